Background: an optimization exercise with open tools, aiming at a short achievable clock period and few clock cycles per item. Do not read the settings as production practice.
Function was checked by simulation only, so behaviour that the tests miss may differ from the original.
Order is by start time. A run may have started before the one above it ended, and the first run may already hold edits.
Some runs may be left out. An edit can pass the tests and still lose a function that they never use.
No activity file was given, so power comes from the tool's default toggle rates.

===== run.sh =====
#!/bin/bash
# synth_recipe.tcl (not shown) runs the flow's synth.tcl, then flattens the netlist and writes it again
# the make line also repeats each setting of config.mk as NAME=value (left out here)
make -C /OpenROAD-flow-scripts/flow DESIGN_CONFIG=/design/flow/config.mk WORK_HOME=/design/flow/orfs CLKGATE_MAP_FILE= SYNTH_SCRIPT=/design/flow/synth_recipe.tcl finish

===== config.mk =====
export PLATFORM = sky130hd
export DESIGN_NAME = pipelinedCpu
export DESIGN_NICKNAME = pipelinedCpu
export VERILOG_FILES = /design/flow/design.v
export SDC_FILE = /design/flow/constraint.sdc
export NUM_CORES = 4
export LEC_CHECK = 0
export CAP_MARGIN = 40
export CORE_MARGIN = 2
export CORE_UTILIZATION = 30
export SETUP_SLACK_MARGIN = 0.8
export SLEW_MARGIN = 40

===== constraint.sdc =====
create_clock -name core_clock -period 6.0 [get_ports {clk}]
set_input_delay 1.2000 -clock core_clock [delete_from_list [all_inputs] [get_ports {clk}]]
set_output_delay 1.2000 -clock core_clock [all_outputs]
set_load 0.01 [all_outputs]

===== design.v =====
package cpuPkg;
    localparam int DataWidth = 8;
    localparam int RegCount = 8;
    typedef logic [DataWidth-1:0] data_t;
    typedef logic [$clog2(RegCount)-1:0] regIdx_t;
    typedef enum logic [3:0] {
        RType = 4'd0,
        Load  = 4'd2,
        Store = 4'd3,
        Jump  = 4'd4,
        Addi  = 4'd8,
        Beq   = 4'd9
    } opcode_t;
    typedef enum logic [2:0] {
        Add = 3'd0,
        Sub = 3'd1,
        And = 3'd4,
        Or  = 3'd5,
        Xor = 3'd6,
        Slt = 3'd7
    } funct_t;
    typedef enum logic [2:0] {
        AluAdd,
        AluSub,
        AluAnd,
        AluOr,
        AluXor,
        AluSlt
    } aluOp_t;
    typedef struct packed {
        opcode_t opcode;
        funct_t  funct;
        regIdx_t rd;      
        regIdx_t rs1;     
        regIdx_t rs2;     
    } rFormat_t;
    typedef struct packed {
        opcode_t    opcode;
        funct_t     funct;
        regIdx_t    rd;       
        regIdx_t    rs1;
        logic [2:0] imm3;
    } iFormat_t;
    typedef struct packed {
        opcode_t    opcode;
        logic [5:0] spare;
        logic [5:0] off6;     
    } jFormat_t;
    typedef union packed {
        rFormat_t r;
        iFormat_t i;
        jFormat_t j;
    } instrWord_t;
    typedef struct packed {
        logic   regWrite;
        logic   memWrite;
        logic   memToReg;
        logic   useImm;
        logic   isBranch;
        logic   isJump;
        aluOp_t aluOp;
    } ctrl_t;
    typedef struct packed {
        data_t   pc;
        ctrl_t   ctrl;
        data_t   rs1Val;
        data_t   rs2Val;
        data_t   imm;       
        regIdx_t rd;
        regIdx_t rs1Idx;
        regIdx_t rs2Idx;
    } idEx_t;
    typedef struct packed {
        data_t   aluResult;
        data_t   storeData;
        regIdx_t rd;
        logic    regWrite;
        logic    memWrite;
        logic    memToReg;
    } exMem_t;
    typedef struct packed {
        logic    valid;
        regIdx_t regIdx;
        data_t   data;
    } wbResult_t;
    typedef struct packed {
        logic  taken;
        data_t target;
    } redirect_t;
    typedef enum logic [1:0] {
        None,
        FromMem,
        FromWb
    } forwardSel_t;
endpackage
`timescale 1ns/10ps
module pipelinedCpu #(
    parameter int DataWords = 256
) (
    input  logic               clk,
    input  logic               reset,
    input  cpuPkg::instrWord_t instr,
    output cpuPkg::data_t      instrAddr,
    output cpuPkg::wbResult_t  wb
);
    localparam logic [3:0] OpR = 4'd0, OpLoad = 4'd2, OpStore = 4'd3, OpJump = 4'd4,
                           OpAddi = 4'd8, OpBeq = 4'd9;
    localparam logic [2:0] AluAdd = 3'd0, AluSub = 3'd1, AluAnd = 3'd4, AluOr = 3'd5,
                           AluXor = 3'd6, AluSlt = 3'd7;
    logic [7:0] pc;
    logic [7:0] regs [1:7];
    logic [7:0] mem [DataWords];
    logic       wrE, loadE, storeE, beqE, useImmE;
    logic [2:0] aluOpE;
    logic [2:0] rdE;
    logic [7:0] aE, bE, immE, targetE;
    logic       fAmE, fAwE, fBmE, fBwE;
    logic       wrM, loadM, storeM;
    logic [2:0] rdM;
    logic [7:0] aluM, storeDataM;
    logic [15:0] loM, hiM;
    logic       wbValid;
    logic [2:0] wbIdx;
    logic [7:0] wbData;
    assign instrAddr = pc;
    assign wb = {wbValid, wbIdx, wbData};
    logic [3:0] op;
    logic [2:0] funct, rdF, rs1F, rs2F;
    logic [7:0] imm3x, off6x;
    assign op    = instr[15:12];
    assign funct = instr[11:9];
    assign rdF   = instr[8:6];
    assign rs1F  = instr[5:3];
    assign rs2F  = instr[2:0];
    assign imm3x = {{5{instr[2]}}, instr[2:0]};
    assign off6x = {{2{instr[5]}}, instr[5:0]};
    logic       isR, rValid, isAddi, isLoad, isStore, isBeq, isJump;
    logic       beqStatic, beqDyn;
    logic       wrF, useA, useB;
    logic [2:0] srcB;
    assign isR     = (op == OpR);
    assign rValid  = isR && (funct != 3'd2) && (funct != 3'd3);
    assign isAddi  = (op == OpAddi);
    assign isLoad  = (op == OpLoad);
    assign isStore = (op == OpStore);
    assign isBeq   = (op == OpBeq);
    assign isJump  = (op == OpJump);
    assign beqStatic = isBeq && (rs1F == rdF);
    assign beqDyn    = isBeq && (rs1F != rdF) && (instr[2:0] != 3'd1);
    assign wrF  = (rValid || isAddi || isLoad) && (rdF != 3'd0);
    assign useA = rValid || isAddi || isLoad || isStore || beqDyn;
    assign useB = rValid || isStore || beqDyn;
    assign srcB = isR ? rs2F : rdF;
    function automatic logic [7:0] readReg(input logic [2:0] idx, input logic [7:0] r1,
        input logic [7:0] r2, input logic [7:0] r3, input logic [7:0] r4,
        input logic [7:0] r5, input logic [7:0] r6, input logic [7:0] r7,
        input logic wv, input logic [2:0] wi, input logic [7:0] wd);
        if (idx == 3'd0) readReg = 8'd0;
        else if (wv && wi == idx) readReg = wd;
        else begin
            case (idx)
                3'd1: readReg = r1;
                3'd2: readReg = r2;
                3'd3: readReg = r3;
                3'd4: readReg = r4;
                3'd5: readReg = r5;
                3'd6: readReg = r6;
                default: readReg = r7;
            endcase
        end
    endfunction
    logic [7:0] aF, bF;
    assign aF = readReg(rs1F, regs[1], regs[2], regs[3], regs[4], regs[5], regs[6], regs[7],
                        wbValid, wbIdx, wbData);
    assign bF = readReg(srcB, regs[1], regs[2], regs[3], regs[4], regs[5], regs[6], regs[7],
                        wbValid, wbIdx, wbData);
    logic stall;
    assign stall = loadE && wrE &&
                   ((useA && rs1F == rdE) || (useB && srcB == rdE));
    logic fAm, fAw, fBm, fBw;
    assign fAm = useA && wrE && (rdE == rs1F);
    assign fAw = useA && !fAm && wrM && (rdM == rs1F);
    assign fBm = useB && wrE && (rdE == srcB);
    assign fBw = useB && !fBm && wrM && (rdM == srcB);
    logic [7:0] srcAE, srcBE, opBE, aluE, addrE;
    logic       takenE;
    assign srcAE = fAmE ? aluM : fAwE ? wbData : aE;
    assign srcBE = fBmE ? aluM : fBwE ? wbData : bE;
    assign opBE  = useImmE ? immE : srcBE;
    assign addrE = srcAE + immE;
    always_comb begin
        case (aluOpE)
            AluSub:  aluE = srcAE - opBE;
            AluAnd:  aluE = srcAE & opBE;
            AluOr:   aluE = srcAE | opBE;
            AluXor:  aluE = srcAE ^ opBE;
            AluSlt:  aluE = ($signed(srcAE) < $signed(opBE)) ? 8'd1 : 8'd0;
            default: aluE = srcAE + opBE;
        endcase
    end
    assign takenE = beqE && (srcAE == srcBE);
    logic [7:0] pcNext;
    always_comb begin
        if (takenE)                  pcNext = targetE;
        else if (stall)              pcNext = pc;
        else if (isJump)             pcNext = pc + off6x;
        else if (beqStatic)          pcNext = pc + imm3x;
        else                         pcNext = pc + 8'd1;
    end
    always_ff @(posedge clk or posedge reset) begin
        if (reset) pc <= 8'd0;
        else       pc <= pcNext;
    end
    logic issue;
    assign issue = !takenE && !stall;
    always_ff @(posedge clk or posedge reset) begin
        if (reset) begin
            wrE <= 1'b0;
            loadE <= 1'b0;
            storeE <= 1'b0;
            beqE <= 1'b0;
        end else begin
            wrE <= issue && wrF;
            loadE <= issue && isLoad;
            storeE <= issue && isStore;
            beqE <= issue && beqDyn;
        end
    end
    always_ff @(posedge clk) begin
        useImmE <= !isR;
        aluOpE <= isR ? funct : AluAdd;
        rdE <= rdF;
        aE <= aF;
        bE <= bF;
        immE <= imm3x;
        targetE <= pc + imm3x;
        fAmE <= fAm;
        fAwE <= fAw;
        fBmE <= fBm;
        fBwE <= fBw;
    end
    always_ff @(posedge clk or posedge reset) begin
        if (reset) begin
            wrM <= 1'b0;
            loadM <= 1'b0;
            storeM <= 1'b0;
        end else begin
            wrM <= wrE;
            loadM <= loadE;
            storeM <= storeE;
        end
    end
    always_ff @(posedge clk) begin
        rdM <= rdE;
        aluM <= aluE;
        storeDataM <= srcBE;
        for (int k = 0; k < 16; k++) begin
            loM[k] <= (addrE[3:0] == 4'(k));
            hiM[k] <= (addrE[7:4] == 4'(k));
        end
    end
    logic [7:0] rowData [16];
    logic [7:0] rdataM;
    always_comb begin
        for (int j = 0; j < 16; j++) begin
            rowData[j] = 8'd0;
            for (int k = 0; k < 16; k++) begin
                rowData[j] = rowData[j] | (loM[k] ? mem[16 * j + k] : 8'd0);
            end
        end
        rdataM = 8'd0;
        for (int j = 0; j < 16; j++) begin
            rdataM = rdataM | (hiM[j] ? rowData[j] : 8'd0);
        end
    end
    always_ff @(posedge clk or posedge reset) begin
        if (reset) begin
            for (int i = 0; i < DataWords; i++) mem[i] <= 8'd0;
        end else begin
            for (int i = 0; i < DataWords; i++) begin
                if (storeM && hiM[i / 16] && loM[i % 16]) mem[i] <= storeDataM;
            end
        end
    end
    always_ff @(posedge clk or posedge reset) begin
        if (reset) wbValid <= 1'b0;
        else       wbValid <= wrM;
    end
    always_ff @(posedge clk) begin
        wbIdx <= rdM;
        wbData <= loadM ? rdataM : aluM;
    end
    always_ff @(posedge clk or posedge reset) begin
        if (reset) begin
            for (int i = 1; i < 8; i++) regs[i] <= 8'(i);
        end else if (wbValid) begin
            for (int i = 1; i < 8; i++) begin
                if (wbIdx == 3'(i)) regs[i] <= wbData;
            end
        end
    end
endmodule

==> impl_results.html, run 1 <==
<table>
<tr><th>Metric</th><th>Value</th></tr>
<tr><th colspan="2">Status</th></tr>
<tr><td>Run status</td><td>finished clean</td></tr>
<tr><th colspan="2">Pwr</th></tr>
<tr><td>IR Drop Worst-Case VDD</td><td>407 uV</td></tr>
<tr><td>Part of the total power dissipated in the clock network</td><td>between 30% and 40%</td></tr>
<tr><td>Proportion of total power due to net switching</td><td>31.7%</td></tr>
<tr><td>Cell-internal power</td><td>25.6 mW</td></tr>
<tr><td>P_leak</td><td>around 53 nW</td></tr>
<tr><td>Power density normalized to cell area</td><td>roughly 340 mW/mm2</td></tr>
<tr><td>Overall power after layout</td><td>~37 mW</td></tr>
<tr><td>Psw</td><td>roughly 12 mW</td></tr>
<tr><td>Combinational cell fraction of total power</td><td>15.3%</td></tr>
<tr><td>Flop pwr share</td><td>between 40% and 50%</td></tr>
<tr><th colspan="2">Clock tree</th></tr>
<tr><td>Post-CTS Hold Buffers</td><td>0</td></tr>
<tr><td>Worst-Skew Late Latency</td><td>between 0.9 and 1 ns</td></tr>
<tr><td>Number of buffers created by CTS</td><td>232</td></tr>
<tr><td>Buffers inserted by post-CTS timing repair</td><td>0</td></tr>
<tr><td>Number of gates given a new drive strength after cts</td><td>0</td></tr>
<tr><td>Clock slew at the register clock pins of the worst setup and hold paths</td><td>0.06 ns</td></tr>
<tr><td>Clk sink count</td><td>roughly 2200</td></tr>
<tr><td>Max Buffers Root-to-Sink</td><td>3</td></tr>
<tr><td>Cell at the root of the clock tree</td><td>clkbuf_16</td></tr>
<tr><td>Maximum level of the CTS H-tree</td><td>4</td></tr>
<tr><td>Clock tree from TritonCTS</td><td>built</td></tr>
<tr><th colspan="2">Route</th></tr>
<tr><td># DRC</td><td>0</td></tr>
<tr><td>Mean number of vias per cell</td><td>5.54</td></tr>
<tr><td>Vias after detailed routing</td><td>around 64000</td></tr>
<tr><td>DRT antenna net count</td><td>0</td></tr>
<tr><td>Count of routing violations after the opening detailed-route iteration</td><td>5441</td></tr>
<tr><td>Routed wire per std cell</td><td>26.1 um</td></tr>
<tr><td>Pre-Repair DR Iteration Count</td><td>6</td></tr>
<tr><td>Total length of routed wires</td><td>between 300000 and 400000 um</td></tr>
<tr><th colspan="2">Floorplan</th></tr>
<tr><td>Number of standard-cell rows in the floorplan</td><td>between 200 and 250</td></tr>
<tr><td>Core Footprint</td><td>approximately 0.32 mm2</td></tr>
<tr><td>Die ar.</td><td>0.328 mm2</td></tr>
<tr><td>Initial Util</td><td>a little under a third</td></tr>
<tr><td>Chip width</td><td>about 570 um</td></tr>
<tr><td>IO Count</td><td>38</td></tr>
<tr><td>Die extent in y</td><td>~570 um</td></tr>
<tr><th colspan="2">Global route</th></tr>
<tr><td>Number of antenna violations at the first check in global routing</td><td>5</td></tr>
<tr><td>Vias in the first global route</td><td>66600</td></tr>
<tr><td>Most Crowded Layer GR</td><td>met2</td></tr>
<tr><td>Pin count of the biggest net entering global routing</td><td>about 140</td></tr>
<tr><td>Met1 Use GR</td><td>24.5%</td></tr>
<tr><td>Global-route wire length before repair</td><td>between 400000 and 500000 um</td></tr>
<tr><td>Sum of overflow across all layers after global routing</td><td>0</td></tr>
<tr><td>Global router's overall resource usage</td><td>between 15 and 20%</td></tr>
<tr><td>Grt met3 use</td><td>about 3%</td></tr>
<tr><td>Global Route met2 Usage</td><td>around 29%</td></tr>
<tr><th colspan="2">Synthesis</th></tr>
<tr><td>Synth Flop Type</td><td>dfrtp_1</td></tr>
<tr><td>Avg Synthesized Cell Area</td><td>about 14 um2</td></tr>
<tr><td>Ys Warns</td><td>4</td></tr>
<tr><td>Most numerous cell types in the synthesized netlist</td><td>mux2_2 (2130), dfrtp_1 (2108), clkbuf_1 (430), a221oi_1 (371), a22o_1 (361)</td></tr>
<tr><td>Yosys top cell area share</td><td>54.3%</td></tr>
<tr><td>Post-Synthesis Cells</td><td>between 7000 and 8000</td></tr>
<tr><td>Syn Std Cell Area</td><td>0.0971 mm2</td></tr>
<tr><td>Most frequent cell after synthesis</td><td>mux2_2</td></tr>
<tr><td>Area leader, netlist</td><td>dfrtp_1</td></tr>
<tr><td>Number of register bits inferred by synthesis</td><td>2220</td></tr>
<tr><td>Share of synthesized flip-flops with an asynchronous set or reset</td><td>roughly 95%</td></tr>
<tr><td>Count of flip-flops with a built-in enable after synthesis</td><td>0</td></tr>
<tr><td>Synth unique cells</td><td>74</td></tr>
<tr><td>Top post-synthesis cells by area</td><td>dfrtp_1 (54%), mux2_2 (25%), a221oi_1 (3.3%), a22o_1 (3.3%), a22oi_1 (2.7%)</td></tr>
<tr><td>Fraction of the yosys area taken by sequential cells</td><td>a little under three fifths</td></tr>
<tr><td>Post-synthesis net count</td><td>around 7300</td></tr>
<tr><th colspan="2">Timing</th></tr>
<tr><td>Period Utilization, post-route</td><td>about two thirds</td></tr>
<tr><td>Max-slew headroom at the worst pin</td><td>40.9%</td></tr>
<tr><td>Worst Max-Slew Pin Slew</td><td>a little under 0.9 ns</td></tr>
<tr><td>Highest clock rate</td><td>0.252 GHz</td></tr>
<tr><td>Pins over their slew limit</td><td>0</td></tr>
<tr><td>Final TNS setup</td><td>0 ns</td></tr>
<tr><td>Post-layout min period</td><td>between 3 and 4 ns</td></tr>
<tr><td>Finish-stage setup viols</td><td>0</td></tr>
<tr><td>Final hold vios</td><td>0</td></tr>
<tr><td>Hold_ws</td><td>slightly below 0.4 ns</td></tr>
<tr><td>Smallest setup slack after layout</td><td>2.04 ns</td></tr>
<tr><td>Clock Skew</td><td>between 0.06 and 0.07 ns</td></tr>
<tr><td>Setup repair after global routing missed its margin</td><td>no</td></tr>
<tr><th colspan="2">Worst setup path</th></tr>
<tr><td>Slack of the worst reg-to-reg path</td><td>around 2 ns</td></tr>
<tr><td>Category of the worst setup path capture point</td><td>flip-flop</td></tr>
<tr><td>Worst Setup Start Kind</td><td>flip-flop</td></tr>
<tr><td>Worst Setup Path Type</td><td>reg2reg</td></tr>
<tr><td>Peak fanout along the critical path</td><td>8</td></tr>
<tr><td>Data required time at the worst endpoint</td><td>a little under 7 ns</td></tr>
<tr><td>Arrival time at the worst endpoint</td><td>between 4 and 5 ns</td></tr>
<tr><th colspan="2">Layout</th></tr>
<tr><td>Number of nets in the layout</td><td>around 7100</td></tr>
<tr><td>Post-synthesis to final-layout area growth</td><td>13.9%</td></tr>
<tr><td>Layout cell share with drive strength beyond 1</td><td>37.7%</td></tr>
<tr><th colspan="2">Min path</th></tr>
<tr><td>Worst hold path type</td><td>reg2reg</td></tr>
<tr><th colspan="2">Placement</th></tr>
<tr><td>HPWL reported at the end of detailed placement</td><td>around 190000 um</td></tr>
<tr><td>Count of buffers from port buffering</td><td>37</td></tr>
<tr><td>Routability-driven placement congestion ratio</td><td>0.834</td></tr>
<tr><td>Worst-case setup slack after placement</td><td>1.31 ns</td></tr>
<tr><th colspan="2">Job</th></tr>
<tr><td>Max Cap Violations</td><td>0</td></tr>
</table>
## sequential cells by signal, indices dropped and copies added, names as in the netlist, 8 cells and up
name and flops:
aE 8, hiM 16, regs 56, storeDataM 8
bE 8, aluM 8, wbData 8, loM 16
mem 2048, targetE 8, pc 8
## power by group through the flow
stage | Combinational, mW | Clock [mW] | Sequential, mW
6_report | 5.74 | 14.7 | 17.1
5_1_grt | 6.08 | 15.5 | 17.1
4_1_cts | 5.58 | 14.9 | 17.1
3_3_place_gp | 5.38 | 0 | 17.4
3_5_place_dp | 5.56 | 0 | 17.4
2_1_floorplan | 3.66 | 0 | 16.3
## cell usage in the layout (no fill, tap or decap), drive strengths merged, types with 9 or more instances in the layout
| cell | count |
|---|---|
| a22o | 361 |
| nand2 | 317 |
| nor2 | 85 |
| bufinv | 11 |
| nor2b | 9 |
| ha | 43 |
| dfstp | 12 |
| a2111oi | 9 |
| dfxtp | 100 |
| clkdlybuf4s50 | 37 |
| a22oi | 343 |
| o21ai | 103 |
| a221oi | 371 |
| clkbuf | 351 |
| inv | 50 |
| a21oi | 61 |
| xnor2 | 45 |
| buf | 176 |
| mux2 | 2132 |
| nor3 | 41 |
| nand4 | 130 |
| and2 | 23 |
| o21a | 16 |
| clkinv | 61 |
| mux2i | 33 |
| dfrtp | 2108 |
| xor2 | 20 |
| nand3 | 91 |
## layer usage
metal  part of all wire [%]  wire length (um)
met5                      0                 0
met2                     46            140000
met4                    3.6             11000
met1                     44            132000
met3                    6.3             19100
## final timing paths
path	from	end	cells past startpoint
max	fAwE$_DFF_P_	hiM[8]$_DFF_P_	11
min	rdM[0]$_DFF_P_	wbIdx[0]$_DFF_P_	0
max reg2reg	fAwE$_DFF_P_	hiM[8]$_DFF_P_	11
min reg2reg	rdM[0]$_DFF_P_	wbIdx[0]$_DFF_P_	0
max in group asynchronous	reset	mem[7][5]$_DFFE_PP0P_	7
min in group asynchronous	reset	mem[92][6]$_DFFE_PP0P_	3
## critical path: stages (launching register included)
cell,delay [ns]
dfxtp_1,0.53
mux2_2,0.38
mux2i_1,0.40
inv_1,0.26
ha_1,0.33
a21o_1,0.16
a21oi_1,0.30
o21bai_1,0.13
a2111oi_0,0.43
or3_1,0.24
xor2_1,0.50
nor3_1,0.14
## kinds of logic (layout without fill, tap and decap cells)
group / Yosys count / in the layout / share of synthesized area [%]
xor gates and xnor gates: 65 / 65 / 0.586
muxes: 2167 / 2167 / 25.1
other: 0 / 4 / 0
buffers and inverters: 622 / 691 / 2.50
adders and majority gates: 47 / 47 / 0.636
and+or+nand+nor: 739 / 739 / 3.64
DFF: 2220 / 2220 / 56.7
AOI/OAI and AO/OA: 1327 / 1327 / 10.8
## area by class of cell
cell class / instances / area [um2]
inverters: 47 / 180
multi-input cells: 4345 / 39700
clock inverters: 80 / 970
diodes: 4 / 10.0
well taps: 4305 / 5390
flip-flops and latches: 2220 / 55200
fillers: 31100 / 211000
repair buffers: 213 / 2360
clock buffers: 351 / 6880
## metrics by stage
stage | instances | instance area (um2) | util [%]
global placement | 11100 | 102000 | 31.8
global route | 11600 | 111000 | 34.4
floorplan | 7187 | 97100 | -
detailed placement | 11100 | 103000 | 31.9
CTS | 11600 | 110000 | 34.3
finish | 11600 | 111000 | 34.4
Testbench counts, summed over its fixed seeds: cycles 126,236, instrs 118,231.
==> inputs of run 2 (changes only) <==
--- a/config.mk
+++ b/config.mk
@@ -6,7 +6,8 @@
 export NUM_CORES = 4
 export LEC_CHECK = 0
+export ABC_CLOCK_PERIOD_IN_PS = 2500
 export CAP_MARGIN = 40
 export CORE_MARGIN = 2
 export CORE_UTILIZATION = 30
-export SETUP_SLACK_MARGIN = 0.8
+export SETUP_SLACK_MARGIN = 3.5
 export SLEW_MARGIN = 40
==> impl_results.html, run 2 <==
<table>
<tr><th>Metric</th><th>Value</th></tr>
<tr><th colspan="2">Synthesis</th></tr>
<tr><td>Synth unique cells</td><td>74 (unchanged)</td></tr>
<tr><td>Area fraction in compound gates after synthesis</td><td>10.8% (unchanged)</td></tr>
<tr><td>Area leader, netlist</td><td>dfrtp_1 (unchanged)</td></tr>
<tr><td>Post-Synthesis Cells</td><td>7187 (unchanged)</td></tr>
<tr><td>Number of register bits inferred by synthesis</td><td>2220 (unchanged)</td></tr>
<tr><td>Post-synthesis mux area share</td><td>25.1% (unchanged)</td></tr>
<tr><td>Fraction of the yosys area taken by sequential cells</td><td>56.7% (unchanged)</td></tr>
<tr><td>Yosys top cell area share</td><td>54.3% (unchanged)</td></tr>
<tr><td>Avg Synthesized Cell Area</td><td>13.5 um2 (unchanged)</td></tr>
<tr><td>Xor/xnor share of the synthesized area</td><td>0.586% (unchanged)</td></tr>
<tr><td>Combinational family with the most area after synthesis</td><td>multiplexers (unchanged)</td></tr>
<tr><td>Post-synthesis net count</td><td>7252 (unchanged)</td></tr>
<tr><td>Most numerous cell types in the synthesized netlist</td><td>mux2_2 (2130), dfrtp_1 (2108), clkbuf_1 (430), a221oi_1 (371), a22o_1 (361) (unchanged)</td></tr>
<tr><td>Basic-gate share of the synthesized area counting and, or, nand and nor cells</td><td>3.64% (unchanged)</td></tr>
<tr><td>Syn Std Cell Area</td><td>0.0971 mm2 (unchanged)</td></tr>
<tr><td>Adder-cell share of the synthesized area</td><td>0.636% (unchanged)</td></tr>
<tr><td>Synth Flop Type</td><td>dfrtp_1 (unchanged)</td></tr>
<tr><td>Top post-synthesis cells by area</td><td>dfrtp_1 (54%), mux2_2 (25%), a221oi_1 (3.3%), a22o_1 (3.3%), a22oi_1 (2.7%) (unchanged)</td></tr>
<tr><td>Count of flip-flops with a built-in enable after synthesis</td><td>0 (unchanged)</td></tr>
<tr><td>Most frequent cell after synthesis</td><td>mux2_2 (unchanged)</td></tr>
<tr><td>Share of synthesized flip-flops with an asynchronous set or reset</td><td>95.5% (unchanged)</td></tr>
<tr><td>Ys Warns</td><td>4 (unchanged)</td></tr>
<tr><th colspan="2">Placement</th></tr>
<tr><td>Count of buffers from port buffering</td><td>37 (unchanged)</td></tr>
<tr><td>Cell Area, Placed</td><td>0.103 mm2 (unchanged)</td></tr>
<tr><td>HPWL reported at the end of detailed placement</td><td>186000 um (unchanged)</td></tr>
<tr><td>Routability-driven placement congestion ratio</td><td>0.834 (unchanged)</td></tr>
<tr><th colspan="2">Worst setup path</th></tr>
<tr><td>Category of the worst setup path capture point</td><td>flip-flop (unchanged)</td></tr>
<tr><td>Arrival time at the worst endpoint</td><td>3.60 ns (was 4.70 ns)</td></tr>
<tr><td>Worst Setup Start Kind</td><td>flip-flop (unchanged)</td></tr>
<tr><td>Slack of the worst reg-to-reg path</td><td>3.12 ns (was 2.04 ns)</td></tr>
<tr><td>Data required time at the worst endpoint</td><td>6.73 ns (was 6.74 ns)</td></tr>
<tr><td>Logic depth of the worst register-to-register path</td><td>7 (was 11)</td></tr>
<tr><td>Worst Setup Path Type</td><td>reg2reg (unchanged)</td></tr>
<tr><td>Endpoint of the lowest-slack register-to-register path</td><td>wbData[6]$_DFF_P_ (was hiM[8]$_DFF_P_)</td></tr>
<tr><td>Peak fanout along the critical path</td><td>48 (was 8)</td></tr>
<tr><td>R2r startpoint</td><td>loM[6]$_DFF_P_ (was fAwE$_DFF_P_)</td></tr>
<tr><th colspan="2">Min path</th></tr>
<tr><td>Worst hold path type</td><td>reg2reg (unchanged)</td></tr>
<tr><td>Launch instance of the worst min-delay path</td><td>rdM[0]$_DFF_P_ (unchanged)</td></tr>
<tr><td>Worst hold path stage count</td><td>0 (unchanged)</td></tr>
<tr><td>Worst-case hold path end point</td><td>wbIdx[0]$_DFF_P_ (unchanged)</td></tr>
<tr><th colspan="2">Clock tree</th></tr>
<tr><td>Worst-Skew Late Latency</td><td>0.91 ns (about the same)</td></tr>
<tr><td>Cell at the root of the clock tree</td><td>clkbuf_16 (unchanged)</td></tr>
<tr><td>Number of buffers created by CTS</td><td>232 (unchanged)</td></tr>
<tr><td>Max Buffers Root-to-Sink</td><td>3 (unchanged)</td></tr>
<tr><td>Clock tree from TritonCTS</td><td>built (unchanged)</td></tr>
<tr><td>Clk sink count</td><td>2220 (unchanged)</td></tr>
<tr><td>Maximum level of the CTS H-tree</td><td>4 (unchanged)</td></tr>
<tr><td>Clock slew at the register clock pins of the worst setup and hold paths</td><td>0.06 ns (about the same)</td></tr>
<tr><td>Post-CTS Hold Buffers</td><td>0 (unchanged)</td></tr>
<tr><th colspan="2">Global route</th></tr>
<tr><td>Global router's overall resource usage</td><td>19.1% (was 18.0%)</td></tr>
<tr><td>Number of antenna violations at the first check in global routing</td><td>9 (was 5)</td></tr>
<tr><td>Vias in the first global route</td><td>68100 (was 66600)</td></tr>
<tr><td>Sum of overflow across all layers after global routing</td><td>0 (unchanged)</td></tr>
<tr><td>Pin count of the biggest net entering global routing</td><td>142 (unchanged)</td></tr>
<tr><td>Global-route wire length before repair</td><td>474000 um (was 452000 um)</td></tr>
<tr><th colspan="2">Route</th></tr>
<tr><td>Pre-Repair DR Iteration Count</td><td>6 (unchanged)</td></tr>
<tr><td>Vias after detailed routing</td><td>66200 (was 64100)</td></tr>
<tr><td>Total length of routed wires</td><td>324000 um (was 302000 um)</td></tr>
<tr><td>Mean number of vias per cell</td><td>5.60 (was 5.54)</td></tr>
<tr><td>DRT antenna net count</td><td>0 (unchanged)</td></tr>
<tr><td>Routed wire per std cell</td><td>27.4 um (was 26.1 um)</td></tr>
<tr><td># DRC</td><td>0 (unchanged)</td></tr>
<tr><td>Count of routing violations after the opening detailed-route iteration</td><td>5980 (was 5441)</td></tr>
<tr><th colspan="2">Floorplan</th></tr>
<tr><td>IO Count</td><td>38 (unchanged)</td></tr>
<tr><td>Initial Util</td><td>30.2% (unchanged)</td></tr>
<tr><td>Core Footprint</td><td>0.322 mm2 (unchanged)</td></tr>
<tr><td>Chip width</td><td>573 um (unchanged)</td></tr>
<tr><td>Number of standard-cell rows in the floorplan</td><td>208 (unchanged)</td></tr>
<tr><td>Die ar.</td><td>0.328 mm2 (unchanged)</td></tr>
<tr><td>Die extent in y</td><td>573 um (unchanged)</td></tr>
<tr><th colspan="2">Pwr</th></tr>
<tr><td>P_leak</td><td>55.1 nW (was 52.8 nW)</td></tr>
<tr><td>IR Drop Worst-Case VDD</td><td>413 uV (was 407 uV)</td></tr>
<tr><td>Overall power after layout</td><td>39.5 mW (was 37.5 mW)</td></tr>
<tr><td>Power density normalized to cell area</td><td>340 mW/mm2 (was 339 mW/mm2)</td></tr>
<tr><th colspan="2">Layout</th></tr>
<tr><td>Biggest regs</td><td>mem x2048, regs x56 (unchanged)</td></tr>
<tr><td>Leading cell type in the layout, fill and taps excluded</td><td>mux2_2 (unchanged)</td></tr>
<tr><td>Largest Register</td><td>mem (unchanged)</td></tr>
<tr><td>Number of nets in the layout</td><td>7374 (was 7124)</td></tr>
<tr><td>Most frequent cells in the layout</td><td>mux2_2 (2125), dfrtp_1 (2099), a22o_1 (357) (was mux2_2 (2130), dfrtp_1 (2108), a221oi_1 (371))</td></tr>
<tr><td>Final design utilization</td><td>36.1% (was 34.4%)</td></tr>
<tr><td>Post-synthesis to final-layout area growth</td><td>19.6% (was 13.9%)</td></tr>
<tr><td>Layout cell share with drive strength beyond 1</td><td>44.8% (was 37.7%)</td></tr>
<tr><td>Post-route cell area</td><td>0.116 mm2 (was 0.111 mm2)</td></tr>
<tr><td>Largest register FFs</td><td>2048 (unchanged)</td></tr>
<tr><th colspan="2">Timing</th></tr>
<tr><td>Final TNS setup</td><td>0 ns (unchanged)</td></tr>
<tr><td>Pins over their slew limit</td><td>0 (unchanged)</td></tr>
<tr><td>Post-layout min period</td><td>2.88 ns (was 3.96 ns)</td></tr>
<tr><td>Highest clock rate</td><td>0.348 GHz (was 0.252 GHz)</td></tr>
<tr><td>Max-slew headroom at the worst pin</td><td>37.6% (was 40.9%)</td></tr>
<tr><td>Final hold vios</td><td>0 (unchanged)</td></tr>
<tr><td>Setup repair after global routing missed its margin</td><td>yes (was no)</td></tr>
<tr><td>Clock Skew</td><td>0.0672 ns (was 0.0687 ns)</td></tr>
<tr><td>Hold_ws</td><td>0.382 ns (was 0.391 ns)</td></tr>
<tr><td>Finish-stage setup viols</td><td>0 (unchanged)</td></tr>
<tr><td>Period Utilization, post-route</td><td>47.9% (was 66.1%)</td></tr>
<tr><td>Worst Max-Slew Pin Slew</td><td>0.936 ns (was 0.885 ns)</td></tr>
<tr><th colspan="2">Status</th></tr>
<tr><td>Run status</td><td>finished clean (unchanged)</td></tr>
<tr><th colspan="2">Job</th></tr>
<tr><td>Max Cap Violations</td><td>0 (unchanged)</td></tr>
</table>
run 2: cell counts after synthesis:
No cell type changed its count.
run 2: per-layer routing:
| metal | wire length, um | track usage, % |
|---|---|---|
| met1 | 137000 | 25.6 |
| met5 | 45 | 0 |
| met2 | 150000 | 30.3 |
| met3 | 23500 | 3.59 |
| met4 | 14000 | 7.59 |
run 2: how the worst max path moves through the flow:
stage | from | cells past startpoint | endpoint | slack [ns]
floorplan | reset | 1 | beqE$_DFF_PP0_ | -24.63
global placement | instr[12] | 9 | wrE$_DFF_PP0_ | 1.35
detailed placement | instr[13] | 9 | wrE$_DFF_PP0_ | 1.31
CTS | loM[0]$_DFF_P_ | 10 | wbData[0]$_DFF_P_ | 3.18
global route | fAwE$_DFF_P_ | 12 | hiM[7]$_DFF_P_ | 3.13
finish | loM[6]$_DFF_P_ | 7 | wbData[6]$_DFF_P_ | 3.12
run 2: where the power goes:
group / internal, mW / switching [mW]
registers: 15.7 / 1.05
clock network: 8.40 / 6.30
logic: 2.58 / 5.51
run 2: area by class of cell:
| type | count | area, um2 |
|---|---|---|
| Sequential cell | 2220 | 55200 |
| Timing Repair Buffer | 462 | 5660 |
| Clock buffer | 351 | 6880 |
| Tap cell | 4305 | 5390 |
| Inverter | 47 | 180 |
| Clock inverter | 80 | 970 |
| Antenna cell | 15 | 37.5 |
| Multi-Input combinational cell | 4346 | 41800 |
| Fill cell | 30600 | 205000 |
run 2: cell families (layout without fill, tap and decap cells):
kind of cell    Yosys count  in the layout
compound gates         1327           1327
simple gates            739            740
fa+ha+maj                47             47
buf+inv                 622            940
mux                    2167           2167
flops                  2220           2220
xor+xnor                 65             65
other cells               0             15
run 2: repair_timing:
item,CTS,global route
pin swaps,140,116
resized for setup,547,195
endpoints found under the setup margin,559,335
cloned,13,9
setup buffers,167,62
run 2: through the flow:
step / std cells / setup slack, ns
2_1_floorplan: 7187 / -24.63
3_3_place_gp: 11100 / 1.35
3_5_place_dp: 11100 / 1.31
4_1_cts: 11700 / 3.18
5_1_grt: 11800 / 3.13
6_report: 11800 / 3.12
run 2: worst max-delay path, stage by stage, from the launching register on:
cell and delay, ns:
dfxtp_4 0.43, buf_12 0.21, a22o_1 0.32, a221oi_1 0.42
nand4_1 0.46, a22oi_1 0.31, and4_1 0.30, a41oi_1 0.14
==> inputs of run 3 (changes only) <==
==> config.mk (replaced) <==
export PLATFORM = sky130hd
export DESIGN_NAME = pipelinedCpu
export DESIGN_NICKNAME = pipelinedCpu
export VERILOG_FILES = /design/flow/design.v
export SDC_FILE = /design/flow/constraint.sdc
export NUM_CORES = 4
export LEC_CHECK = 0
export CAP_MARGIN = 20
export CORE_MARGIN = 2
export CORE_UTILIZATION = 60
export SETUP_SLACK_MARGIN = 3.6
export SLEW_MARGIN = 20
==> impl_results.html, run 3 <==
<table>
<tr><th>Metric</th><th>Value</th></tr>
<tr><th colspan="2">Worst setup path</th></tr>
<tr><td>Category of the worst setup path capture point</td><td>flip-flop (unchanged)</td></tr>
<tr><td>Arrival time at the worst endpoint</td><td>3.69 ns (was 3.60 ns)</td></tr>
<tr><td>Worst Setup Path Type</td><td>reg2reg (unchanged)</td></tr>
<tr><td>Data required time at the worst endpoint</td><td>6.69 ns (was 6.73 ns)</td></tr>
<tr><td>CP cell instances</td><td>buf_12, a22o_1, a221oi_2, nand4_1, a22oi_2, and4_1, a41oi_1 (was buf_12, a22o_1, a221oi_1, nand4_1, a22oi_1, and4_1, a41oi_1)</td></tr>
<tr><td>Max stage delay on crit path</td><td>0.62 ns (was 0.46 ns)</td></tr>
<tr><td>Worst Setup Start Kind</td><td>flip-flop (unchanged)</td></tr>
<tr><td>Peak fanout along the critical path</td><td>40 (was 48)</td></tr>
<tr><td>Top delay family on crit path</td><td>compound AO/OA/AOI/OAI gates (unchanged)</td></tr>
<tr><td>Critical-path top delay cell</td><td>nand4_1 (unchanged)</td></tr>
<tr><td>Crit path buffers/inverters</td><td>1 (unchanged)</td></tr>
<tr><th colspan="2">Global route</th></tr>
<tr><td>Sum of overflow across all layers after global routing</td><td>0 (unchanged)</td></tr>
<tr><td>Vias in the first global route</td><td>66800 (was 68100)</td></tr>
<tr><td>Pin count of the biggest net entering global routing</td><td>185 (was 142)</td></tr>
<tr><td>Global-route wire length before repair</td><td>467000 um (was 474000 um)</td></tr>
<tr><td>Global router's overall resource usage</td><td>38.8% (was 19.1%)</td></tr>
<tr><td>Number of antenna violations at the first check in global routing</td><td>7 (was 9)</td></tr>
<tr><th colspan="2">Min path</th></tr>
<tr><td>Worst hold path type</td><td>reg2reg (unchanged)</td></tr>
<tr><th colspan="2">Clock tree</th></tr>
<tr><td>Max Buffers Root-to-Sink</td><td>3 (unchanged)</td></tr>
<tr><td>Cell at the root of the clock tree</td><td>clkbuf_16 (unchanged)</td></tr>
<tr><td>Maximum level of the CTS H-tree</td><td>4 (unchanged)</td></tr>
<tr><td>Clock tree from TritonCTS</td><td>built (unchanged)</td></tr>
<tr><td>Number of buffers created by CTS</td><td>222 (was 232)</td></tr>
<tr><td>Post-CTS Hold Buffers</td><td>0 (unchanged)</td></tr>
<tr><td>Worst-Skew Late Latency</td><td>0.87 ns (was 0.91 ns)</td></tr>
<tr><td>Clk sink count</td><td>2220 (unchanged)</td></tr>
<tr><td>Clock slew at the register clock pins of the worst setup and hold paths</td><td>0.07 ns (was 0.06 ns)</td></tr>
<tr><th colspan="2">Floorplan</th></tr>
<tr><td>Chip width</td><td>406 um (was 573 um)</td></tr>
<tr><td>Number of standard-cell rows in the floorplan</td><td>147 (was 208)</td></tr>
<tr><td>Core Footprint</td><td>0.161 mm2 (was 0.322 mm2)</td></tr>
<tr><td>Initial Util</td><td>60.4% (was 30.2%)</td></tr>
<tr><td>Die extent in y</td><td>406 um (was 573 um)</td></tr>
<tr><td>IO Count</td><td>38 (unchanged)</td></tr>
<tr><td>Die ar.</td><td>0.165 mm2 (was 0.328 mm2)</td></tr>
<tr><th colspan="2">Layout</th></tr>
<tr><td>Most frequent cells in the layout</td><td>mux2_2 (2124), dfrtp_1 (2098), a22o_1 (358) (was mux2_2 (2125), dfrtp_1 (2099), a22o_1 (357))</td></tr>
<tr><td>Leading cell type in the layout, fill and taps excluded</td><td>mux2_2 (unchanged)</td></tr>
<tr><td>Layout cell share with drive strength beyond 1</td><td>44.6% (was 44.8%)</td></tr>
<tr><td>Largest Register</td><td>mem (unchanged)</td></tr>
<tr><td>Post-route cell area</td><td>0.113 mm2 (was 0.116 mm2)</td></tr>
<tr><td>Non-Filler Instances</td><td>9662 (was 11800)</td></tr>
<tr><td>Largest register FFs</td><td>2048 (unchanged)</td></tr>
<tr><td>Biggest regs</td><td>mem x2048, regs x56 (unchanged)</td></tr>
<tr><td>Number of nets in the layout</td><td>7387 (was 7374)</td></tr>
<tr><td>Final design utilization</td><td>70.3% (was 36.1%)</td></tr>
<tr><td>Post-synthesis to final-layout area growth</td><td>16.4% (was 19.6%)</td></tr>
<tr><th colspan="2">Placement</th></tr>
<tr><td>Cell Area, Placed</td><td>0.100 mm2 (was 0.103 mm2)</td></tr>
<tr><td>Worst-case setup slack after placement</td><td>1.12 ns (was 1.31 ns)</td></tr>
<tr><td># placed instances</td><td>8979 (was 11100)</td></tr>
<tr><td>Routability-driven placement congestion ratio</td><td>0.857 (was 0.834)</td></tr>
<tr><td>Count of buffers from port buffering</td><td>37 (unchanged)</td></tr>
<tr><td>HPWL reported at the end of detailed placement</td><td>179000 um (was 186000 um)</td></tr>
<tr><th colspan="2">Route</th></tr>
<tr><td>Vias after detailed routing</td><td>66800 (was 66200)</td></tr>
<tr><td>DRT antenna net count</td><td>0 (unchanged)</td></tr>
<tr><td>Routed wire per std cell</td><td>33.4 um (was 27.4 um)</td></tr>
<tr><td>Total length of routed wires</td><td>322000 um (was 324000 um)</td></tr>
<tr><td>Pre-Repair DR Iteration Count</td><td>5 (was 6)</td></tr>
<tr><td>Count of routing violations after the opening detailed-route iteration</td><td>6891 (was 5980)</td></tr>
<tr><td># DRC</td><td>0 (unchanged)</td></tr>
<tr><td>Mean number of vias per cell</td><td>6.91 (was 5.60)</td></tr>
<tr><th colspan="2">Pwr</th></tr>
<tr><td>Psw</td><td>12.6 mW (was 12.9 mW)</td></tr>
<tr><td>Power density normalized to cell area</td><td>346 mW/mm2 (was 340 mW/mm2)</td></tr>
<tr><td>Proportion of total power due to net switching</td><td>32.2% (was 32.5%)</td></tr>
<tr><td>Combinational cell fraction of total power</td><td>21.1% (was 20.5%)</td></tr>
<tr><td>IR Drop Worst-Case VDD</td><td>340 uV (was 413 uV)</td></tr>
<tr><td>Flop pwr share</td><td>43.0% (was 42.4%)</td></tr>
<tr><td>P_leak</td><td>55.0 nW (was 55.1 nW)</td></tr>
<tr><td>Part of the total power dissipated in the clock network</td><td>35.9% (was 37.2%)</td></tr>
<tr><td>Cell-internal power</td><td>26.5 mW (was 26.7 mW)</td></tr>
<tr><td>Overall power after layout</td><td>39.1 mW (was 39.5 mW)</td></tr>
<tr><th colspan="2">Timing</th></tr>
<tr><td>Final hold vios</td><td>0 (unchanged)</td></tr>
<tr><td>Post-layout min period</td><td>3.00 ns (was 2.88 ns)</td></tr>
<tr><td>Period Utilization, post-route</td><td>50.0% (was 47.9%)</td></tr>
<tr><td>Clock Skew</td><td>0.0268 ns (was 0.0672 ns)</td></tr>
<tr><td>Finish-stage setup viols</td><td>0 (unchanged)</td></tr>
<tr><td>Hold_ws</td><td>0.353 ns (was 0.382 ns)</td></tr>
<tr><td>Final TNS setup</td><td>0 ns (unchanged)</td></tr>
<tr><td>Setup repair after global routing missed its margin</td><td>yes (unchanged)</td></tr>
<tr><td>Highest clock rate</td><td>0.334 GHz (was 0.348 GHz)</td></tr>
<tr><td>Worst Max-Slew Pin Slew</td><td>1.14 ns (was 0.936 ns)</td></tr>
<tr><td>Max-slew headroom at the worst pin</td><td>24.0% (was 37.6%)</td></tr>
<tr><td>Smallest setup slack after layout</td><td>3.00 ns (was 3.12 ns)</td></tr>
<tr><td>Pins over their slew limit</td><td>0 (unchanged)</td></tr>
<tr><th colspan="2">Synthesis</th></tr>
<tr><td>Post-synthesis net count</td><td>7252 (unchanged)</td></tr>
<tr><td>Yosys top cell area share</td><td>54.3% (unchanged)</td></tr>
<tr><td>Avg Synthesized Cell Area</td><td>13.5 um2 (unchanged)</td></tr>
<tr><td>Fraction of the yosys area taken by sequential cells</td><td>56.7% (unchanged)</td></tr>
<tr><td>Area leader, netlist</td><td>dfrtp_1 (unchanged)</td></tr>
<tr><td>Ys Warns</td><td>4 (unchanged)</td></tr>
<tr><td>Number of register bits inferred by synthesis</td><td>2220 (unchanged)</td></tr>
<tr><td>Count of flip-flops with a built-in enable after synthesis</td><td>0 (unchanged)</td></tr>
<tr><td>Share of synthesized flip-flops with an asynchronous set or reset</td><td>95.5% (unchanged)</td></tr>
<tr><td>Syn Std Cell Area</td><td>0.0971 mm2 (unchanged)</td></tr>
<tr><td>Synth unique cells</td><td>74 (unchanged)</td></tr>
<tr><td>Post-Synthesis Cells</td><td>7187 (unchanged)</td></tr>
<tr><td>Most frequent cell after synthesis</td><td>mux2_2 (unchanged)</td></tr>
<tr><td>Most numerous cell types in the synthesized netlist</td><td>mux2_2 (2130), dfrtp_1 (2108), clkbuf_1 (430), a221oi_1 (371), a22o_1 (361) (unchanged)</td></tr>
<tr><td>Synth Flop Type</td><td>dfrtp_1 (unchanged)</td></tr>
<tr><td>Top post-synthesis cells by area</td><td>dfrtp_1 (54%), mux2_2 (25%), a221oi_1 (3.3%), a22o_1 (3.3%), a22oi_1 (2.7%) (unchanged)</td></tr>
<tr><th colspan="2">Status</th></tr>
<tr><td>Run status</td><td>finished clean (unchanged)</td></tr>
<tr><th colspan="2">Job</th></tr>
<tr><td>Max Cap Violations</td><td>0 (unchanged)</td></tr>
</table>
==> run 3: path summary, 6_finish.rpt <==
kind | start | to | slack (ns) | cells past startpoint
setup / recovery | loM[5]$_DFF_P_ | wbData[6]$_DFF_P_ | 3.00 | 7
setup reg to reg | loM[5]$_DFF_P_ | wbData[6]$_DFF_P_ | 3.00 | 7
hold reg to reg | storeE$_DFF_PP0_ | storeM$_DFF_PP0_ | 0.35 | 0
hold / removal | storeE$_DFF_PP0_ | storeM$_DFF_PP0_ | 0.35 | 0
max in group asynchronous | reset | mem[231][3]$_DFFE_PP0P_ | 4.00 | 6
min in group asynchronous | reset | mem[213][0]$_DFFE_PP0P_ | 0.75 | 3
==> run 3: kinds of logic after synthesis <==
group	after synthesis	synth area share, %
buffers and inverters	622	2.50
flip-flops	2220	56.7
AND/OR/NAND/NOR	739	3.64
XOR/XNOR	65	0.586
AO/OA/AOI/OAI	1327	10.8
multiplexers	2167	25.1
adder cells (fa/ha/maj)	47	0.636
==> run 3: final cells by class <==
cell class	count	area, um2
multi-input combinational	4345	41700
tap	2160	2700
inverter	47	185
clock inverter	48	499
antenna	2	5.00
timing repair buffer	486	5830
fill	11300	47700
clock buffer	354	6820
sequential	2220	55200
==> run 3: repair_timing <==
action,4_1_cts,5_1_grt
endpoints found under the setup margin,1706,1529
setup buffers,199,57
cloned,20,2
pin swaps,104,85
gates resized for setup,522,228
==> run 3: metal layers <==
metal / global-route usage [%] / share of wire [%]
met5: 0 / 0.0081
met4: 16.1 / 4.5
met3: 7.56 / 8.4
met2: 60.0 / 46
met1: 54.1 / 41
==> run 3: power by group through the flow <==
stage          clock (mW)  combinational [mW]  sequential (mW)
2_1_floorplan           0                3.66             16.3
3_3_place_gp            0                5.40             17.4
3_5_place_dp            0                5.46             17.4
4_1_cts              14.1                7.42             16.8
5_1_grt              14.8                8.50             16.9
6_report             14.1                8.26             16.8
==> inputs of run 4 (changes only) <==
--- a/design.v
+++ b/design.v
@@ -111,5 +111,5 @@
     logic [7:0] regs [1:7];
     logic [7:0] mem [DataWords];
-    logic       wrE, loadE, storeE, beqE, useImmE;
+    logic       wrE, loadE, storeE, beqE;
     logic [2:0] aluOpE;
     logic [2:0] rdE;
@@ -118,6 +118,6 @@
     logic       wrM, loadM, storeM;
     logic [2:0] rdM;
-    logic [7:0] aluM, storeDataM;
-    logic [15:0] loM, hiM;
+    logic [7:0] aluM, addrM, storeDataM;
+    logic [15:0] loM;
     logic       wbValid;
     logic [2:0] wbIdx;
@@ -150,5 +150,5 @@
     assign wrF  = (rValid || isAddi || isLoad) && (rdF != 3'd0);
     assign useA = rValid || isAddi || isLoad || isStore || beqDyn;
-    assign useB = rValid || isStore || beqDyn;
+    assign useB = rValid || isStore || beqDyn;    
     assign srcB = isR ? rs2F : rdF;
     function automatic logic [7:0] readReg(input logic [2:0] idx, input logic [7:0] r1,
@@ -183,18 +183,19 @@
     assign fBm = useB && wrE && (rdE == srcB);
     assign fBw = useB && !fBm && wrM && (rdM == srcB);
-    logic [7:0] srcAE, srcBE, opBE, aluE, addrE;
+    logic [7:0] bOpF;
+    assign bOpF = isR || isStore || isBeq ? bF : imm3x;
+    logic [7:0] srcAE, srcBE, aluE, addrE;
     logic       takenE;
     assign srcAE = fAmE ? aluM : fAwE ? wbData : aE;
     assign srcBE = fBmE ? aluM : fBwE ? wbData : bE;
-    assign opBE  = useImmE ? immE : srcBE;
-    assign addrE = srcAE + immE;
+    assign addrE = srcAE + immE;    
     always_comb begin
         case (aluOpE)
-            AluSub:  aluE = srcAE - opBE;
-            AluAnd:  aluE = srcAE & opBE;
-            AluOr:   aluE = srcAE | opBE;
-            AluXor:  aluE = srcAE ^ opBE;
-            AluSlt:  aluE = ($signed(srcAE) < $signed(opBE)) ? 8'd1 : 8'd0;
-            default: aluE = srcAE + opBE;
+            AluSub:  aluE = srcAE - srcBE;
+            AluAnd:  aluE = srcAE & srcBE;
+            AluOr:   aluE = srcAE | srcBE;
+            AluXor:  aluE = srcAE ^ srcBE;
+            AluSlt:  aluE = ($signed(srcAE) < $signed(srcBE)) ? 8'd1 : 8'd0;
+            default: aluE = srcAE + srcBE;
         endcase
     end
@@ -228,9 +229,8 @@
     end
     always_ff @(posedge clk) begin
-        useImmE <= !isR;
         aluOpE <= isR ? funct : AluAdd;
         rdE <= rdF;
         aE <= aF;
-        bE <= bF;
+        bE <= bOpF;
         immE <= imm3x;
         targetE <= pc + imm3x;
@@ -254,13 +254,13 @@
         rdM <= rdE;
         aluM <= aluE;
+        addrM <= addrE;
         storeDataM <= srcBE;
-        for (int k = 0; k < 16; k++) begin
-            loM[k] <= (addrE[3:0] == 4'(k));
-            hiM[k] <= (addrE[7:4] == 4'(k));
-        end
+        for (int k = 0; k < 16; k++) loM[k] <= (addrE[3:0] == 4'(k));
     end
     logic [7:0] rowData [16];
     logic [7:0] rdataM;
+    logic [15:0] hiM;
     always_comb begin
+        for (int j = 0; j < 16; j++) hiM[j] = (addrM[7:4] == 4'(j));
         for (int j = 0; j < 16; j++) begin
             rowData[j] = 8'd0;
==> impl_results.html, run 4 <==
<table>
<tr><th>Metric</th><th>Value</th></tr>
<tr><th colspan="2">Global route</th></tr>
<tr><td>Sum of overflow across all layers after global routing</td><td>0 (unchanged)</td></tr>
<tr><td>Number of antenna violations at the first check in global routing</td><td>7 (unchanged)</td></tr>
<tr><td>Pin count of the biggest net entering global routing</td><td>205 (was 185)</td></tr>
<tr><td>Global-route wire length before repair</td><td>459000 um (was 467000 um)</td></tr>
<tr><td>Global router's overall resource usage</td><td>37.8% (was 38.8%)</td></tr>
<tr><td>Vias in the first global route</td><td>66900 (was 66800)</td></tr>
<tr><th colspan="2">Synthesis</th></tr>
<tr><td>Ys Warns</td><td>4 (unchanged)</td></tr>
<tr><td>Number of register bits inferred by synthesis</td><td>2207 (was 2220)</td></tr>
<tr><td>Fraction of the yosys area taken by sequential cells</td><td>56.6% (was 56.7%)</td></tr>
<tr><td>Area leader, netlist</td><td>dfrtp_1 (unchanged)</td></tr>
<tr><td>Synth unique cells</td><td>80 (was 74)</td></tr>
<tr><td>Syn Std Cell Area</td><td>0.0968 mm2 (was 0.0971 mm2)</td></tr>
<tr><td>Most numerous cell types in the synthesized netlist</td><td>dfrtp_1 (2108), mux2_2 (2061), a22oi_1 (589), clkbuf_1 (474), nand2_1 (360) (was mux2_2 (2130), dfrtp_1 (2108), clkbuf_1 (430), a221oi_1 (371), a22o_1 (361))</td></tr>
<tr><td>Post-Synthesis Cells</td><td>7317 (was 7187)</td></tr>
<tr><td>Most frequent cell after synthesis</td><td>dfrtp_1 (was mux2_2)</td></tr>
<tr><td>Post-synthesis net count</td><td>7382 (was 7252)</td></tr>
<tr><td>Top post-synthesis cells by area</td><td>dfrtp_1 (55%), mux2_2 (24%), a22oi_1 (4.6%), a221oi_1 (2.1%), a22o_1 (2.1%) (was dfrtp_1 (54%), mux2_2 (25%), a221oi_1 (3.3%), a22o_1 (3.3%), a22oi_1 (2.7%))</td></tr>
<tr><td>Avg Synthesized Cell Area</td><td>13.2 um2 (was 13.5 um2)</td></tr>
<tr><td>Yosys top cell area share</td><td>54.5% (was 54.3%)</td></tr>
<tr><td>Count of flip-flops with a built-in enable after synthesis</td><td>0 (unchanged)</td></tr>
<tr><td>Share of synthesized flip-flops with an asynchronous set or reset</td><td>96.1% (was 95.5%)</td></tr>
<tr><td>Synth Flop Type</td><td>dfrtp_1 (unchanged)</td></tr>
<tr><th colspan="2">Timing</th></tr>
<tr><td>Post-layout min period</td><td>3.11 ns (was 3.00 ns)</td></tr>
<tr><td>Pins over their slew limit</td><td>0 (unchanged)</td></tr>
<tr><td>Final TNS setup</td><td>0 ns (unchanged)</td></tr>
<tr><td>Period Utilization, post-route</td><td>51.8% (was 50.0%)</td></tr>
<tr><td>Final hold vios</td><td>0 (unchanged)</td></tr>
<tr><td>Clock Skew</td><td>0.0291 ns (was 0.0268 ns)</td></tr>
<tr><td>Worst Max-Slew Pin Slew</td><td>1.29 ns (was 1.14 ns)</td></tr>
<tr><td>Finish-stage setup viols</td><td>0 (unchanged)</td></tr>
<tr><td>Highest clock rate</td><td>0.322 GHz (was 0.334 GHz)</td></tr>
<tr><td>Hold_ws</td><td>0.390 ns (was 0.353 ns)</td></tr>
<tr><td>Setup repair after global routing missed its margin</td><td>yes (unchanged)</td></tr>
<tr><td>Max-slew headroom at the worst pin</td><td>13.9% (was 24.0%)</td></tr>
<tr><th colspan="2">Placement</th></tr>
<tr><td>HPWL reported at the end of detailed placement</td><td>178000 um (was 179000 um)</td></tr>
<tr><td>Routability-driven placement congestion ratio</td><td>0.865 (was 0.857)</td></tr>
<tr><td>Count of buffers from port buffering</td><td>37 (unchanged)</td></tr>
<tr><th colspan="2">Pwr</th></tr>
<tr><td>Flop pwr share</td><td>44.1% (was 43.0%)</td></tr>
<tr><td>Combinational cell fraction of total power</td><td>18.1% (was 21.1%)</td></tr>
<tr><td>Power density normalized to cell area</td><td>332 mW/mm2 (was 346 mW/mm2)</td></tr>
<tr><td>Cell-internal power</td><td>26.1 mW (was 26.5 mW)</td></tr>
<tr><td>Proportion of total power due to net switching</td><td>30.3% (was 32.2%)</td></tr>
<tr><td>P_leak</td><td>54.9 nW (was 55.0 nW)</td></tr>
<tr><td>IR Drop Worst-Case VDD</td><td>383 uV (was 340 uV)</td></tr>
<tr><td>Part of the total power dissipated in the clock network</td><td>37.8% (was 35.9%)</td></tr>
<tr><td>Psw</td><td>11.4 mW (was 12.6 mW)</td></tr>
<tr><td>Overall power after layout</td><td>37.5 mW (was 39.1 mW)</td></tr>
<tr><th colspan="2">Route</th></tr>
<tr><td># DRC</td><td>0 (unchanged)</td></tr>
<tr><td>Routed wire per std cell</td><td>32.0 um (was 33.4 um)</td></tr>
<tr><td>Total length of routed wires</td><td>312000 um (was 322000 um)</td></tr>
<tr><td>Vias after detailed routing</td><td>66900 (was 66800)</td></tr>
<tr><td>Pre-Repair DR Iteration Count</td><td>5 (unchanged)</td></tr>
<tr><td>Mean number of vias per cell</td><td>6.85 (was 6.91)</td></tr>
<tr><td>DRT antenna net count</td><td>0 (unchanged)</td></tr>
<tr><td>Count of routing violations after the opening detailed-route iteration</td><td>7265 (was 6891)</td></tr>
<tr><th colspan="2">Floorplan</th></tr>
<tr><td>Die ar.</td><td>0.165 mm2 (about the same)</td></tr>
<tr><td>Initial Util</td><td>60.3% (was 60.4%)</td></tr>
<tr><td>Core Footprint</td><td>0.160 mm2 (was 0.161 mm2)</td></tr>
<tr><td>Number of standard-cell rows in the floorplan</td><td>147 (unchanged)</td></tr>
<tr><td>Die extent in y</td><td>406 um (about the same)</td></tr>
<tr><td>IO Count</td><td>38 (unchanged)</td></tr>
<tr><td>Chip width</td><td>406 um (about the same)</td></tr>
<tr><th colspan="2">Layout</th></tr>
<tr><td>Count of fill cells added during filler insertion</td><td>11200 (was 11300)</td></tr>
<tr><td>Final design utilization</td><td>70.3% (about the same)</td></tr>
<tr><td>Largest register FFs</td><td>2048 (unchanged)</td></tr>
<tr><td>Number of nets in the layout</td><td>7473 (was 7387)</td></tr>
<tr><td>Leading cell type in the layout, fill and taps excluded</td><td>dfrtp_1 (was mux2_2)</td></tr>
<tr><td>Post-synthesis to final-layout area growth</td><td>16.5% (was 16.4%)</td></tr>
<tr><td>Biggest regs</td><td>mem x2048, regs x56, loM x16 (was mem x2048, regs x56)</td></tr>
<tr><td>Layout cell share with drive strength beyond 1</td><td>45.5% (was 44.6%)</td></tr>
<tr><td>Most frequent cells in the layout</td><td>dfrtp_1 (2098), mux2_2 (2058), a22oi_1 (576) (was mux2_2 (2124), dfrtp_1 (2098), a22o_1 (358))</td></tr>
<tr><td>Largest Register</td><td>mem (unchanged)</td></tr>
<tr><th colspan="2">Worst setup path</th></tr>
<tr><td>R2r startpoint</td><td>loM[15]$_DFF_P_ (was loM[5]$_DFF_P_)</td></tr>
<tr><td>Peak fanout along the critical path</td><td>18 (was 40)</td></tr>
<tr><td>Data required time at the worst endpoint</td><td>6.71 ns (was 6.69 ns)</td></tr>
<tr><td>Worst Setup Path Type</td><td>reg2reg (unchanged)</td></tr>
<tr><td>Category of the worst setup path capture point</td><td>flip-flop (unchanged)</td></tr>
<tr><td>Logic depth of the worst register-to-register path</td><td>8 (was 7)</td></tr>
<tr><td>Arrival time at the worst endpoint</td><td>3.82 ns (was 3.69 ns)</td></tr>
<tr><td>Slack of the worst reg-to-reg path</td><td>2.89 ns (was 3.00 ns)</td></tr>
<tr><td>Endpoint of the lowest-slack register-to-register path</td><td>wbData[0]$_DFF_P_ (was wbData[6]$_DFF_P_)</td></tr>
<tr><td>Worst Setup Start Kind</td><td>flip-flop (unchanged)</td></tr>
<tr><td>Critical path origin</td><td>loM[15]$_DFF_P_ (was loM[5]$_DFF_P_)</td></tr>
<tr><th colspan="2">Clock tree</th></tr>
<tr><td>Clock tree from TritonCTS</td><td>built (unchanged)</td></tr>
<tr><td>Post-CTS Hold Buffers</td><td>0 (unchanged)</td></tr>
<tr><td>Number of buffers created by CTS</td><td>222 (unchanged)</td></tr>
<tr><td>Maximum level of the CTS H-tree</td><td>4 (unchanged)</td></tr>
<tr><td>Worst-Skew Late Latency</td><td>0.89 ns (was 0.87 ns)</td></tr>
<tr><td>Max Buffers Root-to-Sink</td><td>3 (unchanged)</td></tr>
<tr><td>Cell at the root of the clock tree</td><td>clkbuf_16 (unchanged)</td></tr>
<tr><td>Clock slew at the register clock pins of the worst setup and hold paths</td><td>0.07 ns (about the same)</td></tr>
<tr><td>Clk sink count</td><td>2207 (was 2220)</td></tr>
<tr><th colspan="2">Job</th></tr>
<tr><td>Max Cap Violations</td><td>0 (unchanged)</td></tr>
<tr><th colspan="2">Status</th></tr>
<tr><td>Run status</td><td>finished clean (unchanged)</td></tr>
<tr><th colspan="2">Min path</th></tr>
<tr><td>Worst hold path stage count</td><td>0 (unchanged)</td></tr>
<tr><td>Worst hold path type</td><td>reg2reg (unchanged)</td></tr>
<tr><td>Launch instance of the worst min-delay path</td><td>rdM[0]$_DFF_P_ (was storeE$_DFF_PP0_)</td></tr>
<tr><td>Worst-case hold path end point</td><td>wbIdx[0]$_DFF_P_ (was storeM$_DFF_PP0_)</td></tr>
</table>
## run 4: changes by cell type after synthesis, sizes merged, moves of 55 or more
cell    change
a221oi    -135
o21ai      +86
nand3      +55
a22o      -132
a22oi     +246
## run 4: metal layers
| layer | track usage (%) | part of all wire, % | vias up |
|---|---|---|---|
| li1 | - | - | 27700 |
| met3 | 6.92 | 7.7 | 715 |
| met4 | 14.4 | 4.3 | 6 |
| met1 | 53.2 | 42 | 35700 |
| met5 | 0 | 0.0077 | - |
| met2 | 58.7 | 46 | 2746 |
## run 4: what timing repair did
action	CTS	global route
setup endpoints to repair	2247	979
pin swaps	109	117
gates resized for setup	784	265
setup buffers	140	69
cloned	15	5
## run 4: kinds of logic after synthesis
| kind of cell | Yosys count | share of synthesized area [%] |
|---|---|---|
| buf+inv | 620 | 2.43 |
| simple gates | 858 | 4.23 |
| fa+ha+maj | 47 | 0.639 |
| flops | 2207 | 56.6 |
| xor+xnor | 48 | 0.434 |
| compound gates | 1423 | 11.0 |
| mux | 2114 | 24.6 |
## run 4: power groups by stage
stage / Clock [mW] / Combinational, mW / Sequential [mW]
finish: 14.1 / 6.78 / 16.5
detailed placement: 0 / 4.68 / 17.0
CTS: 14.3 / 6.22 / 16.5
floorplan: 0 / 2.96 / 16.4
global route: 14.9 / 7.02 / 16.6
global placement: 0 / 4.63 / 17.0
## run 4: layout make-up
| cell class | instances | area, um2 | share of cell area [%] |
|---|---|---|---|
| sequential | 2207 | 55000 | 48.7 |
| multi-input combinational | 4493 | 42200 | 37.5 |
| clock buffer | 343 | 6750 | 5.98 |
| timing repair buffer | 433 | 5180 | 4.59 |
| tap | 2160 | 2700 | 2.40 |
| clock inverter | 68 | 723 | 0.641 |
| inverter | 50 | 199 | 0.176 |
| antenna | 4 | 10.0 | 0.00888 |
| timing repair inverter | 1 | 5.00 | 0.00444 |
## run 4: worst max-delay path by stage
stage | endpoint | slack, ns | depth (start not counted)
after floorplan | beqE$_DFF_PP0_ | -24.63 | 1
after global placement | wbData[0]$_DFF_P_ | 1.49 | 8
after detailed placement | bE[2]$_DFF_P_ | 1.46 | 7
after CTS | wbData[0]$_DFF_P_ | 2.99 | 8
after global routing | wbData[0]$_DFF_P_ | 2.86 | 8
final | wbData[0]$_DFF_P_ | 2.89 | 8
## run 4: through the flow
stage                     area (um2)  instances  setup slack (ns)
after floorplan                96800       7317            -24.63
after global placement         99600       9113              1.49
after detailed placement       99600       9114              1.46
after CTS                     111000       9680              2.99
after global routing          113000       9757              2.86
final                         113000       9759              2.89
## run 4: worst max-delay path: stages (launching register included)
cell and delay, ns:
dfxtp_4 0.46, buf_8 0.22, a22o_1 0.20, a221oi_1 0.28, nand3_1 0.23, o21ai_2 0.26
nand4_1 0.47, nor4_4 0.64, a21oi_2 0.16
Testbench counts for the RTL of run 4, summed over its fixed seeds: cycles 126,236, instrs 118,231.
==> inputs of run 5 (changes only) <==
--- a/config.mk
+++ b/config.mk
@@ -6,7 +6,7 @@
 export NUM_CORES = 4
 export LEC_CHECK = 0
-export CAP_MARGIN = 20
+export CAP_MARGIN = 40
 export CORE_MARGIN = 2
-export CORE_UTILIZATION = 60
-export SETUP_SLACK_MARGIN = 3.6
-export SLEW_MARGIN = 20
+export CORE_UTILIZATION = 30
+export SETUP_SLACK_MARGIN = 3.5
+export SLEW_MARGIN = 40
==> impl_results.html, run 5 <==
<table>
<tr><th>Metric</th><th>Value</th></tr>
<tr><th colspan="2">Layout</th></tr>
<tr><td>Post-synthesis to final-layout area growth</td><td>20.0% (was 16.5%)</td></tr>
<tr><td>Biggest regs</td><td>mem x2048, regs x56, loM x16 (unchanged)</td></tr>
<tr><td>Layout cell share with drive strength beyond 1</td><td>44.9% (was 45.5%)</td></tr>
<tr><td>Leading cell type in the layout, fill and taps excluded</td><td>dfrtp_1 (unchanged)</td></tr>
<tr><td>FF/Latch Area</td><td>0.0550 mm2 (about the same)</td></tr>
<tr><td>Number of nets in the layout</td><td>7552 (was 7473)</td></tr>
<tr><td>Largest Register</td><td>mem (unchanged)</td></tr>
<tr><td>Most frequent cells in the layout</td><td>dfrtp_1 (2099), mux2_2 (2060), a22oi_1 (568) (was dfrtp_1 (2098), mux2_2 (2058), a22oi_1 (576))</td></tr>
<tr><td>Post-route cell area</td><td>0.116 mm2 (was 0.113 mm2)</td></tr>
<tr><td>Largest register FFs</td><td>2048 (unchanged)</td></tr>
<tr><td>Combined area of the multi-input logic cells</td><td>0.0419 mm2 (was 0.0422 mm2)</td></tr>
<tr><td>Count of fill cells added during filler insertion</td><td>30700 (was 11200)</td></tr>
<tr><th colspan="2">Synthesis</th></tr>
<tr><td>Most frequent cell after synthesis</td><td>dfrtp_1 (unchanged)</td></tr>
<tr><td>Post-Synthesis Cells</td><td>7317 (unchanged)</td></tr>
<tr><td>Top post-synthesis cells by area</td><td>dfrtp_1 (55%), mux2_2 (24%), a22oi_1 (4.6%), a221oi_1 (2.1%), a22o_1 (2.1%) (unchanged)</td></tr>
<tr><td>Number of register bits inferred by synthesis</td><td>2207 (unchanged)</td></tr>
<tr><td>Share of synthesized flip-flops with an asynchronous set or reset</td><td>96.1% (unchanged)</td></tr>
<tr><td>Ys Warns</td><td>4 (unchanged)</td></tr>
<tr><td>Count of flip-flops with a built-in enable after synthesis</td><td>0 (unchanged)</td></tr>
<tr><td>Most numerous cell types in the synthesized netlist</td><td>dfrtp_1 (2108), mux2_2 (2061), a22oi_1 (589), clkbuf_1 (474), nand2_1 (360) (unchanged)</td></tr>
<tr><td>Fraction of the yosys area taken by sequential cells</td><td>56.6% (unchanged)</td></tr>
<tr><td>Post-synthesis net count</td><td>7382 (unchanged)</td></tr>
<tr><td>Area leader, netlist</td><td>dfrtp_1 (unchanged)</td></tr>
<tr><td>Yosys top cell area share</td><td>54.5% (unchanged)</td></tr>
<tr><td>Synth Flop Type</td><td>dfrtp_1 (unchanged)</td></tr>
<tr><td>Synth unique cells</td><td>80 (unchanged)</td></tr>
<tr><td>Syn Std Cell Area</td><td>0.0968 mm2 (unchanged)</td></tr>
<tr><td>Avg Synthesized Cell Area</td><td>13.2 um2 (unchanged)</td></tr>
<tr><th colspan="2">Timing</th></tr>
<tr><td>Final hold vios</td><td>0 (unchanged)</td></tr>
<tr><td>Period Utilization, post-route</td><td>55.6% (was 51.8%)</td></tr>
<tr><td>Highest clock rate</td><td>0.300 GHz (was 0.322 GHz)</td></tr>
<tr><td>Max-slew headroom at the worst pin</td><td>42.3% (was 13.9%)</td></tr>
<tr><td>Pins over their slew limit</td><td>0 (unchanged)</td></tr>
<tr><td>Post-layout min period</td><td>3.33 ns (was 3.11 ns)</td></tr>
<tr><td>Final TNS setup</td><td>0 ns (unchanged)</td></tr>
<tr><td>Finish-stage setup viols</td><td>0 (unchanged)</td></tr>
<tr><td>Worst Max-Slew Pin Slew</td><td>0.865 ns (was 1.29 ns)</td></tr>
<tr><td>Setup repair after global routing missed its margin</td><td>yes (unchanged)</td></tr>
<tr><td>Clock Skew</td><td>0.0624 ns (was 0.0291 ns)</td></tr>
<tr><th colspan="2">Route</th></tr>
<tr><td>DRT antenna net count</td><td>0 (unchanged)</td></tr>
<tr><td>Highest layer used for signal routing</td><td>met5 (unchanged)</td></tr>
<tr><td>Met3 wire length</td><td>28200 um (was 24100 um)</td></tr>
<tr><td>Total length of routed wires</td><td>336000 um (was 312000 um)</td></tr>
<tr><td>Mean number of vias per cell</td><td>5.64 (was 6.85)</td></tr>
<tr><td>Count of routing violations after the opening detailed-route iteration</td><td>6767 (was 7265)</td></tr>
<tr><td>Wire length on met1</td><td>144000 um (was 130000 um)</td></tr>
<tr><td>Pre-Repair DR Iteration Count</td><td>6 (was 5)</td></tr>
<tr><td>Vias after detailed routing</td><td>67500 (was 66900)</td></tr>
<tr><td>WL met2</td><td>151000 um (was 144000 um)</td></tr>
<tr><td>Routed wire per std cell</td><td>28.1 um (was 32.0 um)</td></tr>
<tr><td># DRC</td><td>0 (unchanged)</td></tr>
<tr><th colspan="2">Clock tree</th></tr>
<tr><td>Cell at the root of the clock tree</td><td>clkbuf_16 (unchanged)</td></tr>
<tr><td>Maximum level of the CTS H-tree</td><td>4 (unchanged)</td></tr>
<tr><td>Worst-Skew Late Latency</td><td>0.89 ns (about the same)</td></tr>
<tr><td>Clock slew at the register clock pins of the worst setup and hold paths</td><td>0.06 ns (was 0.07 ns)</td></tr>
<tr><td>Clock tree from TritonCTS</td><td>built (unchanged)</td></tr>
<tr><td>Number of buffers created by CTS</td><td>228 (was 222)</td></tr>
<tr><td>Max Buffers Root-to-Sink</td><td>4 (was 3)</td></tr>
<tr><td>Clk sink count</td><td>2207 (unchanged)</td></tr>
<tr><td>Post-CTS Hold Buffers</td><td>0 (unchanged)</td></tr>
<tr><th colspan="2">Floorplan</th></tr>
<tr><td>Die extent in y</td><td>572 um (was 406 um)</td></tr>
<tr><td>Die ar.</td><td>0.327 mm2 (was 0.165 mm2)</td></tr>
<tr><td>Number of standard-cell rows in the floorplan</td><td>208 (was 147)</td></tr>
<tr><td>IO Count</td><td>38 (unchanged)</td></tr>
<tr><td>Chip width</td><td>572 um (was 406 um)</td></tr>
<tr><td>Core Footprint</td><td>0.321 mm2 (was 0.160 mm2)</td></tr>
<tr><td>Initial Util</td><td>30.1% (was 60.3%)</td></tr>
<tr><th colspan="2">Min path</th></tr>
<tr><td>Worst hold path type</td><td>reg2reg (unchanged)</td></tr>
<tr><td>Worst hold path stage count</td><td>0 (unchanged)</td></tr>
<tr><th colspan="2">Job</th></tr>
<tr><td>Max Cap Violations</td><td>0 (unchanged)</td></tr>
<tr><th colspan="2">Status</th></tr>
<tr><td>Run status</td><td>finished clean (unchanged)</td></tr>
<tr><th colspan="2">Global route</th></tr>
<tr><td>Global-route wire length before repair</td><td>489000 um (was 459000 um)</td></tr>
<tr><td>Pin count of the biggest net entering global routing</td><td>182 (was 205)</td></tr>
<tr><td>Number of antenna violations at the first check in global routing</td><td>13 (was 7)</td></tr>
<tr><td>Global router's overall resource usage</td><td>20.0% (was 37.8%)</td></tr>
<tr><td>Vias in the first global route</td><td>68900 (was 66900)</td></tr>
<tr><td>Sum of overflow across all layers after global routing</td><td>0 (unchanged)</td></tr>
<tr><th colspan="2">Pwr</th></tr>
<tr><td>Power density normalized to cell area</td><td>329 mW/mm2 (was 332 mW/mm2)</td></tr>
<tr><td>IR Drop Worst-Case VDD</td><td>249 uV (was 383 uV)</td></tr>
<tr><td>Overall power after layout</td><td>38.2 mW (was 37.5 mW)</td></tr>
<tr><td>P_leak</td><td>55.3 nW (was 54.9 nW)</td></tr>
<tr><th colspan="2">Worst setup path</th></tr>
<tr><td>Category of the worst setup path capture point</td><td>flip-flop (unchanged)</td></tr>
<tr><td>Arrival time at the worst endpoint</td><td>4.04 ns (was 3.82 ns)</td></tr>
<tr><td>Worst Setup Path Type</td><td>reg2reg (unchanged)</td></tr>
<tr><td>Data required time at the worst endpoint</td><td>6.71 ns (about the same)</td></tr>
<tr><td>Logic depth of the worst register-to-register path</td><td>9 (was 8)</td></tr>
<tr><td>Peak fanout along the critical path</td><td>22 (was 18)</td></tr>
<tr><td>Worst Setup Start Kind</td><td>flip-flop (unchanged)</td></tr>
<tr><th colspan="2">Placement</th></tr>
<tr><td>HPWL reported at the end of detailed placement</td><td>190000 um (was 178000 um)</td></tr>
<tr><td>Routability-driven placement congestion ratio</td><td>0.836 (was 0.865)</td></tr>
<tr><td>Cell Area, Placed</td><td>0.103 mm2 (was 0.0996 mm2)</td></tr>
<tr><td>Count of buffers from port buffering</td><td>37 (unchanged)</td></tr>
</table>
-- run 5: cell count changes in the layout (fill, tap and decap cells not counted), moves of 10 or more --
cell / before / now
nand2_1: 114 / 163
clkbuf_1: 53 / 63
buf_4: 237 / 263
nand2_2: 240 / 197
buf_16: 12 / 30
clkinv_2: 38 / 26
buf_6: 63 / 78
-- run 5: cells by family after synthesis --
family | Yosys count | share of synthesized area [%]
XOR/XNOR | 48 | 0.434
multiplexers | 2114 | 24.6
buffers and inverters | 620 | 2.43
adder cells (fa/ha/maj) | 47 | 0.639
AND/OR/NAND/NOR | 858 | 4.23
AO/OA/AOI/OAI | 1423 | 11.0
flip-flops | 2207 | 56.6
-- run 5: worst max-delay path, cell delays in order, from the launching register on --
cell	delay (ns)
dfxtp_4	0.40
buf_12	0.17
buf_6	0.22
a22o_1	0.26
a221oi_1	0.29
nand4_1	0.47
a22oi_2	0.38
nand4_1	0.40
nor3_4	0.44
a21oi_1	0.11
-- run 5: repair_timing --
action | CTS | global route
setup endpoints to repair | 2000 | 1464
setup buffers | 185 | 56
resized for setup | 740 | 192
cloned | 20 | 7
pin swaps | 101 | 77
-- run 5: final cells by class --
class / count / area share (%)
Clock buffer: 348 / 5.80
Tap cell: 4305 / 4.64
Multi-Input combinational cell: 4493 / 36.1
Timing Repair Buffer: 507 / 5.48
Clock inverter: 50 / 0.538
Inverter: 50 / 0.167
Sequential cell: 2207 / 47.3
Antenna cell: 3 / 0.00646
-- run 5: per-layer routing --
metal,vias to the layer above,global-route usage (%)
met5,-,0
met4,12,7.35
met3,640,4.21
met2,2812,30.9
met1,36200,27.5
li1,27900,-
-- run 5: worst paths after layout --
check	from	to	slack, ns
max	loM[0]$_DFF_P_	wbData[7]$_DFF_P_	2.67
min	rdM[1]$_DFF_P_	wbIdx[1]$_DFF_P_	0.39
max reg2reg	loM[0]$_DFF_P_	wbData[7]$_DFF_P_	2.67
min reg2reg	rdM[1]$_DFF_P_	wbIdx[1]$_DFF_P_	0.39
max in group asynchronous	reset	mem[50][2]$_DFFE_PP0P_	3.67
min in group asynchronous	reset	mem[122][2]$_DFFE_PP0P_	0.87
-- run 5: report_power, final --
group | switching [mW] | leakage, nW | internal [mW]
clock | 6.06 | 3.63 | 8.20
sequential | 0.807 | 30.2 | 15.7
combinational | 4.91 | 21.4 | 2.53
total | 11.8 | 55.3 | 26.4
-- run 5: metrics by stage --
stage                     hold WS (ns)  setup WS [ns]  instances  utilization [%]
after floorplan                  0.331         -24.63       7317                -
after global placement           0.386          0.724      11300             31.9
after detailed placement         0.380           1.49      11300             32.0
after CTS                        0.385           2.89      11900             35.7
after global routing             0.404           2.82      12000             36.2
final                            0.393           2.67      12000             36.2
==> inputs of run 6 (changes only) <==
--- a/design.v
+++ b/design.v
@@ -112,5 +112,7 @@
     logic [7:0] mem [DataWords];
     logic       wrE, loadE, storeE, beqE;
-    logic [2:0] aluOpE;
+    logic       opAddE, opSubE, opAndE, opOrE, opXorE, opSltE;
+    logic [15:0] loE;
+    logic [7:0] baseLE, addrLE;
     logic [2:0] rdE;
     logic [7:0] aE, bE, immE, targetE;
@@ -119,5 +121,8 @@
     logic [2:0] rdM;
     logic [7:0] aluM, addrM, storeDataM;
-    logic [15:0] loM;
+    logic [7:0] rowM [16];
+    logic [15:0] hiM;
+    logic       stFwdM;
+    logic [7:0] stDataFwdM;
     logic       wbValid;
     logic [2:0] wbIdx;
@@ -175,7 +180,15 @@
     assign bF = readReg(srcB, regs[1], regs[2], regs[3], regs[4], regs[5], regs[6], regs[7],
                         wbValid, wbIdx, wbData);
+    logic [7:0] baseF;
+    logic [15:0] loF;
+    logic       loadSlow;
+    assign baseF = (wrM && !loadM && rdM == rs1F) ? aluM : aF;
+    always_comb begin
+        for (int k = 0; k < 16; k++) loF[k] = (baseF[3:0] == 4'(4'(k) - imm3x[3:0]));
+    end
+    assign loadSlow = isLoad && ((wrE && rdE == rs1F) || (loadM && wrM && rdM == rs1F));
     logic stall;
-    assign stall = loadE && wrE &&
-                   ((useA && rs1F == rdE) || (useB && srcB == rdE));
+    assign stall = (loadE && wrE &&
+                    ((useA && rs1F == rdE) || (useB && srcB == rdE))) || loadSlow;
     logic fAm, fAw, fBm, fBw;
     assign fAm = useA && wrE && (rdE == rs1F);
@@ -190,15 +203,23 @@
     assign srcBE = fBmE ? aluM : fBwE ? wbData : bE;
     assign addrE = srcAE + immE;    
+    logic [7:0] sumE, diffE;
+    logic       ltE;
+    assign sumE = srcAE + srcBE;
+    assign diffE = srcAE - srcBE;
+    assign ltE = (srcAE[7] != srcBE[7]) ? srcAE[7] : diffE[7];    
+    assign aluE = ({8{opAddE}} & sumE) | ({8{opSubE}} & diffE) | ({8{opAndE}} & (srcAE & srcBE))
+                | ({8{opOrE}} & (srcAE | srcBE)) | ({8{opXorE}} & (srcAE ^ srcBE))
+                | {7'd0, opSltE & ltE};
+    assign takenE = beqE && (srcAE == srcBE);
+    assign addrLE = baseLE + immE;
+    logic [7:0] rowE [16];
     always_comb begin
-        case (aluOpE)
-            AluSub:  aluE = srcAE - srcBE;
-            AluAnd:  aluE = srcAE & srcBE;
-            AluOr:   aluE = srcAE | srcBE;
-            AluXor:  aluE = srcAE ^ srcBE;
-            AluSlt:  aluE = ($signed(srcAE) < $signed(srcBE)) ? 8'd1 : 8'd0;
-            default: aluE = srcAE + srcBE;
-        endcase
+        for (int j = 0; j < 16; j++) begin
+            rowE[j] = 8'd0;
+            for (int k = 0; k < 16; k++) begin
+                rowE[j] = rowE[j] | (loE[k] ? mem[16 * j + k] : 8'd0);
+            end
+        end
     end
-    assign takenE = beqE && (srcAE == srcBE);
     logic [7:0] pcNext;
     always_comb begin
@@ -229,5 +250,12 @@
     end
     always_ff @(posedge clk) begin
-        aluOpE <= isR ? funct : AluAdd;
+        opAddE <= !isR || funct == AluAdd;
+        opSubE <= isR && funct == AluSub;
+        opAndE <= isR && funct == AluAnd;
+        opOrE <= isR && funct == AluOr;
+        opXorE <= isR && funct == AluXor;
+        opSltE <= isR && funct == AluSlt;
+        baseLE <= baseF;
+        loE <= loF;
         rdE <= rdF;
         aE <= aF;
@@ -256,21 +284,16 @@
         addrM <= addrE;
         storeDataM <= srcBE;
-        for (int k = 0; k < 16; k++) loM[k] <= (addrE[3:0] == 4'(k));
+        for (int j = 0; j < 16; j++) rowM[j] <= rowE[j];
+        for (int j = 0; j < 16; j++) hiM[j] <= (addrLE[7:4] == 4'(j));
+        stFwdM <= storeM && (addrM == addrLE);
+        stDataFwdM <= storeDataM;
     end
-    logic [7:0] rowData [16];
     logic [7:0] rdataM;
-    logic [15:0] hiM;
     always_comb begin
-        for (int j = 0; j < 16; j++) hiM[j] = (addrM[7:4] == 4'(j));
-        for (int j = 0; j < 16; j++) begin
-            rowData[j] = 8'd0;
-            for (int k = 0; k < 16; k++) begin
-                rowData[j] = rowData[j] | (loM[k] ? mem[16 * j + k] : 8'd0);
-            end
-        end
         rdataM = 8'd0;
         for (int j = 0; j < 16; j++) begin
-            rdataM = rdataM | (hiM[j] ? rowData[j] : 8'd0);
+            rdataM = rdataM | (hiM[j] ? rowM[j] : 8'd0);
         end
+        if (stFwdM) rdataM = stDataFwdM;
     end
     always_ff @(posedge clk or posedge reset) begin
@@ -279,5 +302,5 @@
         end else begin
             for (int i = 0; i < DataWords; i++) begin
-                if (storeM && hiM[i / 16] && loM[i % 16]) mem[i] <= storeDataM;
+                if (storeM && addrM == 8'(i)) mem[i] <= storeDataM;
             end
         end
==> impl_results.html, run 6 <==
<table>
<tr><th>Metric</th><th>Value</th></tr>
<tr><th colspan="2">Clock tree</th></tr>
<tr><td>Clock slew at the register clock pins of the worst setup and hold paths</td><td>0.06 ns (about the same)</td></tr>
<tr><td>Clk sink count</td><td>2375 (was 2207)</td></tr>
<tr><td>Post-CTS Hold Buffers</td><td>0 (unchanged)</td></tr>
<tr><td>Cell at the root of the clock tree</td><td>clkbuf_16 (unchanged)</td></tr>
<tr><td>Max Buffers Root-to-Sink</td><td>4 (unchanged)</td></tr>
<tr><td>Worst-Skew Late Latency</td><td>0.98 ns (was 0.89 ns)</td></tr>
<tr><td>Number of buffers created by CTS</td><td>277 (was 228)</td></tr>
<tr><td>Clock tree from TritonCTS</td><td>built (unchanged)</td></tr>
<tr><td>Maximum level of the CTS H-tree</td><td>5 (was 4)</td></tr>
<tr><th colspan="2">Synthesis</th></tr>
<tr><td>Yosys top cell area share</td><td>52.0% (was 54.5%)</td></tr>
<tr><td>Xor/xnor share of the synthesized area</td><td>0.725% (was 0.434%)</td></tr>
<tr><td>Post-synthesis net count</td><td>7502 (was 7382)</td></tr>
<tr><td>Share of synthesized flip-flops with an asynchronous set or reset</td><td>89.3% (was 96.1%)</td></tr>
<tr><td>Count of flip-flops with a built-in enable after synthesis</td><td>0 (unchanged)</td></tr>
<tr><td>Fraction of the yosys area taken by sequential cells</td><td>57.3% (was 56.6%)</td></tr>
<tr><td>Post-Synthesis Cells</td><td>7419 (was 7317)</td></tr>
<tr><td>Basic-gate share of the synthesized area counting and, or, nand and nor cells</td><td>3.82% (was 4.23%)</td></tr>
<tr><td>Top post-synthesis cells by area</td><td>dfrtp_1 (52%), mux2_2 (24%), dfxtp_1 (5.0%), a221oi_1 (4.6%), a22o_1 (4.5%) (was dfrtp_1 (55%), mux2_2 (24%), a22oi_1 (4.6%), a221oi_1 (2.1%), a22o_1 (2.1%))</td></tr>
<tr><td>Most numerous cell types in the synthesized netlist</td><td>mux2_2 (2122), dfrtp_1 (2108), a221oi_1 (528), a22o_1 (522), clkbuf_1 (492) (was dfrtp_1 (2108), mux2_2 (2061), a22oi_1 (589), clkbuf_1 (474), nand2_1 (360))</td></tr>
<tr><td>Most frequent cell after synthesis</td><td>mux2_2 (was dfrtp_1)</td></tr>
<tr><td>Combinational family with the most area after synthesis</td><td>multiplexers (unchanged)</td></tr>
<tr><td>Area leader, netlist</td><td>dfrtp_1 (unchanged)</td></tr>
<tr><td>Number of register bits inferred by synthesis</td><td>2375 (was 2207)</td></tr>
<tr><td>Synth unique cells</td><td>89 (was 80)</td></tr>
<tr><td>Avg Synthesized Cell Area</td><td>13.7 um2 (was 13.2 um2)</td></tr>
<tr><td>Syn Std Cell Area</td><td>0.101 mm2 (was 0.0968 mm2)</td></tr>
<tr><td>Synth Flop Type</td><td>dfrtp_1 (unchanged)</td></tr>
<tr><td>Ys Warns</td><td>5 (was 4)</td></tr>
<tr><td>Area fraction in compound gates after synthesis</td><td>10.9% (was 11.0%)</td></tr>
<tr><td>Adder-cell share of the synthesized area</td><td>0.846% (was 0.639%)</td></tr>
<tr><td>Post-synthesis mux area share</td><td>24.0% (was 24.6%)</td></tr>
<tr><th colspan="2">Placement</th></tr>
<tr><td>Routability-driven placement congestion ratio</td><td>0.895 (was 0.836)</td></tr>
<tr><td>Cell Area, Placed</td><td>0.107 mm2 (was 0.103 mm2)</td></tr>
<tr><td>Count of buffers from port buffering</td><td>37 (unchanged)</td></tr>
<tr><td>HPWL reported at the end of detailed placement</td><td>203000 um (was 190000 um)</td></tr>
<tr><td>Worst-case setup slack after placement</td><td>1.41 ns (was 1.49 ns)</td></tr>
<tr><td># placed instances</td><td>11600 (was 11300)</td></tr>
<tr><th colspan="2">Timing</th></tr>
<tr><td>Highest clock rate</td><td>0.345 GHz (was 0.300 GHz)</td></tr>
<tr><td>Finish-stage setup viols</td><td>0 (unchanged)</td></tr>
<tr><td>Worst Max-Slew Pin Slew</td><td>0.931 ns (was 0.865 ns)</td></tr>
<tr><td>Pins over their slew limit</td><td>0 (unchanged)</td></tr>
<tr><td>Period Utilization, post-route</td><td>48.2% (was 55.6%)</td></tr>
<tr><td>Final TNS setup</td><td>0 ns (unchanged)</td></tr>
<tr><td>Final hold vios</td><td>0 (unchanged)</td></tr>
<tr><td>Post-layout min period</td><td>2.89 ns (was 3.33 ns)</td></tr>
<tr><td>Setup repair after global routing missed its margin</td><td>yes (unchanged)</td></tr>
<tr><td>Max-slew headroom at the worst pin</td><td>37.9% (was 42.3%)</td></tr>
<tr><td>Hold_ws</td><td>0.383 ns (was 0.393 ns)</td></tr>
<tr><td>Smallest setup slack after layout</td><td>3.11 ns (was 2.67 ns)</td></tr>
<tr><td>Clock Skew</td><td>0.0655 ns (was 0.0624 ns)</td></tr>
<tr><th colspan="2">Route</th></tr>
<tr><td>Vias after detailed routing</td><td>68200 (was 67500)</td></tr>
<tr><td>Pre-Repair DR Iteration Count</td><td>6 (unchanged)</td></tr>
<tr><td>DRT antenna net count</td><td>0 (unchanged)</td></tr>
<tr><td># DRC</td><td>0 (unchanged)</td></tr>
<tr><td>Mean number of vias per cell</td><td>5.60 (was 5.64)</td></tr>
<tr><td>Count of routing violations after the opening detailed-route iteration</td><td>6230 (was 6767)</td></tr>
<tr><td>Routed wire per std cell</td><td>27.9 um (was 28.1 um)</td></tr>
<tr><td>Total length of routed wires</td><td>340000 um (was 336000 um)</td></tr>
<tr><th colspan="2">Global route</th></tr>
<tr><td>Global router's overall resource usage</td><td>19.5% (was 20.0%)</td></tr>
<tr><td>Pin count of the biggest net entering global routing</td><td>166 (was 182)</td></tr>
<tr><td>Global-route wire length before repair</td><td>497000 um (was 489000 um)</td></tr>
<tr><td>Vias in the first global route</td><td>70600 (was 68900)</td></tr>
<tr><td>Number of antenna violations at the first check in global routing</td><td>11 (was 13)</td></tr>
<tr><td>Sum of overflow across all layers after global routing</td><td>0 (unchanged)</td></tr>
<tr><th colspan="2">Pwr</th></tr>
<tr><td>P_leak</td><td>56.4 nW (was 55.3 nW)</td></tr>
<tr><td>Power density normalized to cell area</td><td>341 mW/mm2 (was 329 mW/mm2)</td></tr>
<tr><td>Overall power after layout</td><td>40.8 mW (was 38.2 mW)</td></tr>
<tr><td>IR Drop Worst-Case VDD</td><td>377 uV (was 249 uV)</td></tr>
<tr><th colspan="2">Worst setup path</th></tr>
<tr><td>Critical-path top delay cell</td><td>fa_1 (was nand4_1)</td></tr>
<tr><td>CP cell instances</td><td>buf_4, mux2i_1, o21a_1, ha_1, inv_1, a21oi_2, nor2_1, nor2_1, o21bai_1, fa_1, nand2_1, o21ai_1, a221oi_2, nand3_1 (was buf_12, buf_6, a22o_1, a221oi_1, nand4_1, a22oi_2, nand4_1, nor3_4, a21oi_1)</td></tr>
<tr><td>Most frequent CP cell</td><td>nor2_1 (was nand4_1)</td></tr>
<tr><td>Worst Setup Start Kind</td><td>flip-flop (unchanged)</td></tr>
<tr><td>Arrival time at the worst endpoint</td><td>3.69 ns (was 4.04 ns)</td></tr>
<tr><td>Peak fanout along the critical path</td><td>6 (was 22)</td></tr>
<tr><td>Max stage delay on crit path</td><td>0.45 ns (was 0.47 ns)</td></tr>
<tr><td>Category of the worst setup path capture point</td><td>flip-flop (unchanged)</td></tr>
<tr><td>Data required time at the worst endpoint</td><td>6.80 ns (was 6.71 ns)</td></tr>
<tr><td>Worst Setup Path Type</td><td>reg2reg (unchanged)</td></tr>
<tr><th colspan="2">Layout</th></tr>
<tr><td>Non-Filler Instances</td><td>12200 (was 12000)</td></tr>
<tr><td>Post-route cell area</td><td>0.120 mm2 (was 0.116 mm2)</td></tr>
<tr><td>Leading cell type in the layout, fill and taps excluded</td><td>mux2_2 (was dfrtp_1)</td></tr>
<tr><td>Largest register FFs</td><td>2048 (unchanged)</td></tr>
<tr><td>Most frequent cells in the layout</td><td>mux2_2 (2120), dfrtp_1 (2098), a221oi_1 (522) (was dfrtp_1 (2099), mux2_2 (2060), a22oi_1 (568))</td></tr>
<tr><td>Combined area of the multi-input logic cells</td><td>0.0426 mm2 (was 0.0419 mm2)</td></tr>
<tr><td>Final design utilization</td><td>35.5% (was 36.2%)</td></tr>
<tr><td>Count of fill cells added during filler insertion</td><td>32000 (was 30700)</td></tr>
<tr><td>Post-synthesis to final-layout area growth</td><td>17.9% (was 20.0%)</td></tr>
<tr><td>Largest Register</td><td>mem (unchanged)</td></tr>
<tr><td>Layout cell share with drive strength beyond 1</td><td>43.0% (was 44.9%)</td></tr>
<tr><td>Number of nets in the layout</td><td>7561 (was 7552)</td></tr>
<tr><td>FF/Latch Area</td><td>0.0583 mm2 (was 0.0550 mm2)</td></tr>
<tr><td>Biggest regs</td><td>mem x2048, rowM x128, regs x56 (was mem x2048, regs x56, loM x16)</td></tr>
<tr><th colspan="2">Job</th></tr>
<tr><td>Max Cap Violations</td><td>0 (unchanged)</td></tr>
<tr><th colspan="2">Floorplan</th></tr>
<tr><td>IO Count</td><td>38 (unchanged)</td></tr>
<tr><td>Initial Util</td><td>30.1% (about the same)</td></tr>
<tr><td>Die extent in y</td><td>586 um (was 572 um)</td></tr>
<tr><td>Chip width</td><td>586 um (was 572 um)</td></tr>
<tr><td>Die ar.</td><td>0.343 mm2 (was 0.327 mm2)</td></tr>
<tr><td>Core Footprint</td><td>0.337 mm2 (was 0.321 mm2)</td></tr>
<tr><td>Number of standard-cell rows in the floorplan</td><td>213 (was 208)</td></tr>
<tr><th colspan="2">Min path</th></tr>
<tr><td>Worst hold path type</td><td>reg2reg (unchanged)</td></tr>
<tr><th colspan="2">Status</th></tr>
<tr><td>Run status</td><td>finished clean (unchanged)</td></tr>
</table>
==> run 6: changes by cell type in the layout (fill, tap and decap cells not counted), moves of 69 or more <==
| cell | change |
|---|---|
| nand2_2 | -69 |
| a22o_1 | +292 |
| a221oi_1 | +355 |
| dfxtp_1 | +164 |
| a22oi_1 | -520 |
| nand3_1 | -92 |
==> run 6: logic make-up (layout without fill, tap and decap cells) <==
| family | Yosys count | in the layout |
|---|---|---|
| AOI/OAI and AO/OA | 1314 | 1315 |
| xor gates and xnor gates | 80 | 80 |
| adders and majority gates | 65 | 65 |
| buffers and inverters | 618 | 871 |
| DFF | 2375 | 2375 |
| muxes | 2159 | 2159 |
| other | 0 | 3 |
| and+or+nand+nor | 808 | 808 |
==> run 6: worst paths after layout <==
kind / from / end / slack, ns / cells after the start
setup / recovery: fBwE$_DFF_P_ / aluM[7]$_DFF_P_ / 3.11 / 14
hold / removal: loadE$_DFF_PP0_ / loadM$_DFF_PP0_ / 0.38 / 0
setup reg to reg: fBwE$_DFF_P_ / aluM[7]$_DFF_P_ / 3.11 / 14
hold reg to reg: loadE$_DFF_PP0_ / loadM$_DFF_PP0_ / 0.38 / 0
max in group asynchronous: reset / mem[211][0]$_DFFE_PP0P_ / 3.84 / 6
min in group asynchronous: reset / mem[60][2]$_DFFE_PP0P_ / 0.59 / 3
==> run 6: power by group <==
group / switching (mW) / internal [mW]
sequential: 1.28 / 16.9
clock: 6.65 / 9.85
combinational: 4.06 / 2.05
total: 12.0 / 28.8
==> run 6: critical path: cells and delay by family, from the launching register on <==
family	cells	cell delay, ns
buf+inv	2	0.28
flops	1	0.38
mux	1	0.12
compound gates	5	0.76
simple gates	4	0.34
fa+ha+maj	2	0.86
==> run 6: cell type report <==
class / count / area share (%)
antenna: 3 / 0.00628
clock buffer: 410 / 6.88
clock inverter: 64 / 0.502
inverter: 46 / 0.154
multi-input combinational: 4427 / 35.6
sequential: 2375 / 48.8
tap: 4515 / 4.72
timing repair buffer: 351 / 3.32
==> run 6: timing repair <==
action | CTS | global route
hold endpoints to repair | 0 | 0
setup buffers | 116 | 38
setup endpoints to repair | 2101 | 621
resized for setup | 480 | 178
pin swaps | 49 | 46
cloned | 5 | 1
==> run 6: per-layer routing <==
metal / track usage (%) / vias up / share of wire [%]
met1: 25.6 / 36500 / 41
met4: 8.41 / 2 / 4.6
li1: - / 28200 / -
met3: 3.94 / 793 / 7.6
met2: 31.1 / 2740 / 46
met5: 0 / - / 0.0038
Testbench counts for the RTL of run 6, summed over its fixed seeds: cycles 127,269, instrs 118,231.
==> inputs of run 7 (changes only) <==
--- a/design.v
+++ b/design.v
@@ -117,8 +117,9 @@
     logic [2:0] rdE;
     logic [7:0] aE, bE, immE, targetE;
-    logic       fAmE, fAwE, fBmE, fBwE;
+    logic       fAmE, fBmE;
     logic       wrM, loadM, storeM;
     logic [2:0] rdM;
     logic [7:0] aluM, addrM, storeDataM;
+    logic [15:0] wloM;    
     logic [7:0] rowM [16];
     logic [15:0] hiM;
@@ -175,13 +176,16 @@
         end
     endfunction
-    logic [7:0] aF, bF;
-    assign aF = readReg(rs1F, regs[1], regs[2], regs[3], regs[4], regs[5], regs[6], regs[7],
+    logic [7:0] aR, bR, aF, bF;
+    assign aR = readReg(rs1F, regs[1], regs[2], regs[3], regs[4], regs[5], regs[6], regs[7],
                         wbValid, wbIdx, wbData);
-    assign bF = readReg(srcB, regs[1], regs[2], regs[3], regs[4], regs[5], regs[6], regs[7],
+    assign bR = readReg(srcB, regs[1], regs[2], regs[3], regs[4], regs[5], regs[6], regs[7],
                         wbValid, wbIdx, wbData);
+    logic [7:0] resultM;
+    assign aF = (wrM && rdM == rs1F) ? resultM : aR;
+    assign bF = (wrM && rdM == srcB) ? resultM : bR;
     logic [7:0] baseF;
     logic [15:0] loF;
     logic       loadSlow;
-    assign baseF = (wrM && !loadM && rdM == rs1F) ? aluM : aF;
+    assign baseF = (wrM && rdM == rs1F) ? aluM : aR;
     always_comb begin
         for (int k = 0; k < 16; k++) loF[k] = (baseF[3:0] == 4'(4'(k) - imm3x[3:0]));
@@ -191,26 +195,63 @@
     assign stall = (loadE && wrE &&
                     ((useA && rs1F == rdE) || (useB && srcB == rdE))) || loadSlow;
-    logic fAm, fAw, fBm, fBw;
+    logic fAm, fBm;
     assign fAm = useA && wrE && (rdE == rs1F);
-    assign fAw = useA && !fAm && wrM && (rdM == rs1F);
     assign fBm = useB && wrE && (rdE == srcB);
-    assign fBw = useB && !fBm && wrM && (rdM == srcB);
     logic [7:0] bOpF;
     assign bOpF = isR || isStore || isBeq ? bF : imm3x;
     logic [7:0] srcAE, srcBE, aluE, addrE;
     logic       takenE;
-    assign srcAE = fAmE ? aluM : fAwE ? wbData : aE;
-    assign srcBE = fBmE ? aluM : fBwE ? wbData : bE;
-    assign addrE = srcAE + immE;    
+    assign srcAE = fAmE ? aluM : aE;
+    assign srcBE = fBmE ? aluM : bE;
+    assign addrE = addPrefix(srcAE, immE, 1'b0);    
+    function automatic logic [7:0] addPrefix(input logic [7:0] x, input logic [7:0] y,
+                                             input logic cin);
+        logic [7:0] p, g, gg, pp, gn, pn;
+        p = x ^ y;
+        g = x & y;
+        g[0] = g[0] | (p[0] & cin);
+        gg = g;
+        pp = p;
+        for (int d = 1; d < 8; d = d * 2) begin
+            gn = gg;
+            pn = pp;
+            for (int i = d; i < 8; i++) begin
+                gn[i] = gg[i] | (pp[i] & gg[i - d]);
+                pn[i] = pp[i] & pp[i - d];
+            end
+            gg = gn;
+            pp = pn;
+        end
+        addPrefix = p ^ {gg[6:0], cin};
+    endfunction
+    function automatic logic carry7(input logic [6:0] x, input logic [6:0] y);
+        logic [6:0] p, g, gg, pp, gn, pn;
+        p = x | y;
+        g = x & y;
+        g[0] = p[0];
+        gg = g;
+        pp = p;
+        for (int d = 1; d < 7; d = d * 2) begin
+            gn = gg;
+            pn = pp;
+            for (int i = d; i < 7; i++) begin
+                gn[i] = gg[i] | (pp[i] & gg[i - d]);
+                pn[i] = pp[i] & pp[i - d];
+            end
+            gg = gn;
+            pp = pn;
+        end
+        carry7 = gg[6];
+    endfunction
     logic [7:0] sumE, diffE;
     logic       ltE;
-    assign sumE = srcAE + srcBE;
-    assign diffE = srcAE - srcBE;
-    assign ltE = (srcAE[7] != srcBE[7]) ? srcAE[7] : diffE[7];    
+    assign sumE = addPrefix(srcAE, srcBE, 1'b0);
+    assign diffE = addPrefix(srcAE, ~srcBE, 1'b1);
+    assign ltE = (srcAE[7] != srcBE[7]) ? srcAE[7] : !carry7(srcAE[6:0], ~srcBE[6:0]);
     assign aluE = ({8{opAddE}} & sumE) | ({8{opSubE}} & diffE) | ({8{opAndE}} & (srcAE & srcBE))
                 | ({8{opOrE}} & (srcAE | srcBE)) | ({8{opXorE}} & (srcAE ^ srcBE))
                 | {7'd0, opSltE & ltE};
     assign takenE = beqE && (srcAE == srcBE);
-    assign addrLE = baseLE + immE;
+    assign addrLE = addPrefix(baseLE, immE, 1'b0);
     logic [7:0] rowE [16];
     always_comb begin
@@ -264,7 +305,5 @@
         targetE <= pc + imm3x;
         fAmE <= fAm;
-        fAwE <= fAw;
         fBmE <= fBm;
-        fBwE <= fBw;
     end
     always_ff @(posedge clk or posedge reset) begin
@@ -283,4 +322,5 @@
         aluM <= aluE;
         addrM <= addrE;
+        for (int k = 0; k < 16; k++) wloM[k] <= (addrE[3:0] == 4'(k));
         storeDataM <= srcBE;
         for (int j = 0; j < 16; j++) rowM[j] <= rowE[j];
@@ -297,4 +337,9 @@
         if (stFwdM) rdataM = stDataFwdM;
     end
+    assign resultM = loadM ? rdataM : aluM;
+    logic [15:0] whiM;
+    always_comb begin
+        for (int j = 0; j < 16; j++) whiM[j] = (addrM[7:4] == 4'(j));
+    end
     always_ff @(posedge clk or posedge reset) begin
         if (reset) begin
@@ -302,5 +347,5 @@
         end else begin
             for (int i = 0; i < DataWords; i++) begin
-                if (storeM && addrM == 8'(i)) mem[i] <= storeDataM;
+                if (storeM && whiM[i / 16] && wloM[i % 16]) mem[i] <= storeDataM;
             end
         end
@@ -312,5 +357,5 @@
     always_ff @(posedge clk) begin
         wbIdx <= rdM;
-        wbData <= loadM ? rdataM : aluM;
+        wbData <= resultM;
     end
     always_ff @(posedge clk or posedge reset) begin
==> impl_results.html, run 7 <==
<table>
<tr><th>Metric</th><th>Value</th></tr>
<tr><th colspan="2">Timing</th></tr>
<tr><td>Post-layout min period</td><td>2.71 ns (was 2.89 ns)</td></tr>
<tr><td>Highest clock rate</td><td>0.369 GHz (was 0.345 GHz)</td></tr>
<tr><td>Pins over their slew limit</td><td>0 (unchanged)</td></tr>
<tr><td>Clock Skew</td><td>0.0810 ns (was 0.0655 ns)</td></tr>
<tr><td>Smallest setup slack after layout</td><td>3.29 ns (was 3.11 ns)</td></tr>
<tr><td>Worst Max-Slew Pin Slew</td><td>0.883 ns (was 0.931 ns)</td></tr>
<tr><td>Finish-stage setup viols</td><td>0 (unchanged)</td></tr>
<tr><td>Setup repair after global routing missed its margin</td><td>yes (unchanged)</td></tr>
<tr><td>Max-slew headroom at the worst pin</td><td>41.1% (was 37.9%)</td></tr>
<tr><td>Period Utilization, post-route</td><td>45.2% (was 48.2%)</td></tr>
<tr><td>Final hold vios</td><td>0 (unchanged)</td></tr>
<tr><td>Final TNS setup</td><td>0 ns (unchanged)</td></tr>
<tr><th colspan="2">Worst setup path</th></tr>
<tr><td>Worst Setup Start Kind</td><td>flip-flop (unchanged)</td></tr>
<tr><td>R2r startpoint</td><td>fBmE$_DFF_P_ (was fBwE$_DFF_P_)</td></tr>
<tr><td>Worst Setup Path Type</td><td>reg2out (was reg2reg)</td></tr>
<tr><td>Peak fanout along the critical path</td><td>2 (was 6)</td></tr>
<tr><td>Arrival time at the worst endpoint</td><td>1.51 ns (was 3.69 ns)</td></tr>
<tr><td>Data required time at the worst endpoint</td><td>4.80 ns (was 6.80 ns)</td></tr>
<tr><td>Slack of the worst reg-to-reg path</td><td>3.31 ns (was 3.11 ns)</td></tr>
<tr><td>CP cell instances</td><td>buf_6 (was buf_4, mux2i_1, o21a_1, ha_1, inv_1, a21oi_2, nor2_1, nor2_1, o21bai_1, fa_1, nand2_1, o21ai_1, a221oi_2, nand3_1)</td></tr>
<tr><td>Endpoint of the lowest-slack register-to-register path</td><td>aluM[6]$_DFF_P_ (was aluM[7]$_DFF_P_)</td></tr>
<tr><td>Logic depth of the worst register-to-register path</td><td>11 (was 14)</td></tr>
<tr><td>Critical-path top delay cell</td><td>dfrtp_2 (was fa_1)</td></tr>
<tr><td>Crit path buffers/inverters</td><td>1 (was 2)</td></tr>
<tr><td>Max stage delay on crit path</td><td>0.44 ns (was 0.45 ns)</td></tr>
<tr><td>Category of the worst setup path capture point</td><td>primary output (was flip-flop)</td></tr>
<tr><td>Top delay family on crit path</td><td>flip-flops (was adder cells)</td></tr>
<tr><th colspan="2">Placement</th></tr>
<tr><td>Cell Area, Placed</td><td>0.108 mm2 (was 0.107 mm2)</td></tr>
<tr><td>Routability-driven placement congestion ratio</td><td>0.887 (was 0.895)</td></tr>
<tr><td>Worst-case setup slack after placement</td><td>1.35 ns (was 1.41 ns)</td></tr>
<tr><td>Count of buffers from port buffering</td><td>37 (unchanged)</td></tr>
<tr><td># placed instances</td><td>11500 (was 11600)</td></tr>
<tr><td>HPWL reported at the end of detailed placement</td><td>200000 um (was 203000 um)</td></tr>
<tr><th colspan="2">Pwr</th></tr>
<tr><td>Combinational cell fraction of total power</td><td>15.8% (was 15.0%)</td></tr>
<tr><td>Flop pwr share</td><td>45.2% (was 44.6%)</td></tr>
<tr><td>P_leak</td><td>56.7 nW (was 56.4 nW)</td></tr>
<tr><td>Proportion of total power due to net switching</td><td>30.2% (was 29.4%)</td></tr>
<tr><td>IR Drop Worst-Case VDD</td><td>334 uV (was 377 uV)</td></tr>
<tr><td>Power density normalized to cell area</td><td>349 mW/mm2 (was 341 mW/mm2)</td></tr>
<tr><td>Overall power after layout</td><td>41.8 mW (was 40.8 mW)</td></tr>
<tr><td>Cell-internal power</td><td>29.2 mW (was 28.8 mW)</td></tr>
<tr><td>Part of the total power dissipated in the clock network</td><td>39.0% (was 40.4%)</td></tr>
<tr><td>Psw</td><td>12.6 mW (was 12.0 mW)</td></tr>
<tr><th colspan="2">Synthesis</th></tr>
<tr><td>Top post-synthesis cells by area</td><td>dfrtp_1 (52%), mux2_2 (23%), dfxtp_1 (5.3%), a221oi_1 (4.6%), a22o_1 (4.5%) (was dfrtp_1 (52%), mux2_2 (24%), dfxtp_1 (5.0%), a221oi_1 (4.6%), a22o_1 (4.5%))</td></tr>
<tr><td>Area leader, netlist</td><td>dfrtp_1 (unchanged)</td></tr>
<tr><td>Number of register bits inferred by synthesis</td><td>2389 (was 2375)</td></tr>
<tr><td>Syn Std Cell Area</td><td>0.102 mm2 (was 0.101 mm2)</td></tr>
<tr><td>Share of synthesized flip-flops with an asynchronous set or reset</td><td>88.7% (was 89.3%)</td></tr>
<tr><td>Post-Synthesis Cells</td><td>7404 (was 7419)</td></tr>
<tr><td>Synth Flop Type</td><td>dfrtp_1 (unchanged)</td></tr>
<tr><td>Count of flip-flops with a built-in enable after synthesis</td><td>0 (unchanged)</td></tr>
<tr><td>Yosys top cell area share</td><td>51.8% (was 52.0%)</td></tr>
<tr><td>Post-synthesis net count</td><td>7493 (was 7502)</td></tr>
<tr><td>Ys Warns</td><td>5 (unchanged)</td></tr>
<tr><td>Fraction of the yosys area taken by sequential cells</td><td>57.4% (was 57.3%)</td></tr>
<tr><td>Avg Synthesized Cell Area</td><td>13.7 um2 (about the same)</td></tr>
<tr><td>Synth unique cells</td><td>97 (was 89)</td></tr>
<tr><td>Most numerous cell types in the synthesized netlist</td><td>dfrtp_1 (2108), mux2_2 (2108), a221oi_1 (540), a22o_1 (524), clkbuf_1 (483) (was mux2_2 (2122), dfrtp_1 (2108), a221oi_1 (528), a22o_1 (522), clkbuf_1 (492))</td></tr>
<tr><th colspan="2">Floorplan</th></tr>
<tr><td>IO Count</td><td>38 (unchanged)</td></tr>
<tr><td>Number of standard-cell rows in the floorplan</td><td>213 (unchanged)</td></tr>
<tr><td>Die ar.</td><td>0.344 mm2 (was 0.343 mm2)</td></tr>
<tr><td>Core Footprint</td><td>0.337 mm2 (about the same)</td></tr>
<tr><td>Die extent in y</td><td>586 um (about the same)</td></tr>
<tr><td>Initial Util</td><td>30.2% (was 30.1%)</td></tr>
<tr><td>Chip width</td><td>586 um (about the same)</td></tr>
<tr><th colspan="2">Clock tree</th></tr>
<tr><td>Clk sink count</td><td>2389 (was 2375)</td></tr>
<tr><td>Max Buffers Root-to-Sink</td><td>4 (unchanged)</td></tr>
<tr><td>Maximum level of the CTS H-tree</td><td>5 (unchanged)</td></tr>
<tr><td>Cell at the root of the clock tree</td><td>clkbuf_16 (unchanged)</td></tr>
<tr><td>Worst-Skew Late Latency</td><td>0.94 ns (was 0.98 ns)</td></tr>
<tr><td>Clock slew at the register clock pins of the worst setup and hold paths</td><td>0.06 ns (about the same)</td></tr>
<tr><td>Number of buffers created by CTS</td><td>277 (unchanged)</td></tr>
<tr><td>Clock tree from TritonCTS</td><td>built (unchanged)</td></tr>
<tr><th colspan="2">Global route</th></tr>
<tr><td>Pin count of the biggest net entering global routing</td><td>153 (was 166)</td></tr>
<tr><td>Sum of overflow across all layers after global routing</td><td>0 (unchanged)</td></tr>
<tr><td>Global-route wire length before repair</td><td>496000 um (was 497000 um)</td></tr>
<tr><td>Global router's overall resource usage</td><td>19.5% (about the same)</td></tr>
<tr><td>Number of antenna violations at the first check in global routing</td><td>12 (was 11)</td></tr>
<tr><td>Vias in the first global route</td><td>69800 (was 70600)</td></tr>
<tr><th colspan="2">Route</th></tr>
<tr><td>Vias after detailed routing</td><td>68400 (was 68200)</td></tr>
<tr><td>DRT antenna net count</td><td>0 (unchanged)</td></tr>
<tr><td>Total length of routed wires</td><td>341000 um (was 340000 um)</td></tr>
<tr><td>Pre-Repair DR Iteration Count</td><td>6 (unchanged)</td></tr>
<tr><td>Mean number of vias per cell</td><td>5.61 (was 5.60)</td></tr>
<tr><td>Count of routing violations after the opening detailed-route iteration</td><td>6217 (was 6230)</td></tr>
<tr><td>Routed wire per std cell</td><td>27.9 um (about the same)</td></tr>
<tr><td># DRC</td><td>0 (unchanged)</td></tr>
<tr><th colspan="2">Layout</th></tr>
<tr><td>Biggest regs</td><td>mem x2048, rowM x128, regs x56 (unchanged)</td></tr>
<tr><td>Largest register FFs</td><td>2048 (unchanged)</td></tr>
<tr><td>Largest Register</td><td>mem (unchanged)</td></tr>
<tr><td>Leading cell type in the layout, fill and taps excluded</td><td>mux2_2 (unchanged)</td></tr>
<tr><td>Post-route cell area</td><td>0.120 mm2 (about the same)</td></tr>
<tr><td>Post-synthesis to final-layout area growth</td><td>17.7% (was 17.9%)</td></tr>
<tr><td>Most frequent cells in the layout</td><td>mux2_2 (2105), dfrtp_1 (2098), a22o_1 (522) (was mux2_2 (2120), dfrtp_1 (2098), a221oi_1 (522))</td></tr>
<tr><td>Number of nets in the layout</td><td>7574 (was 7561)</td></tr>
<tr><td>Layout cell share with drive strength beyond 1</td><td>41.7% (was 43.0%)</td></tr>
<tr><td>Non-Filler Instances</td><td>12200 (about the same)</td></tr>
<tr><th colspan="2">Min path</th></tr>
<tr><td>Launch instance of the worst min-delay path</td><td>storeDataM[2]$_DFF_P_ (was loadE$_DFF_PP0_)</td></tr>
<tr><td>Worst hold path type</td><td>reg2reg (unchanged)</td></tr>
<tr><td>Worst-case hold path end point</td><td>stDataFwdM[2]$_DFF_P_ (was loadM$_DFF_PP0_)</td></tr>
<tr><td>Worst hold path stage count</td><td>0 (unchanged)</td></tr>
<tr><th colspan="2">Job</th></tr>
<tr><td>Max Cap Violations</td><td>0 (unchanged)</td></tr>
<tr><th colspan="2">Status</th></tr>
<tr><td>Run status</td><td>finished clean (unchanged)</td></tr>
</table>
## run 7: changes by cell type after synthesis, moves of 8 or more
| cell | previous run | this run |
|---|---|---|
| nor3_1 | 52 | 43 |
| clkbuf_1 | 492 | 483 |
| and2_1 | 17 | 9 |
| a221oi_1 | 528 | 540 |
| nand3_1 | 55 | 34 |
| a222oi_1 | 0 | 10 |
| o21a_1 | 19 | 4 |
| buf_1 | 51 | 62 |
| inv_1 | 44 | 69 |
| nand2_1 | 328 | 336 |
| a2111oi_0 | 0 | 9 |
| dfxtp_1 | 255 | 269 |
| mux2_2 | 2122 | 2108 |
| nor2_1 | 125 | 78 |
## run 7: worst max-delay path by stage
stage / start / end / cells after the start
CTS: pc[4]$_DFFE_PP0P_ / instrAddr[4] / 1
detailed placement: instr[4] / loE[6]$_DFF_P_ / 9
global placement: instr[4] / loE[6]$_DFF_P_ / 9
global route: fBmE$_DFF_P_ / aluM[6]$_DFF_P_ / 11
finish: pc[0]$_DFFE_PP0P_ / instrAddr[0] / 1
floorplan: reset / beqE$_DFF_PP0_ / 1
## run 7: layout make-up
cell class | instances | area (um2)
tap | 4515 | 5650
sequential | 2389 | 58700
fill | 31900 | 217000
multi-input combinational | 4378 | 42300
clock buffer | 429 | 8310
clock inverter | 51 | 404
timing repair buffer | 368 | 4130
inverter | 71 | 285
antenna | 4 | 10.0
## run 7: metrics by stage
step | utilization, % | hold WS (ns)
finish | 35.5 | 0.386
global route | 35.5 | 0.393
CTS | 35.1 | 0.387
detailed placement | 31.9 | 0.372
global placement | 31.8 | 0.403
floorplan | - | 0.331
## run 7: cells by family after synthesis
group / after synthesis / share of synthesized area (%)
flip-flops: 2389 / 57.4
multiplexers: 2148 / 23.8
AO/OA/AOI/OAI: 1335 / 11.1
adder cells (fa/ha/maj): 71 / 0.910
AND/OR/NAND/NOR: 742 / 3.57
buffers and inverters: 638 / 2.42
XOR/XNOR: 81 / 0.773
## run 7: power by group through the flow
| stage | sequential (mW) | combinational, mW | clock [mW] |
|---|---|---|---|
| 2_1_floorplan | 18.0 | 3.58 | 0 |
| 3_3_place_gp | 19.2 | 5.23 | 0 |
| 3_5_place_dp | 19.2 | 5.44 | 0 |
| 4_1_cts | 18.8 | 6.13 | 16.5 |
| 5_1_grt | 18.9 | 6.91 | 17.3 |
| 6_report | 18.9 | 6.61 | 16.3 |
## run 7: repair_timing
item                       in CTS  in global routing
pin swaps                      47                 73
hold buffers                    0                  0
setup buffers                  94                 66
cloned                          8                  1
gates resized for setup       358                184
setup endpoints to repair     619                597
## run 7: per-layer routing
layer	part of all wire, %	global-route usage, %	up-vias	wire (um)
met5	0.0041	0	-	14
met4	4.1	7.54	2	13900
met3	7.3	3.83	732	24900
met2	45	30.4	2661	155000
met1	43	26.5	36800	147000
li1	-	-	28200	-
Testbench counts for the RTL of run 7, summed over its fixed seeds: cycles 127,269, instrs 118,231.
==> inputs of run 8 (changes only) <==
--- a/config.mk
+++ b/config.mk
@@ -9,4 +9,6 @@
 export CORE_MARGIN = 2
 export CORE_UTILIZATION = 30
+export CTS_CLUSTER_DIAMETER = 100
+export CTS_CLUSTER_SIZE = 24
 export SETUP_SLACK_MARGIN = 3.5
 export SLEW_MARGIN = 40
==> impl_results.html, run 8 <==
<table>
<tr><th>Metric</th><th>Value</th></tr>
<tr><th colspan="2">Pwr</th></tr>
<tr><td>IR Drop Worst-Case VDD</td><td>258 uV (was 334 uV)</td></tr>
<tr><td>P_leak</td><td>54.0 nW (was 56.7 nW)</td></tr>
<tr><td>Proportion of total power due to net switching</td><td>32.9% (was 30.2%)</td></tr>
<tr><td>Cell-internal power</td><td>23.2 mW (was 29.2 mW)</td></tr>
<tr><td>Flop pwr share</td><td>54.4% (was 45.2%)</td></tr>
<tr><td>Part of the total power dissipated in the clock network</td><td>26.6% (was 39.0%)</td></tr>
<tr><td>Power density normalized to cell area</td><td>303 mW/mm2 (was 349 mW/mm2)</td></tr>
<tr><td>Psw</td><td>11.4 mW (was 12.6 mW)</td></tr>
<tr><td>Combinational cell fraction of total power</td><td>19.0% (was 15.8%)</td></tr>
<tr><th colspan="2">Route</th></tr>
<tr><td>DRT antenna net count</td><td>0 (unchanged)</td></tr>
<tr><td>Mean number of vias per cell</td><td>5.63 (was 5.61)</td></tr>
<tr><td>Vias after detailed routing</td><td>67100 (was 68400)</td></tr>
<tr><td>Routed wire per std cell</td><td>27.9 um (about the same)</td></tr>
<tr><td>Pre-Repair DR Iteration Count</td><td>7 (was 6)</td></tr>
<tr><td># DRC</td><td>0 (unchanged)</td></tr>
<tr><td>Total length of routed wires</td><td>333000 um (was 341000 um)</td></tr>
<tr><td>Count of routing violations after the opening detailed-route iteration</td><td>6702 (was 6217)</td></tr>
<tr><th colspan="2">Worst setup path</th></tr>
<tr><td>Data required time at the worst endpoint</td><td>6.71 ns (was 4.80 ns)</td></tr>
<tr><td>Category of the worst setup path capture point</td><td>flip-flop (was primary output)</td></tr>
<tr><td>Peak fanout along the critical path</td><td>8 (was 2)</td></tr>
<tr><td>Worst Setup Start Kind</td><td>input port (was flip-flop)</td></tr>
<tr><td>Arrival time at the worst endpoint</td><td>3.38 ns (was 1.51 ns)</td></tr>
<tr><td>Worst Setup Path Type</td><td>in2reg (was reg2out)</td></tr>
<tr><td>Slack of the worst reg-to-reg path</td><td>3.41 ns (was 3.31 ns)</td></tr>
<tr><th colspan="2">Synthesis</th></tr>
<tr><td>Post-synthesis net count</td><td>7493 (unchanged)</td></tr>
<tr><td>Share of synthesized flip-flops with an asynchronous set or reset</td><td>88.7% (unchanged)</td></tr>
<tr><td>Number of register bits inferred by synthesis</td><td>2389 (unchanged)</td></tr>
<tr><td>Count of flip-flops with a built-in enable after synthesis</td><td>0 (unchanged)</td></tr>
<tr><td>Avg Synthesized Cell Area</td><td>13.7 um2 (unchanged)</td></tr>
<tr><td>Syn Std Cell Area</td><td>0.102 mm2 (unchanged)</td></tr>
<tr><td>Yosys top cell area share</td><td>51.8% (unchanged)</td></tr>
<tr><td>Most numerous cell types in the synthesized netlist</td><td>dfrtp_1 (2108), mux2_2 (2108), a221oi_1 (540), a22o_1 (524), clkbuf_1 (483) (unchanged)</td></tr>
<tr><td>Top post-synthesis cells by area</td><td>dfrtp_1 (52%), mux2_2 (23%), dfxtp_1 (5.3%), a221oi_1 (4.6%), a22o_1 (4.5%) (unchanged)</td></tr>
<tr><td>Ys Warns</td><td>5 (unchanged)</td></tr>
<tr><td>Area leader, netlist</td><td>dfrtp_1 (unchanged)</td></tr>
<tr><td>Synth Flop Type</td><td>dfrtp_1 (unchanged)</td></tr>
<tr><td>Fraction of the yosys area taken by sequential cells</td><td>57.4% (unchanged)</td></tr>
<tr><td>Synth unique cells</td><td>97 (unchanged)</td></tr>
<tr><td>Post-Synthesis Cells</td><td>7404 (unchanged)</td></tr>
<tr><th colspan="2">Timing</th></tr>
<tr><td>Clock Skew</td><td>0.0786 ns (was 0.0810 ns)</td></tr>
<tr><td>Highest clock rate</td><td>0.374 GHz (was 0.369 GHz)</td></tr>
<tr><td>Hold_ws</td><td>0.393 ns (was 0.386 ns)</td></tr>
<tr><td>Final TNS setup</td><td>0 ns (unchanged)</td></tr>
<tr><td>Period Utilization, post-route</td><td>44.5% (was 45.2%)</td></tr>
<tr><td>Finish-stage setup viols</td><td>0 (unchanged)</td></tr>
<tr><td>Worst Max-Slew Pin Slew</td><td>1.14 ns (was 0.883 ns)</td></tr>
<tr><td>Pins over their slew limit</td><td>0 (unchanged)</td></tr>
<tr><td>Setup repair after global routing missed its margin</td><td>yes (unchanged)</td></tr>
<tr><td>Max-slew headroom at the worst pin</td><td>23.7% (was 41.1%)</td></tr>
<tr><td>Post-layout min period</td><td>2.67 ns (was 2.71 ns)</td></tr>
<tr><td>Final hold vios</td><td>0 (unchanged)</td></tr>
<tr><th colspan="2">Global route</th></tr>
<tr><td>Global router's overall resource usage</td><td>19.0% (was 19.5%)</td></tr>
<tr><td>Pin count of the biggest net entering global routing</td><td>153 (unchanged)</td></tr>
<tr><td>Sum of overflow across all layers after global routing</td><td>0 (unchanged)</td></tr>
<tr><td>Number of antenna violations at the first check in global routing</td><td>12 (unchanged)</td></tr>
<tr><td>Vias in the first global route</td><td>68100 (was 69800)</td></tr>
<tr><td>Global-route wire length before repair</td><td>485000 um (was 496000 um)</td></tr>
<tr><th colspan="2">Clock tree</th></tr>
<tr><td>Number of buffers created by CTS</td><td>114 (was 277)</td></tr>
<tr><td>Clk sink count</td><td>2389 (unchanged)</td></tr>
<tr><td>Clock tree from TritonCTS</td><td>built (unchanged)</td></tr>
<tr><td>Post-CTS Hold Buffers</td><td>0 (unchanged)</td></tr>
<tr><td>Maximum level of the CTS H-tree</td><td>3 (was 5)</td></tr>
<tr><td>Max Buffers Root-to-Sink</td><td>3 (was 4)</td></tr>
<tr><td>Worst-Skew Late Latency</td><td>0.86 ns (was 0.94 ns)</td></tr>
<tr><td>Cell at the root of the clock tree</td><td>clkbuf_16 (unchanged)</td></tr>
<tr><td>Clock slew at the register clock pins of the worst setup and hold paths</td><td>0.10 ns (was 0.06 ns)</td></tr>
<tr><th colspan="2">Layout</th></tr>
<tr><td>Largest register FFs</td><td>2048 (unchanged)</td></tr>
<tr><td>Post-synthesis to final-layout area growth</td><td>12.4% (was 17.7%)</td></tr>
<tr><td>Biggest regs</td><td>mem x2048, rowM x128, regs x56 (unchanged)</td></tr>
<tr><td>Leading cell type in the layout, fill and taps excluded</td><td>mux2_2 (unchanged)</td></tr>
<tr><td>Final design utilization</td><td>33.9% (was 35.5%)</td></tr>
<tr><td>Non-Filler Instances</td><td>11900 (was 12200)</td></tr>
<tr><td>Most frequent cells in the layout</td><td>mux2_2 (2105), dfrtp_1 (2098), a22o_1 (522) (unchanged)</td></tr>
<tr><td>Post-route cell area</td><td>0.114 mm2 (was 0.120 mm2)</td></tr>
<tr><td>Number of nets in the layout</td><td>7396 (was 7574)</td></tr>
<tr><td>Largest Register</td><td>mem (unchanged)</td></tr>
<tr><td>Layout cell share with drive strength beyond 1</td><td>39.3% (was 41.7%)</td></tr>
<tr><th colspan="2">Floorplan</th></tr>
<tr><td>IO Count</td><td>38 (unchanged)</td></tr>
<tr><td>Die extent in y</td><td>586 um (unchanged)</td></tr>
<tr><td>Die ar.</td><td>0.344 mm2 (unchanged)</td></tr>
<tr><td>Number of standard-cell rows in the floorplan</td><td>213 (unchanged)</td></tr>
<tr><td>Chip width</td><td>586 um (unchanged)</td></tr>
<tr><td>Core Footprint</td><td>0.337 mm2 (unchanged)</td></tr>
<tr><td>Initial Util</td><td>30.2% (unchanged)</td></tr>
<tr><th colspan="2">Placement</th></tr>
<tr><td>HPWL reported at the end of detailed placement</td><td>200000 um (unchanged)</td></tr>
<tr><td>Count of buffers from port buffering</td><td>37 (unchanged)</td></tr>
<tr><td># placed instances</td><td>11500 (unchanged)</td></tr>
<tr><td>Cell Area, Placed</td><td>0.108 mm2 (unchanged)</td></tr>
<tr><td>Routability-driven placement congestion ratio</td><td>0.887 (unchanged)</td></tr>
<tr><th colspan="2">Job</th></tr>
<tr><td>Max Cap Violations</td><td>0 (unchanged)</td></tr>
<tr><th colspan="2">Status</th></tr>
<tr><td>Run status</td><td>finished clean (unchanged)</td></tr>
<tr><th colspan="2">Min path</th></tr>
<tr><td>Worst hold path type</td><td>reg2reg (unchanged)</td></tr>
</table>
-- run 8: critical path, cell delays in order --
cell and delay (ns):
buf_12 0.11, nor4_4 0.28, buf_6 0.19, mux2i_4 0.25, buf_6 0.14, xor2_1 0.15, nand4_1 0.20, buf_4 0.20
a22o_4 0.25, mux2i_1 0.13, mux2_4 0.27
-- run 8: cell type report --
cell class              count  area (um2)
inverters                  71         282
clock inverters            17         305
fillers                 32400      223000
clock buffers             196        3210
repair buffers            353        3950
multi-input cells        4378       42300
flip-flops and latches   2389       58600
well taps                4515        5650
diodes                      5        12.5
-- run 8: logic make-up after synthesis --
logic type      after synthesis  share of synthesized area (%)
flops                      2389                           57.4
mux                        2148                           23.8
compound gates             1335                           11.1
simple gates                742                           3.57
buf+inv                     638                           2.42
xor+xnor                     81                          0.773
fa+ha+maj                    71                          0.910
-- run 8: stage by stage --
step                total power, mW  setup WS [ns]
detailed placement             24.6           1.35
finish                         34.7           3.33
global placement               24.4           1.35
global route                   35.8           3.27
CTS                            34.4           3.33
floorplan                      21.6         -24.63
-- run 8: worst paths after layout --
path                       cells past startpoint                 endpoint                   from
max                                           11        pc[1]$_DFFE_PP0P_              instr[12]
min                                            0    stDataFwdM[2]$_DFF_P_  storeDataM[2]$_DFF_P_
max reg2reg                                   11        pc[3]$_DFFE_PP0P_           fBmE$_DFF_P_
min reg2reg                                    0    stDataFwdM[2]$_DFF_P_  storeDataM[2]$_DFF_P_
max in group asynchronous                      5   mem[52][3]$_DFFE_PP0P_                  reset
min in group asynchronous                      2  mem[190][5]$_DFFE_PP0P_                  reset
-- run 8: power groups by stage --
stage	clock, mW	combinational, mW	sequential [mW]
2_1_floorplan	0	3.58	18.0
3_3_place_gp	0	5.23	19.2
3_5_place_dp	0	5.44	19.2
4_1_cts	9.39	6.16	18.8
5_1_grt	10.0	6.90	18.9
6_report	9.21	6.58	18.9
-- run 8: repair_timing --
action,4_1_cts,5_1_grt
setup buffers,116,30
pin swaps,69,70
gates resized for setup,417,131
setup endpoints to repair,533,572
cloned,8,1
-- run 8: layer usage --
layer	global-route usage, %	wire, um	part of all wire (%)
met1	26.3	145000	44
met2	29.8	152000	46
met3	3.16	22900	6.9
met4	6.78	13100	3.9
met5	0	40	0.012
==> inputs of run 9 (changes only) <==
--- a/design.v
+++ b/design.v
@@ -114,5 +114,5 @@
     logic       opAddE, opSubE, opAndE, opOrE, opXorE, opSltE;
     logic [15:0] loE;
-    logic [7:0] baseLE, addrLE;
+    logic [7:0] baseLE;
     logic [2:0] rdE;
     logic [7:0] aE, bE, immE, targetE;
@@ -160,8 +160,6 @@
     function automatic logic [7:0] readReg(input logic [2:0] idx, input logic [7:0] r1,
         input logic [7:0] r2, input logic [7:0] r3, input logic [7:0] r4,
-        input logic [7:0] r5, input logic [7:0] r6, input logic [7:0] r7,
-        input logic wv, input logic [2:0] wi, input logic [7:0] wd);
+        input logic [7:0] r5, input logic [7:0] r6, input logic [7:0] r7);
         if (idx == 3'd0) readReg = 8'd0;
-        else if (wv && wi == idx) readReg = wd;
         else begin
             case (idx)
@@ -177,8 +175,6 @@
     endfunction
     logic [7:0] aR, bR, aF, bF;
-    assign aR = readReg(rs1F, regs[1], regs[2], regs[3], regs[4], regs[5], regs[6], regs[7],
-                        wbValid, wbIdx, wbData);
-    assign bR = readReg(srcB, regs[1], regs[2], regs[3], regs[4], regs[5], regs[6], regs[7],
-                        wbValid, wbIdx, wbData);
+    assign aR = readReg(rs1F, regs[1], regs[2], regs[3], regs[4], regs[5], regs[6], regs[7]);
+    assign bR = readReg(srcB, regs[1], regs[2], regs[3], regs[4], regs[5], regs[6], regs[7]);
     logic [7:0] resultM;
     assign aF = (wrM && rdM == rs1F) ? resultM : aR;
@@ -252,6 +248,17 @@
                 | ({8{opOrE}} & (srcAE | srcBE)) | ({8{opXorE}} & (srcAE ^ srcBE))
                 | {7'd0, opSltE & ltE};
-    assign takenE = beqE && (srcAE == srcBE);
-    assign addrLE = addPrefix(baseLE, immE, 1'b0);
+    assign takenE = beqE && (fAmE ? (aluM == bE) : fBmE ? (aE == aluM) : (aE == bE));
+    logic [15:0] baseHiE, hiE;
+    logic [4:0]  loSumE;
+    logic        upE, downE;
+    assign loSumE = {1'b0, baseLE[3:0]} + {1'b0, immE[3:0]};
+    assign upE = loSumE[4] && !immE[7];
+    assign downE = !loSumE[4] && immE[7];
+    always_comb begin
+        for (int j = 0; j < 16; j++) baseHiE[j] = (baseLE[7:4] == 4'(j));
+        for (int j = 0; j < 16; j++) begin
+            hiE[j] = upE ? baseHiE[(j + 15) % 16] : downE ? baseHiE[(j + 1) % 16] : baseHiE[j];
+        end
+    end
     logic [7:0] rowE [16];
     always_comb begin
@@ -271,7 +278,6 @@
         else                         pcNext = pc + 8'd1;
     end
-    always_ff @(posedge clk or posedge reset) begin
-        if (reset) pc <= 8'd0;
-        else       pc <= pcNext;
+    always_ff @(posedge clk) begin
+        pc <= reset ? 8'd0 : pcNext;
     end
     logic issue;
@@ -325,6 +331,6 @@
         storeDataM <= srcBE;
         for (int j = 0; j < 16; j++) rowM[j] <= rowE[j];
-        for (int j = 0; j < 16; j++) hiM[j] <= (addrLE[7:4] == 4'(j));
-        stFwdM <= storeM && (addrM == addrLE);
+        hiM <= hiE;
+        stFwdM <= storeM && ((loE & wloM) != 16'd0) && ((hiE & whiM) != 16'd0);
         stDataFwdM <= storeDataM;
     end
@@ -362,7 +368,7 @@
         if (reset) begin
             for (int i = 1; i < 8; i++) regs[i] <= 8'(i);
-        end else if (wbValid) begin
+        end else if (wrM) begin
             for (int i = 1; i < 8; i++) begin
-                if (wbIdx == 3'(i)) regs[i] <= wbData;
+                if (rdM == 3'(i)) regs[i] <= resultM;
             end
         end
==> impl_results.html, run 9 <==
<table>
<tr><th>Metric</th><th>Value</th></tr>
<tr><th colspan="2">Status</th></tr>
<tr><td>Run status</td><td>finished clean (unchanged)</td></tr>
<tr><th colspan="2">Worst setup path</th></tr>
<tr><td>Worst Setup Path Type</td><td>reg2reg (was in2reg)</td></tr>
<tr><td>Arrival time at the worst endpoint</td><td>3.30 ns (was 3.38 ns)</td></tr>
<tr><td>Data required time at the worst endpoint</td><td>6.70 ns (was 6.71 ns)</td></tr>
<tr><td>Peak fanout along the critical path</td><td>3 (was 8)</td></tr>
<tr><td>Category of the worst setup path capture point</td><td>flip-flop (unchanged)</td></tr>
<tr><td>Worst Setup Start Kind</td><td>flip-flop (was input port)</td></tr>
<tr><th colspan="2">Synthesis</th></tr>
<tr><td>Combinational family with the most area after synthesis</td><td>multiplexers (unchanged)</td></tr>
<tr><td>Post-synthesis net count</td><td>7568 (was 7493)</td></tr>
<tr><td>Ys Warns</td><td>5 (unchanged)</td></tr>
<tr><td>Xor/xnor share of the synthesized area</td><td>0.740% (was 0.773%)</td></tr>
<tr><td>Syn Std Cell Area</td><td>0.101 mm2 (was 0.102 mm2)</td></tr>
<tr><td>Synth Flop Type</td><td>dfrtp_1 (unchanged)</td></tr>
<tr><td>Fraction of the yosys area taken by sequential cells</td><td>57.6% (was 57.4%)</td></tr>
<tr><td>Synth unique cells</td><td>79 (was 97)</td></tr>
<tr><td>Post-Synthesis Cells</td><td>7484 (was 7404)</td></tr>
<tr><td>Basic-gate share of the synthesized area counting and, or, nand and nor cells</td><td>3.75% (was 3.57%)</td></tr>
<tr><td>Yosys top cell area share</td><td>51.9% (was 51.8%)</td></tr>
<tr><td>Area fraction in compound gates after synthesis</td><td>11.5% (was 11.1%)</td></tr>
<tr><td>Post-synthesis mux area share</td><td>23.2% (was 23.8%)</td></tr>
<tr><td>Adder-cell share of the synthesized area</td><td>0.845% (was 0.910%)</td></tr>
<tr><td>Top post-synthesis cells by area</td><td>dfrtp_1 (52%), mux2_2 (23%), dfxtp_1 (5.4%), a221oi_1 (4.7%), a22o_1 (4.6%) (was dfrtp_1 (52%), mux2_2 (23%), dfxtp_1 (5.3%), a221oi_1 (4.6%), a22o_1 (4.5%))</td></tr>
<tr><td>Number of register bits inferred by synthesis</td><td>2385 (was 2389)</td></tr>
<tr><td>Avg Synthesized Cell Area</td><td>13.5 um2 (was 13.7 um2)</td></tr>
<tr><td>Area leader, netlist</td><td>dfrtp_1 (unchanged)</td></tr>
<tr><td>Share of synthesized flip-flops with an asynchronous set or reset</td><td>88.6% (was 88.7%)</td></tr>
<tr><td>Count of flip-flops with a built-in enable after synthesis</td><td>0 (unchanged)</td></tr>
<tr><td>Most numerous cell types in the synthesized netlist</td><td>dfrtp_1 (2100), mux2_2 (2054), a221oi_1 (538), a22o_1 (534), clkbuf_1 (515) (was dfrtp_1 (2108), mux2_2 (2108), a221oi_1 (540), a22o_1 (524), clkbuf_1 (483))</td></tr>
<tr><td>Most frequent cell after synthesis</td><td>dfrtp_1</td></tr>
<tr><th colspan="2">Job</th></tr>
<tr><td>Max Cap Violations</td><td>0 (unchanged)</td></tr>
<tr><th colspan="2">Timing</th></tr>
<tr><td>Clock Skew</td><td>0.0655 ns (was 0.0786 ns)</td></tr>
<tr><td>Final TNS setup</td><td>0 ns (unchanged)</td></tr>
<tr><td>Highest clock rate</td><td>0.385 GHz (was 0.374 GHz)</td></tr>
<tr><td>Hold_ws</td><td>0.421 ns (was 0.393 ns)</td></tr>
<tr><td>Post-layout min period</td><td>2.60 ns (was 2.67 ns)</td></tr>
<tr><td>Final hold vios</td><td>0 (unchanged)</td></tr>
<tr><td>Max-slew headroom at the worst pin</td><td>31.8% (was 23.7%)</td></tr>
<tr><td>Pins over their slew limit</td><td>0 (unchanged)</td></tr>
<tr><td>Worst Max-Slew Pin Slew</td><td>1.02 ns (was 1.14 ns)</td></tr>
<tr><td>Period Utilization, post-route</td><td>43.3% (was 44.5%)</td></tr>
<tr><td>Finish-stage setup viols</td><td>0 (unchanged)</td></tr>
<tr><td>Setup repair after global routing missed its margin</td><td>yes (unchanged)</td></tr>
<tr><th colspan="2">Layout</th></tr>
<tr><td>Leading cell type in the layout, fill and taps excluded</td><td>dfrtp_1 (was mux2_2)</td></tr>
<tr><td>Number of nets in the layout</td><td>7394 (was 7396)</td></tr>
<tr><td>Non-Filler Instances</td><td>11900 (about the same)</td></tr>
<tr><td>Most frequent cells in the layout</td><td>dfrtp_1 (2100), mux2_2 (2050), a22o_1 (534) (was mux2_2 (2105), dfrtp_1 (2098), a22o_1 (522))</td></tr>
<tr><td>Post-route cell area</td><td>0.112 mm2 (was 0.114 mm2)</td></tr>
<tr><td>Biggest regs</td><td>mem x2048, rowM x128, regs x56 (unchanged)</td></tr>
<tr><td>Largest Register</td><td>mem (unchanged)</td></tr>
<tr><td>Largest register FFs</td><td>2048 (unchanged)</td></tr>
<tr><td>Post-synthesis to final-layout area growth</td><td>11.0% (was 12.4%)</td></tr>
<tr><td>Layout cell share with drive strength beyond 1</td><td>36.7% (was 39.3%)</td></tr>
<tr><th colspan="2">Pwr</th></tr>
<tr><td>Power density normalized to cell area</td><td>278 mW/mm2 (was 303 mW/mm2)</td></tr>
<tr><td>IR Drop Worst-Case VDD</td><td>283 uV (was 258 uV)</td></tr>
<tr><td>P_leak</td><td>53.1 nW (was 54.0 nW)</td></tr>
<tr><th colspan="2">Global route</th></tr>
<tr><td>Vias in the first global route</td><td>68100 (about the same)</td></tr>
<tr><td>Global router's overall resource usage</td><td>18.7% (was 19.0%)</td></tr>
<tr><td>Global-route wire length before repair</td><td>479000 um (was 485000 um)</td></tr>
<tr><td>Pin count of the biggest net entering global routing</td><td>167 (was 153)</td></tr>
<tr><td>Sum of overflow across all layers after global routing</td><td>0 (unchanged)</td></tr>
<tr><td>Number of antenna violations at the first check in global routing</td><td>18 (was 12)</td></tr>
<tr><th colspan="2">Clock tree</th></tr>
<tr><td>Cell at the root of the clock tree</td><td>clkbuf_16 (unchanged)</td></tr>
<tr><td>Clk sink count</td><td>2385 (was 2389)</td></tr>
<tr><td>Max Buffers Root-to-Sink</td><td>3 (unchanged)</td></tr>
<tr><td>Post-CTS Hold Buffers</td><td>0 (unchanged)</td></tr>
<tr><td>Worst-Skew Late Latency</td><td>0.85 ns (was 0.86 ns)</td></tr>
<tr><td>Number of buffers created by CTS</td><td>111 (was 114)</td></tr>
<tr><td>Maximum level of the CTS H-tree</td><td>3 (unchanged)</td></tr>
<tr><td>Clock slew at the register clock pins of the worst setup and hold paths</td><td>0.10 ns (about the same)</td></tr>
<tr><td>Clock tree from TritonCTS</td><td>built (unchanged)</td></tr>
<tr><th colspan="2">Min path</th></tr>
<tr><td>Worst hold path type</td><td>reg2reg (unchanged)</td></tr>
<tr><th colspan="2">Route</th></tr>
<tr><td>Total length of routed wires</td><td>328000 um (was 333000 um)</td></tr>
<tr><td># DRC</td><td>0 (unchanged)</td></tr>
<tr><td>Vias after detailed routing</td><td>66800 (was 67100)</td></tr>
<tr><td>Pre-Repair DR Iteration Count</td><td>6 (was 7)</td></tr>
<tr><td>Mean number of vias per cell</td><td>5.60 (was 5.63)</td></tr>
<tr><td>Count of routing violations after the opening detailed-route iteration</td><td>6509 (was 6702)</td></tr>
<tr><td>DRT antenna net count</td><td>0 (unchanged)</td></tr>
<tr><td>Routed wire per std cell</td><td>27.5 um (was 27.9 um)</td></tr>
<tr><th colspan="2">Floorplan</th></tr>
<tr><td>Chip width</td><td>585 um (was 586 um)</td></tr>
<tr><td>Number of standard-cell rows in the floorplan</td><td>213 (unchanged)</td></tr>
<tr><td>Initial Util</td><td>30.1% (was 30.2%)</td></tr>
<tr><td>Die ar.</td><td>0.342 mm2 (was 0.344 mm2)</td></tr>
<tr><td>Core Footprint</td><td>0.336 mm2 (was 0.337 mm2)</td></tr>
<tr><td>Die extent in y</td><td>585 um (was 586 um)</td></tr>
<tr><td>IO Count</td><td>38 (unchanged)</td></tr>
<tr><th colspan="2">Placement</th></tr>
<tr><td># placed instances</td><td>11600 (was 11500)</td></tr>
<tr><td>Count of buffers from port buffering</td><td>37 (unchanged)</td></tr>
<tr><td>Routability-driven placement congestion ratio</td><td>0.906 (was 0.887)</td></tr>
<tr><td>HPWL reported at the end of detailed placement</td><td>199000 um (was 200000 um)</td></tr>
<tr><td>Cell Area, Placed</td><td>0.107 mm2 (was 0.108 mm2)</td></tr>
</table>
## run 9: changes by cell type after synthesis, sizes merged, moves of 18 or more
cell	before	now
mux2	2109	2054
a21oi	54	75
a31oi	2	20
nor2	78	125
o21ai	45	87
buf	83	57
nand2	337	379
clkbuf	484	515
## run 9: final timing paths
check | from | end | slack, ns | cells after the start
setup / recovery | immE[1]$_DFF_P_ | stFwdM$_DFF_P_ | 3.40 | 9
hold / removal | rdE[0]$_DFF_P_ | rdM[0]$_DFF_P_ | 0.42 | 0
setup reg to reg | immE[1]$_DFF_P_ | stFwdM$_DFF_P_ | 3.40 | 9
hold reg to reg | rdE[0]$_DFF_P_ | rdM[0]$_DFF_P_ | 0.42 | 0
max in group asynchronous | reset | mem[15][3]$_DFFE_PP0P_ | 3.60 | 5
min in group asynchronous | reset | mem[139][1]$_DFFE_PP0P_ | 1.06 | 2
## run 9: cell type report
cell class | count | area, um2
fill | 33000 | 224000
clock inverter | 10 | 193
clock buffer | 202 | 3190
antenna | 1 | 2.50
timing repair buffer | 282 | 3180
multi-input combinational | 4467 | 41500
inverter | 62 | 243
sequential | 2385 | 58500
tap | 4515 | 5650
timing repair inverter | 1 | 5.00
## run 9: power by group
group,switching [mW],internal (mW)
logic,2.94,1.32
clock network,5.37,3.69
registers,1.08,16.9
total,9.39,21.9
## run 9: worst max-delay path, stage by stage (launching register included)
cell and delay (ns):
dfxtp_4 0.37, ha_1 0.29, nand3_2 0.13, a211o_4 0.41, xnor2_2 0.16, nor3_1 0.11
a221oi_1 0.37, o211a_1 0.24, nand3_1 0.09, o311a_1 0.34
## run 9: logic make-up (layout without fill, tap and decap cells)
| logic type | after synthesis | after routing |
|---|---|---|
| buf+inv | 634 | 557 |
| xor+xnor | 83 | 83 |
| flops | 2385 | 2385 |
| other cells | 0 | 1 |
| mux | 2087 | 2088 |
| simple gates | 812 | 813 |
| fa+ha+maj | 66 | 66 |
| compound gates | 1417 | 1417 |
## run 9: metal layers
metal	track usage, %	share of wire, %	vias to the layer above
met1	25.6	43	36200
li1	-	-	27800
met5	0	0.017	-
met2	29.7	46	2292
met4	6.48	3.8	8
met3	3.38	6.8	552
## run 9: through the flow
step	setup slack (ns)	util, %	power, mW
5_1_grt	3.32	33.4	32.4
4_1_cts	3.38	33.1	31.2
3_3_place_gp	1.31	31.7	22.0
6_report	3.40	33.4	31.3
3_5_place_dp	1.23	31.8	22.1
2_1_floorplan	-30.24	-	20.1
## run 9: repair_timing
| action | 4_1_cts | 5_1_grt |
|---|---|---|
| setup buffers | 67 | 29 |
| setup endpoints to repair | 1279 | 1254 |
| pin swaps | 34 | 38 |
| gates resized for setup | 296 | 138 |
| gates cloned | 2 | 8 |
Testbench counts for the RTL of run 9, summed over its fixed seeds: cycles 127,269, instrs 118,231.
==> inputs of run 10 (changes only) <==
--- a/design.v
+++ b/design.v
@@ -110,4 +110,5 @@
     logic [7:0] pc;
     logic [7:0] regs [1:7];
+    logic [7:1] regZ;            
     logic [7:0] mem [DataWords];
     logic       wrE, loadE, storeE, beqE;
@@ -123,4 +124,5 @@
     logic [15:0] wloM;    
     logic [7:0] rowM [16];
+    logic [15:0] rowNzM;         
     logic [15:0] hiM;
     logic       stFwdM;
@@ -188,4 +190,12 @@
     end
     assign loadSlow = isLoad && ((wrE && rdE == rs1F) || (loadM && wrM && rdM == rs1F));
+    logic       zeroBeq, earlyRes, earlyTaken;
+    logic [7:1] knownR, zeroR;
+    logic [7:0] knownX, zeroX;
+    assign knownX = {knownR, 1'b1};
+    assign zeroX = {zeroR, 1'b1};
+    assign zeroBeq = beqDyn && (rs1F == 3'd0 || rdF == 3'd0);
+    assign earlyRes = zeroBeq && knownX[rs1F] && knownX[rdF];
+    assign earlyTaken = zeroBeq && zeroX[rs1F] && zeroX[rdF];
     logic stall;
     assign stall = (loadE && wrE &&
@@ -270,12 +280,15 @@
         end
     end
-    logic [7:0] pcNext;
+    logic [7:0] pcImm, pcSeq;
+    assign pcImm = addPrefix(pc, imm3x, 1'b0);
     always_comb begin
-        if (takenE)                  pcNext = targetE;
-        else if (stall)              pcNext = pc;
-        else if (isJump)             pcNext = pc + off6x;
-        else if (beqStatic)          pcNext = pc + imm3x;
-        else                         pcNext = pc + 8'd1;
+        if (takenE)                  pcSeq = targetE;
+        else if (stall)              pcSeq = pc;
+        else if (isJump)             pcSeq = addPrefix(pc, off6x, 1'b0);
+        else if (beqStatic)          pcSeq = pcImm;
+        else                         pcSeq = addPrefix(pc, 8'd0, 1'b1);
     end
+    logic [7:0] pcNext;
+    assign pcNext = (earlyTaken && !takenE) ? pcImm : pcSeq;
     always_ff @(posedge clk) begin
         pc <= reset ? 8'd0 : pcNext;
@@ -293,5 +306,5 @@
             loadE <= issue && isLoad;
             storeE <= issue && isStore;
-            beqE <= issue && beqDyn;
+            beqE <= issue && beqDyn && !earlyRes;
         end
     end
@@ -309,5 +322,5 @@
         bE <= bOpF;
         immE <= imm3x;
-        targetE <= pc + imm3x;
+        targetE <= pcImm;
         fAmE <= fAm;
         fBmE <= fBm;
@@ -331,4 +344,5 @@
         storeDataM <= srcBE;
         for (int j = 0; j < 16; j++) rowM[j] <= rowE[j];
+        for (int j = 0; j < 16; j++) rowNzM[j] <= (rowE[j] != 8'd0);
         hiM <= hiE;
         stFwdM <= storeM && ((loE & wloM) != 16'd0) && ((hiE & whiM) != 16'd0);
@@ -344,4 +358,7 @@
     end
     assign resultM = loadM ? rdataM : aluM;
+    logic resZeroM;
+    assign resZeroM = !loadM ? (aluM == 8'd0)
+                    : stFwdM ? (stDataFwdM == 8'd0) : ((hiM & rowNzM) == 16'd0);
     logic [15:0] whiM;
     always_comb begin
@@ -365,10 +382,43 @@
         wbData <= resultM;
     end
+    logic addiOkF, addiZeroF;
+    logic [7:1] knownN, zeroN;
+    assign addiOkF = isAddi && !fAm && !(wrM && rdM == rs1F);
+    assign addiZeroF = (aR == 8'd0 - imm3x);
+    always_comb begin
+        for (int i = 1; i < 8; i++) begin
+            if (wrF && rdF == 3'(i)) begin
+                knownN[i] = addiOkF;
+                zeroN[i] = addiOkF && addiZeroF;
+            end else if (wrE && rdE == 3'(i)) begin
+                knownN[i] = 1'b0;
+                zeroN[i] = 1'b0;
+            end else begin
+                knownN[i] = 1'b1;
+                zeroN[i] = (wrM && rdM == 3'(i)) ? resZeroM : regZ[i];
+            end
+        end
+    end
     always_ff @(posedge clk or posedge reset) begin
         if (reset) begin
-            for (int i = 1; i < 8; i++) regs[i] <= 8'(i);
+            knownR <= '1;
+            zeroR <= '0;
+        end else begin
+            knownR <= takenE ? 7'd0 : knownN;
+            zeroR <= takenE ? 7'd0 : zeroN;
+        end
+    end
+    always_ff @(posedge clk or posedge reset) begin
+        if (reset) begin
+            for (int i = 1; i < 8; i++) begin
+                regs[i] <= 8'(i);
+                regZ[i] <= 1'b0;
+            end
         end else if (wrM) begin
             for (int i = 1; i < 8; i++) begin
-                if (rdM == 3'(i)) regs[i] <= resultM;
+                if (rdM == 3'(i)) begin
+                    regs[i] <= resultM;
+                    regZ[i] <= resZeroM;
+                end
             end
         end
==> impl_results.html, run 10 <==
<table>
<tr><th>Metric</th><th>Value</th></tr>
<tr><th colspan="2">Global route</th></tr>
<tr><td>Grt met3 use</td><td>3.01% (was 3.38%)</td></tr>
<tr><td>Vias in the first global route</td><td>70900 (was 68100)</td></tr>
<tr><td>Global router's overall resource usage</td><td>18.9% (was 18.7%)</td></tr>
<tr><td>Global-route wire length before repair</td><td>498000 um (was 479000 um)</td></tr>
<tr><td>Number of antenna violations at the first check in global routing</td><td>8 (was 18)</td></tr>
<tr><td>Global Route met2 Usage</td><td>30.2% (was 29.7%)</td></tr>
<tr><td>Sum of overflow across all layers after global routing</td><td>0 (unchanged)</td></tr>
<tr><td>Met1 Use GR</td><td>26.1% (was 25.6%)</td></tr>
<tr><td>Pin count of the biggest net entering global routing</td><td>178 (was 167)</td></tr>
<tr><td>Most Crowded Layer GR</td><td>met2 (unchanged)</td></tr>
<tr><th colspan="2">Synthesis</th></tr>
<tr><td>Top post-synthesis cells by area</td><td>dfrtp_1 (51%), mux2_2 (22%), dfxtp_1 (5.6%), a22oi_1 (4.1%), a221oi_1 (2.4%) (was dfrtp_1 (52%), mux2_2 (23%), dfxtp_1 (5.4%), a221oi_1 (4.7%), a22o_1 (4.6%))</td></tr>
<tr><td>Ys Warns</td><td>5 (unchanged)</td></tr>
<tr><td>Post-synthesis net count</td><td>7949 (was 7568)</td></tr>
<tr><td>Avg Synthesized Cell Area</td><td>13.2 um2 (was 13.5 um2)</td></tr>
<tr><td>Most frequent cell after synthesis</td><td>dfrtp_1 (unchanged)</td></tr>
<tr><td>Yosys top cell area share</td><td>50.9% (was 51.9%)</td></tr>
<tr><td>Count of flip-flops with a built-in enable after synthesis</td><td>0 (unchanged)</td></tr>
<tr><td>Post-Synthesis Cells</td><td>7865 (was 7484)</td></tr>
<tr><td>Basic-gate share of the synthesized area counting and, or, nand and nor cells</td><td>5.17% (was 3.75%)</td></tr>
<tr><td>Number of register bits inferred by synthesis</td><td>2422 (was 2385)</td></tr>
<tr><td>Syn Std Cell Area</td><td>0.104 mm2 (was 0.101 mm2)</td></tr>
<tr><td>Fraction of the yosys area taken by sequential cells</td><td>57.0% (was 57.6%)</td></tr>
<tr><td>Adder-cell share of the synthesized area</td><td>0.824% (was 0.845%)</td></tr>
<tr><td>Area fraction in compound gates after synthesis</td><td>10.9% (was 11.5%)</td></tr>
<tr><td>Most numerous cell types in the synthesized netlist</td><td>dfrtp_1 (2114), mux2_2 (2055), a22oi_1 (569), clkbuf_1 (458), nand2_1 (402) (was dfrtp_1 (2100), mux2_2 (2054), a221oi_1 (538), a22o_1 (534), clkbuf_1 (515))</td></tr>
<tr><td>Xor/xnor share of the synthesized area</td><td>0.718% (was 0.740%)</td></tr>
<tr><td>Post-synthesis mux area share</td><td>22.9% (was 23.2%)</td></tr>
<tr><td>Synth Flop Type</td><td>dfrtp_1 (unchanged)</td></tr>
<tr><td>Share of synthesized flip-flops with an asynchronous set or reset</td><td>88.1% (was 88.6%)</td></tr>
<tr><td>Synth unique cells</td><td>95 (was 79)</td></tr>
<tr><td>Area leader, netlist</td><td>dfrtp_1 (unchanged)</td></tr>
<tr><td>Combinational family with the most area after synthesis</td><td>multiplexers (unchanged)</td></tr>
<tr><th colspan="2">Layout</th></tr>
<tr><td>Most frequent cells in the layout</td><td>dfrtp_1 (2113), mux2_2 (2054), a22oi_1 (565) (was dfrtp_1 (2100), mux2_2 (2050), a22o_1 (534))</td></tr>
<tr><td>Non-Filler Instances</td><td>12500 (was 11900)</td></tr>
<tr><td>Post-synthesis to final-layout area growth</td><td>13.1% (was 11.0%)</td></tr>
<tr><td>Biggest regs</td><td>mem x2048, rowM x128, regs x56 (unchanged)</td></tr>
<tr><td>Largest Register</td><td>mem (unchanged)</td></tr>
<tr><td>Number of nets in the layout</td><td>7906 (was 7394)</td></tr>
<tr><td>Final design utilization</td><td>34.0% (was 33.4%)</td></tr>
<tr><td>Count of fill cells added during filler insertion</td><td>33700 (was 33000)</td></tr>
<tr><td>Leading cell type in the layout, fill and taps excluded</td><td>dfrtp_1 (unchanged)</td></tr>
<tr><td>Layout cell share with drive strength beyond 1</td><td>38.2% (was 36.7%)</td></tr>
<tr><td>Largest register FFs</td><td>2048 (unchanged)</td></tr>
<tr><td>Post-route cell area</td><td>0.117 mm2 (was 0.112 mm2)</td></tr>
<tr><th colspan="2">Timing</th></tr>
<tr><td>Clock Skew</td><td>0.0637 ns (was 0.0655 ns)</td></tr>
<tr><td>Highest clock rate</td><td>0.380 GHz (was 0.385 GHz)</td></tr>
<tr><td>Max-slew headroom at the worst pin</td><td>40.2% (was 31.8%)</td></tr>
<tr><td>Worst Max-Slew Pin Slew</td><td>0.898 ns (was 1.02 ns)</td></tr>
<tr><td>Final TNS setup</td><td>0 ns (unchanged)</td></tr>
<tr><td>Setup repair after global routing missed its margin</td><td>yes (unchanged)</td></tr>
<tr><td>Pins over their slew limit</td><td>0 (unchanged)</td></tr>
<tr><td>Finish-stage setup viols</td><td>0 (unchanged)</td></tr>
<tr><td>Period Utilization, post-route</td><td>43.8% (was 43.3%)</td></tr>
<tr><td>Final hold vios</td><td>0 (unchanged)</td></tr>
<tr><td>Post-layout min period</td><td>2.63 ns (was 2.60 ns)</td></tr>
<tr><th colspan="2">Floorplan</th></tr>
<tr><td>Chip width</td><td>592 um (was 585 um)</td></tr>
<tr><td>Die ar.</td><td>0.351 mm2 (was 0.342 mm2)</td></tr>
<tr><td>Initial Util</td><td>30.1% (about the same)</td></tr>
<tr><td>Number of standard-cell rows in the floorplan</td><td>216 (was 213)</td></tr>
<tr><td>Die extent in y</td><td>592 um (was 585 um)</td></tr>
<tr><td>IO Count</td><td>38 (unchanged)</td></tr>
<tr><td>Core Footprint</td><td>0.345 mm2 (was 0.336 mm2)</td></tr>
<tr><th colspan="2">Pwr</th></tr>
<tr><td>P_leak</td><td>54.6 nW (was 53.1 nW)</td></tr>
<tr><td>Power density normalized to cell area</td><td>295 mW/mm2 (was 278 mW/mm2)</td></tr>
<tr><td>IR Drop Worst-Case VDD</td><td>262 uV (was 283 uV)</td></tr>
<tr><th colspan="2">Route</th></tr>
<tr><td>Mean number of vias per cell</td><td>5.65 (was 5.60)</td></tr>
<tr><td>DRT antenna net count</td><td>0 (unchanged)</td></tr>
<tr><td>Count of routing violations after the opening detailed-route iteration</td><td>6676 (was 6509)</td></tr>
<tr><td># DRC</td><td>0 (unchanged)</td></tr>
<tr><td>Total length of routed wires</td><td>345000 um (was 328000 um)</td></tr>
<tr><td>Routed wire per std cell</td><td>27.6 um (was 27.5 um)</td></tr>
<tr><td>Pre-Repair DR Iteration Count</td><td>6 (unchanged)</td></tr>
<tr><td>Vias after detailed routing</td><td>70600 (was 66800)</td></tr>
<tr><th colspan="2">Worst setup path</th></tr>
<tr><td>Critical-path top delay cell</td><td>dfrtp_1 (was a211o_4)</td></tr>
<tr><td>CP cell instances</td><td>nand2_1, nor3_2, buf_4, nand2_1, mux2_2 (was ha_1, nand3_2, a211o_4, xnor2_2, nor3_1, a221oi_1, o211a_1, nand3_1, o311a_1)</td></tr>
<tr><td>Endpoint of the lowest-slack register-to-register path</td><td>mem[95][1]$_DFFE_PP0P_ (was stFwdM$_DFF_P_)</td></tr>
<tr><td>Crit path buffers/inverters</td><td>1 (was 0)</td></tr>
<tr><td>Most frequent CP cell</td><td>nand2_1</td></tr>
<tr><td>Category of the worst setup path capture point</td><td>flip-flop (unchanged)</td></tr>
<tr><td>Peak fanout along the critical path</td><td>16 (was 3)</td></tr>
<tr><td>Top delay family on crit path</td><td>simple AND/OR/NAND/NOR gates (was compound AO/OA/AOI/OAI gates)</td></tr>
<tr><td>Max stage delay on crit path</td><td>0.67 ns (was 0.41 ns)</td></tr>
<tr><td>Arrival time at the worst endpoint</td><td>3.31 ns (was 3.30 ns)</td></tr>
<tr><td>Worst Setup Path Type</td><td>reg2reg (unchanged)</td></tr>
<tr><td>Worst Setup Start Kind</td><td>flip-flop (unchanged)</td></tr>
<tr><td>Critical path origin</td><td>storeM$_DFF_PP0_ (was immE[1]$_DFF_P_)</td></tr>
<tr><td>R2r startpoint</td><td>storeM$_DFF_PP0_ (was immE[1]$_DFF_P_)</td></tr>
<tr><td>Data required time at the worst endpoint</td><td>6.68 ns (was 6.70 ns)</td></tr>
<tr><td>Logic depth of the worst register-to-register path</td><td>5 (was 9)</td></tr>
<tr><td>Slack of the worst reg-to-reg path</td><td>3.37 ns (was 3.40 ns)</td></tr>
<tr><th colspan="2">Clock tree</th></tr>
<tr><td>Clock tree from TritonCTS</td><td>built (unchanged)</td></tr>
<tr><td>Cell at the root of the clock tree</td><td>clkbuf_16 (unchanged)</td></tr>
<tr><td>Clk sink count</td><td>2422 (was 2385)</td></tr>
<tr><td>Number of buffers created by CTS</td><td>117 (was 111)</td></tr>
<tr><td>Maximum level of the CTS H-tree</td><td>3 (unchanged)</td></tr>
<tr><td>Worst-Skew Late Latency</td><td>0.85 ns (about the same)</td></tr>
<tr><td>Max Buffers Root-to-Sink</td><td>3 (unchanged)</td></tr>
<tr><td>Post-CTS Hold Buffers</td><td>0 (unchanged)</td></tr>
<tr><td>Clock slew at the register clock pins of the worst setup and hold paths</td><td>0.09 ns (was 0.10 ns)</td></tr>
<tr><th colspan="2">Job</th></tr>
<tr><td>Max Cap Violations</td><td>0 (unchanged)</td></tr>
<tr><th colspan="2">Placement</th></tr>
<tr><td># placed instances</td><td>12000 (was 11600)</td></tr>
<tr><td>Count of buffers from port buffering</td><td>37 (unchanged)</td></tr>
<tr><td>Routability-driven placement congestion ratio</td><td>0.888 (was 0.906)</td></tr>
<tr><td>HPWL reported at the end of detailed placement</td><td>204000 um (was 199000 um)</td></tr>
<tr><td>Cell Area, Placed</td><td>0.109 mm2 (was 0.107 mm2)</td></tr>
<tr><th colspan="2">Min path</th></tr>
<tr><td>Worst hold path type</td><td>reg2reg (unchanged)</td></tr>
<tr><td>Launch instance of the worst min-delay path</td><td>storeE$_DFF_PP0_ (was rdE[0]$_DFF_P_)</td></tr>
<tr><td>Worst-case hold path end point</td><td>storeM$_DFF_PP0_ (was rdM[0]$_DFF_P_)</td></tr>
<tr><td>Worst hold path stage count</td><td>0 (unchanged)</td></tr>
<tr><th colspan="2">Status</th></tr>
<tr><td>Run status</td><td>finished clean (unchanged)</td></tr>
</table>
==> run 10: timing repair <==
item,4_1_cts,5_1_grt
pin swaps,60,70
setup buffers,140,90
hold endpoints to repair,0,0
cloned,5,4
setup endpoints to repair,2492,493
resized for setup,379,250
==> run 10: how the worst max path moves through the flow <==
stage	slack, ns	end	cells after the start
floorplan	-0.44	pc[1]$_SDFFE_PP0P_	3
global placement	1.02	pc[2]$_SDFFE_PP0P_	9
detailed placement	1.22	pc[2]$_SDFFE_PP0P_	7
CTS	3.36	rowNzM[4]$_DFF_P_	7
global route	3.38	pc[7]$_SDFFE_PP0P_	9
finish	3.37	mem[95][1]$_DFFE_PP0P_	5
==> run 10: final cells by class <==
| class | count | area [um2] | area share, % |
|---|---|---|---|
| flip-flops and latches | 2422 | 59400 | 50.6 |
| multi-input cells | 4777 | 43600 | 37.1 |
| well taps | 4578 | 5730 | 4.88 |
| repair buffers | 431 | 4800 | 4.09 |
| clock buffers | 191 | 3250 | 2.77 |
| clock inverters | 20 | 328 | 0.279 |
| inverters | 72 | 310 | 0.264 |
| repair inverters | 1 | 16.3 | 0.0139 |
| diodes | 2 | 5.00 | 0.00426 |
==> run 10: logic make-up after synthesis <==
family	after synthesis
muxes	2112
DFF	2422
AOI/OAI and AO/OA	1446
buffers and inverters	666
xor gates and xnor gates	83
and+or+nand+nor	1070
adders and majority gates	66
==> run 10: worst register-to-register path, stage by stage (launching register included) <==
cell and delay [ns]:
dfrtp_1 0.67, nand2_1 0.38, nor3_2 0.23, buf_4 0.28, nand2_1 0.44, mux2_2 0.45
==> run 10: layer usage <==
metal / part of all wire (%) / up-vias / wire [um]
met4: 3.4 / 2 / 11800
li1: - / 29300 / -
met1: 43 / 38100 / 148000
met5: 0.0023 / - / 8
met3: 7.2 / 562 / 25000
met2: 46 / 2582 / 160000
==> run 10: through the flow <==
stage / worst slack [ns] / total power [mW] / hold WS [ns]
finish: 3.37 / 34.7 / 0.344
global route: 3.38 / 35.8 / 0.359
CTS: 3.36 / 34.1 / 0.344
detailed placement: 1.22 / 24.4 / 0.344
global placement: 1.02 / 24.2 / 0.343
floorplan: -0.440 / 21.4 / 0.326
==> run 10: report_power, final <==
part | internal (mW) | switching, mW | total, mW
logic | 2.07 | 4.52 | 6.58
clock network | 3.86 | 5.58 | 9.45
registers | 17.4 | 1.30 | 18.7
Testbench counts for the RTL of run 10, summed over its fixed seeds: cycles 123,207, instrs 118,231.
==> inputs of run 11 (changes only) <==
--- a/config.mk
+++ b/config.mk
@@ -8,7 +8,7 @@
 export CAP_MARGIN = 40
 export CORE_MARGIN = 2
-export CORE_UTILIZATION = 30
+export CORE_UTILIZATION = 40
 export CTS_CLUSTER_DIAMETER = 100
 export CTS_CLUSTER_SIZE = 24
-export SETUP_SLACK_MARGIN = 3.5
+export SETUP_SLACK_MARGIN = 4.2
 export SLEW_MARGIN = 40
==> impl_results.html, run 11 <==
<table>
<tr><th>Metric</th><th>Value</th></tr>
<tr><th colspan="2">Status</th></tr>
<tr><td>Run status</td><td>finished clean (unchanged)</td></tr>
<tr><th colspan="2">Floorplan</th></tr>
<tr><td>Die extent in y</td><td>514 um (was 592 um)</td></tr>
<tr><td>Initial Util</td><td>40.1% (was 30.1%)</td></tr>
<tr><td>Die ar.</td><td>0.264 mm2 (was 0.351 mm2)</td></tr>
<tr><td>Core Footprint</td><td>0.259 mm2 (was 0.345 mm2)</td></tr>
<tr><td>Chip width</td><td>514 um (was 592 um)</td></tr>
<tr><td>Number of standard-cell rows in the floorplan</td><td>187 (was 216)</td></tr>
<tr><td>IO Count</td><td>38 (unchanged)</td></tr>
<tr><th colspan="2">Synthesis</th></tr>
<tr><td>Synth unique cells</td><td>95 (unchanged)</td></tr>
<tr><td>Syn Std Cell Area</td><td>0.104 mm2 (unchanged)</td></tr>
<tr><td>Fraction of the yosys area taken by sequential cells</td><td>57.0% (unchanged)</td></tr>
<tr><td>Most numerous cell types in the synthesized netlist</td><td>dfrtp_1 (2114), mux2_2 (2055), a22oi_1 (569), clkbuf_1 (458), nand2_1 (402) (unchanged)</td></tr>
<tr><td>Top post-synthesis cells by area</td><td>dfrtp_1 (51%), mux2_2 (22%), dfxtp_1 (5.6%), a22oi_1 (4.1%), a221oi_1 (2.4%) (unchanged)</td></tr>
<tr><td>Area leader, netlist</td><td>dfrtp_1 (unchanged)</td></tr>
<tr><td>Number of register bits inferred by synthesis</td><td>2422 (unchanged)</td></tr>
<tr><td>Most frequent cell after synthesis</td><td>dfrtp_1 (unchanged)</td></tr>
<tr><td>Synth Flop Type</td><td>dfrtp_1 (unchanged)</td></tr>
<tr><td>Avg Synthesized Cell Area</td><td>13.2 um2 (unchanged)</td></tr>
<tr><td>Post-synthesis net count</td><td>7949 (unchanged)</td></tr>
<tr><td>Count of flip-flops with a built-in enable after synthesis</td><td>0 (unchanged)</td></tr>
<tr><td>Yosys top cell area share</td><td>50.9% (unchanged)</td></tr>
<tr><td>Share of synthesized flip-flops with an asynchronous set or reset</td><td>88.1% (unchanged)</td></tr>
<tr><td>Ys Warns</td><td>5 (unchanged)</td></tr>
<tr><td>Post-Synthesis Cells</td><td>7865 (unchanged)</td></tr>
<tr><th colspan="2">Layout</th></tr>
<tr><td>Largest register FFs</td><td>2048 (unchanged)</td></tr>
<tr><td>Most frequent cells in the layout</td><td>dfrtp_1 (2113), mux2_2 (1821), a22oi_1 (511) (was dfrtp_1 (2113), mux2_2 (2054), a22oi_1 (565))</td></tr>
<tr><td>Count of fill cells added during filler insertion</td><td>20800 (was 33700)</td></tr>
<tr><td>Layout cell share with drive strength beyond 1</td><td>52.3% (was 38.2%)</td></tr>
<tr><td>Biggest regs</td><td>mem x2048, rowM x128, regs x56 (unchanged)</td></tr>
<tr><td>Number of nets in the layout</td><td>8647 (was 7906)</td></tr>
<tr><td>Post-synthesis to final-layout area growth</td><td>31.2% (was 13.1%)</td></tr>
<tr><td>Leading cell type in the layout, fill and taps excluded</td><td>dfrtp_1 (unchanged)</td></tr>
<tr><td>Largest Register</td><td>mem (unchanged)</td></tr>
<tr><th colspan="2">Global route</th></tr>
<tr><td>Global router's overall resource usage</td><td>29.6% (was 18.9%)</td></tr>
<tr><td>Number of antenna violations at the first check in global routing</td><td>21 (was 8)</td></tr>
<tr><td>Global-route wire length before repair</td><td>566000 um (was 498000 um)</td></tr>
<tr><td>Pin count of the biggest net entering global routing</td><td>166 (was 178)</td></tr>
<tr><td>Sum of overflow across all layers after global routing</td><td>0 (unchanged)</td></tr>
<tr><td>Vias in the first global route</td><td>74900 (was 70900)</td></tr>
<tr><th colspan="2">Clock tree</th></tr>
<tr><td>Max Buffers Root-to-Sink</td><td>3 (unchanged)</td></tr>
<tr><td>Worst-Skew Late Latency</td><td>0.85 ns (about the same)</td></tr>
<tr><td>Clk sink count</td><td>2422 (unchanged)</td></tr>
<tr><td>Maximum level of the CTS H-tree</td><td>3 (unchanged)</td></tr>
<tr><td>Clock tree from TritonCTS</td><td>built (unchanged)</td></tr>
<tr><td>Cell at the root of the clock tree</td><td>clkbuf_16 (unchanged)</td></tr>
<tr><td>Number of buffers created by CTS</td><td>114 (was 117)</td></tr>
<tr><td>Clock slew at the register clock pins of the worst setup and hold paths</td><td>0.10 ns (was 0.09 ns)</td></tr>
<tr><td>Post-CTS Hold Buffers</td><td>0 (unchanged)</td></tr>
<tr><th colspan="2">Placement</th></tr>
<tr><td>Count of buffers from port buffering</td><td>37 (unchanged)</td></tr>
<tr><td>HPWL reported at the end of detailed placement</td><td>205000 um (was 204000 um)</td></tr>
<tr><td>Routability-driven placement congestion ratio</td><td>0.917 (was 0.888)</td></tr>
<tr><th colspan="2">Timing</th></tr>
<tr><td>Setup repair after global routing missed its margin</td><td>yes (unchanged)</td></tr>
<tr><td>Highest clock rate</td><td>0.388 GHz (was 0.380 GHz)</td></tr>
<tr><td>Finish-stage setup viols</td><td>0 (unchanged)</td></tr>
<tr><td>Final hold vios</td><td>0 (unchanged)</td></tr>
<tr><td>Period Utilization, post-route</td><td>43.0% (was 43.8%)</td></tr>
<tr><td>Clock Skew</td><td>0.0401 ns (was 0.0637 ns)</td></tr>
<tr><td>Max-slew headroom at the worst pin</td><td>33.1% (was 40.2%)</td></tr>
<tr><td>Worst Max-Slew Pin Slew</td><td>1.00 ns (was 0.898 ns)</td></tr>
<tr><td>Post-layout min period</td><td>2.58 ns (was 2.63 ns)</td></tr>
<tr><td>Pins over their slew limit</td><td>0 (unchanged)</td></tr>
<tr><td>Final TNS setup</td><td>0 ns (unchanged)</td></tr>
<tr><th colspan="2">Worst setup path</th></tr>
<tr><td>Worst Setup Start Kind</td><td>input port (was flip-flop)</td></tr>
<tr><td>CP cell instances</td><td>buf_12, or4_4, buf_6, mux2i_4, o2111ai_4, o31ai_2, buf_6, and2_4, buf_6, o31ai_2 (was nand2_1, nor3_2, buf_4, nand2_1, mux2_2)</td></tr>
<tr><td>Data required time at the worst endpoint</td><td>6.72 ns (was 6.68 ns)</td></tr>
<tr><td>Arrival time at the worst endpoint</td><td>3.30 ns (was 3.31 ns)</td></tr>
<tr><td>Top delay family on crit path</td><td>simple AND/OR/NAND/NOR gates (unchanged)</td></tr>
<tr><td>Peak fanout along the critical path</td><td>7 (was 16)</td></tr>
<tr><td>Critical-path top delay cell</td><td>or4_4 (was dfrtp_1)</td></tr>
<tr><td>Crit path buffers/inverters</td><td>4 (was 1)</td></tr>
<tr><td>Category of the worst setup path capture point</td><td>flip-flop (unchanged)</td></tr>
<tr><td>Worst Setup Path Type</td><td>in2reg (was reg2reg)</td></tr>
<tr><td>Max stage delay on crit path</td><td>0.58 ns (was 0.67 ns)</td></tr>
<tr><td>Most frequent CP cell</td><td>buf_6 (was nand2_1)</td></tr>
<tr><th colspan="2">Route</th></tr>
<tr><td>DRT antenna net count</td><td>0 (unchanged)</td></tr>
<tr><td>Count of routing violations after the opening detailed-route iteration</td><td>8823 (was 6676)</td></tr>
<tr><td>Mean number of vias per cell</td><td>6.42 (was 5.65)</td></tr>
<tr><td>Total length of routed wires</td><td>415000 um (was 345000 um)</td></tr>
<tr><td>Pre-Repair DR Iteration Count</td><td>6 (unchanged)</td></tr>
<tr><td># DRC</td><td>0 (unchanged)</td></tr>
<tr><td>Vias after detailed routing</td><td>77400 (was 70600)</td></tr>
<tr><td>Routed wire per std cell</td><td>34.4 um (was 27.6 um)</td></tr>
<tr><th colspan="2">Pwr</th></tr>
<tr><td>P_leak</td><td>62.8 nW (was 54.6 nW)</td></tr>
<tr><td>IR Drop Worst-Case VDD</td><td>348 uV (was 262 uV)</td></tr>
<tr><td>Power density normalized to cell area</td><td>294 mW/mm2 (was 295 mW/mm2)</td></tr>
<tr><td>Overall power after layout</td><td>40.1 mW (was 34.7 mW)</td></tr>
<tr><th colspan="2">Job</th></tr>
<tr><td>Max Cap Violations</td><td>0 (unchanged)</td></tr>
<tr><th colspan="2">Min path</th></tr>
<tr><td>Worst hold path type</td><td>reg2reg (unchanged)</td></tr>
</table>
run 11: cell types whose count changed in the layout (fill, tap and decap cells not counted), moves of 155 or more:
cell      previous run  this run
a221oi_1           253        66
buf_12              59       214
buf_6               57       291
mux2_2            2054      1821
mux2_4               3       236
nand2_1            343       134
nand2_8              0       231
run 11: area by class of cell:
cell class              instances  area, um2  area share, %
inverters                      72        319          0.234
repair buffers               1171      16500           12.1
multi-input cells            4779      52400           38.5
clock inverters                13        168          0.123
repair inverters                3       48.8         0.0358
well taps                    3402       4260           3.12
clock buffers                 189       3170           2.32
flip-flops and latches       2422      59400           43.6
diodes                         10       25.0         0.0184
run 11: path summary, 6_finish.rpt:
kind,start,to,slack (ns),cells past startpoint
worst max-delay path,instr[13],pc[3]$_SDFFE_PP0P_,3.42,10
worst min-delay path,loadE$_DFF_PP0_,loadM$_DFF_PP0_,0.41,0
worst max register to register,immE[1]$_DFF_P_,stFwdM$_DFF_P_,3.45,9
worst min register to register,loadE$_DFF_PP0_,loadM$_DFF_PP0_,0.41,0
max in group asynchronous,reset,mem[19][6]$_DFFE_PP0P_,4.29,4
min in group asynchronous,reset,regs[7][7]$_DFFE_PP0P_,0.53,2
run 11: cells by family after synthesis:
kind of cell,after synthesis,share of synthesized area (%)
AOI/OAI and AO/OA,1446,10.9
xor gates and xnor gates,83,0.718
adders and majority gates,66,0.824
buffers and inverters,666,2.48
DFF,2422,57.0
muxes,2112,22.9
and+or+nand+nor,1070,5.17
run 11: layer usage:
metal / share of wire [%] / track usage, %
met1: 40 / 40.1
met2: 44 / 45.1
met3: 9.7 / 6.13
met4: 6.4 / 14.7
met5: 0.038 / 0
run 11: what timing repair did:
| action | 4_1_cts | 5_1_grt |
|---|---|---|
| pin swaps | 419 | 326 |
| cloned | 83 | 17 |
| setup buffers | 616 | 258 |
| endpoints found under the setup margin | 4512 | 2321 |
| resized for setup | 2005 | 1063 |
run 11: through the flow:
stage          instances  hold WS (ns)  utilization (%)  area (um2)  setup slack (ns)
5_1_grt            12100         0.427             52.7      136000              3.37
4_1_cts            11800         0.414             49.3      128000              3.42
2_1_floorplan       7865         0.326                -      104000            -0.440
6_report           12100         0.412             52.7      136000              3.42
3_3_place_gp       10900         0.375             41.7      108000              1.37
3_5_place_dp       10900         0.391             41.8      108000              1.36
run 11: power breakdown:
part / switching (mW) / internal (mW)
clock network: 5.56 / 3.71
registers: 1.35 / 17.4
logic: 7.32 / 4.77
total: 14.2 / 25.9
==> inputs of run 12 (changes only) <==
--- a/design.v
+++ b/design.v
@@ -119,8 +119,9 @@
     logic [7:0] aE, bE, immE, targetE;
     logic       fAmE, fBmE;
-    logic       wrM, loadM, storeM;
+    logic       wrM, loadM;
     logic [2:0] rdM;
-    logic [7:0] aluM, addrM, storeDataM;
+    logic [7:0] aluM, storeDataM;
     logic [15:0] wloM;    
+    logic [15:0] weRowM;  
     logic [7:0] rowM [16];
     logic [15:0] rowNzM;         
@@ -206,9 +207,21 @@
     logic [7:0] bOpF;
     assign bOpF = isR || isStore || isBeq ? bF : imm3x;
-    logic [7:0] srcAE, srcBE, aluE, addrE;
+    logic [7:0] srcAE, srcBE, aluE;
     logic       takenE;
     assign srcAE = fAmE ? aluM : aE;
     assign srcBE = fBmE ? aluM : bE;
-    assign addrE = addPrefix(srcAE, immE, 1'b0);    
+    logic [15:0] wloE, whiE, srcHiE;
+    logic [4:0]  wSumE;
+    logic        wUpE, wDownE;
+    assign wSumE = {1'b0, srcAE[3:0]} + {1'b0, immE[3:0]};
+    assign wUpE = wSumE[4] && !immE[7];
+    assign wDownE = !wSumE[4] && immE[7];
+    always_comb begin
+        for (int k = 0; k < 16; k++) wloE[k] = (wSumE[3:0] == 4'(k));
+        for (int j = 0; j < 16; j++) srcHiE[j] = (srcAE[7:4] == 4'(j));
+        for (int j = 0; j < 16; j++) begin
+            whiE[j] = wUpE ? srcHiE[(j + 15) % 16] : wDownE ? srcHiE[(j + 1) % 16] : srcHiE[j];
+        end
+    end
     function automatic logic [7:0] addPrefix(input logic [7:0] x, input logic [7:0] y,
                                              input logic cin);
@@ -330,9 +343,9 @@
             wrM <= 1'b0;
             loadM <= 1'b0;
-            storeM <= 1'b0;
+            weRowM <= 16'd0;
         end else begin
             wrM <= wrE;
             loadM <= loadE;
-            storeM <= storeE;
+            weRowM <= storeE ? whiE : 16'd0;
         end
     end
@@ -340,11 +353,10 @@
         rdM <= rdE;
         aluM <= aluE;
-        addrM <= addrE;
-        for (int k = 0; k < 16; k++) wloM[k] <= (addrE[3:0] == 4'(k));
+        wloM <= wloE;
         storeDataM <= srcBE;
         for (int j = 0; j < 16; j++) rowM[j] <= rowE[j];
         for (int j = 0; j < 16; j++) rowNzM[j] <= (rowE[j] != 8'd0);
         hiM <= hiE;
-        stFwdM <= storeM && ((loE & wloM) != 16'd0) && ((hiE & whiM) != 16'd0);
+        stFwdM <= ((loE & wloM) != 16'd0) && ((hiE & weRowM) != 16'd0);
         stDataFwdM <= storeDataM;
     end
@@ -361,8 +373,4 @@
     assign resZeroM = !loadM ? (aluM == 8'd0)
                     : stFwdM ? (stDataFwdM == 8'd0) : ((hiM & rowNzM) == 16'd0);
-    logic [15:0] whiM;
-    always_comb begin
-        for (int j = 0; j < 16; j++) whiM[j] = (addrM[7:4] == 4'(j));
-    end
     always_ff @(posedge clk or posedge reset) begin
         if (reset) begin
@@ -370,5 +378,5 @@
         end else begin
             for (int i = 0; i < DataWords; i++) begin
-                if (storeM && whiM[i / 16] && wloM[i % 16]) mem[i] <= storeDataM;
+                if (weRowM[i / 16] && wloM[i % 16]) mem[i] <= storeDataM;
             end
         end
==> impl_results.html, run 12 <==
<table>
<tr><th>Metric</th><th>Value</th></tr>
<tr><th colspan="2">Synthesis</th></tr>
<tr><td>Most numerous cell types in the synthesized netlist</td><td>dfrtp_1 (2129), mux2_2 (2051), a22oi_1 (570), clkbuf_1 (481), nand2_1 (421) (was dfrtp_1 (2114), mux2_2 (2055), a22oi_1 (569), clkbuf_1 (458), nand2_1 (402))</td></tr>
<tr><td>Avg Synthesized Cell Area</td><td>13.2 um2 (about the same)</td></tr>
<tr><td>Fraction of the yosys area taken by sequential cells</td><td>57.0% (about the same)</td></tr>
<tr><td>Synth unique cells</td><td>103 (was 95)</td></tr>
<tr><td>Post-Synthesis Cells</td><td>7924 (was 7865)</td></tr>
<tr><td>Syn Std Cell Area</td><td>0.104 mm2 (about the same)</td></tr>
<tr><td>Basic-gate share of the synthesized area counting and, or, nand and nor cells</td><td>5.34% (was 5.17%)</td></tr>
<tr><td>Ys Warns</td><td>5 (unchanged)</td></tr>
<tr><td>Adder-cell share of the synthesized area</td><td>0.784% (was 0.824%)</td></tr>
<tr><td>Synth Flop Type</td><td>dfrtp_1 (unchanged)</td></tr>
<tr><td>Area leader, netlist</td><td>dfrtp_1 (unchanged)</td></tr>
<tr><td>Number of register bits inferred by synthesis</td><td>2433 (was 2422)</td></tr>
<tr><td>Most frequent cell after synthesis</td><td>dfrtp_1 (unchanged)</td></tr>
<tr><td>Post-synthesis net count</td><td>8005 (was 7949)</td></tr>
<tr><td>Count of flip-flops with a built-in enable after synthesis</td><td>0 (unchanged)</td></tr>
<tr><td>Combinational family with the most area after synthesis</td><td>multiplexers (unchanged)</td></tr>
<tr><td>Area fraction in compound gates after synthesis</td><td>11.0% (was 10.9%)</td></tr>
<tr><td>Xor/xnor share of the synthesized area</td><td>0.737% (was 0.718%)</td></tr>
<tr><td>Top post-synthesis cells by area</td><td>dfrtp_1 (51%), mux2_2 (22%), dfxtp_1 (5.5%), a22oi_1 (4.1%), a22o_1 (2.3%) (was dfrtp_1 (51%), mux2_2 (22%), dfxtp_1 (5.6%), a22oi_1 (4.1%), a221oi_1 (2.4%))</td></tr>
<tr><td>Share of synthesized flip-flops with an asynchronous set or reset</td><td>88.3% (was 88.1%)</td></tr>
<tr><td>Post-synthesis mux area share</td><td>22.7% (was 22.9%)</td></tr>
<tr><td>Yosys top cell area share</td><td>51.0% (was 50.9%)</td></tr>
<tr><th colspan="2">Route</th></tr>
<tr><td>Count of routing violations after the opening detailed-route iteration</td><td>9105 (was 8823)</td></tr>
<tr><td>Mean number of vias per cell</td><td>6.44 (was 6.42)</td></tr>
<tr><td>Total length of routed wires</td><td>418000 um (was 415000 um)</td></tr>
<tr><td>Pre-Repair DR Iteration Count</td><td>7 (was 6)</td></tr>
<tr><td>Routed wire per std cell</td><td>34.9 um (was 34.4 um)</td></tr>
<tr><td>DRT antenna net count</td><td>0 (unchanged)</td></tr>
<tr><td># DRC</td><td>0 (unchanged)</td></tr>
<tr><td>Vias after detailed routing</td><td>77200 (was 77400)</td></tr>
<tr><th colspan="2">Layout</th></tr>
<tr><td>Most frequent cells in the layout</td><td>dfrtp_1 (2112), mux2_2 (2051), a22oi_1 (508) (was dfrtp_1 (2113), mux2_2 (1821), a22oi_1 (511))</td></tr>
<tr><td>Combined area of the multi-input logic cells</td><td>0.0482 mm2 (was 0.0524 mm2)</td></tr>
<tr><td>Count of fill cells added during filler insertion</td><td>21400 (was 20800)</td></tr>
<tr><td>Leading cell type in the layout, fill and taps excluded</td><td>dfrtp_1 (unchanged)</td></tr>
<tr><td>Largest register FFs</td><td>2048 (unchanged)</td></tr>
<tr><td>Layout cell share with drive strength beyond 1</td><td>50.9% (was 52.3%)</td></tr>
<tr><td>FF/Latch Area</td><td>0.0598 mm2 (was 0.0594 mm2)</td></tr>
<tr><td>Non-Filler Instances</td><td>12000 (was 12100)</td></tr>
<tr><td>Post-synthesis to final-layout area growth</td><td>25.8% (was 31.2%)</td></tr>
<tr><td>Biggest regs</td><td>mem x2048, rowM x128, regs x56 (unchanged)</td></tr>
<tr><td>Post-route cell area</td><td>0.131 mm2 (was 0.136 mm2)</td></tr>
<tr><td>Number of nets in the layout</td><td>8579 (was 8647)</td></tr>
<tr><td>Largest Register</td><td>mem (unchanged)</td></tr>
<tr><th colspan="2">Pwr</th></tr>
<tr><td>Psw</td><td>12.1 mW (was 14.2 mW)</td></tr>
<tr><td>Part of the total power dissipated in the clock network</td><td>25.2% (was 23.1%)</td></tr>
<tr><td>Cell-internal power</td><td>24.7 mW (was 25.9 mW)</td></tr>
<tr><td>Proportion of total power due to net switching</td><td>32.9% (was 35.5%)</td></tr>
<tr><td>Combinational cell fraction of total power</td><td>24.7% (was 30.2%)</td></tr>
<tr><td>Power density normalized to cell area</td><td>280 mW/mm2 (was 294 mW/mm2)</td></tr>
<tr><td>IR Drop Worst-Case VDD</td><td>273 uV (was 348 uV)</td></tr>
<tr><td>Flop pwr share</td><td>50.1% (was 46.7%)</td></tr>
<tr><td>P_leak</td><td>61.3 nW (was 62.8 nW)</td></tr>
<tr><th colspan="2">Clock tree</th></tr>
<tr><td>Clk sink count</td><td>2433 (was 2422)</td></tr>
<tr><td>Worst-Skew Late Latency</td><td>0.85 ns (about the same)</td></tr>
<tr><td>Clock tree from TritonCTS</td><td>built (unchanged)</td></tr>
<tr><td>Maximum level of the CTS H-tree</td><td>3 (unchanged)</td></tr>
<tr><td>Clock slew at the register clock pins of the worst setup and hold paths</td><td>0.10 ns (about the same)</td></tr>
<tr><td>Max Buffers Root-to-Sink</td><td>3 (unchanged)</td></tr>
<tr><td>Number of buffers created by CTS</td><td>114 (unchanged)</td></tr>
<tr><td>Cell at the root of the clock tree</td><td>clkbuf_16 (unchanged)</td></tr>
<tr><th colspan="2">Timing</th></tr>
<tr><td>Highest clock rate</td><td>0.363 GHz (was 0.388 GHz)</td></tr>
<tr><td>Max-slew headroom at the worst pin</td><td>50.7% (was 33.1%)</td></tr>
<tr><td>Smallest setup slack after layout</td><td>3.24 ns (was 3.42 ns)</td></tr>
<tr><td>Final hold vios</td><td>0 (unchanged)</td></tr>
<tr><td>Clock Skew</td><td>0.0489 ns (was 0.0401 ns)</td></tr>
<tr><td>Post-layout min period</td><td>2.76 ns (was 2.58 ns)</td></tr>
<tr><td>Setup repair after global routing missed its margin</td><td>yes (unchanged)</td></tr>
<tr><td>Pins over their slew limit</td><td>0 (unchanged)</td></tr>
<tr><td>Worst Max-Slew Pin Slew</td><td>0.740 ns (was 1.00 ns)</td></tr>
<tr><td>Final TNS setup</td><td>0 ns (unchanged)</td></tr>
<tr><td>Finish-stage setup viols</td><td>0 (unchanged)</td></tr>
<tr><td>Period Utilization, post-route</td><td>45.9% (was 43.0%)</td></tr>
<tr><th colspan="2">Placement</th></tr>
<tr><td># placed instances</td><td>10900 (about the same)</td></tr>
<tr><td>Count of buffers from port buffering</td><td>37 (unchanged)</td></tr>
<tr><td>Worst-case setup slack after placement</td><td>1.26 ns (was 1.36 ns)</td></tr>
<tr><td>HPWL reported at the end of detailed placement</td><td>206000 um (was 205000 um)</td></tr>
<tr><td>Cell Area, Placed</td><td>0.108 mm2 (about the same)</td></tr>
<tr><td>Routability-driven placement congestion ratio</td><td>0.905 (was 0.917)</td></tr>
<tr><th colspan="2">Worst setup path</th></tr>
<tr><td>Arrival time at the worst endpoint</td><td>3.52 ns (was 3.30 ns)</td></tr>
<tr><td>Worst Setup Path Type</td><td>reg2reg (was in2reg)</td></tr>
<tr><td>Data required time at the worst endpoint</td><td>6.76 ns (was 6.72 ns)</td></tr>
<tr><td>Category of the worst setup path capture point</td><td>flip-flop (unchanged)</td></tr>
<tr><td>Logic depth of the worst register-to-register path</td><td>12 (was 9)</td></tr>
<tr><td>Peak fanout along the critical path</td><td>4 (was 7)</td></tr>
<tr><td>Worst Setup Start Kind</td><td>flip-flop (was input port)</td></tr>
<tr><td>Slack of the worst reg-to-reg path</td><td>3.24 ns (was 3.45 ns)</td></tr>
<tr><th colspan="2">Floorplan</th></tr>
<tr><td>Initial Util</td><td>40.2% (was 40.1%)</td></tr>
<tr><td>Die extent in y</td><td>515 um (was 514 um)</td></tr>
<tr><td>Die ar.</td><td>0.265 mm2 (was 0.264 mm2)</td></tr>
<tr><td>Chip width</td><td>515 um (was 514 um)</td></tr>
<tr><td>Core Footprint</td><td>0.259 mm2 (about the same)</td></tr>
<tr><td>Number of standard-cell rows in the floorplan</td><td>187 (unchanged)</td></tr>
<tr><td>IO Count</td><td>38 (unchanged)</td></tr>
<tr><th colspan="2">Job</th></tr>
<tr><td>Max Cap Violations</td><td>0 (unchanged)</td></tr>
<tr><th colspan="2">Global route</th></tr>
<tr><td>Vias in the first global route</td><td>76600 (was 74900)</td></tr>
<tr><td>Sum of overflow across all layers after global routing</td><td>0 (unchanged)</td></tr>
<tr><td>Global-route wire length before repair</td><td>581000 um (was 566000 um)</td></tr>
<tr><td>Pin count of the biggest net entering global routing</td><td>153 (was 166)</td></tr>
<tr><td>Global router's overall resource usage</td><td>30.4% (was 29.6%)</td></tr>
<tr><td>Number of antenna violations at the first check in global routing</td><td>13 (was 21)</td></tr>
<tr><th colspan="2">Min path</th></tr>
<tr><td>Worst hold path stage count</td><td>2 (was 0)</td></tr>
<tr><td>Worst hold path type</td><td>reg2reg (unchanged)</td></tr>
<tr><th colspan="2">Status</th></tr>
<tr><td>Run status</td><td>finished clean (unchanged)</td></tr>
</table>
run 12: area by class of cell:
type                            count  area share [%]
Multi-Input combinational cell   4831            36.7
Clock buffer                      179            2.37
Timing Repair Buffer             1066            11.8
Antenna cell                        5         0.00953
Sequential cell                  2433            45.5
Inverter                           52           0.179
Tap cell                         3402            3.24
Clock inverter                     15           0.187
run 12: critical path: stages (launching register included):
cell      delay, ns
dfxtp_4        0.45
buf_12         0.13
mux2i_4        0.26
inv_4          0.09
buf_12         0.13
fa_2           0.36
a21o_1         0.20
a21oi_2        0.24
xnor2_2        0.18
a21oi_2        0.11
nand2b_4       0.17
o22a_1         0.23
nor2_1         0.12
run 12: layer usage:
layer / track usage, % / vias to the layer above / routed length, um
met5: 0.292 / - / 117
met3: 6.83 / 1104 / 42900
li1: - / 30900 / -
met2: 46.7 / 4093 / 186000
met1: 40.5 / 41100 / 164000
met4: 14.7 / 12 / 24900
run 12: path summary, 6_finish.rpt:
kind | from | endpoint
max | fAmE$_DFF_P_ | weRowM[12]$_DFF_PP0_
min in group asynchronous | reset | mem[220][3]$_DFFE_PP0P_
min | targetE[4]$_DFF_P_ | pc[4]$_SDFFE_PP0P_
max reg2reg | fAmE$_DFF_P_ | weRowM[12]$_DFF_PP0_
max in group asynchronous | reset | mem[111][4]$_DFFE_PP0P_
min reg2reg | targetE[4]$_DFF_P_ | pc[4]$_SDFFE_PP0P_
run 12: power groups by stage:
stage | Sequential (mW) | Clock [mW] | Combinational, mW
after floorplan | 17.9 | 0 | 2.83
after global placement | 18.7 | 0 | 4.21
after detailed placement | 18.8 | 0 | 4.32
after CTS | 18.3 | 9.34 | 7.99
after global routing | 18.4 | 9.90 | 9.23
final | 18.4 | 9.27 | 9.07
run 12: timing repair:
action                      CTS  global route
setup buffers               623           151
resized for setup          1728           470
gates cloned                112            17
setup endpoints to repair  4175          2233
pin swaps                   487           325
hold buffers                  0             0
run 12: cells by family after synthesis:
logic type      count (synthesis)
simple gates                 1107
xor+xnor                       87
mux                          2099
fa+ha+maj                      63
flops                        2433
compound gates               1474
buf+inv                       661
run 12: metrics by stage:
step           util [%]  total power [mW]  hold slack (ns)
2_1_floorplan         -              20.8            0.326
3_3_place_gp       41.7              23.0            0.463
3_5_place_dp       41.7              23.1            0.463
4_1_cts            49.1              35.6            0.453
5_1_grt            50.6              37.6            0.472
6_report           50.6              36.8            0.464
Testbench counts for the RTL of run 12, summed over its fixed seeds: cycles 123,207, instrs 118,231.
==> inputs of run 13 (changes only) <==
--- a/design.v
+++ b/design.v
@@ -147,5 +147,4 @@
     logic       beqStatic, beqDyn;
     logic       wrF, useA, useB;
-    logic [2:0] srcB;
     assign isR     = (op == OpR);
     assign rValid  = isR && (funct != 3'd2) && (funct != 3'd3);
@@ -160,5 +159,4 @@
     assign useA = rValid || isAddi || isLoad || isStore || beqDyn;
     assign useB = rValid || isStore || beqDyn;    
-    assign srcB = isR ? rs2F : rdF;
     function automatic logic [7:0] readReg(input logic [2:0] idx, input logic [7:0] r1,
         input logic [7:0] r2, input logic [7:0] r3, input logic [7:0] r4,
@@ -177,10 +175,13 @@
         end
     endfunction
-    logic [7:0] aR, bR, aF, bF;
+    logic [7:0] aR, aF, bF;
     assign aR = readReg(rs1F, regs[1], regs[2], regs[3], regs[4], regs[5], regs[6], regs[7]);
-    assign bR = readReg(srcB, regs[1], regs[2], regs[3], regs[4], regs[5], regs[6], regs[7]);
+    logic [7:0] bR2, bRd;
+    assign bR2 = readReg(rs2F, regs[1], regs[2], regs[3], regs[4], regs[5], regs[6], regs[7]);
+    assign bRd = readReg(rdF, regs[1], regs[2], regs[3], regs[4], regs[5], regs[6], regs[7]);
     logic [7:0] resultM;
     assign aF = (wrM && rdM == rs1F) ? resultM : aR;
-    assign bF = (wrM && rdM == srcB) ? resultM : bR;
+    assign bF = isR ? ((wrM && rdM == rs2F) ? resultM : bR2)
+                    : ((wrM && rdM == rdF) ? resultM : bRd);
     logic [7:0] baseF;
     logic [15:0] loF;
@@ -201,8 +202,8 @@
     logic stall;
     assign stall = (loadE && wrE &&
-                    ((useA && rs1F == rdE) || (useB && srcB == rdE))) || loadSlow;
+                    ((useA && rs1F == rdE) || (useB && (isR ? rs2F == rdE : rdF == rdE)))) || loadSlow;
     logic fAm, fBm;
     assign fAm = useA && wrE && (rdE == rs1F);
-    assign fBm = useB && wrE && (rdE == srcB);
+    assign fBm = useB && wrE && (isR ? rdE == rs2F : rdE == rdF);
     logic [7:0] bOpF;
     assign bOpF = isR || isStore || isBeq ? bF : imm3x;
==> impl_results.html, run 13 <==
<table>
<tr><th>Metric</th><th>Value</th></tr>
<tr><th colspan="2">Synthesis</th></tr>
<tr><td>Basic-gate share of the synthesized area counting and, or, nand and nor cells</td><td>5.22% (was 5.34%)</td></tr>
<tr><td>Post-synthesis net count</td><td>8034 (was 8005)</td></tr>
<tr><td>Fraction of the yosys area taken by sequential cells</td><td>56.8% (was 57.0%)</td></tr>
<tr><td>Ys Warns</td><td>5 (unchanged)</td></tr>
<tr><td>Avg Synthesized Cell Area</td><td>13.2 um2 (about the same)</td></tr>
<tr><td>Adder-cell share of the synthesized area</td><td>0.830% (was 0.784%)</td></tr>
<tr><td>Area fraction in compound gates after synthesis</td><td>11.0% (about the same)</td></tr>
<tr><td>Most frequent cell after synthesis</td><td>dfrtp_1 (unchanged)</td></tr>
<tr><td>Count of flip-flops with a built-in enable after synthesis</td><td>0 (unchanged)</td></tr>
<tr><td>Synth Flop Type</td><td>dfrtp_1 (unchanged)</td></tr>
<tr><td>Most numerous cell types in the synthesized netlist</td><td>dfrtp_1 (2129), mux2_2 (2062), a22oi_1 (547), clkbuf_1 (504), nand2_1 (408) (was dfrtp_1 (2129), mux2_2 (2051), a22oi_1 (570), clkbuf_1 (481), nand2_1 (421))</td></tr>
<tr><td>Post-Synthesis Cells</td><td>7949 (was 7924)</td></tr>
<tr><td>Share of synthesized flip-flops with an asynchronous set or reset</td><td>88.3% (unchanged)</td></tr>
<tr><td>Top post-synthesis cells by area</td><td>dfrtp_1 (51%), mux2_2 (22%), dfxtp_1 (5.5%), a22oi_1 (3.9%), a221oi_1 (2.4%) (was dfrtp_1 (51%), mux2_2 (22%), dfxtp_1 (5.5%), a22oi_1 (4.1%), a22o_1 (2.3%))</td></tr>
<tr><td>Xor/xnor share of the synthesized area</td><td>0.720% (was 0.737%)</td></tr>
<tr><td>Syn Std Cell Area</td><td>0.105 mm2 (was 0.104 mm2)</td></tr>
<tr><td>Post-synthesis mux area share</td><td>22.9% (was 22.7%)</td></tr>
<tr><td>Synth unique cells</td><td>92 (was 103)</td></tr>
<tr><td>Number of register bits inferred by synthesis</td><td>2433 (unchanged)</td></tr>
<tr><td>Area leader, netlist</td><td>dfrtp_1 (unchanged)</td></tr>
<tr><td>Yosys top cell area share</td><td>50.9% (was 51.0%)</td></tr>
<tr><td>Combinational family with the most area after synthesis</td><td>multiplexers (unchanged)</td></tr>
<tr><th colspan="2">Floorplan</th></tr>
<tr><td>Number of standard-cell rows in the floorplan</td><td>187 (unchanged)</td></tr>
<tr><td>Die extent in y</td><td>516 um (was 515 um)</td></tr>
<tr><td>Core Footprint</td><td>0.260 mm2 (was 0.259 mm2)</td></tr>
<tr><td>Initial Util</td><td>40.3% (was 40.2%)</td></tr>
<tr><td>Die ar.</td><td>0.266 mm2 (was 0.265 mm2)</td></tr>
<tr><td>Chip width</td><td>516 um (was 515 um)</td></tr>
<tr><td>IO Count</td><td>38 (unchanged)</td></tr>
<tr><th colspan="2">Global route</th></tr>
<tr><td>Pin count of the biggest net entering global routing</td><td>166 (was 153)</td></tr>
<tr><td>Sum of overflow across all layers after global routing</td><td>0 (unchanged)</td></tr>
<tr><td>Global-route wire length before repair</td><td>574000 um (was 581000 um)</td></tr>
<tr><td>Number of antenna violations at the first check in global routing</td><td>22 (was 13)</td></tr>
<tr><td>Global router's overall resource usage</td><td>30.0% (was 30.4%)</td></tr>
<tr><td>Vias in the first global route</td><td>75500 (was 76600)</td></tr>
<tr><th colspan="2">Min path</th></tr>
<tr><td>Worst hold path type</td><td>reg2reg (unchanged)</td></tr>
<tr><th colspan="2">Timing</th></tr>
<tr><td>Highest clock rate</td><td>0.362 GHz (was 0.363 GHz)</td></tr>
<tr><td>Period Utilization, post-route</td><td>46.1% (was 45.9%)</td></tr>
<tr><td>Pins over their slew limit</td><td>0 (unchanged)</td></tr>
<tr><td>Final hold vios</td><td>0 (unchanged)</td></tr>
<tr><td>Hold_ws</td><td>0.421 ns (was 0.464 ns)</td></tr>
<tr><td>Smallest setup slack after layout</td><td>3.24 ns (about the same)</td></tr>
<tr><td>Clock Skew</td><td>0.0563 ns (was 0.0489 ns)</td></tr>
<tr><td>Worst Max-Slew Pin Slew</td><td>0.992 ns (was 0.740 ns)</td></tr>
<tr><td>Finish-stage setup viols</td><td>0 (unchanged)</td></tr>
<tr><td>Post-layout min period</td><td>2.76 ns (about the same)</td></tr>
<tr><td>Max-slew headroom at the worst pin</td><td>33.9% (was 50.7%)</td></tr>
<tr><td>Setup repair after global routing missed its margin</td><td>yes (unchanged)</td></tr>
<tr><th colspan="2">Clock tree</th></tr>
<tr><td>Worst-Skew Late Latency</td><td>0.85 ns (about the same)</td></tr>
<tr><td>Maximum level of the CTS H-tree</td><td>3 (unchanged)</td></tr>
<tr><td>Max Buffers Root-to-Sink</td><td>3 (unchanged)</td></tr>
<tr><td>Clock slew at the register clock pins of the worst setup and hold paths</td><td>0.11 ns (was 0.10 ns)</td></tr>
<tr><td>Clk sink count</td><td>2433 (unchanged)</td></tr>
<tr><td>Clock tree from TritonCTS</td><td>built (unchanged)</td></tr>
<tr><td>Number of buffers created by CTS</td><td>115 (was 114)</td></tr>
<tr><td>Cell at the root of the clock tree</td><td>clkbuf_16 (unchanged)</td></tr>
<tr><th colspan="2">Placement</th></tr>
<tr><td>HPWL reported at the end of detailed placement</td><td>206000 um (about the same)</td></tr>
<tr><td>Count of buffers from port buffering</td><td>37 (unchanged)</td></tr>
<tr><td>Worst-case setup slack after placement</td><td>0.987 ns (was 1.26 ns)</td></tr>
<tr><td>Routability-driven placement congestion ratio</td><td>0.889 (was 0.905)</td></tr>
<tr><th colspan="2">Layout</th></tr>
<tr><td>Leading cell type in the layout, fill and taps excluded</td><td>dfrtp_1 (unchanged)</td></tr>
<tr><td>FF/Latch Area</td><td>0.0598 mm2 (about the same)</td></tr>
<tr><td>Biggest regs</td><td>mem x2048, rowM x128, regs x56 (unchanged)</td></tr>
<tr><td>Combined area of the multi-input logic cells</td><td>0.0484 mm2 (was 0.0482 mm2)</td></tr>
<tr><td>Largest Register</td><td>mem (unchanged)</td></tr>
<tr><td>Layout cell share with drive strength beyond 1</td><td>50.8% (was 50.9%)</td></tr>
<tr><td>Most frequent cells in the layout</td><td>dfrtp_1 (2097), mux2_2 (2060), a22oi_1 (480) (was dfrtp_1 (2112), mux2_2 (2051), a22oi_1 (508))</td></tr>
<tr><td>Number of nets in the layout</td><td>8587 (was 8579)</td></tr>
<tr><td>Count of fill cells added during filler insertion</td><td>21800 (was 21400)</td></tr>
<tr><td>Post-synthesis to final-layout area growth</td><td>24.9% (was 25.8%)</td></tr>
<tr><td>Largest register FFs</td><td>2048 (unchanged)</td></tr>
<tr><th colspan="2">Route</th></tr>
<tr><td>Count of routing violations after the opening detailed-route iteration</td><td>8958 (was 9105)</td></tr>
<tr><td># DRC</td><td>0 (unchanged)</td></tr>
<tr><td>Wire length on met1</td><td>166000 um (was 164000 um)</td></tr>
<tr><td>Routed wire per std cell</td><td>34.2 um (was 34.9 um)</td></tr>
<tr><td>Pre-Repair DR Iteration Count</td><td>8 (was 7)</td></tr>
<tr><td>WL met2</td><td>182000 um (was 186000 um)</td></tr>
<tr><td>DRT antenna net count</td><td>0 (unchanged)</td></tr>
<tr><td>Total length of routed wires</td><td>413000 um (was 418000 um)</td></tr>
<tr><td>Vias after detailed routing</td><td>76800 (was 77200)</td></tr>
<tr><td>Met3 wire length</td><td>41300 um (was 42900 um)</td></tr>
<tr><td>Mean number of vias per cell</td><td>6.35 (was 6.44)</td></tr>
<tr><td>Highest layer used for signal routing</td><td>met5 (unchanged)</td></tr>
<tr><th colspan="2">Worst setup path</th></tr>
<tr><td>WP depth</td><td>8 (was 12)</td></tr>
<tr><td>Capture point of the critical path</td><td>zeroR[6]$_DFF_PP0_ (was weRowM[12]$_DFF_PP0_)</td></tr>
<tr><td>Slack of the worst reg-to-reg path</td><td>3.26 ns (was 3.24 ns)</td></tr>
<tr><td>Logic depth of the worst register-to-register path</td><td>7 (was 12)</td></tr>
<tr><td>Worst Setup Path Type</td><td>in2reg (was reg2reg)</td></tr>
<tr><td>CP cell instances</td><td>buf_16, mux2i_1, mux4_2, or4b_4, nor3_4, mux2i_1, or4_4, mux2i_4 (was buf_12, mux2i_4, inv_4, buf_12, fa_2, a21o_1, a21oi_2, xnor2_2, a21oi_2, nand2b_4, o22a_1, nor2_1)</td></tr>
<tr><td>Most frequent CP cell</td><td>mux2i_1</td></tr>
<tr><td>Category of the worst setup path capture point</td><td>flip-flop (unchanged)</td></tr>
<tr><td>Endpoint of the lowest-slack register-to-register path</td><td>zeroR[6]$_DFF_PP0_ (was weRowM[12]$_DFF_PP0_)</td></tr>
<tr><td>Top delay family on crit path</td><td>simple AND/OR/NAND/NOR gates (was compound AO/OA/AOI/OAI gates)</td></tr>
<tr><td>Worst Setup Start Kind</td><td>input port (was flip-flop)</td></tr>
<tr><td>Arrival time at the worst endpoint</td><td>3.53 ns (was 3.52 ns)</td></tr>
<tr><td>Critical-path top delay cell</td><td>or4_4 (was dfxtp_4)</td></tr>
<tr><td>Crit path buffers/inverters</td><td>1 (was 3)</td></tr>
<tr><td>Data required time at the worst endpoint</td><td>6.77 ns (was 6.76 ns)</td></tr>
<tr><td>Peak fanout along the critical path</td><td>7 (was 4)</td></tr>
<tr><td>R2r startpoint</td><td>regs[1][6]$_DFFE_PP0P_ (was fAmE$_DFF_P_)</td></tr>
<tr><td>Max stage delay on crit path</td><td>0.62 ns (was 0.45 ns)</td></tr>
<tr><td>Critical path origin</td><td>instr[5] (was fAmE$_DFF_P_)</td></tr>
<tr><th colspan="2">Status</th></tr>
<tr><td>Run status</td><td>finished clean (unchanged)</td></tr>
<tr><th colspan="2">Pwr</th></tr>
<tr><td>IR Drop Worst-Case VDD</td><td>301 uV (was 273 uV)</td></tr>
<tr><td>Power density normalized to cell area</td><td>293 mW/mm2 (was 280 mW/mm2)</td></tr>
<tr><td>P_leak</td><td>61.0 nW (was 61.3 nW)</td></tr>
<tr><th colspan="2">Job</th></tr>
<tr><td>Max Cap Violations</td><td>0 (unchanged)</td></tr>
</table>
run 13: changes by cell type in the layout (fill, tap and decap cells not counted), moves of 11 or more:
cell / delta
buf_4: +30
a22oi_1: -28
mux2i_1: +18
buf_16: -17
buf_6: -16
dfrtp_1: -15
buf_12: -13
dfrtp_2: +13
xnor2_1: +12
a222oi_1: +11
run 13: cell type report:
type                    instances  area share (%)
flip-flops and latches       2433            45.7
multi-input cells            4844            37.0
repair buffers               1045            11.0
well taps                    3496            3.35
clock buffers                 180            2.42
inverters                      61           0.221
clock inverters                15           0.189
repair inverters                2          0.0249
diodes                          7          0.0134
run 13: worst min-delay path by stage:
| stage | start | to | depth (start not counted) |
|---|---|---|---|
| 2_1_floorplan | rdE[0]$_DFF_P_ | rdM[0]$_DFF_P_ | 0 |
| 6_report | loadE$_DFF_PP0_ | loadM$_DFF_PP0_ | 0 |
| 5_1_grt | loadE$_DFF_PP0_ | loadM$_DFF_PP0_ | 0 |
| 3_3_place_gp | loadE$_DFF_PP0_ | loadM$_DFF_PP0_ | 0 |
| 4_1_cts | loadE$_DFF_PP0_ | loadM$_DFF_PP0_ | 0 |
| 3_5_place_dp | loadE$_DFF_PP0_ | loadM$_DFF_PP0_ | 0 |
run 13: through the flow:
step / total power, mW / TNS [ns] / utilization (%) / cell area, um2 / instances
floorplan: 21.1 / -0.624 / - / 105000 / 7949
CTS: 36.9 / 0 / 48.7 / 127000 / 11900
detailed placement: 24.0 / 0 / 41.9 / 109000 / 11000
finish: 38.3 / 0 / 50.3 / 131000 / 12100
global route: 39.2 / 0 / 50.3 / 131000 / 12100
global placement: 23.9 / 0 / 41.8 / 109000 / 11000
run 13: logic make-up (layout without fill, tap and decap cells):
family	Yosys count	count (layout)
multiplexers	2128	2128
AND/OR/NAND/NOR	1088	1088
other	0	7
buffers and inverters	672	1303
adder cells (fa/ha/maj)	67	67
AO/OA/AOI/OAI	1475	1475
flip-flops	2433	2433
XOR/XNOR	86	86
run 13: what timing repair did:
| item | CTS | global route |
|---|---|---|
| hold buffers | 0 | 0 |
| endpoints found under the setup margin | 4427 | 1444 |
| resized for setup | 1573 | 536 |
| gates cloned | 96 | 11 |
| pin swaps | 474 | 331 |
| setup buffers | 599 | 153 |
run 13: report_power, final:
group	switching, mW	internal [mW]
clock	5.56	3.79
combinational	6.22	4.24
sequential	1.24	17.3
total	13.0	25.3
run 13: per-layer routing:
| layer | GRT usage, % | up-vias |
|---|---|---|
| met5 | 0 | - |
| li1 | - | 31000 |
| met4 | 13.8 | 8 |
| met3 | 7.44 | 961 |
| met2 | 45.4 | 3861 |
| met1 | 40.5 | 40900 |
Testbench counts for the RTL of run 13, summed over its fixed seeds: cycles 123,207, instrs 118,231.
==> inputs of run 14 (changes only) <==
--- a/design.v
+++ b/design.v
@@ -119,9 +119,8 @@
     logic [7:0] aE, bE, immE, targetE;
     logic       fAmE, fBmE;
-    logic       wrM, loadM;
+    logic       wrM, loadM, storeM;
     logic [2:0] rdM;
-    logic [7:0] aluM, storeDataM;
+    logic [7:0] aluM, addrM, storeDataM;
     logic [15:0] wloM;    
-    logic [15:0] weRowM;  
     logic [7:0] rowM [16];
     logic [15:0] rowNzM;         
@@ -208,21 +207,9 @@
     logic [7:0] bOpF;
     assign bOpF = isR || isStore || isBeq ? bF : imm3x;
-    logic [7:0] srcAE, srcBE, aluE;
+    logic [7:0] srcAE, srcBE, aluE, addrE;
     logic       takenE;
     assign srcAE = fAmE ? aluM : aE;
     assign srcBE = fBmE ? aluM : bE;
-    logic [15:0] wloE, whiE, srcHiE;
-    logic [4:0]  wSumE;
-    logic        wUpE, wDownE;
-    assign wSumE = {1'b0, srcAE[3:0]} + {1'b0, immE[3:0]};
-    assign wUpE = wSumE[4] && !immE[7];
-    assign wDownE = !wSumE[4] && immE[7];
-    always_comb begin
-        for (int k = 0; k < 16; k++) wloE[k] = (wSumE[3:0] == 4'(k));
-        for (int j = 0; j < 16; j++) srcHiE[j] = (srcAE[7:4] == 4'(j));
-        for (int j = 0; j < 16; j++) begin
-            whiE[j] = wUpE ? srcHiE[(j + 15) % 16] : wDownE ? srcHiE[(j + 1) % 16] : srcHiE[j];
-        end
-    end
+    assign addrE = addPrefix(srcAE, immE, 1'b0);    
     function automatic logic [7:0] addPrefix(input logic [7:0] x, input logic [7:0] y,
                                              input logic cin);
@@ -344,9 +331,9 @@
             wrM <= 1'b0;
             loadM <= 1'b0;
-            weRowM <= 16'd0;
+            storeM <= 1'b0;
         end else begin
             wrM <= wrE;
             loadM <= loadE;
-            weRowM <= storeE ? whiE : 16'd0;
+            storeM <= storeE;
         end
     end
@@ -354,10 +341,11 @@
         rdM <= rdE;
         aluM <= aluE;
-        wloM <= wloE;
+        addrM <= addrE;
+        for (int k = 0; k < 16; k++) wloM[k] <= (addrE[3:0] == 4'(k));
         storeDataM <= srcBE;
         for (int j = 0; j < 16; j++) rowM[j] <= rowE[j];
         for (int j = 0; j < 16; j++) rowNzM[j] <= (rowE[j] != 8'd0);
         hiM <= hiE;
-        stFwdM <= ((loE & wloM) != 16'd0) && ((hiE & weRowM) != 16'd0);
+        stFwdM <= storeM && ((loE & wloM) != 16'd0) && ((hiE & whiM) != 16'd0);
         stDataFwdM <= storeDataM;
     end
@@ -374,4 +362,8 @@
     assign resZeroM = !loadM ? (aluM == 8'd0)
                     : stFwdM ? (stDataFwdM == 8'd0) : ((hiM & rowNzM) == 16'd0);
+    logic [15:0] whiM;
+    always_comb begin
+        for (int j = 0; j < 16; j++) whiM[j] = (addrM[7:4] == 4'(j));
+    end
     always_ff @(posedge clk or posedge reset) begin
         if (reset) begin
@@ -379,5 +371,5 @@
         end else begin
             for (int i = 0; i < DataWords; i++) begin
-                if (weRowM[i / 16] && wloM[i % 16]) mem[i] <= storeDataM;
+                if (storeM && whiM[i / 16] && wloM[i % 16]) mem[i] <= storeDataM;
             end
         end
==> impl_results.html, run 14 <==
<table>
<tr><th>Metric</th><th>Value</th></tr>
<tr><th colspan="2">Status</th></tr>
<tr><td>Run status</td><td>finished clean (unchanged)</td></tr>
<tr><th colspan="2">Worst setup path</th></tr>
<tr><td>Data required time at the worst endpoint</td><td>6.72 ns (was 6.77 ns)</td></tr>
<tr><td>Arrival time at the worst endpoint</td><td>3.30 ns (was 3.53 ns)</td></tr>
<tr><td>Logic depth of the worst register-to-register path</td><td>11 (was 7)</td></tr>
<tr><td>Peak fanout along the critical path</td><td>4 (was 7)</td></tr>
<tr><td>Worst Setup Path Type</td><td>reg2reg (was in2reg)</td></tr>
<tr><td>Worst Setup Start Kind</td><td>flip-flop (was input port)</td></tr>
<tr><td>Category of the worst setup path capture point</td><td>flip-flop (unchanged)</td></tr>
<tr><td>Slack of the worst reg-to-reg path</td><td>3.41 ns (was 3.26 ns)</td></tr>
<tr><th colspan="2">Route</th></tr>
<tr><td>DRT antenna net count</td><td>0 (unchanged)</td></tr>
<tr><td>Mean number of vias per cell</td><td>6.47 (was 6.35)</td></tr>
<tr><td>Routed wire per std cell</td><td>35.7 um (was 34.2 um)</td></tr>
<tr><td>Pre-Repair DR Iteration Count</td><td>6 (was 8)</td></tr>
<tr><td>Total length of routed wires</td><td>433000 um (was 413000 um)</td></tr>
<tr><td>Vias after detailed routing</td><td>78500 (was 76800)</td></tr>
<tr><td>Count of routing violations after the opening detailed-route iteration</td><td>9103 (was 8958)</td></tr>
<tr><td># DRC</td><td>0 (unchanged)</td></tr>
<tr><th colspan="2">Placement</th></tr>
<tr><td>Count of buffers from port buffering</td><td>37 (unchanged)</td></tr>
<tr><td>HPWL reported at the end of detailed placement</td><td>207000 um (was 206000 um)</td></tr>
<tr><td>Routability-driven placement congestion ratio</td><td>0.906 (was 0.889)</td></tr>
<tr><td>Cell Area, Placed</td><td>0.108 mm2 (was 0.109 mm2)</td></tr>
<tr><td># placed instances</td><td>10900 (was 11000)</td></tr>
<tr><td>Worst-case setup slack after placement</td><td>1.31 ns (was 0.987 ns)</td></tr>
<tr><th colspan="2">Timing</th></tr>
<tr><td>Setup repair after global routing missed its margin</td><td>yes (unchanged)</td></tr>
<tr><td>Hold_ws</td><td>0.427 ns (was 0.421 ns)</td></tr>
<tr><td>Period Utilization, post-route</td><td>43.1% (was 46.1%)</td></tr>
<tr><td>Highest clock rate</td><td>0.387 GHz (was 0.362 GHz)</td></tr>
<tr><td>Final TNS setup</td><td>0 ns (unchanged)</td></tr>
<tr><td>Final hold vios</td><td>0 (unchanged)</td></tr>
<tr><td>Max-slew headroom at the worst pin</td><td>36.3% (was 33.9%)</td></tr>
<tr><td>Finish-stage setup viols</td><td>0 (unchanged)</td></tr>
<tr><td>Worst Max-Slew Pin Slew</td><td>0.956 ns (was 0.992 ns)</td></tr>
<tr><td>Smallest setup slack after layout</td><td>3.41 ns (was 3.24 ns)</td></tr>
<tr><td>Clock Skew</td><td>0.0558 ns (was 0.0563 ns)</td></tr>
<tr><td>Pins over their slew limit</td><td>0 (unchanged)</td></tr>
<tr><td>Post-layout min period</td><td>2.59 ns (was 2.76 ns)</td></tr>
<tr><th colspan="2">Synthesis</th></tr>
<tr><td>Post-synthesis net count</td><td>7960 (was 8034)</td></tr>
<tr><td>Synth unique cells</td><td>89 (was 92)</td></tr>
<tr><td>Fraction of the yosys area taken by sequential cells</td><td>57.0% (was 56.8%)</td></tr>
<tr><td>Share of synthesized flip-flops with an asynchronous set or reset</td><td>88.1% (was 88.3%)</td></tr>
<tr><td>Most numerous cell types in the synthesized netlist</td><td>dfrtp_1 (2114), mux2_2 (2058), a22oi_1 (553), clkbuf_1 (470), nand2_1 (409) (was dfrtp_1 (2129), mux2_2 (2062), a22oi_1 (547), clkbuf_1 (504), nand2_1 (408))</td></tr>
<tr><td>Count of flip-flops with a built-in enable after synthesis</td><td>0 (unchanged)</td></tr>
<tr><td>Avg Synthesized Cell Area</td><td>13.2 um2 (about the same)</td></tr>
<tr><td>Synth Flop Type</td><td>dfrtp_1 (unchanged)</td></tr>
<tr><td>Post-Synthesis Cells</td><td>7872 (was 7949)</td></tr>
<tr><td>Ys Warns</td><td>5 (unchanged)</td></tr>
<tr><td>Area leader, netlist</td><td>dfrtp_1 (unchanged)</td></tr>
<tr><td>Syn Std Cell Area</td><td>0.104 mm2 (was 0.105 mm2)</td></tr>
<tr><td>Top post-synthesis cells by area</td><td>dfrtp_1 (51%), mux2_2 (22%), dfxtp_1 (5.6%), a22oi_1 (4.0%), a221oi_1 (2.4%) (was dfrtp_1 (51%), mux2_2 (22%), dfxtp_1 (5.5%), a22oi_1 (3.9%), a221oi_1 (2.4%))</td></tr>
<tr><td>Number of register bits inferred by synthesis</td><td>2422 (was 2433)</td></tr>
<tr><td>Most frequent cell after synthesis</td><td>dfrtp_1 (unchanged)</td></tr>
<tr><td>Yosys top cell area share</td><td>50.9% (about the same)</td></tr>
<tr><th colspan="2">Clock tree</th></tr>
<tr><td>Worst-Skew Late Latency</td><td>0.87 ns (was 0.85 ns)</td></tr>
<tr><td>Maximum level of the CTS H-tree</td><td>3 (unchanged)</td></tr>
<tr><td>Cell at the root of the clock tree</td><td>clkbuf_16 (unchanged)</td></tr>
<tr><td>Clk sink count</td><td>2422 (was 2433)</td></tr>
<tr><td>Clock slew at the register clock pins of the worst setup and hold paths</td><td>0.11 ns (about the same)</td></tr>
<tr><td>Post-CTS Hold Buffers</td><td>0 (unchanged)</td></tr>
<tr><td>Number of buffers created by CTS</td><td>117 (was 115)</td></tr>
<tr><td>Max Buffers Root-to-Sink</td><td>3 (unchanged)</td></tr>
<tr><td>Clock tree from TritonCTS</td><td>built (unchanged)</td></tr>
<tr><th colspan="2">Global route</th></tr>
<tr><td>Vias in the first global route</td><td>76200 (was 75500)</td></tr>
<tr><td>Pin count of the biggest net entering global routing</td><td>188 (was 166)</td></tr>
<tr><td>Global router's overall resource usage</td><td>31.0% (was 30.0%)</td></tr>
<tr><td>Grt met3 use</td><td>7.66% (was 7.44%)</td></tr>
<tr><td>Most Crowded Layer GR</td><td>met2 (unchanged)</td></tr>
<tr><td>Number of antenna violations at the first check in global routing</td><td>17 (was 22)</td></tr>
<tr><td>Global Route met2 Usage</td><td>45.9% (was 45.4%)</td></tr>
<tr><td>Sum of overflow across all layers after global routing</td><td>0 (unchanged)</td></tr>
<tr><td>Met1 Use GR</td><td>41.6% (was 40.5%)</td></tr>
<tr><td>Global-route wire length before repair</td><td>589000 um (was 574000 um)</td></tr>
<tr><th colspan="2">Layout</th></tr>
<tr><td>Largest Register</td><td>mem (unchanged)</td></tr>
<tr><td>Leading cell type in the layout, fill and taps excluded</td><td>dfrtp_1 (unchanged)</td></tr>
<tr><td>Layout cell share with drive strength beyond 1</td><td>53.2% (was 50.8%)</td></tr>
<tr><td>Final design utilization</td><td>53.2% (was 50.3%)</td></tr>
<tr><td>Largest register FFs</td><td>2048 (unchanged)</td></tr>
<tr><td>Count of fill cells added during filler insertion</td><td>20400 (was 21800)</td></tr>
<tr><td>Post-route cell area</td><td>0.138 mm2 (was 0.131 mm2)</td></tr>
<tr><td>Biggest regs</td><td>mem x2048, rowM x128, regs x56 (unchanged)</td></tr>
<tr><td>Number of nets in the layout</td><td>8742 (was 8587)</td></tr>
<tr><td>Most frequent cells in the layout</td><td>dfrtp_1 (2112), mux2_2 (1852), a22oi_1 (491) (was dfrtp_1 (2097), mux2_2 (2060), a22oi_1 (480))</td></tr>
<tr><td>Post-synthesis to final-layout area growth</td><td>32.5% (was 24.9%)</td></tr>
<tr><td>Non-Filler Instances</td><td>12100 (about the same)</td></tr>
<tr><th colspan="2">Floorplan</th></tr>
<tr><td>Initial Util</td><td>40.1% (was 40.3%)</td></tr>
<tr><td>IO Count</td><td>38 (unchanged)</td></tr>
<tr><td>Core Footprint</td><td>0.259 mm2 (was 0.260 mm2)</td></tr>
<tr><td>Die extent in y</td><td>514 um (was 516 um)</td></tr>
<tr><td>Chip width</td><td>514 um (was 516 um)</td></tr>
<tr><td>Die ar.</td><td>0.264 mm2 (was 0.266 mm2)</td></tr>
<tr><td>Number of standard-cell rows in the floorplan</td><td>187 (unchanged)</td></tr>
<tr><th colspan="2">Min path</th></tr>
<tr><td>Worst hold path stage count</td><td>0 (unchanged)</td></tr>
<tr><td>Worst hold path type</td><td>reg2reg (unchanged)</td></tr>
<tr><th colspan="2">Pwr</th></tr>
<tr><td>P_leak</td><td>63.6 nW (was 61.0 nW)</td></tr>
<tr><td>Power density normalized to cell area</td><td>287 mW/mm2 (was 293 mW/mm2)</td></tr>
<tr><td>IR Drop Worst-Case VDD</td><td>284 uV (was 301 uV)</td></tr>
<tr><td>Overall power after layout</td><td>39.5 mW (was 38.3 mW)</td></tr>
<tr><th colspan="2">Job</th></tr>
<tr><td>Max Cap Violations</td><td>0 (unchanged)</td></tr>
</table>
[run 14: final cells by class]
type | count | area, um2 | area share [%]
flip-flops and latches | 2422 | 59500 | 43.2
multi-input cells | 4785 | 52300 | 38.0
repair buffers | 1254 | 17800 | 13.0
well taps | 3402 | 4260 | 3.09
clock buffers | 172 | 3140 | 2.28
clock inverters | 23 | 344 | 0.250
inverters | 74 | 335 | 0.244
diodes | 11 | 27.5 | 0.0200
[run 14: power breakdown]
| group | switching, mW | internal (mW) |
|---|---|---|
| Sequential | 1.14 | 17.3 |
| Clock | 5.72 | 3.75 |
| Combinational | 7.08 | 4.53 |
[run 14: repair_timing]
| action | 4_1_cts | 5_1_grt |
|---|---|---|
| setup endpoints to repair | 4011 | 3658 |
| gates cloned | 110 | 21 |
| pin swaps | 484 | 392 |
| resized for setup | 2047 | 1098 |
| setup buffers | 661 | 256 |
[run 14: final timing paths]
kind,start,endpoint
worst max-delay path,fAmE$_DFF_P_,aluM[6]$_DFF_P_
worst min-delay path,loadE$_DFF_PP0_,loadM$_DFF_PP0_
worst max register to register,fAmE$_DFF_P_,aluM[6]$_DFF_P_
worst min register to register,loadE$_DFF_PP0_,loadM$_DFF_PP0_
max in group asynchronous,reset,mem[2][2]$_DFFE_PP0P_
min in group asynchronous,reset,mem[218][5]$_DFFE_PP0P_
[run 14: worst max-delay path, stage by stage (launching register included)]
cell and delay, ns:
dfxtp_4 0.41, mux2i_4 0.33, inv_2 0.11, ha_4 0.18, fa_2 0.40, a21oi_4 0.21, o21bai_4 0.11, a21o_1 0.18
a21oi_2 0.15, nor2_1 0.07, a211oi_2 0.14, o221ai_1 0.13
[run 14: per-layer routing]
metal / part of all wire, % / up-vias
li1: - / 31200
met1: 39 / 41600
met2: 43 / 4440
met3: 11 / 1305
met4: 7.3 / 8
met5: 0.018 / -
[run 14: cell families after synthesis]
kind of cell,share of synthesized area [%]
adder cells (fa/ha/maj),0.872
AND/OR/NAND/NOR,4.97
multiplexers,23.0
flip-flops,57.0
AO/OA/AOI/OAI,10.9
buffers and inverters,2.50
XOR/XNOR,0.765
Testbench counts for the RTL of run 14, summed over its fixed seeds: cycles 123,207, instrs 118,231.

## re-timing with driven ports
In the flow no input, the clock included, has a driving cell. The finished layouts below were timed again as built, in two steps.
Step 1 sets driving cells, clkbuf_16 on the clock port and buf_2 on the other inputs (assumed; they add their load-dependent delay and slew).
Step 2 adds t to the input delays and takes it off the output delays; t is the mean of the earliest and latest rising clock arrival at the registers after step 1. Input paths then give back, and output paths get back, about the clock's delay inside the block.
a / b / c = ideal / step 1 / step 2; a / b = the first two.
run	t (ns)	slack for setup (ns)	worst setup path at the end	worst data-port slew with drivers (ns)	pins driven straight from the clock port
run 1	0.971	2.035 / 2.035 / 1.609	input to register	0.04	1
run 2	0.973	3.124 / 3.124 / 2.605	input to register	0.04	1
run 3	0.940	3.002 / 3.002 / 2.662	input to register	0.06	1
run 4	0.964	2.893 / 2.893 / 2.576	input to register	0.06	1
run 5	0.945	2.666 / 2.666 / 2.532	input to register	0.05	1
run 6	1.032	3.105 / 3.105 / 2.483	input to register	0.11	1
run 7	0.998	3.290 / 3.196 / 2.464	input to register	0.07	1
run 8	0.911	3.328 / 3.289 / 2.461	input to register	0.17	1
run 9	0.920	3.400 / 3.343 / 2.598	input to register	0.06	1
run 10	0.913	3.370 / 3.360 / 2.580	input to register	0.19	1
run 11	0.929	3.420 / 3.348 / 2.546	input to register	0.19	1
run 12	0.921	3.244 / 3.244 / 2.512	input to register	0.20	1
run 13	0.918	3.236 / 3.052 / 2.133	input to register	0.37	1
run 14	0.958	3.413 / 3.330 / 2.452	input to register	0.23	1
After both steps setup and hold are still met in every run listed. For run 13, which loses most, drivers alone change the setup slack by -0.184 ns; drivers and shift together by -1.103 ns.
